What follows belongs to an exercise in optimizing a design on an open flow for small area, a short achievable clock period and few clock cycles per item; a production flow would make more cautious choices. Where RTL was checked, it was by simulation tests only, not by an equivalence proof against the original. Runs are listed by start time; runs that overlapped did not see each other's results, and the first one shown may already differ from the original design. The series may have gaps, and a smaller design here may also do less where the tests do not look. No functional check of the RTL was part of runs 2, 4, 5, 8, 9 and 11.

==> design/flow/run.sh <==
#!/bin/bash
# synth_recipe.tcl (not shown) runs the flow's synth.tcl, then flattens the netlist and writes it again
# the make line also repeats each setting of config.mk as NAME=value (left out here)
make -C /OpenROAD-flow-scripts/flow DESIGN_CONFIG=/design/flow/config.mk WORK_HOME=/design/flow/orfs CLKGATE_MAP_FILE= SYNTH_SCRIPT=/design/flow/synth_recipe.tcl finish
==> design/flow/design.v <==
module idct_8x8 #(
    parameter int DATA_W      = 16,
    parameter int COEF_FRAC   = 14,
    parameter int LEVEL_SHIFT = 0
) (
    input  logic              clk,
    input  logic              rst_n,
    input  logic              in_valid,
    output logic              in_ready,
    input  logic [DATA_W-1:0] in_data,
    output logic              out_valid,
    input  logic              out_ready,
    output logic [7:0]        out_data,
    output logic              busy,
    output logic              block_done
);
    localparam int PROD_W = DATA_W + 16;
    localparam int ACC_W  = PROD_W + 3;
    localparam int PIX_W  = DATA_W - 8 + 3;
    localparam logic signed [ACC_W-1:0] RND    = ACC_W'(1) <<< (COEF_FRAC - 1);
    localparam logic signed [ACC_W-1:0] SAT_HI = ACC_W'((1 << (DATA_W - 1)) - 1);
    localparam logic signed [ACC_W-1:0] SAT_LO = -SAT_HI - ACC_W'(1);
    function automatic logic signed [15:0] c_rom(input logic [5:0] i);
        case (i)
            6'd0: c_rom = 16'sd5793;
            6'd1: c_rom = 16'sd5793;
            6'd2: c_rom = 16'sd5793;
            6'd3: c_rom = 16'sd5793;
            6'd4: c_rom = 16'sd5793;
            6'd5: c_rom = 16'sd5793;
            6'd6: c_rom = 16'sd5793;
            6'd7: c_rom = 16'sd5793;
            6'd8: c_rom = 16'sd8035;
            6'd9: c_rom = 16'sd6811;
            6'd10: c_rom = 16'sd4551;
            6'd11: c_rom = 16'sd1598;
            6'd12: c_rom = -16'sd1598;
            6'd13: c_rom = -16'sd4551;
            6'd14: c_rom = -16'sd6811;
            6'd15: c_rom = -16'sd8035;
            6'd16: c_rom = 16'sd7568;
            6'd17: c_rom = 16'sd3135;
            6'd18: c_rom = -16'sd3135;
            6'd19: c_rom = -16'sd7568;
            6'd20: c_rom = -16'sd7568;
            6'd21: c_rom = -16'sd3135;
            6'd22: c_rom = 16'sd3135;
            6'd23: c_rom = 16'sd7568;
            6'd24: c_rom = 16'sd6811;
            6'd25: c_rom = -16'sd1598;
            6'd26: c_rom = -16'sd8035;
            6'd27: c_rom = -16'sd4551;
            6'd28: c_rom = 16'sd4551;
            6'd29: c_rom = 16'sd8035;
            6'd30: c_rom = 16'sd1598;
            6'd31: c_rom = -16'sd6811;
            6'd32: c_rom = 16'sd5793;
            6'd33: c_rom = -16'sd5793;
            6'd34: c_rom = -16'sd5793;
            6'd35: c_rom = 16'sd5793;
            6'd36: c_rom = 16'sd5793;
            6'd37: c_rom = -16'sd5793;
            6'd38: c_rom = -16'sd5793;
            6'd39: c_rom = 16'sd5793;
            6'd40: c_rom = 16'sd4551;
            6'd41: c_rom = -16'sd8035;
            6'd42: c_rom = 16'sd1598;
            6'd43: c_rom = 16'sd6811;
            6'd44: c_rom = -16'sd6811;
            6'd45: c_rom = -16'sd1598;
            6'd46: c_rom = 16'sd8035;
            6'd47: c_rom = -16'sd4551;
            6'd48: c_rom = 16'sd3135;
            6'd49: c_rom = -16'sd7568;
            6'd50: c_rom = 16'sd7568;
            6'd51: c_rom = -16'sd3135;
            6'd52: c_rom = -16'sd3135;
            6'd53: c_rom = 16'sd7568;
            6'd54: c_rom = -16'sd7568;
            6'd55: c_rom = 16'sd3135;
            6'd56: c_rom = 16'sd1598;
            6'd57: c_rom = -16'sd4551;
            6'd58: c_rom = 16'sd6811;
            6'd59: c_rom = -16'sd8035;
            6'd60: c_rom = 16'sd8035;
            6'd61: c_rom = -16'sd6811;
            6'd62: c_rom = 16'sd4551;
            6'd63: c_rom = -16'sd1598;
            default: c_rom = 16'sd0;
        endcase
    endfunction
    typedef enum logic [1:0] {S_LOAD, S_ROW, S_COL, S_OUT} state_t;
    state_t r_state;
    state_t w_next;
    logic signed [DATA_W-1:0] r_buf_a [64];
    logic signed [DATA_W-1:0] r_buf_b [64];
    logic [5:0]               r_idx;
    logic [2:0]               r_line;
    logic [2:0]               r_outn;
    logic [3:0]               r_k;
    logic signed [ACC_W-1:0]  r_acc;
    logic [7:0]               r_out_data;
    logic                     r_busy;
    logic                     w_in_hs;
    logic                     w_out_hs;
    logic                     w_mac_run;
    logic                     w_wr_step;
    logic                     w_pass_end;
    logic signed [DATA_W-1:0] w_op;
    logic signed [15:0]       w_coef;
    logic signed [PROD_W-1:0] w_prod;
    logic signed [ACC_W-1:0]  w_acc_base;
    logic signed [ACC_W-1:0]  w_rnd;
    logic signed [DATA_W-1:0] w_sat;
    function automatic logic [7:0] pix(input logic signed [DATA_W-1:0] a);
        logic [DATA_W:0]         s;
        logic signed [PIX_W-1:0] t;
        s = {a[DATA_W-1], a} + (DATA_W + 1)'(128);
        t = PIX_W'($signed(s[DATA_W:8])) + PIX_W'(LEVEL_SHIFT);
        if (t[PIX_W-1])
            pix = 8'd0;
        else if (t[PIX_W-2:8] != '0)
            pix = 8'd255;
        else
            pix = t[7:0];
    endfunction
    assign w_in_hs    = in_valid && (r_state == S_LOAD);
    assign w_out_hs   = out_ready && (r_state == S_OUT);
    assign w_mac_run  = (r_state == S_ROW) || (r_state == S_COL);
    assign w_wr_step  = (r_k == 4'd8);
    assign w_pass_end = w_wr_step && (r_line == 3'd7) && (r_outn == 3'd7);
    always_comb begin
        w_op = r_buf_a[{r_line, r_k[2:0]}];
        if (r_state == S_COL)
            w_op = r_buf_b[{r_k[2:0], r_line}];
    end
    assign w_coef     = c_rom({r_k[2:0], r_outn});
    assign w_prod     = w_op * w_coef;
    assign w_acc_base = (r_k == 4'd0) ? '0 : r_acc;
    assign w_rnd      = (r_acc + RND) >>> COEF_FRAC;
    always_comb begin
        w_sat = w_rnd[DATA_W-1:0];
        if (w_rnd > SAT_HI)
            w_sat = {1'b0, {(DATA_W - 1){1'b1}}};
        else if (w_rnd < SAT_LO)
            w_sat = {1'b1, {(DATA_W - 1){1'b0}}};
    end
    always_ff @(posedge clk or negedge rst_n) begin
        if (!rst_n)
            r_state <= S_LOAD;
        else
            r_state <= w_next;
    end
    always_comb begin
        w_next = r_state;
        unique case (r_state)
            S_LOAD:  if (w_in_hs && r_idx == 6'd63) w_next = S_ROW;
            S_ROW:   if (w_pass_end) w_next = S_COL;
            S_COL:   if (w_pass_end) w_next = S_OUT;
            S_OUT:   if (w_out_hs && r_idx == 6'd63) w_next = S_LOAD;
            default: w_next = S_LOAD;
        endcase
    end
    always_comb begin
        in_ready   = (r_state == S_LOAD);
        out_valid  = (r_state == S_OUT);
        out_data   = r_out_data;
        busy       = r_busy;
        block_done = w_out_hs && (r_idx == 6'd63);
    end
    always_ff @(posedge clk or negedge rst_n) begin
        if (!rst_n) begin
            r_idx      <= '0;
            r_line     <= '0;
            r_outn     <= '0;
            r_k        <= '0;
            r_acc      <= '0;
            r_out_data <= '0;
            r_busy     <= 1'b0;
        end else begin
            if (w_in_hs) begin
                r_idx  <= r_idx + 6'd1;
                r_busy <= 1'b1;
            end
            if (w_out_hs) begin
                r_idx <= r_idx + 6'd1;
                if (r_idx == 6'd63)
                    r_busy <= 1'b0;
                else
                    r_out_data <= pix(r_buf_a[r_idx + 6'd1]);
            end
            if (r_state == S_COL && w_pass_end)
                r_out_data <= pix(r_buf_a[0]);
            if (w_mac_run) begin
                if (w_wr_step) begin
                    r_k    <= '0;
                    r_outn <= r_outn + 3'd1;
                    if (r_outn == 3'd7)
                        r_line <= r_line + 3'd1;
                end else begin
                    r_k   <= r_k + 4'd1;
                    r_acc <= w_acc_base + ACC_W'(w_prod);
                end
            end
        end
    end
    always_ff @(posedge clk) begin
        if (w_in_hs)
            r_buf_a[r_idx] <= in_data;
        else if (r_state == S_COL && w_wr_step)
            r_buf_a[{r_outn, r_line}] <= w_sat;
        if (r_state == S_ROW && w_wr_step)
            r_buf_b[{r_line, r_outn}] <= w_sat;
    end
endmodule
==> design/flow/constraint.sdc <==
create_clock -name core_clock -period 12.0 [get_ports {clk}]
set_input_delay 2.4000 -clock core_clock [delete_from_list [all_inputs] [get_ports {clk}]]
set_output_delay 2.4000 -clock core_clock [all_outputs]
set_load 0.01 [all_outputs]
==> design/flow/config.mk <==
export PLATFORM = sky130hd
export DESIGN_NAME = idct_8x8
export DESIGN_NICKNAME = idct_8x8
export VERILOG_FILES = /design/flow/design.v
export SDC_FILE = /design/flow/constraint.sdc
export NUM_CORES = 4
export LEC_CHECK = 0
export CAP_MARGIN = 20
export CORE_MARGIN = 2
export CORE_UTILIZATION = 40
export SLEW_MARGIN = 20
==> summary.md, run 1 <==
| Metric | Value |
|---|---|
| CP Depth | `29` |
| Worst r2r path cells | `29` |
| Post-Syn Instances | `a little under 6k` |
| Pre-antenna DRT Iters | `8` |
| Dpl ws | `1.69 ns` |
| Die X | `about 500 um` |
| CP most frequent cell | `fa_1` |
| DRT met1 WL | `around 120000 um` |
| DR vias | `57.8k` |
| Die Y | `roughly 500 um` |
| Max-Cap Viols | `0` |
| Post-DRT Antenna Nets | `0` |
| Fin area | `111000 sq um` |
| Post-synth EDFFs | `2048` |
| Placer Congestion | `0.906` |
| GRT Total Usage | `0.236` |
| Hpwl dp | `184000 um` |
| Sequential element share of the synthesized area | `0.639` |
| Worst Path Max Fanout | `42` |
| Critical path data required time | `about 13 ns` |
| Worst path top cell family by delay | `adder cells` |
| Number of I/O pins | `32` |
| Most frequent cells in the layout | `edfxtp_1, mux4_2, inv_1` |
| Met2 routed WL | `between 100000 and 150000 um` |
| Final setup violation count | `0` |
| Nets | `6539` |
| Final setup TNS | `0 ns` |
| Peak Freq | `~0.095 GHz` |
| Average size of a mapped cell | `16.6 sq um` |
| Die Area | `roughly 250000 sq um` |
| Post-CTS resize count | `0` |
| Uppermost layer routed | `met5` |
| R2R setup slack | `1.45 ns` |
| Initial antenna violation count | `20` |
| Area Overhead vs Synth | `12.7%` |
| Drt drc | `0` |
| Min-Delay Path Depth | `2` |
| Post-CTS Setup Bufs | `0` |
| CP arrival | `11.30 ns` |
| Clk latency of the worst-skew pair | `0.91 ns` |
| Rows | `about 180` |
| Crit share post-route | `0.879` |
| Worst path slowest cell | `dfrtp_4` |
| Most common cell after layout, fill and taps aside | `edfxtp_1` |
| Slew margin rel. | `0.162` |
| Vias in the first global route | `around 58k` |
| Async SR Flop Fraction | `0.0294` |
| H-Tree Depth | `4` |
| Clock buffer depth | `3` |
| Most used DFF post-synth | `edfxtp_1` |
| RSZ-0062 raised after global routing | `false` |
| Syn nets | `about 6.4k` |
| Crit Path Class | `reg2reg` |
| Dpl cell area | `approximately 100000 sq um` |
| Synth Register Bits | `about 2.1k` |
| Min-Delay Endpoint | `r_acc[1]` |
| CP Launch Point | `r_line[2]` |
| Initial core utilization | `0.402` |
| CTS tree | `built` |
| RR Startpoint | `r_line[2]` |
| End of the worst register-to-register path | `r_acc[33]` |
| WL final | `between 200000 and 300000 um` |
| First-pass GRT wire length | `between 400000 and 500000 um` |
| Library cells used by synthesis | `84` |
| Largest net degree at the start of global routing | `between 100 and 150` |
| CTS buffer count | `213` |
| DR WL met3 | `between 30000 and 40000 um` |
| CP startpoint kind | `flip-flop` |
| Via-to-Cell Ratio | `just over 6` |
| GR Overflow Total | `0` |
| DRT iter0 DRCs | `between 7k and 8k` |
| Crit. End Element | `flip-flop` |
| Routed wire per std cell | `31.4 um` |
| Hold Path Class | `reg2reg` |
| Root buffer cell | `clkbuf_16` |
| Final worst slack | `between 1 and 1.5 ns` |
| Mapped cell area | `98600 sq um` |
| Hold path start | `r_acc[1]` |
| Layout fillers | `between 20k and 25k` |
| Share of layout cells above drive strength 1 | `0.209` |
| Num Clock Sinks | `approximately 2.1k` |
| Clk pin slew, worst setup/hold paths | `0.06 ns` |
| Fin crit period | `10.55 ns` |
| Final Skew | `about 0.11 ns` |
| Outcome | `complete, no violations` |
| Core ar. | `between 200000 and 250000 sq um` |
| Slew Viols, Final | `0` |
| Slew at the pin closest to its max-slew limit | `between 1 and 1.5 ns` |
| Yosys warning count | `1` |
| Cts hold-fix bufs | `0` |
| Fin. Hold Viols | `0` |
| Crit path largest cell delay | `between 0.8 and 0.9 ns` |
| WP buf/inv | `6` |
| Port-buffer cells | `31` |
Yosys cell counts, types with 101 or more instances:
| cell type | count | area share |
|---|---|---|
| ha_1 | 126 | 0.016 |
| fa_1 | 308 | 0.063 |
| a22oi_1 | 256 | 0.019 |
| inv_1 | 391 | 0.015 |
| nand2_1 | 285 | 0.011 |
| o21ai_0 | 146 | 0.0074 |
| edfxtp_1 | 2048 | 0.62 |
| nor2_1 | 349 | 0.013 |
| mux2i_1 | 101 | 0.010 |
| clkbuf_1 | 141 | 0.0054 |
| mux4_2 | 492 | 0.11 |
| buf_2 | 130 | 0.0066 |
area by class of cell:
cell class	instances	area (sq um)	share of cell area
multi-input combinational	3074	33100	0.298
timing repair buffer	289	2410	0.0217
clock inverter	119	1450	0.0130
sequential	2110	63100	0.567
antenna	5	12.5	0.000113
inverter	397	1500	0.0134
clock buffer	270	5600	0.0504
tap	3220	4030	0.0362
worst max path at each step:
| stage | to | slack (ns) |
|---|---|---|
| final | r_acc[33] | 1.45 |
| after global routing | r_acc[33] | 1.08 |
| after CTS | r_acc[33] | 1.62 |
| after detailed placement | r_acc[33] | 1.69 |
| after global placement | r_acc[33] | 1.78 |
| after floorplan | r_acc[33] | 3.68 |
worst reg2reg max path, delay by kind of cell (launching register included):
| family | cells | cell delay [ns] |
|---|---|---|
| adder cells (fa/ha/maj) | 7 | 3.47 |
| AND/OR/NAND/NOR | 6 | 2.60 |
| flip-flops | 1 | 0.86 |
| AO/OA/AOI/OAI | 10 | 2.60 |
| buffers and inverters | 6 | 0.91 |
layer usage:
metal	track usage	vias up
met5	0	-
met4	0.0805	12
met3	0.0519	510
met2	0.365	3221
met1	0.331	30630
li1	-	23473
flip-flops by register name, summed over array words and instances, names as in the netlist:
| register | cells |
|---|---|
| r_idx | 6 |
| r_buf_a | 1024 |
| r_k | 4 |
| r_out_data | 8 |
| r_line | 3 |
| r_busy | 1 |
| r_buf_b | 1024 |
| r_state | 2 |
| r_acc | 35 |
| r_outn | 3 |
kinds of logic (layout without fill, tap and decap cells):
kind of cell	after synthesis	in the layout	synth area share
buffers and inverters	746	1075	0.0321
AND/OR/NAND/NOR	1017	1017	0.0478
XOR/XNOR	73	73	0.00656
AO/OA/AOI/OAI	877	877	0.0637
flip-flops	2110	2110	0.639
multiplexers	672	672	0.132
other	0	5	0
adder cells (fa/ha/maj)	435	435	0.0786
through the flow:
step	cells	utilization	hold WS, ns
final	9484	0.453	0.468
after global routing	9480	0.453	0.508
after CTS	9478	0.453	0.474
after detailed placement	9089	0.424	0.458
after global placement	9088	0.424	0.455
after floorplan	5930	-	0.438
Testbench counts, summed over its fixed seeds: cycles 81,920, items 64.
Power of run 1 is not shown: the default activity estimate is doubtful for this run.
==> run 2, diff against run 1 <==
==> design/flow/design.v (replaced) <==
module idct_8x8 #(
    parameter int DATA_W      = 16,
    parameter int COEF_FRAC   = 14,
    parameter int LEVEL_SHIFT = 0
) (
    input  logic              clk,
    input  logic              rst_n,
    input  logic              in_valid,
    output logic              in_ready,
    input  logic [DATA_W-1:0] in_data,
    output logic              out_valid,
    input  logic              out_ready,
    output logic [7:0]        out_data,
    output logic              busy,
    output logic              block_done
);
    function automatic logic [5:0] tr6(input logic [5:0] a);
        tr6 = {a[2:0], a[5:3]};
    endfunction
    function automatic logic [7:0] tr8(input logic [7:0] a);
        tr8 = {a[7:6], a[2:0], a[5:3]};
    endfunction
    function automatic logic [7:0] pix(input logic signed [15:0] a);
        logic [16:0]       s;
        logic signed [10:0] t;
        s = {a[15], a} + 17'd128;
        t = 11'($signed(s[16:8])) + 11'(LEVEL_SHIFT);
        if (t[10])
            pix = 8'd0;
        else if (t[9:8] != '0)
            pix = 8'd255;
        else
            pix = t[7:0];
    endfunction
    logic [15:0] fx [2];
    logic        f_wp, f_rp;
    logic [1:0]  f_cnt;
    logic        f_full;
    logic        w_in_hs, w_f_pop;
    logic [2:0]  r_ru_k;
    assign in_ready = ~f_full;
    assign w_in_hs  = in_valid & ~f_full;
    always_ff @(posedge clk) begin
        if (w_in_hs) fx[f_wp] <= in_data;
    end
    always_ff @(posedge clk or negedge rst_n) begin
        if (!rst_n) begin
            f_wp   <= 1'b0;
            f_rp   <= 1'b0;
            f_cnt  <= 2'd0;
            f_full <= 1'b0;
            r_ru_k <= 3'd0;
        end else begin
            if (w_in_hs) f_wp <= ~f_wp;
            if (w_f_pop) begin
                f_rp   <= ~f_rp;
                r_ru_k <= r_ru_k + 3'd1;
            end
            f_cnt  <= f_cnt + {1'b0, w_in_hs} - {1'b0, w_f_pop};
            f_full <= (f_cnt + {1'b0, w_in_hs} - {1'b0, w_f_pop}) == 2'd2;
        end
    end
    logic               w_ru_done;
    logic [127:0]       w_ru_res;
    logic               w_ru_free;
    idct_mac8 u_ru (
        .clk(clk), .rst_n(rst_n),
        .in_v(f_cnt != 2'd0), .in_x(fx[f_rp]), .in_k(r_ru_k), .in_take(w_f_pop),
        .out_free(w_ru_free), .done(w_ru_done), .res(w_ru_res)
    );
    logic signed [15:0] sr [8];
    logic [3:0]         sr_cnt;
    logic [7:0]         r_wb, r_rb;
    logic               w_b_wr, w_b_rd;
    logic [15:0]        bmem [64];
    assign w_b_wr    = (sr_cnt != 4'd0) && ((r_wb - r_rb) < 8'd64);
    assign w_ru_free = (sr_cnt == 4'd0) || (sr_cnt == 4'd1 && w_b_wr);
    always_ff @(posedge clk) begin
        if (w_ru_done) begin
            for (int i = 0; i < 8; i++) sr[i] <= w_ru_res[16*i +: 16];
        end else if (w_b_wr) begin
            for (int i = 0; i < 7; i++) sr[i] <= sr[i+1];
        end
        if (w_b_wr)
            bmem[r_wb[6] ? tr6(r_wb[5:0]) : r_wb[5:0]] <= sr[0];
    end
    always_ff @(posedge clk or negedge rst_n) begin
        if (!rst_n) begin
            sr_cnt <= 4'd0;
            r_wb   <= 8'd0;
        end else begin
            if (w_ru_done) sr_cnt <= 4'd8;
            else if (w_b_wr) sr_cnt <= sr_cnt - 4'd1;
            if (w_b_wr) r_wb <= r_wb + 8'd1;
        end
    end
    logic        r_cv;
    logic [15:0] r_cx;
    logic [2:0]  r_ck;
    logic        w_cu_take;
    logic [7:0]  w_bd;
    logic        w_b_avail;
    assign w_bd      = r_wb - tr8(r_rb);
    assign w_b_avail = (w_bd != 8'd0) && !w_bd[7];
    assign w_b_rd    = w_b_avail && (!r_cv || w_cu_take);
    always_ff @(posedge clk) begin
        if (w_b_rd) begin
            r_cx <= bmem[r_rb[6] ? r_rb[5:0] : tr6(r_rb[5:0])];
            r_ck <= r_rb[2:0];
        end
    end
    always_ff @(posedge clk or negedge rst_n) begin
        if (!rst_n) begin
            r_cv <= 1'b0;
            r_rb <= 8'd0;
        end else begin
            if (w_b_rd) begin
                r_cv <= 1'b1;
                r_rb <= r_rb + 8'd1;
            end else if (w_cu_take) begin
                r_cv <= 1'b0;
            end
        end
    end
    logic               w_cu_done;
    logic [127:0]       w_cu_res;
    logic               w_cu_free;
    idct_mac8 u_cu (
        .clk(clk), .rst_n(rst_n),
        .in_v(r_cv), .in_x(r_cx), .in_k(r_ck), .in_take(w_cu_take),
        .out_free(w_cu_free), .done(w_cu_done), .res(w_cu_res)
    );
    logic [7:0] ps [8];
    logic [3:0] ps_cnt;
    logic [7:0] r_wp, r_rp;
    logic       w_p_wr, w_p_rd;
    logic [7:0] pmem [64];
    assign w_p_wr    = (ps_cnt != 4'd0) && ((r_wp - r_rp) < 8'd64);
    assign w_cu_free = (ps_cnt == 4'd0) || (ps_cnt == 4'd1 && w_p_wr);
    always_ff @(posedge clk) begin
        if (w_cu_done) begin
            for (int i = 0; i < 8; i++) ps[i] <= pix(w_cu_res[16*i +: 16]);
        end else if (w_p_wr) begin
            for (int i = 0; i < 7; i++) ps[i] <= ps[i+1];
        end
        if (w_p_wr)
            pmem[r_wp[6] ? tr6(r_wp[5:0]) : r_wp[5:0]] <= ps[0];
    end
    always_ff @(posedge clk or negedge rst_n) begin
        if (!rst_n) begin
            ps_cnt <= 4'd0;
            r_wp   <= 8'd0;
        end else begin
            if (w_cu_done) ps_cnt <= 4'd8;
            else if (w_p_wr) ps_cnt <= ps_cnt - 4'd1;
            if (w_p_wr) r_wp <= r_wp + 8'd1;
        end
    end
    logic       r_ov, r_olast;
    logic [7:0] r_od;
    logic [7:0] w_pd;
    logic       w_p_avail;
    logic       w_out_hs;
    assign w_pd      = r_wp - tr8(r_rp);
    assign w_p_avail = (w_pd != 8'd0) && !w_pd[7];
    assign w_out_hs  = r_ov && out_ready;
    assign w_p_rd    = w_p_avail && (!r_ov || out_ready);
    always_ff @(posedge clk) begin
        if (w_p_rd)
            r_od <= pmem[r_rp[6] ? r_rp[5:0] : tr6(r_rp[5:0])];
    end
    always_ff @(posedge clk or negedge rst_n) begin
        if (!rst_n) begin
            r_ov    <= 1'b0;
            r_olast <= 1'b0;
            r_rp    <= 8'd0;
        end else begin
            if (w_p_rd) begin
                r_ov    <= 1'b1;
                r_olast <= (r_rp[5:0] == 6'd63);
                r_rp    <= r_rp + 8'd1;
            end else if (out_ready) begin
                r_ov <= 1'b0;
            end
        end
    end
    assign out_valid  = r_ov;
    assign out_data   = r_od;
    assign block_done = w_out_hs && r_olast;
    logic [9:0] r_pend;
    logic [9:0] w_pend_nx;
    logic       r_busy;
    assign w_pend_nx = r_pend + {9'd0, w_in_hs} - {9'd0, w_out_hs};
    always_ff @(posedge clk or negedge rst_n) begin
        if (!rst_n) begin
            r_pend <= 10'd0;
            r_busy <= 1'b0;
        end else begin
            r_pend <= w_pend_nx;
            r_busy <= (w_pend_nx != 10'd0);
        end
    end
    assign busy = r_busy;
endmodule
module idct_mac8 (
    input  logic               clk,
    input  logic               rst_n,
    input  logic               in_v,
    input  logic signed [15:0] in_x,
    input  logic [2:0]         in_k,
    output logic               in_take,
    input  logic               out_free,
    output logic               done,
    output logic [127:0]       res
);
    function automatic logic [2:0] route(input logic [2:0] k, input logic [1:0] j);
        case ({k, j})
            5'd0:  route = {1'b0, 2'd0};
            5'd1:  route = {1'b0, 2'd0};
            5'd2:  route = {1'b0, 2'd0};
            5'd3:  route = {1'b0, 2'd0};
            5'd4:  route = {1'b0, 2'd0};
            5'd5:  route = {1'b0, 2'd1};
            5'd6:  route = {1'b0, 2'd2};
            5'd7:  route = {1'b0, 2'd3};
            5'd8:  route = {1'b0, 2'd0};
            5'd9:  route = {1'b0, 2'd1};
            5'd10: route = {1'b1, 2'd1};
            5'd11: route = {1'b1, 2'd0};
            5'd12: route = {1'b0, 2'd1};
            5'd13: route = {1'b1, 2'd3};
            5'd14: route = {1'b1, 2'd0};
            5'd15: route = {1'b1, 2'd2};
            5'd16: route = {1'b0, 2'd0};
            5'd17: route = {1'b1, 2'd0};
            5'd18: route = {1'b1, 2'd0};
            5'd19: route = {1'b0, 2'd0};
            5'd20: route = {1'b0, 2'd2};
            5'd21: route = {1'b1, 2'd0};
            5'd22: route = {1'b0, 2'd3};
            5'd23: route = {1'b0, 2'd1};
            5'd24: route = {1'b0, 2'd1};
            5'd25: route = {1'b1, 2'd0};
            5'd26: route = {1'b0, 2'd0};
            5'd27: route = {1'b1, 2'd1};
            5'd28: route = {1'b0, 2'd3};
            5'd29: route = {1'b1, 2'd2};
            5'd30: route = {1'b0, 2'd1};
            5'd31: route = {1'b1, 2'd0};
            default: route = 3'd0;
        endcase
    endfunction
    function automatic logic [15:0] rnd(input logic [31:0] s);
        if (s[31:29] == 3'b000 || s[31:29] == 3'b111)
            rnd = s[29:14];
        else if (s[31])
            rnd = 16'h8000;
        else
            rnd = 16'h7fff;
    endfunction
    logic signed [29:0] xs;
    logic signed [29:0] m3, m7, m49, m455, m799;
    logic signed [29:0] m8035, m6811, m4551, m1598, m7568, m5793, m3135;
    logic signed [29:0] w_lane [4];
    assign xs    = 30'(in_x);
    assign m3    = (xs <<< 1) + xs;
    assign m7    = (xs <<< 3) - xs;
    assign m49   = (m7 <<< 3) - m7;
    assign m455  = (m7 <<< 6) + m7;
    assign m799  = (m3 <<< 8) + (xs <<< 5) - xs;
    assign m4551 = (xs <<< 12) + m455;
    assign m6811 = (m455 <<< 4) - m455 - (m7 <<< 1);
    assign m1598 = m799 <<< 1;
    assign m8035 = (xs <<< 13) - (xs <<< 7) - (xs <<< 5) + m3;
    assign m3135 = (m49 <<< 6) - xs;
    assign m7568 = ((xs <<< 9) - (xs <<< 5) - m7) <<< 4;
    assign m5793 = m6811 - (xs <<< 10) + (m3 <<< 1);
    assign w_lane[0] = in_k[0] ? m8035 : (in_k[1] ? m7568 : m5793);
    assign w_lane[1] = in_k[0] ? m6811 : m3135;
    assign w_lane[2] = m4551;
    assign w_lane[3] = m1598;
    logic               r_pv;
    logic [2:0]         r_pk;
    logic signed [29:0] r_q [4];
    logic [3:0]         r_qn;
    logic               w_p_take;
    logic [31:0]        w_sum [8];
    logic [31:0]        r_acc [8];
    assign w_p_take = r_pv && (r_pk != 3'd7 || out_free);
    assign in_take  = in_v && (!r_pv || w_p_take);
    assign done     = r_pv && r_pk == 3'd7 && out_free;
    always_ff @(posedge clk or negedge rst_n) begin
        if (!rst_n) begin
            r_pv <= 1'b0;
        end else begin
            if (in_take) r_pv <= 1'b1;
            else if (w_p_take) r_pv <= 1'b0;
        end
    end
    always_ff @(posedge clk) begin
        if (in_take) begin
            r_pk <= in_k;
            for (int j = 0; j < 4; j++) begin
                logic [2:0] rt;
                rt = route(in_k, 2'(j));
                r_q[j]  <= w_lane[rt[1:0]];
                r_qn[j] <= rt[2];
            end
        end
    end
    always_comb begin
        for (int n = 0; n < 8; n++) begin
            logic [31:0] base;
            logic [31:0] p;
            logic        neg;
            base = (r_pk == 3'd0) ? 32'd8192 : r_acc[n];
            p    = 32'(r_q[n < 4 ? n : 7 - n]);
            neg  = r_qn[n < 4 ? n : 7 - n] ^ (n >= 4 && r_pk[0]);
            w_sum[n] = neg ? base - p : base + p;
            res[16*n +: 16] = rnd(w_sum[n]);
        end
    end
    always_ff @(posedge clk) begin
        if (w_p_take && r_pk != 3'd7) begin
            for (int n = 0; n < 8; n++) r_acc[n] <= w_sum[n];
        end
    end
endmodule
==> run 2 against run 1 <==
  * Global-route usage about the same
  * Worst hold slack improved by 0.021 ns
  * Cell area grew 71%
  * Non-clock buffer count up 63
  * Clock-buffer cell count up 84
  * Sequential cell count is 505 higher
  * First-iteration DRC count up 74%
  * Register-to-register slack lost 0.81 ns
  * Routed wire length is 78% higher
  * Core utilization is 1.1 points lower
  * Largest cell class is now multi-input combinational cells
==> summary.md, run 2 <==
| Metric | Value |
|---|---|
| Clock buffer depth | `4 (+1)` |
| Drt drc | `0 (unchanged)` |
| H-Tree Depth | `5 (+1)` |
| Placer Congestion | `0.976 (+7.7%)` |
| Num Clock Sinks | `2615 (+24%)` |
| DRT iter0 DRCs | `12.9k (+74%)` |
| Most used DFF post-synth | `edfxtp_1` |
| Crit share post-route | `0.947 (+0.0675)` |
| First-pass GRT wire length | `784000 um (+85%)` |
| Dpl cell area | `181000 sq um (+74%)` |
| Clk latency of the worst-skew pair | `0.93 ns (+0.02 ns)` |
| Clk pin slew, worst setup/hold paths | `0.06 ns (about the same)` |
| Initial antenna violation count | `20 (unchanged)` |
| Die Y | `661 um (+32%)` |
| Via-to-Cell Ratio | `5.85 (-4.2%)` |
| Hold Path Class | `reg2reg` |
| Sequential element share of the synthesized area | `0.453 (-0.186)` |
| CP Launch Point | `f_rp` |
| Most frequent cells in the layout | `edfxtp_1, nor2_1, ha_1` |
| Hpwl dp | `379000 um (+110%)` |
| CP arrival | `11.99 ns (+0.69 ns)` |
| Syn nets | `17.2k (+170%)` |
| Slew at the pin closest to its max-slew limit | `1.31 ns (+0.0510 ns)` |
| Layout fillers | `40.0k (+91%)` |
| Top post-synthesis cells by count | `edfxtp_1, nor2_1, a21oi_1, ha_1, nand2_1` |
| Share of layout cells above drive strength 1 | `0.0854 (-0.123)` |
| Crit Path Class | `reg2reg` |
| RSZ-0062 raised after global routing | `false` |
| Worst r2r path cells | `42 (+45%)` |
| Worst path top cell family by delay | `compound AO/OA/AOI/OAI gates` |
| DR vias | `128k (+120%)` |
| Fin crit period | `11.36 ns (+0.810 ns)` |
| GR Overflow Total | `0 (unchanged)` |
| Critical path data required time | `12.64 ns (-0.11 ns)` |
| Sequential cell area | `78200 sq um (+24%)` |
| Async SR Flop Fraction | `0.0245 (-0.00491)` |
| CP startpoint kind | `flip-flop` |
| RR Startpoint | `f_rp` |
| Final Skew | `0.0816 ns (-0.0324 ns)` |
| Number of flip-flops in the largest register | `~1k` |
| WL final | `531000 um (+78%)` |
| Worst path slowest cell | `dfrtp_1` |
| End of the worst register-to-register path | `u_ru.r_q[1][26]` |
| Post-synth EDFFs | `2551 (+25%)` |
| Routed wire per std cell | `24.3 um (-23%)` |
| Average size of a mapped cell | `10.9 sq um (-34%)` |
| CP most frequent cell | `a21o_1` |
| Area of the multi-input gates | `89700 sq um (+170%)` |
| Largest net degree at the start of global routing | `150 (+30%)` |
| CTS buffer count | `292 (+37%)` |
| R2R setup slack | `0.64 ns (-0.81 ns)` |
| Number of I/O pins | `32 (unchanged)` |
| Root buffer cell | `clkbuf_16` |
| Cts hold-fix bufs | `0 (unchanged)` |
| Hold slack final | `0.490 ns (+0.0215 ns)` |
| Share of the synthesized area in the top cell type | `0.444 (-0.180)` |
| Hold path start | `r_cv` |
| Post-synth top area cell | `edfxtp_1` |
| Crit path largest cell delay | `0.60 ns (-0.26 ns)` |
| Synth Register Bits | `2615 (+24%)` |
| Min-Delay Path Depth | `2 (unchanged)` |
| Slew Viols, Final | `0 (unchanged)` |
| Final setup violation count | `0 (unchanged)` |
| Worst Path Max Fanout | `12 (-71%)` |
| Post-Syn Instances | `15.8k (+170%)` |
| Nets | `17.2k (+160%)` |
| WP buf/inv | `6 (unchanged)` |
| Count leader, synth | `edfxtp_1` |
| Max-Cap Viols | `0 (unchanged)` |
| Initial core utilization | `0.401 (-0.000597)` |
| Area Overhead vs Synth | `10.3%` |
| Slew margin rel. | `0.118 (-0.0432)` |
| Yosys warning count | `10 (+9)` |
| Util after Layout | `0.442 (-0.0105)` |
| Most common cell after layout, fill and taps aside | `edfxtp_1` |
| Final setup TNS | `0 ns (unchanged)` |
| Outcome | `complete, no violations` |
| Vias in the first global route | `121k (+110%)` |
| CTS tree | `built` |
| Fin. Hold Viols | `0 (unchanged)` |
| Pre-antenna DRT Iters | `8 (unchanged)` |
| Mapped cell area | `173000 sq um (+75%)` |
| Fin area | `190000 sq um (+71%)` |
| Port-buffer cells | `31 (unchanged)` |
| GRT Total Usage | `0.236 (about the same)` |
| Crit. End Element | `flip-flop` |
| Die X | `661 um (+32%)` |
| Min-Delay Endpoint | `u_cu.r_pv` |
| Library cells used by synthesis | `122 (+45%)` |
| Post-DRT Antenna Nets | `0 (unchanged)` |
| Peak Freq | `0.0880 GHz (-7.1%)` |
| Rows | `241 (+32%)` |
| Core ar. | `430000 sq um (+75%)` |
| Synth top area cells | `edfxtp_1, ha_1, xnor2_1` |
| Die Area | `437000 sq um (+74%)` |
## run 2: cell count changes in the layout (fill, tap and decap cells not counted), sizes merged, moves of 248 or more
cell	change
ha	+1034
inv	+362
and2	+631
a21o	+399
edfxtp	+503
a21oi	+1074
a211oi	+248
xor2	+374
nand2	+856
o21ai	+588
nor2	+947
xnor2	+988
## run 2: cell families (layout without fill, tap and decap cells)
family          Yosys count  count (layout)  synth area share
compound gates         4143            4143             0.158
xor+xnor               1437            1437            0.0732
fa+ha+maj              1325            1325             0.103
buf+inv                1347            1622            0.0295
flops                  2615            2615             0.453
mux                     493             493            0.0571
other cells               0              12                 0
simple gates           4471            4471             0.126
## run 2: worst max path at each step
stage / cells after the start / end / slack (ns)
final: 42 / u_ru.r_q[1][26] / 0.64
after CTS: 40 / u_ru.r_q[1][26] / 0.64
after floorplan: 36 / u_ru.r_q[3][29] / 0.76
after global placement: 42 / u_ru.r_q[1][26] / 0.73
after global routing: 42 / u_ru.r_q[3][26] / 0.01
after detailed placement: 40 / u_ru.r_q[1][26] / 0.70
## run 2: final cells by class
| type | count | share of cell area |
|---|---|---|
| Multi-Input combinational cell | 11869 | 0.471 |
| Sequential cell | 2615 | 0.411 |
| Inverter | 748 | 0.0148 |
| Tap cell | 5710 | 0.0375 |
| Antenna cell | 12 | 0.000158 |
| Clock inverter | 168 | 0.00981 |
| Clock buffer | 354 | 0.0402 |
| Timing Repair Buffer | 352 | 0.0152 |
## run 2: per-layer routing
| metal | part of all wire | vias up | global-route usage |
|---|---|---|---|
| met4 | 0.047 | 10 | 0.0952 |
| met2 | 0.45 | 4728 | 0.374 |
| met5 | 0.00013 | - | 0 |
| met3 | 0.073 | 903 | 0.0350 |
| li1 | - | 59331 | - |
| met1 | 0.43 | 62628 | 0.324 |
## run 2: repair_timing
item,4_1_cts,5_1_grt
resized for setup,0,3
endpoints found under the setup margin,0,11
setup buffers,0,4
endpoints found under the hold margin,0,0
## run 2: per-stage QoR
stage	setup WS, ns	std cells
2_1_floorplan	0.762	15831
3_3_place_gp	0.732	21287
5_1_grt	0.0118	21827
6_report	0.641	21828
4_1_cts	0.638	21811
3_5_place_dp	0.695	21289
## run 2: worst reg2reg max path: cells and delay by family, from the launching register on
kind | cells | cell delay, ns
compound gates | 21 | 4.99
mux | 1 | 0.23
xor+xnor | 5 | 1.16
simple gates | 1 | 0.19
buf+inv | 6 | 0.78
fa+ha+maj | 8 | 3.11
flops | 1 | 0.60
Power of run 2 is not shown: default switching activity piles up to over one toggle a cycle in this logic, so the estimate is an artifact.
==> run 3, diff against run 2 <==
--- a/design/flow/design.v
+++ b/design/flow/design.v
@@ -32,53 +32,51 @@
         else
             pix = t[7:0];
     endfunction
-    logic [15:0] fx [2];
-    logic        f_wp, f_rp;
-    logic [1:0]  f_cnt;
-    logic        f_full;
+    logic [15:0] r_fh, r_ft;
+    logic        r_fhv, r_ftv;
     logic        w_in_hs, w_f_pop;
     logic [2:0]  r_ru_k;
-    assign in_ready = ~f_full;
-    assign w_in_hs  = in_valid & ~f_full;
+    assign in_ready = ~r_ftv;
+    assign w_in_hs  = in_valid & ~r_ftv;
     always_ff @(posedge clk) begin
-        if (w_in_hs) fx[f_wp] <= in_data;
+        if (w_f_pop ? (r_ftv || w_in_hs) : (w_in_hs && !r_fhv))
+            r_fh <= r_ftv ? r_ft : in_data;
+        if (w_in_hs && (r_ftv || (r_fhv && !w_f_pop)))
+            r_ft <= in_data;
     end
     always_ff @(posedge clk or negedge rst_n) begin
         if (!rst_n) begin
-            f_wp   <= 1'b0;
-            f_rp   <= 1'b0;
-            f_cnt  <= 2'd0;
-            f_full <= 1'b0;
+            r_fhv  <= 1'b0;
+            r_ftv  <= 1'b0;
             r_ru_k <= 3'd0;
         end else begin
-            if (w_in_hs) f_wp <= ~f_wp;
-            if (w_f_pop) begin
-                f_rp   <= ~f_rp;
-                r_ru_k <= r_ru_k + 3'd1;
-            end
-            f_cnt  <= f_cnt + {1'b0, w_in_hs} - {1'b0, w_f_pop};
-            f_full <= (f_cnt + {1'b0, w_in_hs} - {1'b0, w_f_pop}) == 2'd2;
+            if (w_f_pop) r_ru_k <= r_ru_k + 3'd1;
+            r_fhv <= r_ftv || w_in_hs || (r_fhv && !w_f_pop);
+            r_ftv <= (r_ftv && !w_f_pop) || (w_in_hs && ((r_fhv && !w_f_pop) || r_ftv));
         end
     end
-    logic               w_ru_done;
-    logic [127:0]       w_ru_res;
-    logic               w_ru_free;
+    logic         w_ru_done;
+    logic [127:0] w_ru_res;
+    logic         w_ru_ok7;
+    assign w_f_pop = r_fhv && (r_ru_k != 3'd7 || w_ru_ok7);
     idct_mac8 u_ru (
         .clk(clk), .rst_n(rst_n),
-        .in_v(f_cnt != 2'd0), .in_x(fx[f_rp]), .in_k(r_ru_k), .in_take(w_f_pop),
-        .out_free(w_ru_free), .done(w_ru_done), .res(w_ru_res)
+        .in_v(w_f_pop), .in_x(r_fh), .in_k(r_ru_k),
+        .done(w_ru_done), .res(w_ru_res)
     );
-    logic signed [15:0] sr [8];
-    logic [3:0]         sr_cnt;
-    logic [7:0]         r_wb, r_rb;
-    logic               w_b_wr, w_b_rd;
-    logic [15:0]        bmem [64];
-    assign w_b_wr    = (sr_cnt != 4'd0) && ((r_wb - r_rb) < 8'd64);
-    assign w_ru_free = (sr_cnt == 4'd0) || (sr_cnt == 4'd1 && w_b_wr);
+    logic [15:0] sr [8];
+    logic [3:0]  sr_cnt;
+    logic [7:0]  r_wb, r_rb;
+    logic        w_b_wr, w_b_rd;
+    logic [7:0]  w_bfill;
+    logic [15:0] bmem [64];
+    assign w_b_wr   = (sr_cnt != 4'd0);
+    assign w_bfill  = r_wb - r_rb + {4'd0, sr_cnt};
+    assign w_ru_ok7 = (sr_cnt <= 4'd3) && (w_bfill <= 8'd56);
     always_ff @(posedge clk) begin
         if (w_ru_done) begin
             for (int i = 0; i < 8; i++) sr[i] <= w_ru_res[16*i +: 16];
-        end else if (w_b_wr) begin
+        end else begin
             for (int i = 0; i < 7; i++) sr[i] <= sr[i+1];
         end
         if (w_b_wr)
@@ -97,50 +95,45 @@
     logic        r_cv;
     logic [15:0] r_cx;
     logic [2:0]  r_ck;
-    logic        w_cu_take;
     logic [7:0]  w_bd;
     logic        w_b_avail;
+    logic        w_cu_ok7;
     assign w_bd      = r_wb - tr8(r_rb);
     assign w_b_avail = (w_bd != 8'd0) && !w_bd[7];
-    assign w_b_rd    = w_b_avail && (!r_cv || w_cu_take);
+    assign w_b_rd    = w_b_avail && (r_rb[2:0] != 3'd7 || w_cu_ok7);
     always_ff @(posedge clk) begin
-        if (w_b_rd) begin
-            r_cx <= bmem[r_rb[6] ? r_rb[5:0] : tr6(r_rb[5:0])];
-            r_ck <= r_rb[2:0];
-        end
+        r_cx <= bmem[r_rb[6] ? r_rb[5:0] : tr6(r_rb[5:0])];
+        r_ck <= r_rb[2:0];
     end
     always_ff @(posedge clk or negedge rst_n) begin
         if (!rst_n) begin
             r_cv <= 1'b0;
             r_rb <= 8'd0;
         end else begin
-            if (w_b_rd) begin
-                r_cv <= 1'b1;
-                r_rb <= r_rb + 8'd1;
-            end else if (w_cu_take) begin
-                r_cv <= 1'b0;
-            end
+            r_cv <= w_b_rd;
+            if (w_b_rd) r_rb <= r_rb + 8'd1;
         end
     end
-    logic               w_cu_done;
-    logic [127:0]       w_cu_res;
-    logic               w_cu_free;
-    idct_mac8 u_cu (
+    logic         w_cu_done;
+    logic [127:0] w_cu_res;
+    idct_mac8 #(.PIX(1'b1)) u_cu (
         .clk(clk), .rst_n(rst_n),
-        .in_v(r_cv), .in_x(r_cx), .in_k(r_ck), .in_take(w_cu_take),
-        .out_free(w_cu_free), .done(w_cu_done), .res(w_cu_res)
+        .in_v(r_cv), .in_x(r_cx), .in_k(r_ck),
+        .done(w_cu_done), .res(w_cu_res)
     );
     logic [7:0] ps [8];
     logic [3:0] ps_cnt;
     logic [7:0] r_wp, r_rp;
     logic       w_p_wr, w_p_rd;
+    logic [7:0] w_pfill;
     logic [7:0] pmem [64];
-    assign w_p_wr    = (ps_cnt != 4'd0) && ((r_wp - r_rp) < 8'd64);
-    assign w_cu_free = (ps_cnt == 4'd0) || (ps_cnt == 4'd1 && w_p_wr);
+    assign w_p_wr   = (ps_cnt != 4'd0);
+    assign w_pfill  = r_wp - r_rp + {4'd0, ps_cnt};
+    assign w_cu_ok7 = (ps_cnt <= 4'd4) && (w_pfill <= 8'd56);
     always_ff @(posedge clk) begin
         if (w_cu_done) begin
-            for (int i = 0; i < 8; i++) ps[i] <= pix(w_cu_res[16*i +: 16]);
-        end else if (w_p_wr) begin
+            for (int i = 0; i < 8; i++) ps[i] <= w_cu_res[16*i +: 8];
+        end else begin
             for (int i = 0; i < 7; i++) ps[i] <= ps[i+1];
         end
         if (w_p_wr)
@@ -202,14 +195,14 @@
     end
     assign busy = r_busy;
 endmodule
-module idct_mac8 (
+module idct_mac8 #(
+    parameter bit PIX = 1'b0
+) (
     input  logic               clk,
     input  logic               rst_n,
     input  logic               in_v,
     input  logic signed [15:0] in_x,
     input  logic [2:0]         in_k,
-    output logic               in_take,
-    input  logic               out_free,
     output logic               done,
     output logic [127:0]       res
 );
@@ -250,7 +243,7 @@
             default: route = 3'd0;
         endcase
     endfunction
-    function automatic logic [15:0] rnd(input logic [31:0] s);
+function automatic logic [15:0] rnd(input logic [31:0] s);
         if (s[31:29] == 3'b000 || s[31:29] == 3'b111)
             rnd = s[29:14];
         else if (s[31])
@@ -258,54 +251,68 @@
         else
             rnd = 16'h7fff;
     endfunction
-    logic signed [29:0] xs;
-    logic signed [29:0] m3, m7, m49, m455, m799;
+    function automatic logic [15:0] rpix(input logic [31:0] s);
+        if (s[31])
+            rpix = 16'd0;
+        else if (s[30:29] != 2'b00)
+            rpix = 16'd128;
+        else
+            rpix = {8'd0, s[29:22]};
+    endfunction
+    logic               r_av;
+    logic [2:0]         r_ak;
+    logic signed [15:0] r_x;
+    logic signed [29:0] xs, ws;
+    logic signed [29:0] r_m3, r_m7, r_m455, r_m799;
+    assign ws = 30'(in_x);
+    always_ff @(posedge clk or negedge rst_n) begin
+        if (!rst_n) r_av <= 1'b0;
+        else        r_av <= in_v;
+    end
+    always_ff @(posedge clk) begin
+        r_ak   <= in_k;
+        r_x    <= in_x;
+        r_m3   <= (ws <<< 1) + ws;
+        r_m7   <= (ws <<< 3) - ws;
+        r_m455 <= (ws <<< 9) - (ws <<< 6) + (ws <<< 3) - ws;
+        r_m799 <= (ws <<< 10) - (ws <<< 8) + (ws <<< 5) - ws;
+    end
     logic signed [29:0] m8035, m6811, m4551, m1598, m7568, m5793, m3135;
     logic signed [29:0] w_lane [4];
-    assign xs    = 30'(in_x);
-    assign m3    = (xs <<< 1) + xs;
-    assign m7    = (xs <<< 3) - xs;
-    assign m49   = (m7 <<< 3) - m7;
-    assign m455  = (m7 <<< 6) + m7;
-    assign m799  = (m3 <<< 8) + (xs <<< 5) - xs;
-    assign m4551 = (xs <<< 12) + m455;
-    assign m6811 = (m455 <<< 4) - m455 - (m7 <<< 1);
-    assign m1598 = m799 <<< 1;
-    assign m8035 = (xs <<< 13) - (xs <<< 7) - (xs <<< 5) + m3;
-    assign m3135 = (m49 <<< 6) - xs;
-    assign m7568 = ((xs <<< 9) - (xs <<< 5) - m7) <<< 4;
-    assign m5793 = m6811 - (xs <<< 10) + (m3 <<< 1);
-    assign w_lane[0] = in_k[0] ? m8035 : (in_k[1] ? m7568 : m5793);
-    assign w_lane[1] = in_k[0] ? m6811 : m3135;
+    assign xs    = 30'(r_x);
+    assign m4551 = (xs <<< 12) + r_m455;
+    assign m6811 = (r_m455 <<< 4) - r_m455 - (r_m7 <<< 1);
+    assign m1598 = r_m799 <<< 1;
+    assign m8035 = (xs <<< 13) - (xs <<< 7) - (xs <<< 5) + r_m3;
+    assign m3135 = (r_m7 <<< 9) - (r_m7 <<< 6) - xs;
+    assign m7568 = ((xs <<< 9) - (xs <<< 5) - r_m7) <<< 4;
+    assign m5793 = (xs <<< 13) - (r_m799 <<< 1) - r_m799 - (xs <<< 1);
+    assign w_lane[0] = r_ak[0] ? m8035 : (r_ak[1] ? m7568 : m5793);
+    assign w_lane[1] = r_ak[0] ? m6811 : m3135;
     assign w_lane[2] = m4551;
     assign w_lane[3] = m1598;
-    logic               r_pv;
-    logic [2:0]         r_pk;
+    logic               r_first, r_odd, r_last;
     logic signed [29:0] r_q [4];
     logic [3:0]         r_qn;
-    logic               w_p_take;
     logic [31:0]        w_sum [8];
     logic [31:0]        r_acc [8];
-    assign w_p_take = r_pv && (r_pk != 3'd7 || out_free);
-    assign in_take  = in_v && (!r_pv || w_p_take);
-    assign done     = r_pv && r_pk == 3'd7 && out_free;
+    assign done = r_last;
     always_ff @(posedge clk or negedge rst_n) begin
         if (!rst_n) begin
-            r_pv <= 1'b0;
+            r_first <= 1'b0;
+            r_last  <= 1'b0;
         end else begin
-            if (in_take) r_pv <= 1'b1;
-            else if (w_p_take) r_pv <= 1'b0;
+            r_first <= r_av && r_ak == 3'd0;
+            r_last  <= r_av && r_ak == 3'd7;
         end
     end
     always_ff @(posedge clk) begin
-        if (in_take) begin
-            r_pk <= in_k;
-            for (int j = 0; j < 4; j++) begin
-                logic [2:0] rt;
-                rt = route(in_k, 2'(j));
-                r_q[j]  <= w_lane[rt[1:0]];
-                r_qn[j] <= rt[2];
-            end
+        r_odd <= r_ak[0];
+        for (int j = 0; j < 4; j++) begin
+            logic [2:0] rt;
+            rt = route(r_ak, 2'(j));
+            r_q[j]  <= r_av ? w_lane[rt[1:0]] : 30'sd0;
+            r_qn[j] <= r_av && rt[2];
         end
     end
     always_comb begin
@@ -313,16 +320,14 @@
             logic [31:0] base;
             logic [31:0] p;
             logic        neg;
-            base = (r_pk == 3'd0) ? 32'd8192 : r_acc[n];
+            base = r_first ? (PIX ? 32'd2105344 : 32'd8192) : r_acc[n];
             p    = 32'(r_q[n < 4 ? n : 7 - n]);
-            neg  = r_qn[n < 4 ? n : 7 - n] ^ (n >= 4 && r_pk[0]);
-            w_sum[n] = neg ? base - p : base + p;
-            res[16*n +: 16] = rnd(w_sum[n]);
+            neg  = r_qn[n < 4 ? n : 7 - n] ^ (n >= 4 && r_odd);
+            w_sum[n] = base + (p ^ {32{neg}}) + {31'd0, neg};
+            res[16*n +: 16] = PIX ? rpix(w_sum[n]) : rnd(w_sum[n]);
         end
     end
     always_ff @(posedge clk) begin
-        if (w_p_take && r_pk != 3'd7) begin
-            for (int n = 0; n < 8; n++) r_acc[n] <= w_sum[n];
-        end
+        for (int n = 0; n < 8; n++) r_acc[n] <= w_sum[n];
     end
 endmodule
==> run 3 against run 2 <==
  * Non-clock buffer count decreased by 118
  * Register-to-register slack better by 5.5 ns
  * Clock-buffer cell count rose by 61
  * Via count down 8.5%
  * Cell area down 4.4%
  * Sequential cell count up 208
  * Die area fell by 4.5%
  * Core utilization is 0.14 points higher
  * Clock skew down 0.017 ns
  * Sequential share of layout area shrank 1.0 points
  * Critical endpoint is now block_done
==> summary.md, run 3 <==
| Metric | Value |
|---|---|
| Outcome | `complete, no violations` |
| Number of I/O pins | `32 (unchanged)` |
| GR Overflow Total | `0 (unchanged)` |
| H-Tree Depth | `5 (unchanged)` |
| Initial core utilization | `0.402 (+0.000831)` |
| Most frequent cells in the layout | `edfxtp_1, ha_1, dfxtp_1` |
| Crit path cell chain | `clkdlybuf4s50_1, inv_1, nor3_1, clkdlybuf4s50_1` |
| Die Y | `646 um (-2.3%)` |
| Global routing's busiest layer | `met2` |
| Post-CTS resize count | `0 (unchanged)` |
| Synth top area cells | `edfxtp_1, dfxtp_1, ha_1` |
| Core ar. | `410000 sq um (-4.7%)` |
| CTS tree | `built` |
| Post-synth EDFFs | `1600 (-37%)` |
| Async SR Flop Fraction | `0.0230 (-0.00145)` |
| Nets | `16.6k (-3.3%)` |
| Port-buffer cells | `31 (unchanged)` |
| Clk pin slew, worst setup/hold paths | `0.06 ns (about the same)` |
| Vias in the first global route | `114k (-6.2%)` |
| Min-Delay Path Depth | `0 (-2)` |
| Library cells used by synthesis | `109 (-11%)` |
| Worst setup path endpoint | `block_done` |
| End of the worst register-to-register path | `u_cu.r_m455[26]` |
| Die Area | `417000 sq um (-4.5%)` |
| Largest net degree at the start of global routing | `143 (-4.7%)` |
| Share of layout cells above drive strength 1 | `0.0840 (-0.00147)` |
| Share of the synthesized area in the top cell type | `0.291 (-0.152)` |
| M3 GR Usage | `0.0274 (-0.00759)` |
| Num Clock Sinks | `2823 (+8.0%)` |
| Syn nets | `16.6k (-3.1%)` |
| CTS buffer count | `312 (+6.8%)` |
| Initial antenna violation count | `9 (-55%)` |
| Slew at the pin closest to its max-slew limit | `1.30 ns (-0.0126 ns)` |
| Slew Viols, Final | `0 (unchanged)` |
| Worst path slowest cell | `clkdlybuf4s50_1` |
| Crit. End Element | `output pin` |
| Yosys warning count | `13 (+3)` |
| WL final | `456000 um (-14%)` |
| Sequential cell area | `72900 sq um (-6.7%)` |
| Clock buffer depth | `4 (unchanged)` |
| Met2 Track Usage GR | `0.327 (-0.0467)` |
| Final Skew | `0.0642 ns (-0.0175 ns)` |
| Routed wire per std cell | `21.9 um (-10%)` |
| Hold Path Class | `reg2reg` |
| Via-to-Cell Ratio | `5.60 (-4.2%)` |
| Sequential element share of the synthesized area | `0.442 (-0.0112)` |
| Crit share post-route | `0.509 (-0.438)` |
| CP startpoint kind | `primary input` |
| Top post-synthesis cells by count | `edfxtp_1, dfxtp_1, ha_1` |
| Worst r2r path cells | `20 (-52%)` |
| Worst Path Max Fanout | `3 (-9)` |
| Slew margin rel. | `0.133 (+0.0144)` |
| R2R setup slack | `6.17 ns (+5.53 ns)` |
| Area of the multi-input gates | `87200 sq um (-2.8%)` |
| WP buf/inv | `3 (-3)` |
| CP Launch Point | `out_ready` |
| Root buffer cell | `clkbuf_16` |
| CP Depth | `4 (-90%)` |
| Average size of a mapped cell | `10.9 sq um (about the same)` |
| DR vias | `117k (-8.5%)` |
| Placer Congestion | `0.956 (-2.0%)` |
| RSZ-0062 raised after global routing | `false` |
| Fin. Hold Viols | `0 (unchanged)` |
| DRT iter0 DRCs | `10.8k (-16%)` |
| Cts hold-fix bufs | `0 (unchanged)` |
| Area Overhead vs Synth | `10.4%` |
| Peak Freq | `0.164 GHz (+86%)` |
| Fin crit period | `6.10 ns (-5.26 ns)` |
| Die X | `646 um (-2.3%)` |
| GRT Total Usage | `0.214 (-0.0222)` |
| Number of flip-flops in the largest register | `1024 (unchanged)` |
| Critical path data required time | `9.60 ns (-3.04 ns)` |
| CP most frequent cell | `clkdlybuf4s50_1` |
| Mapped cell area | `165000 sq um (-4.5%)` |
| Rows | `235 (-2.5%)` |
| Synth Register Bits | `2823 (+8.0%)` |
| Clk latency of the worst-skew pair | `0.94 ns (about the same)` |
| RR Startpoint | `r_cx[0]` |
| Worst path top cell family by delay | `buffers and inverters` |
| Post-Syn Instances | `15.1k (-4.4%)` |
| Crit path largest cell delay | `0.56 ns (-0.04 ns)` |
| Pre-antenna DRT Iters | `8 (unchanged)` |
| Hpwl dp | `322000 um (-15%)` |
| Post-DRT Antenna Nets | `0 (unchanged)` |
| Final setup violation count | `0 (unchanged)` |
| Most used DFF post-synth | `edfxtp_1` |
| Post-CTS Setup Bufs | `0 (unchanged)` |
| CP arrival | `3.70 ns (-8.29 ns)` |
| Crit Path Class | `in2out` |
| Final setup TNS | `0 ns (unchanged)` |
| Most common cell after layout, fill and taps aside | `edfxtp_1` |
| Max-Cap Viols | `0 (unchanged)` |
| Count leader, synth | `edfxtp_1` |
| First-pass GRT wire length | `694000 um (-11%)` |
| Post-synth top area cell | `edfxtp_1` |
| Drt drc | `0 (unchanged)` |
| Layout fillers | `38.2k (-4.5%)` |
| GR Layer Usage met1 | `0.314 (-0.0101)` |
run 3: cell count changes after synthesis, moves of 73 or more:
cell      change
nand2_1     -182
edfxtp_1    -951
dfxtp_1    +1158
o211ai_1     -75
a21oi_1     -102
xnor2_1     -341
nor2b_1     +452
fa_1        +171
a21o_1       +77
xor2_1      +327
and2_1      -502
clkbuf_1     -73
nor2_1      -375
run 3: logic make-up (layout without fill, tap and decap cells):
logic type	after synthesis	count (layout)	synth area share
simple gates	3667	3667	0.109
compound gates	3911	3911	0.156
flops	2823	2823	0.442
xor+xnor	1419	1419	0.0755
other cells	0	7	0
mux	490	490	0.0592
fa+ha+maj	1488	1488	0.128
buf+inv	1337	1589	0.0308
run 3: per-layer routing:
| metal | part of all wire | vias to the layer above |
|---|---|---|
| li1 | - | 55477 |
| met1 | 0.46 | 56573 |
| met2 | 0.43 | 3994 |
| met3 | 0.071 | 735 |
| met4 | 0.032 | 0 |
| met5 | 0 | - |
run 3: final cells by class:
cell class | instances | area share
multi-input combinational | 10975 | 0.479
sequential | 2823 | 0.401
clock buffer | 415 | 0.0471
tap | 5451 | 0.0375
inverter | 789 | 0.0163
timing repair buffer | 234 | 0.0105
clock inverter | 151 | 0.00876
antenna | 7 | 0.0000962
run 3: worst min path at each step:
stage / startpoint / slack, ns / to
after floorplan: r_ck[0] / 0.31 / u_cu.r_ak[0]
after global placement: r_cv / 0.34 / u_cu.r_av
after detailed placement: r_cv / 0.34 / u_cu.r_av
after CTS: r_ck[1] / 0.38 / u_cu.r_ak[1]
after global routing: r_ck[1] / 0.39 / u_cu.r_ak[1]
final: r_cv / 0.39 / u_cu.r_av
run 3: stage by stage:
stage	hold slack, ns	cells	utilization	worst slack (ns)	area, sq um
final	0.386	20845	0.444	5.90	182000
after floorplan	0.310	15135	-	6.87	165000
after detailed placement	0.338	20270	0.419	5.64	172000
after global routing	0.388	20840	0.444	5.59	182000
after CTS	0.375	20836	0.444	5.91	182000
after global placement	0.336	20270	0.419	5.61	172000
Testbench counts for the RTL of run 3, summed over its fixed seeds: cycles 5,080, items 64.
Power of run 3 is left out for the same reason.
==> run 4, diff against run 3 <==
--- a/design/flow/design.v
+++ b/design/flow/design.v
@@ -20,18 +20,6 @@
     function automatic logic [7:0] tr8(input logic [7:0] a);
         tr8 = {a[7:6], a[2:0], a[5:3]};
     endfunction
-    function automatic logic [7:0] pix(input logic signed [15:0] a);
-        logic [16:0]       s;
-        logic signed [10:0] t;
-        s = {a[15], a} + 17'd128;
-        t = 11'($signed(s[16:8])) + 11'(LEVEL_SHIFT);
-        if (t[10])
-            pix = 8'd0;
-        else if (t[9:8] != '0)
-            pix = 8'd255;
-        else
-            pix = t[7:0];
-    endfunction
     logic [15:0] r_fh, r_ft;
     logic        r_fhv, r_ftv;
     logic        w_in_hs, w_f_pop;
@@ -72,7 +60,7 @@
     logic [15:0] bmem [64];
     assign w_b_wr   = (sr_cnt != 4'd0);
     assign w_bfill  = r_wb - r_rb + {4'd0, sr_cnt};
-    assign w_ru_ok7 = (sr_cnt <= 4'd3) && (w_bfill <= 8'd56);
+    assign w_ru_ok7 = (sr_cnt <= 4'd4) && (w_bfill <= 8'd56);
     always_ff @(posedge clk) begin
         if (w_ru_done) begin
             for (int i = 0; i < 8; i++) sr[i] <= w_ru_res[16*i +: 16];
@@ -129,7 +117,7 @@
     logic [7:0] pmem [64];
     assign w_p_wr   = (ps_cnt != 4'd0);
     assign w_pfill  = r_wp - r_rp + {4'd0, ps_cnt};
-    assign w_cu_ok7 = (ps_cnt <= 4'd4) && (w_pfill <= 8'd56);
+    assign w_cu_ok7 = (ps_cnt <= 4'd5) && (w_pfill <= 8'd56);
     always_ff @(posedge clk) begin
         if (w_cu_done) begin
             for (int i = 0; i < 8; i++) ps[i] <= w_cu_res[16*i +: 8];
@@ -291,19 +279,21 @@
     assign w_lane[1] = r_ak[0] ? m6811 : m3135;
     assign w_lane[2] = m4551;
     assign w_lane[3] = m1598;
-    logic               r_first, r_odd, r_last;
+    logic               r_first, r_odd, r_last, r_done;
     logic signed [29:0] r_q [4];
     logic [3:0]         r_qn;
     logic [31:0]        w_sum [8];
     logic [31:0]        r_acc [8];
-    assign done = r_last;
+    assign done = r_done;
     always_ff @(posedge clk or negedge rst_n) begin
         if (!rst_n) begin
             r_first <= 1'b0;
             r_last  <= 1'b0;
+            r_done  <= 1'b0;
         end else begin
             r_first <= r_av && r_ak == 3'd0;
             r_last  <= r_av && r_ak == 3'd7;
+            r_done  <= r_last;
         end
     end
     always_ff @(posedge clk) begin
@@ -324,7 +314,7 @@
             p    = 32'(r_q[n < 4 ? n : 7 - n]);
             neg  = r_qn[n < 4 ? n : 7 - n] ^ (n >= 4 && r_odd);
             w_sum[n] = base + (p ^ {32{neg}}) + {31'd0, neg};
-            res[16*n +: 16] = PIX ? rpix(w_sum[n]) : rnd(w_sum[n]);
+            res[16*n +: 16] = PIX ? rpix(r_acc[n]) : rnd(r_acc[n]);
         end
     end
     always_ff @(posedge clk) begin
==> design/flow/flow/run.sh (new file) <==
#!/bin/bash
# Standard ORFS layout at the design's clock and constraints; the timing
# repair after CTS and after global routing is asked to keep extra setup
# slack so that the achieved period shrinks. Tool output goes to flow.log.
set -euo pipefail
bash standard.sh SETUP_SLACK_MARGIN=6.5 finish > flow.log 2>&1
==> design/flow/standard.sh (new file) <==
#!/bin/bash
# synth_recipe.tcl (not shown) runs the flow's synth.tcl, then flattens the netlist and writes it again
# the make line also repeats each setting of config.mk as NAME=value (left out here)
make -C /OpenROAD-flow-scripts/flow DESIGN_CONFIG=/design/flow/config.mk WORK_HOME=/design/flow/orfs CLKGATE_MAP_FILE= SYNTH_SCRIPT=/design/flow/synth_recipe.tcl "${@:-finish}"
removed: design/flow/run.sh
==> run 4 against run 3 <==
  * Still clean on timing, DRC and antenna
  * Clock skew rose by 0.016 ns
  * Non-clock buffer count increased by 41
  * Setup slack improved by 0.69 ns
  * Global-route usage is essentially flat
  * Routed wire length increased by 2.0%
  * Sequential cell count is 3 higher
  * Clock-buffer cell count is 12 lower
  * Synthesized cell count rose by 3.1%
  * Area after synthesis increased by 1.0%
  * Cell area up 1.3%
  * Critical path type unchanged
  * Critical endpoint unchanged
  * Largest cell class unchanged
==> summary.md, run 4 <==
| Metric | Value |
|---|---|
| Critical path data required time | `9.60 ns (about the same)` |
| Hpwl dp | `328000 um (+1.9%)` |
| Slew at the pin closest to its max-slew limit | `1.27 ns (-0.0215 ns)` |
| Placer Congestion | `0.960 (+0.46%)` |
| Root buffer cell | `clkbuf_16` |
| Average size of a mapped cell | `10.7 sq um (-2.0%)` |
| Sequential element share of the synthesized area | `0.438 (-0.00414)` |
| Post-DRT Antenna Nets | `0 (unchanged)` |
| Max-Cap Viols | `0 (unchanged)` |
| Port-buffer cells | `31 (unchanged)` |
| Nets | `17.1k (+2.8%)` |
| Crit path cell chain | `buf_2, and3_1, dlygate4sd2_1` |
| Dpl ws | `5.84 ns (+0.198 ns)` |
| Most frequent cells in the layout | `edfxtp_1, nor2_1, ha_1` |
| Clk pin slew, worst setup/hold paths | `0.06 ns (about the same)` |
| Crit Path Class | `in2out` |
| Fin crit period | `5.41 ns (-0.695 ns)` |
| Sequential cell area | `73000 sq um (+0.13%)` |
| CP startpoint kind | `primary input` |
| Post-synth top area cell | `edfxtp_1` |
| DR vias | `120k (+2.7%)` |
| Fin. Hold Viols | `0 (unchanged)` |
| Initial core utilization | `0.401 (-0.00124)` |
| Via-to-Cell Ratio | `5.62 (+0.26%)` |
| Core ar. | `416000 sq um (+1.4%)` |
| Largest net degree at the start of global routing | `134 (-6.3%)` |
| CTS buffer count | `315 (+0.96%)` |
| Die Y | `649 um (+0.52%)` |
| Count leader, synth | `edfxtp_1` |
| Clock buffer depth | `4 (unchanged)` |
| Pre-antenna DRT Iters | `9 (+1)` |
| Routed wire per std cell | `21.8 um (-0.42%)` |
| Post-synth EDFFs | `1600 (unchanged)` |
| Final setup violation count | `0 (unchanged)` |
| Crit. End Element | `output pin` |
| Synth top area cells | `edfxtp_1, dfxtp_1, ha_1` |
| Number of I/O pins | `32 (unchanged)` |
| Crit share post-route | `0.451 (-0.0579)` |
| Area Overhead vs Synth | `10.7%` |
| H-Tree Depth | `5 (unchanged)` |
| Final setup TNS | `0 ns (unchanged)` |
| Final Skew | `0.0801 ns (+0.0159 ns)` |
| Final worst slack | `6.59 ns (+0.695 ns)` |
| Slew margin rel. | `0.150 (+0.0175)` |
| Top post-synthesis cells by count | `edfxtp_1, nor2_1, dfxtp_1, ha_1, nand2_1` |
| RSZ-0062 raised after global routing | `true` |
| First-pass GRT wire length | `706000 um (+1.8%)` |
| Most common cell after layout, fill and taps aside | `edfxtp_1` |
| Die X | `649 um (+0.52%)` |
| Number of flip-flops in the largest register | `1024 (unchanged)` |
| WP buf/inv | `2 (-1)` |
| Synth Register Bits | `2826 (+0.11%)` |
| Async SR Flop Fraction | `0.0237 (+0.000683)` |
| R2R setup slack | `6.63 ns (+0.46 ns)` |
| Clk latency of the worst-skew pair | `0.96 ns (+0.02 ns)` |
| CP arrival | `3.01 ns (-0.69 ns)` |
| Vias in the first global route | `116k (+2.1%)` |
| Most used DFF post-synth | `edfxtp_1` |
| Post-Syn Instances | `15.6k (+3.1%)` |
| Worst path slowest cell | `dlygate4sd2_1` |
| GRT Total Usage | `0.214 (+0.000473)` |
| Worst path top cell family by delay | `buffers and inverters` |
| DRT iter0 DRCs | `11.6k (+7.2%)` |
| Hold Path Class | `reg2reg` |
| Share of layout cells above drive strength 1 | `0.0879 (+0.00389)` |
| GR Overflow Total | `0 (unchanged)` |
| Slew Viols, Final | `0 (unchanged)` |
| Mapped cell area | `167000 sq um (+1.0%)` |
| Num Clock Sinks | `2826 (+0.11%)` |
| Drt drc | `0 (unchanged)` |
| Peak Freq | `0.185 GHz (+13%)` |
| Syn nets | `17.1k (+2.9%)` |
| Library cells used by synthesis | `98 (-10%)` |
| Share of the synthesized area in the top cell type | `0.288 (-0.00301)` |
| WL final | `465000 um (+2.0%)` |
| Util after Layout | `0.444 (about the same)` |
| Area of the multi-input gates | `88500 sq um (+1.5%)` |
| Layout fillers | `38.9k (+1.9%)` |
| Rows | `237 (+0.85%)` |
| Initial antenna violation count | `15 (+6)` |
| CTS tree | `built` |
| Worst Path Max Fanout | `3 (unchanged)` |
| Outcome | `complete, no violations` |
| Die Area | `422000 sq um (+1.0%)` |
| Crit path largest cell delay | `0.28 ns (-0.28 ns)` |
| Yosys warning count | `13 (unchanged)` |
==> run 4: changes by cell type after synthesis, sizes merged, moves of 49 or more <==
cell	delta
o21ai	+49
nand3	-53
inv	+58
clkbuf	+72
xor2	-166
nor2	+250
o211ai	+133
a21o	-50
xnor2	+184
nand2	+155
==> run 4: layer usage <==
| metal | vias to the layer above | global-route usage | part of all wire |
|---|---|---|---|
| met5 | - | 0 | 0.000077 |
| met4 | 6 | 0.0680 | 0.033 |
| met2 | 4156 | 0.328 | 0.43 |
| li1 | 56779 | - | - |
| met1 | 58211 | 0.313 | 0.46 |
| met3 | 808 | 0.0290 | 0.072 |
==> run 4: worst reg2reg max path: stages (launching register included) <==
cell and delay [ns]:
dfxtp_1 0.72, inv_1 0.34, fa_1 0.59, fa_1 0.42
ha_1 0.43, inv_1 0.06, a2111oi_0 0.33, a211o_1 0.15
a21oi_1 0.10, o21ai_2 0.36, a41oi_1 0.26, a311oi_1 0.43
o21ai_0 0.13, a32o_1 0.38, a222oi_1 0.35, a31oi_1 0.13
==> run 4: layout make-up <==
| type | instances | area share |
|---|---|---|
| tap | 5497 | 0.0373 |
| sequential | 2826 | 0.396 |
| inverter | 846 | 0.0174 |
| timing repair buffer | 275 | 0.0124 |
| clock inverter | 172 | 0.0107 |
| multi-input combinational | 11333 | 0.480 |
| clock buffer | 403 | 0.0465 |
| antenna | 6 | 0.0000814 |
==> run 4: worst paths after layout <==
path	startpoint	endpoint	cells after the start
min in group asynchronous	rst_n	u_cu.r_first	1
worst max-delay path	out_ready	block_done	3
worst min register to register	r_ck[2]	u_cu.r_ak[2]	0
worst max register to register	u_ru.r_x[7]	u_ru.r_q[3][29]	15
worst min-delay path	r_ck[2]	u_cu.r_ak[2]	0
max in group asynchronous	rst_n	ps_cnt[0]	2
==> run 4: repair_timing <==
item / CTS / global route
resized for setup: 11 / 51
pin swaps: 0 / 2
endpoints found under the hold margin: 0 / 0
hold buffers: 0 / 0
endpoints found under the setup margin: 23 / 62
setup buffers: 1 / 33
==> run 4: through the flow <==
step | std cells | area, sq um | hold slack (ns)
3_5_place_dp | 20742 | 173000 | 0.312
5_1_grt | 21353 | 184000 | 0.325
4_1_cts | 21318 | 184000 | 0.320
2_1_floorplan | 15609 | 167000 | 0.310
3_3_place_gp | 20741 | 173000 | 0.311
6_report | 21358 | 184000 | 0.320
==> run 4: logic make-up after synthesis <==
family | Yosys count | share of synthesized area
AOI/OAI and AO/OA | 4014 | 0.158
xor gates and xnor gates | 1436 | 0.0755
adders and majority gates | 1488 | 0.127
buffers and inverters | 1450 | 0.0330
DFF | 2826 | 0.438
muxes | 480 | 0.0580
and+or+nand+nor | 3915 | 0.111
Power of run 4 is left out for the same reason.
==> run 5, diff against run 4 <==
--- a/design/flow/design.v
+++ b/design/flow/design.v
@@ -52,23 +52,36 @@
         .in_v(w_f_pop), .in_x(r_fh), .in_k(r_ru_k),
         .done(w_ru_done), .res(w_ru_res)
     );
+    localparam int PH_BW = 12;            
+    localparam int PH_BR = PH_BW + 50;    
+    localparam int PH_PW = PH_BR + 12;    
+    localparam int PH_PR = PH_PW + 50;    
+    function automatic int stg(input int base, input int d);
+        stg = (base + 7 * (d - 7) + 128) % 64;
+    endfunction
+    logic [5:0] r_ph;
     logic [15:0] sr [8];
     logic [3:0]  sr_cnt;
     logic [7:0]  r_wb, r_rb;
     logic        w_b_wr, w_b_rd;
     logic [7:0]  w_bfill;
-    logic [15:0] bmem [64];
-    assign w_b_wr   = (sr_cnt != 4'd0);
+    logic [3:0]  w_b_wd, w_b_rdd;
+    logic [15:0] bring [64];
+    assign w_b_wr   = (sr_cnt != 4'd0) && (r_ph - r_wb[5:0] == 6'(PH_BW)) &&
+                      ((r_wb - r_rb) < 8'd64);
     assign w_bfill  = r_wb - r_rb + {4'd0, sr_cnt};
-    assign w_ru_ok7 = (sr_cnt <= 4'd4) && (w_bfill <= 8'd56);
+    assign w_ru_ok7 = (sr_cnt == 4'd0) ||
+                      ((sr_cnt <= 4'd4) && w_b_wr && (w_bfill <= 8'd64));
+    assign w_b_wd   = r_wb[6] ? 4'd7 + {1'b0, r_wb[5:3]} - {1'b0, r_wb[2:0]} : 4'd7;
     always_ff @(posedge clk) begin
         if (w_ru_done) begin
             for (int i = 0; i < 8; i++) sr[i] <= w_ru_res[16*i +: 16];
-        end else begin
+        end else if (w_b_wr) begin
             for (int i = 0; i < 7; i++) sr[i] <= sr[i+1];
         end
-        if (w_b_wr)
-            bmem[r_wb[6] ? tr6(r_wb[5:0]) : r_wb[5:0]] <= sr[0];
+        for (int q = 0; q < 64; q++) bring[q] <= bring[(q + 63) % 64];
+        for (int d = 0; d < 15; d++)
+            if (w_b_wr && w_b_wd == 4'(d)) bring[stg(PH_BW + 1, d)] <= sr[0];
     end
     always_ff @(posedge clk or negedge rst_n) begin
         if (!rst_n) begin
@@ -81,16 +94,22 @@
         end
     end
     logic        r_cv;
-    logic [15:0] r_cx;
+    logic [15:0] r_cx, w_bq;
     logic [2:0]  r_ck;
     logic [7:0]  w_bd;
     logic        w_b_avail;
     logic        w_cu_ok7;
     assign w_bd      = r_wb - tr8(r_rb);
-    assign w_b_avail = (w_bd != 8'd0) && !w_bd[7];
+    assign w_b_avail = (w_bd != 8'd0) && !w_bd[7] && (r_ph - r_rb[5:0] == 6'(PH_BR));
     assign w_b_rd    = w_b_avail && (r_rb[2:0] != 3'd7 || w_cu_ok7);
+    assign w_b_rdd   = r_rb[6] ? 4'd7 : 4'd7 + {1'b0, r_rb[5:3]} - {1'b0, r_rb[2:0]};
+    always_comb begin
+        w_bq = bring[stg(PH_BR, 7)];
+        for (int d = 0; d < 15; d++)
+            if (w_b_rdd == 4'(d)) w_bq = bring[stg(PH_BR, d)];
+    end
     always_ff @(posedge clk) begin
-        r_cx <= bmem[r_rb[6] ? r_rb[5:0] : tr6(r_rb[5:0])];
+        r_cx <= w_bq;
         r_ck <= r_rb[2:0];
     end
     always_ff @(posedge clk or negedge rst_n) begin
@@ -114,18 +133,23 @@
     logic [7:0] r_wp, r_rp;
     logic       w_p_wr, w_p_rd;
     logic [7:0] w_pfill;
-    logic [7:0] pmem [64];
-    assign w_p_wr   = (ps_cnt != 4'd0);
+    logic [3:0] w_p_wd, w_p_rdd;
+    logic [7:0] pring [64];
+    assign w_p_wr   = (ps_cnt != 4'd0) && (r_ph - r_wp[5:0] == 6'(PH_PW)) &&
+                      ((r_wp - r_rp) < 8'd64);
     assign w_pfill  = r_wp - r_rp + {4'd0, ps_cnt};
-    assign w_cu_ok7 = (ps_cnt <= 4'd5) && (w_pfill <= 8'd56);
+    assign w_cu_ok7 = (ps_cnt == 4'd0) ||
+                      ((ps_cnt <= 4'd5) && w_p_wr && (w_pfill <= 8'd64));
+    assign w_p_wd   = r_wp[6] ? 4'd7 + {1'b0, r_wp[5:3]} - {1'b0, r_wp[2:0]} : 4'd7;
     always_ff @(posedge clk) begin
         if (w_cu_done) begin
             for (int i = 0; i < 8; i++) ps[i] <= w_cu_res[16*i +: 8];
-        end else begin
+        end else if (w_p_wr) begin
             for (int i = 0; i < 7; i++) ps[i] <= ps[i+1];
         end
-        if (w_p_wr)
-            pmem[r_wp[6] ? tr6(r_wp[5:0]) : r_wp[5:0]] <= ps[0];
+        for (int q = 0; q < 64; q++) pring[q] <= pring[(q + 63) % 64];
+        for (int d = 0; d < 15; d++)
+            if (w_p_wr && w_p_wd == 4'(d)) pring[stg(PH_PW + 1, d)] <= ps[0];
     end
     always_ff @(posedge clk or negedge rst_n) begin
         if (!rst_n) begin
@@ -138,17 +162,23 @@
         end
     end
     logic       r_ov, r_olast;
-    logic [7:0] r_od;
+    logic [7:0] r_od, w_pq;
     logic [7:0] w_pd;
     logic       w_p_avail;
     logic       w_out_hs;
     assign w_pd      = r_wp - tr8(r_rp);
-    assign w_p_avail = (w_pd != 8'd0) && !w_pd[7];
+    assign w_p_avail = (w_pd != 8'd0) && !w_pd[7] && (r_ph - r_rp[5:0] == 6'(PH_PR));
     assign w_out_hs  = r_ov && out_ready;
     assign w_p_rd    = w_p_avail && (!r_ov || out_ready);
+    assign w_p_rdd   = r_rp[6] ? 4'd7 : 4'd7 + {1'b0, r_rp[5:3]} - {1'b0, r_rp[2:0]};
+    always_comb begin
+        w_pq = pring[stg(PH_PR, 7)];
+        for (int d = 0; d < 15; d++)
+            if (w_p_rdd == 4'(d)) w_pq = pring[stg(PH_PR, d)];
+    end
     always_ff @(posedge clk) begin
         if (w_p_rd)
-            r_od <= pmem[r_rp[6] ? r_rp[5:0] : tr6(r_rp[5:0])];
+            r_od <= w_pq;
     end
     always_ff @(posedge clk or negedge rst_n) begin
         if (!rst_n) begin
@@ -176,8 +206,10 @@
         if (!rst_n) begin
             r_pend <= 10'd0;
             r_busy <= 1'b0;
+            r_ph   <= 6'd0;
         end else begin
             r_pend <= w_pend_nx;
+            r_ph   <= (w_in_hs && r_pend == 10'd0) ? 6'd1 : r_ph + 6'd1;
             r_busy <= (w_pend_nx != 10'd0);
         end
     end
==> run 5 against run 4 <==
  * Sequential share of layout area is 3.3 points lower
  * Routed wire length is 12% lower
  * Clock skew is 0.023 ns lower
  * Die area is 12% lower
  * Clock-buffer cell count is 9 lower
  * Still clean on timing, DRC and antenna
  * Setup slack better by 0.028 ns
==> summary.md, run 5 <==
| Metric | Value |
|---|---|
| Post-DRT Antenna Nets | `0 (unchanged)` |
| DRT met1 WL | `181000 um (-16%)` |
| Pre-antenna DRT Iters | `8 (-1)` |
| Post-Syn Instances | `15.2k (-2.4%)` |
| Nets | `16.8k (-1.8%)` |
| Rows | `222 (-6.3%)` |
| Fin crit period | `5.38 ns (-0.0284 ns)` |
| Clk latency of the worst-skew pair | `0.94 ns (-0.02 ns)` |
| Dpl ws | `5.80 ns (-0.0445 ns)` |
| Slew Viols, Final | `0 (unchanged)` |
| Sequential element share of the synthesized area | `0.404 (-0.0340)` |
| Top post-synthesis cells by count | `dfxtp_1, ha_1, nor2_1` |
| Clk pin slew, worst setup/hold paths | `0.06 ns (about the same)` |
| Synth top area cells | `dfxtp_1, ha_1, xnor2_1` |
| Slew at the pin closest to its max-slew limit | `1.28 ns (+0.00588 ns)` |
| Critical path data required time | `9.60 ns (about the same)` |
| Number of flip-flops in the largest register | `1024 (unchanged)` |
| Hold slack final | `0.306 ns (-0.0144 ns)` |
| Outcome | `complete, no violations` |
| Share of layout cells above drive strength 1 | `0.0890 (+0.00110)` |
| Crit Path Class | `in2out` |
| CTS tree | `built` |
| First-pass GRT wire length | `623000 um (-12%)` |
| Final setup TNS | `0 ns (unchanged)` |
| Mapped cell area | `147000 sq um (-12%)` |
| Drt drc | `0 (unchanged)` |
| Min-Delay Path Depth | `0 (unchanged)` |
| GR Overflow Total | `0 (unchanged)` |
| Util after Layout | `0.448 (+0.00409)` |
| Num Clock Sinks | `2830 (+0.14%)` |
| Count leader, synth | `dfxtp_1` |
| Final worst slack | `6.62 ns (+0.0284 ns)` |
| Root buffer cell | `clkbuf_16` |
| Async SR Flop Fraction | `0.0258 (+0.00209)` |
| Met2 routed WL | `184000 um (-8.9%)` |
| Library cells used by synthesis | `113 (+15%)` |
| Uppermost layer routed | `met5` |
| Hold Path Class | `reg2reg` |
| Max-Cap Viols | `0 (unchanged)` |
| Area Overhead vs Synth | `11.4%` |
| RSZ-0062 raised after global routing | `true` |
| Final Skew | `0.0567 ns (-0.0234 ns)` |
| Slew margin rel. | `0.146 (-0.00392)` |
| Worst r2r path cells | `16 (+1)` |
| WL final | `411000 um (-12%)` |
| Peak Freq | `0.186 GHz (+0.53%)` |
| Worst Path Max Fanout | `3 (unchanged)` |
| Initial core utilization | `0.402 (+0.00104)` |
| Die X | `610 um (-6.0%)` |
| Port-buffer cells | `31 (unchanged)` |
| Post-synth EDFFs | `232 (-86%)` |
| CTS buffer count | `301 (-4.4%)` |
| Synth Register Bits | `2830 (+0.14%)` |
| Most used DFF post-synth | `dfxtp_1` |
| Hpwl dp | `305000 um (-7.1%)` |
| Largest net degree at the start of global routing | `203 (+51%)` |
| Die Y | `610 um (-6.0%)` |
| DR vias | `109k (-8.9%)` |
| Via-to-Cell Ratio | `5.37 (-4.4%)` |
| GRT Total Usage | `0.214 (about the same)` |
| DR WL met3 | `22800 um (-32%)` |
| Clock buffer depth | `4 (unchanged)` |
| H-Tree Depth | `5 (unchanged)` |
| Number of I/O pins | `32 (unchanged)` |
| CP arrival | `2.98 ns (-0.03 ns)` |
| Initial antenna violation count | `25 (+10)` |
| Final setup violation count | `0 (unchanged)` |
| Share of the synthesized area in the top cell type | `0.344 (+0.0555)` |
| Yosys warning count | `15 (+2)` |
| Crit path cell chain | `dlygate4sd2_1, inv_2, nor3_2, buf_2` |
| Crit path largest cell delay | `0.22 ns (-0.06 ns)` |
| Syn nets | `16.8k (-2.0%)` |
| Core ar. | `366000 sq um (-12%)` |
| Placer Congestion | `0.960 (about the same)` |
| Post-synth top area cell | `dfxtp_1` |
| Routed wire per std cell | `20.2 um (-7.3%)` |
| Cts hold-fix bufs | `0 (unchanged)` |
| CP startpoint kind | `primary input` |
| Die Area | `372000 sq um (-12%)` |
| Worst path slowest cell | `dlygate4sd2_1` |
| Most common cell after layout, fill and taps aside | `dfxtp_1` |
| Vias in the first global route | `105k (-10%)` |
| Most frequent cells in the layout | `dfxtp_1, ha_1, nor2_1` |
| Fin. Hold Viols | `0 (unchanged)` |
| DRT iter0 DRCs | `8522 (-27%)` |
| Crit. End Element | `output pin` |
| Average size of a mapped cell | `9.65 sq um (-9.6%)` |
| Crit share post-route | `0.448 (-0.00237)` |
[run 5: cell count changes after synthesis, sizes merged, moves of 128 or more]
cell	change
a21o	-128
dfxtp	+1366
mux4	-381
mux2	+362
nand2	-171
edfxtp	-1368
[run 5: timing repair]
item | 4_1_cts | 5_1_grt
setup endpoints to repair | 31 | 150
pin swaps | 1 | 4
setup buffers | 11 | 25
gates resized for setup | 23 | 96
gates cloned | 0 | 1
hold endpoints to repair | 0 | 0
[run 5: worst max-delay path: cells and delay by family]
| family | cells | cell delay [ns] |
|---|---|---|
| buf+inv | 3 | 0.43 |
| simple gates | 1 | 0.16 |
[run 5: final timing paths]
kind / start / to / slack [ns]
min in group asynchronous: rst_n / r_olast / 1.39
worst min register to register: bring[39][6] / bring[40][6] / 0.31
worst max register to register: u_ru.r_m455[0] / u_ru.r_q[2][22] / 6.64
worst min-delay path: bring[39][6] / bring[40][6] / 0.31
max in group asynchronous: rst_n / u_ru.r_first / 9.39
worst max-delay path: out_ready / block_done / 6.62
[run 5: layout make-up]
type                            instances  area, sq um
Antenna cell                           30         75.1
Fill cell                           34830       202000
Sequential cell                      2830        59400
Clock buffer                          394         8510
Inverter                              903         3430
Multi-Input combinational cell      11008        82800
Tap cell                             4816         6030
Clock inverter                        156         1800
Timing Repair Buffer                  211         1730
[run 5: through the flow]
stage,area [sq um],instances
4_1_cts,163000,20290
3_3_place_gp,153000,19727
3_5_place_dp,153000,19729
6_report,164000,20348
2_1_floorplan,147000,15237
5_1_grt,164000,20337
[run 5: per-layer routing]
metal  vias up  global-route usage
li1      53458                   -
met1     51675               0.281
met2      3182               0.346
met3       906              0.0270
met4        14               0.106
met5         -                   0
[run 5: cell families after synthesis]
kind of cell    Yosys count  synth area share
compound gates         3779             0.167
simple gates           3740             0.121
flops                  2830             0.404
fa+ha+maj              1531             0.147
xor+xnor               1443            0.0860
buf+inv                1400            0.0360
mux                     514            0.0388
Power of run 5 is left out for the same reason.
==> run 6, diff against run 5 <==
--- a/design/flow/design.v
+++ b/design/flow/design.v
@@ -67,16 +67,16 @@
     logic [7:0]  w_bfill;
     logic [3:0]  w_b_wd, w_b_rdd;
     logic [15:0] bring [64];
-    assign w_b_wr   = (sr_cnt != 4'd0) && (r_ph - r_wb[5:0] == 6'(PH_BW)) &&
-                      ((r_wb - r_rb) < 8'd64);
-    assign w_bfill  = r_wb - r_rb + {4'd0, sr_cnt};
-    assign w_ru_ok7 = (sr_cnt == 4'd0) ||
-                      ((sr_cnt <= 4'd4) && w_b_wr && (w_bfill <= 8'd64));
+    logic [7:0]  w_brow;
+    assign w_brow   = r_wb + {4'd0, sr_cnt};
+    assign w_b_wr   = (sr_cnt != 4'd0);
+    assign w_bfill  = w_brow - r_rb;
+    assign w_ru_ok7 = (r_ph - w_brow[5:0] == 6'(PH_BW - 4)) && (w_bfill <= 8'd56);
     assign w_b_wd   = r_wb[6] ? 4'd7 + {1'b0, r_wb[5:3]} - {1'b0, r_wb[2:0]} : 4'd7;
     always_ff @(posedge clk) begin
         if (w_ru_done) begin
             for (int i = 0; i < 8; i++) sr[i] <= w_ru_res[16*i +: 16];
-        end else if (w_b_wr) begin
+        end else begin
             for (int i = 0; i < 7; i++) sr[i] <= sr[i+1];
         end
         for (int q = 0; q < 64; q++) bring[q] <= bring[(q + 63) % 64];
@@ -135,16 +135,14 @@
     logic [7:0] w_pfill;
     logic [3:0] w_p_wd, w_p_rdd;
     logic [7:0] pring [64];
-    assign w_p_wr   = (ps_cnt != 4'd0) && (r_ph - r_wp[5:0] == 6'(PH_PW)) &&
-                      ((r_wp - r_rp) < 8'd64);
+    assign w_p_wr   = (ps_cnt != 4'd0);
     assign w_pfill  = r_wp - r_rp + {4'd0, ps_cnt};
-    assign w_cu_ok7 = (ps_cnt == 4'd0) ||
-                      ((ps_cnt <= 4'd5) && w_p_wr && (w_pfill <= 8'd64));
+    assign w_cu_ok7 = (w_pfill <= 8'd56);
     assign w_p_wd   = r_wp[6] ? 4'd7 + {1'b0, r_wp[5:3]} - {1'b0, r_wp[2:0]} : 4'd7;
     always_ff @(posedge clk) begin
         if (w_cu_done) begin
             for (int i = 0; i < 8; i++) ps[i] <= w_cu_res[16*i +: 8];
-        end else if (w_p_wr) begin
+        end else begin
             for (int i = 0; i < 7; i++) ps[i] <= ps[i+1];
         end
         for (int q = 0; q < 64; q++) pring[q] <= pring[(q + 63) % 64];
@@ -282,39 +280,49 @@
     logic               r_av;
     logic [2:0]         r_ak;
     logic signed [15:0] r_x;
-    logic signed [29:0] xs, ws;
-    logic signed [29:0] r_m3, r_m7, r_m455, r_m799;
-    assign ws = 30'(in_x);
+    logic signed [18:0] r_m7;
+    logic signed [19:0] r_m15;
+    logic signed [21:0] r_m63;
     always_ff @(posedge clk or negedge rst_n) begin
         if (!rst_n) r_av <= 1'b0;
         else        r_av <= in_v;
     end
     always_ff @(posedge clk) begin
-        r_ak   <= in_k;
-        r_x    <= in_x;
-        r_m3   <= (ws <<< 1) + ws;
-        r_m7   <= (ws <<< 3) - ws;
-        r_m455 <= (ws <<< 9) - (ws <<< 6) + (ws <<< 3) - ws;
-        r_m799 <= (ws <<< 10) - (ws <<< 8) + (ws <<< 5) - ws;
-    end
-    logic signed [29:0] m8035, m6811, m4551, m1598, m7568, m5793, m3135;
-    logic signed [29:0] w_lane [4];
-    assign xs    = 30'(r_x);
-    assign m4551 = (xs <<< 12) + r_m455;
-    assign m6811 = (r_m455 <<< 4) - r_m455 - (r_m7 <<< 1);
-    assign m1598 = r_m799 <<< 1;
-    assign m8035 = (xs <<< 13) - (xs <<< 7) - (xs <<< 5) + r_m3;
-    assign m3135 = (r_m7 <<< 9) - (r_m7 <<< 6) - xs;
-    assign m7568 = ((xs <<< 9) - (xs <<< 5) - r_m7) <<< 4;
-    assign m5793 = (xs <<< 13) - (r_m799 <<< 1) - r_m799 - (xs <<< 1);
-    assign w_lane[0] = r_ak[0] ? m8035 : (r_ak[1] ? m7568 : m5793);
-    assign w_lane[1] = r_ak[0] ? m6811 : m3135;
-    assign w_lane[2] = m4551;
-    assign w_lane[3] = m1598;
+        r_ak  <= in_k;
+        r_x   <= in_x;
+        r_m7  <= (19'(in_x) <<< 3) - 19'(in_x);
+        r_m15 <= (20'(in_x) <<< 4) - 20'(in_x);
+        r_m63 <= (22'(in_x) <<< 6) - 22'(in_x);
+    end
+    logic signed [28:0] xs, m7, m15, m63;
+    logic signed [28:0] a1, a2, a3, b1, b2, b4;
+    logic               odd, k2;
+    logic signed [28:0] w_lane [4];
+    assign xs  = 29'(r_x);
+    assign m7  = 29'(r_m7);
+    assign m15 = 29'(r_m15);
+    assign m63 = 29'(r_m63);
+    assign odd = r_ak[0];
+    assign k2  = r_ak[1];
+    assign a1 = odd ? (m63 <<< 7) : (k2 ? (m15 <<< 9) : (m15 <<< 8));
+    assign a2 = odd ? ~(m7 <<< 1) : (k2 ? ~(m7 <<< 4) : (m63 <<< 5));
+    assign a3 = odd ? ~m15 : (k2 ? 29'sd0 : ~m63);
+    assign b1 = odd ? (m7 <<< 10) : (m7 <<< 9);
+    assign b2 = odd ? m63 : ~xs;
+    assign b4 = odd ? (m7 <<< 2) : 29'sd0;
+    assign w_lane[0] = a1 + a2 + a3 + 29'({1'b0, odd} + 2'd1);
+    assign w_lane[1] = b1 + b2 - (m7 <<< 6) + b4 + 29'({1'b0, !odd});
+    assign w_lane[2] = (xs <<< 12) + m7 + (m7 <<< 6);
+    assign w_lane[3] = (xs <<< 11) - (xs <<< 1) - (m7 <<< 6);
     logic               r_first, r_odd, r_last, r_done;
-    logic signed [29:0] r_q [4];
+    logic signed [28:0] r_q [4];
     logic [3:0]         r_qn;
     logic [31:0]        w_sum [8];
+    logic [31:0]        w_sa [8], w_sb [8];
+    logic               w_sc [8];
+    for (genvar n = 0; n < 8; n++) begin : g_add
+        idct_bk32 u_add (.a(w_sa[n]), .b(w_sb[n]), .cin(w_sc[n]), .s(w_sum[n]));
+    end
     logic [31:0]        r_acc [8];
     assign done = r_done;
     always_ff @(posedge clk or negedge rst_n) begin
@@ -333,7 +341,7 @@
         for (int j = 0; j < 4; j++) begin
             logic [2:0] rt;
             rt = route(r_ak, 2'(j));
-            r_q[j]  <= r_av ? w_lane[rt[1:0]] : 30'sd0;
+            r_q[j]  <= r_av ? w_lane[rt[1:0]] : 29'sd0;
             r_qn[j] <= r_av && rt[2];
         end
     end
@@ -345,7 +353,9 @@
             base = r_first ? (PIX ? 32'd2105344 : 32'd8192) : r_acc[n];
             p    = 32'(r_q[n < 4 ? n : 7 - n]);
             neg  = r_qn[n < 4 ? n : 7 - n] ^ (n >= 4 && r_odd);
-            w_sum[n] = base + (p ^ {32{neg}}) + {31'd0, neg};
+            w_sa[n] = base;
+            w_sb[n] = p ^ {32{neg}};
+            w_sc[n] = neg;
             res[16*n +: 16] = PIX ? rpix(r_acc[n]) : rnd(r_acc[n]);
         end
     end
@@ -353,3 +363,29 @@
         for (int n = 0; n < 8; n++) r_acc[n] <= w_sum[n];
     end
 endmodule
+module idct_bk32 (
+    input  logic [31:0] a,
+    input  logic [31:0] b,
+    input  logic        cin,
+    output logic [31:0] s
+);
+    logic [31:0] g0, p0;
+    logic [31:0] gg, pp;
+    assign g0 = a & b;
+    assign p0 = a ^ b;
+    always_comb begin
+        gg = {g0[31:1], g0[0] | (p0[0] & cin)};
+        pp = p0;
+        for (int l = 1; l < 32; l = l * 2)
+            for (int i = 2 * l - 1; i < 32; i = i + 2 * l) begin
+                gg[i] = gg[i] | (pp[i] & gg[i-l]);
+                pp[i] = pp[i] & pp[i-l];
+            end
+        for (int l = 8; l >= 1; l = l / 2)
+            for (int i = 3 * l - 1; i < 32; i = i + 2 * l) begin
+                gg[i] = gg[i] | (pp[i] & gg[i-l]);
+                pp[i] = pp[i] & pp[i-l];
+            end
+    end
+    assign s = p0 ^ {gg[30:0], cin};
+endmodule
==> run 6 against run 5 <==
  * Register-to-register slack improved by 0.03 ns
  * Synthesized cell count fell by 16%
  * Setup slack improved by 0.054 ns
  * Clock-buffer cell count rose by 1
  * Via count fell by 18%
  * Global-route usage fell by 1.1 points
  * Sequential share of layout area rose by 2.6 points
  * Maximum frequency rose by 1.0%
  * Cell area fell by 12%
==> summary.md, run 6 <==
| Metric | Value |
|---|---|
| Outcome | `complete, no violations` |
| Pre-antenna DRT Iters | `6 (-2)` |
| Core ar. | `321000 sq um (-12%)` |
| Max-Cap Viols | `0 (unchanged)` |
| DR vias | `89.5k (-18%)` |
| Mux contribution to synthesized area | `0.0507 (+0.0120)` |
| Top post-synthesis cells by count | `dfxtp_1, inv_1, ha_1` |
| XOR/XNOR share of the synthesized area | `0.0681 (-0.0179)` |
| Syn nets | `14.1k (-16%)` |
| Layout fillers | `30.4k (-13%)` |
| Final setup TNS | `0 ns (unchanged)` |
| Library cells used by synthesis | `100 (-12%)` |
| Slew margin rel. | `0.183 (+0.0369)` |
| CP arrival | `6.10 ns (+3.12 ns)` |
| Yosys warning count | `34 (+19)` |
| Simple-Gate Fraction of Synth Area | `0.102 (-0.0192)` |
| Min-Delay Path Depth | `0 (unchanged)` |
| Initial core utilization | `0.402 (about the same)` |
| Area Overhead vs Synth | `12.2%` |
| Worst r2r path cells | `18 (+2)` |
| GRT Total Usage | `0.203 (-0.0114)` |
| Clock buffer depth | `4 (unchanged)` |
| Rows | `208 (-6.3%)` |
| Die Area | `327000 sq um (-12%)` |
| Most frequent cells in the layout | `dfxtp_1, inv_1, ha_1` |
| Most used DFF post-synth | `dfxtp_1` |
| Adder-Cell Fraction of Synth Area | `0.155 (+0.00813)` |
| Via-to-Cell Ratio | `5.19 (-3.3%)` |
| Cts hold-fix bufs | `0 (unchanged)` |
| H-Tree Depth | `5 (unchanged)` |
| Crit share post-route | `0.444 (-0.00452)` |
| Placer Congestion | `0.931 (-3.1%)` |
| Dpl ws | `5.99 ns (+0.199 ns)` |
| WL final | `338000 um (-18%)` |
| Compound-Gate Fraction of Synth Area | `0.142 (-0.0250)` |
| Final setup violation count | `0 (unchanged)` |
| Sequential element share of the synthesized area | `0.436 (+0.0325)` |
| Slew at the pin closest to its max-slew limit | `1.22 ns (-0.0554 ns)` |
| Final Skew | `0.0868 ns (+0.0301 ns)` |
| Critical path data required time | `12.77 ns (+3.17 ns)` |
| Cell total after placement | `16.7k (-15%)` |
| Fin. Hold Viols | `0 (unchanged)` |
| Post-DRT Antenna Nets | `0 (unchanged)` |
| RSZ-0062 raised after global routing | `false` |
| Hpwl dp | `243000 um (-20%)` |
| Post-Syn Instances | `12.7k (-16%)` |
| Die Y | `571 um (-6.4%)` |
| CP startpoint kind | `flip-flop` |
| Port-buffer cells | `31 (unchanged)` |
| Initial antenna violation count | `10 (-60%)` |
| Count leader, synth | `dfxtp_1` |
| Non-Filler Instances | `17.2k (-15%)` |
| Die X | `571 um (-6.4%)` |
| Synth Register Bits | `2756 (-2.6%)` |
| Crit. End Element | `flip-flop` |
| Average size of a mapped cell | `10.1 sq um (+4.9%)` |
| Share of the synthesized area in the top cell type | `0.407 (+0.0632)` |
| Hold Path Class | `reg2reg` |
| Fin crit period | `5.33 ns (-0.0543 ns)` |
| CTS tree | `built` |
| Share of layout cells above drive strength 1 | `0.102 (+0.0130)` |
| GR Overflow Total | `0 (unchanged)` |
| CTS buffer count | `291 (-3.3%)` |
| Crit Path Class | `reg2reg` |
| Post-synth top area cell | `dfxtp_1` |
| Final worst slack | `6.67 ns (+0.0543 ns)` |
| Num Clock Sinks | `2756 (-2.6%)` |
| Largest family of logic cells by synthesized area | `adder cells` |
| Most common cell after layout, fill and taps aside | `dfxtp_1` |
| Worst Path Max Fanout | `62 (+59)` |
| Async SR Flop Fraction | `0.0265 (+0.000693)` |
| Drt drc | `0 (unchanged)` |
| Clk latency of the worst-skew pair | `0.91 ns (-0.03 ns)` |
| Vias in the first global route | `87.3k (-17%)` |
| Number of I/O pins | `32 (unchanged)` |
| Post-synth EDFFs | `64 (-72%)` |
| Slew Viols, Final | `0 (unchanged)` |
| Nets | `14.0k (-16%)` |
| Mapped cell area | `129000 sq um (-12%)` |
| Routed wire per std cell | `19.6 um (-2.9%)` |
| Clk pin slew, worst setup/hold paths | `0.06 ns (about the same)` |
| Synth top area cells | `dfxtp_1, ha_1, fa_1` |
| First-pass GRT wire length | `519000 um (-17%)` |
| Number of flip-flops in the largest register | `1024 (unchanged)` |
| Peak Freq | `0.188 GHz (+1.0%)` |
| Root buffer cell | `clkbuf_16` |
| DRT iter0 DRCs | `7230 (-15%)` |
| Largest net degree at the start of global routing | `146 (-28%)` |
==> run 6: worst max-delay path: stages, from the launching register on <==
cell and delay, ns:
dfxtp_4 0.52, clkinv_2 0.22, buf_16 0.25, nand2_1 0.20, o21ai_0 0.16, fa_1 0.49
fa_1 0.49, inv_1 0.04, ha_1 0.47, and3_1 0.24, nand2_1 0.16, nor4_1 0.32
nand3_1 0.27, a31oi_4 0.28, o21a_1 0.22, o211ai_1 0.26, a22oi_1 0.28, nor2_1 0.09
nor3_1 0.26
==> run 6: path summary, 6_finish.rpt <==
path | end | startpoint | slack [ns]
max in group asynchronous | u_ru.r_done | rst_n | 9.15
hold reg to reg | bring[46][7] | bring[45][7] | 0.26
setup reg to reg | u_cu.r_q[0][28] | u_cu.r_ak[0] | 6.67
min in group asynchronous | r_pend[4] | rst_n | 1.49
hold / removal | bring[46][7] | bring[45][7] | 0.26
setup / recovery | u_cu.r_q[0][28] | u_cu.r_ak[0] | 6.67
==> run 6: repair_timing <==
item	4_1_cts	5_1_grt
setup buffers	2	6
endpoints found under the setup margin	62	93
gates cloned	0	4
pin swaps	0	3
gates resized for setup	14	46
==> run 6: cells by family after synthesis <==
kind of cell | after synthesis
AOI/OAI and AO/OA | 2797
DFF | 2756
muxes | 590
adders and majority gates | 1332
and+or+nand+nor | 2693
xor gates and xnor gates | 1002
buffers and inverters | 1556
==> run 6: stage by stage <==
stage,util,instance area (sq um),hold WS (ns)
floorplan,-,129000,0.310
global placement,0.417,134000,0.310
detailed placement,0.417,134000,0.312
CTS,0.449,144000,0.259
global route,0.451,144000,0.247
finish,0.451,144000,0.265
==> run 6: layer usage <==
metal	track usage	routed length, um	vias to the layer above
met4	0.0764	13700	4
li1	-	-	43499
met2	0.312	145000	2849
met3	0.0297	21500	710
met5	0	23	-
met1	0.286	158000	42443
==> run 6: final cells by class <==
cell class | count | area (sq um) | area share
Antenna cell | 5 | 12.5 | 0.0000866
Clock buffer | 395 | 8250 | 0.0571
Clock inverter | 135 | 1970 | 0.0136
Inverter | 1065 | 4010 | 0.0277
Multi-Input combinational cell | 8414 | 67000 | 0.464
Sequential cell | 2756 | 56200 | 0.389
Tap cell | 4305 | 5390 | 0.0373
Timing Repair Buffer | 169 | 1580 | 0.0110
Testbench counts for the RTL of run 6, summed over its fixed seeds: cycles 5,096, items 64.
Power of run 6 is left out for the same reason.
==> run 7, diff against run 6 <==
==> design/flow/flow/run.sh (replaced) <==
#!/bin/bash
# Standard ORFS layout at the design's clock and constraints; the timing
# repair after CTS and after global routing is asked to keep extra setup
# slack so that the achieved period shrinks. Tool output goes to flow.log.
set -euo pipefail
bash standard.sh SETUP_SLACK_MARGIN=6.8 finish > flow.log 2>&1
--- a/design/flow/config.mk
+++ b/design/flow/config.mk
@@ -7,5 +7,5 @@
 export LEC_CHECK = 0
 export CAP_MARGIN = 20
 export CORE_MARGIN = 2
-export CORE_UTILIZATION = 40
+export CORE_UTILIZATION = 55
 export SLEW_MARGIN = 20
==> run 7 against run 6 <==
  * Clock-buffer cell count rose by 8
  * Via count rose by 3.5%
  * Critical path depth fell by 15
  * Sequential share of layout area rose by 0.34 points
  * First-iteration DRC count rose by 6.5%
  * Routed wire length rose by 8.1%
  * Cell count fell by 6.8%
  * Non-clock buffer count rose by 24
  * Sequential cell count did not move
  * Core utilization rose by 16 points
  * Worst hold slack got worse by 0.0061 ns
  * Maximum frequency rose by 2.8%
  * Critical endpoint is now block_done
==> summary.md, run 7 <==
| Metric | Value |
|---|---|
| Hpwl dp | `267000 um (+9.7%)` |
| Max-Cap Viols | `0 (unchanged)` |
| Pre-antenna DRT Iters | `9 (+3)` |
| Placer Congestion | `0.982 (+5.5%)` |
| Synth Register Bits | `2756 (unchanged)` |
| Slew at the pin closest to its max-slew limit | `1.23 ns (+0.00627 ns)` |
| Outcome | `complete, no violations` |
| Number of flip-flops in the largest register | `1024 (unchanged)` |
| Most common cell after layout, fill and taps aside | `dfxtp_1` |
| Peak Freq | `0.193 GHz (+2.8%)` |
| Worst path slowest cell | `and3_4` |
| Port-buffer cells | `31 (unchanged)` |
| DRT iter0 DRCs | `7697 (+6.5%)` |
| Final Skew | `0.119 ns (+0.0323 ns)` |
| Number of I/O pins | `32 (unchanged)` |
| WL final | `366000 um (+8.1%)` |
| DR vias | `92.6k (+3.5%)` |
| Hold Path Class | `reg2reg` |
| R2R setup slack | `6.90 ns (+0.23 ns)` |
| End of the worst register-to-register path | `u_cu.r_q[0][24]` |
| Min-Delay Path Depth | `0 (unchanged)` |
| Mapped cell area | `129000 sq um (unchanged)` |
| Initial core utilization | `0.553 (+0.152)` |
| CTS tree | `built` |
| Most used DFF post-synth | `dfxtp_1` |
| CTS buffer count | `295 (+1.4%)` |
| CP Launch Point | `out_ready` |
| Async SR Flop Fraction | `0.0265 (unchanged)` |
| Share of the synthesized area in the top cell type | `0.407 (unchanged)` |
| Fin area | `143000 sq um (-0.88%)` |
| Num Clock Sinks | `2756 (unchanged)` |
| Dpl cell area | `132000 sq um (-1.1%)` |
| RR Startpoint | `u_cu.r_ak[0]` |
| Min-Delay Endpoint | `bring[46][12]` |
| Root buffer cell | `clkbuf_16` |
| Post-synth top area cell | `dfxtp_1` |
| Crit path cell chain | `buf_2, and3_4, buf_6` |
| CP arrival | `2.78 ns (-3.32 ns)` |
| Hold path start | `bring[45][12]` |
| Fin. Hold Viols | `0 (unchanged)` |
| Clk latency of the worst-skew pair | `0.97 ns (+0.06 ns)` |
| Critical path data required time | `9.60 ns (-3.17 ns)` |
| Crit path largest cell delay | `0.16 ns (-0.36 ns)` |
| Drt drc | `0 (unchanged)` |
| Fin crit period | `5.18 ns (-0.143 ns)` |
| Cts hold-fix bufs | `0 (unchanged)` |
| Vias in the first global route | `92.5k (+6.0%)` |
| Via-to-Cell Ratio | `5.76 (+11%)` |
| Routed wire per std cell | `22.7 um (+16%)` |
| Sequential element share of the synthesized area | `0.436 (unchanged)` |
| Initial antenna violation count | `9 (-1)` |
| Share of layout cells above drive strength 1 | `0.106 (+0.00383)` |
| Library cells used by synthesis | `100 (unchanged)` |
| Die X | `488 um (-15%)` |
| Count leader, synth | `dfxtp_1` |
| Layout fillers | `19.2k (-37%)` |
| Crit share post-route | `0.432 (-0.0119)` |
| Worst path top cell family by delay | `buffers and inverters` |
| Core ar. | `233000 sq um (-27%)` |
| Post-synth EDFFs | `64 (unchanged)` |
| GRT Total Usage | `0.300 (+0.0979)` |
| Worst r2r path cells | `19 (+1)` |
| Average size of a mapped cell | `10.1 sq um (unchanged)` |
| Post-Syn Instances | `12.7k (unchanged)` |
| WP buf/inv | `2 (-1)` |
| Clock buffer depth | `4 (unchanged)` |
| Post-DRT Antenna Nets | `0 (unchanged)` |
| Final setup TNS | `0 ns (unchanged)` |
| Yosys warning count | `34 (unchanged)` |
| Largest net degree at the start of global routing | `100 (-32%)` |
| Most frequent cells in the layout | `dfxtp_1, inv_1, ha_1` |
| Nets | `14.1k (+0.21%)` |
| Worst Path Max Fanout | `3 (-95%)` |
| Top post-synthesis cells by count | `dfxtp_1, inv_1, ha_1` |
| Syn nets | `14.1k (unchanged)` |
| CP startpoint kind | `primary input` |
| Slew margin rel. | `0.179 (-0.00418)` |
| RSZ-0062 raised after global routing | `true` |
| Die Area | `238000 sq um (-27%)` |
| GR Overflow Total | `0 (unchanged)` |
| Area Overhead vs Synth | `11.2%` |
| Slew Viols, Final | `0 (unchanged)` |
| First-pass GRT wire length | `553000 um (+6.7%)` |
| Rows | `177 (-15%)` |
| Clk pin slew, worst setup/hold paths | `0.06 ns (about the same)` |
| Final setup violation count | `0 (unchanged)` |
| Die Y | `488 um (-15%)` |
| H-Tree Depth | `5 (unchanged)` |
| Synth top area cells | `dfxtp_1, ha_1, fa_1` |
| Crit. End Element | `output pin` |
| Crit Path Class | `in2out` |
-- run 7: cell count changes in the layout (fill, tap and decap cells not counted), sizes merged --
cell / previous run / this run
bufbuf: 0 / 1
bufinv: 33 / 25
buf: 134 / 159
clkbuf: 401 / 408
inv: 1080 / 1068
clkinv: 75 / 63
clkinvlp: 12 / 16
dlymetal6s2s: 1 / 0
diode: 5 / 4
-- run 7: worst max-delay path by stage --
| stage | endpoint | slack (ns) | cells after the start |
|---|---|---|---|
| after floorplan | r_busy | 6.90 | 15 |
| after detailed placement | u_ru.r_acc[6][31] | 5.50 | 16 |
| after CTS | u_ru.r_acc[2][31] | 6.75 | 16 |
| final | block_done | 6.82 | 3 |
| after global routing | u_ru.r_acc[6][31] | 6.67 | 18 |
| after global placement | u_ru.r_acc[6][31] | 5.58 | 16 |
-- run 7: worst register-to-register path, stage by stage, from the launching register on --
cell	delay, ns
dfxtp_4	0.43
buf_4	0.16
buf_16	0.20
buf_16	0.29
nand2_1	0.23
fa_1	0.47
fa_1	0.53
inv_1	0.05
ha_1	0.40
and3_1	0.24
nand2_1	0.17
nor4_2	0.30
nand3_2	0.17
a31oi_4	0.32
nor2_1	0.11
xnor2_2	0.29
buf_4	0.18
a21oi_1	0.06
a211o_1	0.31
a21oi_1	0.11
-- run 7: layout make-up --
cell class	count	area, sq um	share of cell area
Tap cell	3132	3920	0.0274
Inverter	1065	4030	0.0281
Antenna cell	4	10.0	0.0000699
Multi-Input combinational cell	8414	67400	0.471
Clock inverter	106	1320	0.00922
Sequential cell	2756	56200	0.393
Clock buffer	403	8390	0.0586
Timing Repair Buffer	193	1890	0.0132
Timing Repair inverter	1	8.76	0.0000612
-- run 7: kinds of logic (layout without fill, tap and decap cells) --
group | after synthesis | in the layout | synth area share
AO/OA/AOI/OAI | 2797 | 2797 | 0.142
flip-flops | 2756 | 2756 | 0.436
AND/OR/NAND/NOR | 2693 | 2693 | 0.102
buffers and inverters | 1556 | 1768 | 0.0455
adder cells (fa/ha/maj) | 1332 | 1332 | 0.155
XOR/XNOR | 1002 | 1002 | 0.0681
multiplexers | 590 | 590 | 0.0507
other | 0 | 4 | 0
-- run 7: per-stage QoR --
step	util	hold slack [ns]	cells	worst slack [ns]
2_1_floorplan	-	0.310	12726	6.90
3_3_place_gp	0.568	0.310	15527	5.58
3_5_place_dp	0.568	0.312	15528	5.50
4_1_cts	0.612	0.244	16046	6.75
5_1_grt	0.615	0.255	16072	6.67
6_report	0.615	0.259	16074	6.82
-- run 7: metal layers --
layer,GRT usage,routed length [um],vias to the layer above
li1,-,-,43543
met4,0.139,18900,2
met1,0.398,159000,45114
met3,0.0406,20700,906
met2,0.488,167000,3072
met5,0,11,-
-- run 7: repair_timing --
action,in CTS,in global routing
gates resized for setup,86,82
pin swaps,6,12
setup buffers,8,17
setup endpoints to repair,195,134
gates cloned,1,5
Power of run 7 is left out for the same reason.
==> run 8, diff against run 7 <==
--- a/design/flow/design.v
+++ b/design/flow/design.v
@@ -189,13 +189,14 @@
                 r_olast <= (r_rp[5:0] == 6'd63);
                 r_rp    <= r_rp + 8'd1;
             end else if (out_ready) begin
-                r_ov <= 1'b0;
+                r_ov    <= 1'b0;
+                r_olast <= 1'b0;
             end
         end
     end
     assign out_valid  = r_ov;
     assign out_data   = r_od;
-    assign block_done = w_out_hs && r_olast;
+    assign block_done = out_ready && r_olast;
     logic [9:0] r_pend;
     logic [9:0] w_pend_nx;
     logic       r_busy;
@@ -287,12 +288,20 @@
         if (!rst_n) r_av <= 1'b0;
         else        r_av <= in_v;
     end
+    logic [18:0] w_m7;
+    logic [19:0] w_m15;
+    logic [21:0] w_m63;
+    logic [21:0] w_xe;
+    assign w_xe = {{6{in_x[15]}}, in_x};
+    idct_bka #(.W(19)) u_m7  (.a({w_xe[15:0], 3'd0}), .b(~w_xe[18:0]), .cin(1'b1), .s(w_m7));
+    idct_bka #(.W(20)) u_m15 (.a({w_xe[15:0], 4'd0}), .b(~w_xe[19:0]), .cin(1'b1), .s(w_m15));
+    idct_bka #(.W(22)) u_m63 (.a({w_xe[15:0], 6'd0}), .b(~w_xe[21:0]), .cin(1'b1), .s(w_m63));
     always_ff @(posedge clk) begin
         r_ak  <= in_k;
         r_x   <= in_x;
-        r_m7  <= (19'(in_x) <<< 3) - 19'(in_x);
-        r_m15 <= (20'(in_x) <<< 4) - 20'(in_x);
-        r_m63 <= (22'(in_x) <<< 6) - 22'(in_x);
+        r_m7  <= w_m7;
+        r_m15 <= w_m15;
+        r_m63 <= w_m63;
     end
     logic signed [28:0] xs, m7, m15, m63;
     logic signed [28:0] a1, a2, a3, b1, b2, b4;
@@ -321,7 +330,7 @@
     logic [31:0]        w_sa [8], w_sb [8];
     logic               w_sc [8];
     for (genvar n = 0; n < 8; n++) begin : g_add
-        idct_bk32 u_add (.a(w_sa[n]), .b(w_sb[n]), .cin(w_sc[n]), .s(w_sum[n]));
+        idct_bka #(.W(32)) u_add (.a(w_sa[n]), .b(w_sb[n]), .cin(w_sc[n]), .s(w_sum[n]));
     end
     logic [31:0]        r_acc [8];
     assign done = r_done;
@@ -363,29 +372,33 @@
         for (int n = 0; n < 8; n++) r_acc[n] <= w_sum[n];
     end
 endmodule
-module idct_bk32 (
-    input  logic [31:0] a,
-    input  logic [31:0] b,
-    input  logic        cin,
-    output logic [31:0] s
+module idct_bka #(
+    parameter int W = 32
+) (
+    input  logic [W-1:0] a,
+    input  logic [W-1:0] b,
+    input  logic         cin,
+    output logic [W-1:0] s
 );
-    logic [31:0] g0, p0;
-    logic [31:0] gg, pp;
+    localparam int TOP = 1 << ($clog2(W) - 1);    
+    logic [W-1:0] g0, p0;
+    logic [W-1:0] gg, pp;
     assign g0 = a & b;
     assign p0 = a ^ b;
     always_comb begin
-        gg = {g0[31:1], g0[0] | (p0[0] & cin)};
+        gg = g0;
+        gg[0] = g0[0] | (p0[0] & cin);
         pp = p0;
-        for (int l = 1; l < 32; l = l * 2)
-            for (int i = 2 * l - 1; i < 32; i = i + 2 * l) begin
+        for (int l = 1; l < W; l = l * 2)
+            for (int i = 2 * l - 1; i < W; i = i + 2 * l) begin
                 gg[i] = gg[i] | (pp[i] & gg[i-l]);
                 pp[i] = pp[i] & pp[i-l];
             end
-        for (int l = 8; l >= 1; l = l / 2)
-            for (int i = 3 * l - 1; i < 32; i = i + 2 * l) begin
+        for (int l = TOP / 2; l >= 1; l = l / 2)
+            for (int i = 3 * l - 1; i < W; i = i + 2 * l) begin
                 gg[i] = gg[i] | (pp[i] & gg[i-l]);
                 pp[i] = pp[i] & pp[i-l];
             end
     end
-    assign s = p0 ^ {gg[30:0], cin};
+    assign s = p0 ^ {gg[W-2:0], cin};
 endmodule
--- a/design/flow/config.mk
+++ b/design/flow/config.mk
@@ -8,4 +8,6 @@
 export CAP_MARGIN = 20
 export CORE_MARGIN = 2
 export CORE_UTILIZATION = 55
+export CTS_CLUSTER_DIAMETER = 100
+export CTS_CLUSTER_SIZE = 20
 export SLEW_MARGIN = 20
==> run 8 against run 7 <==
  * Still clean
  * Clock-buffer cell count down 203
  * Sequential cell count unchanged
  * Die area is 0.90% lower
  * Via count fell by 4.9%
  * Cell area fell by 4.1%
  * Routed wire length shrank 3.9%
  * Non-clock buffer count rose by 6
  * Register-to-register slack improved by 0.05 ns
  * Area after synthesis down 0.91%
  * First-iteration DRC count down 14%
  * Setup slack better by 0.013 ns
  * Critical endpoint unchanged
  * Largest cell class unchanged
==> summary.md, run 8 <==
| Metric | Value |
|---|---|
| Die Area | `236000 sq um (-0.90%)` |
| Via-to-Cell Ratio | `5.71 (-0.85%)` |
| CP most frequent cell | `buf_2` |
| Post-synth top area cell | `dfxtp_1` |
| Critical path data required time | `9.60 ns (about the same)` |
| Top post-synthesis cells by count | `dfxtp_1, inv_1, ha_1` |
| Post-Syn Instances | `12.4k (-2.3%)` |
| Fin crit period | `5.17 ns (-0.0131 ns)` |
| Initial antenna violation count | `11 (+2)` |
| Most used DFF post-synth | `dfxtp_1` |
| Fin. Hold Viols | `0 (unchanged)` |
| Final setup violation count | `0 (unchanged)` |
| Sequential element share of the synthesized area | `0.440 (+0.00401)` |
| Crit Path Class | `in2out` |
| Pre-antenna DRT Iters | `6 (-3)` |
| Most frequent cells in the layout | `dfxtp_1, inv_1, ha_1` |
| Synth top area cells | `dfxtp_1, ha_1, fa_1` |
| Nets | `13.7k (-2.5%)` |
| Slew Viols, Final | `0 (unchanged)` |
| Library cells used by synthesis | `97 (-3.0%)` |
| Hold slack final | `0.286 ns (+0.0274 ns)` |
| Largest net degree at the start of global routing | `81 (-19%)` |
| Vias in the first global route | `89.7k (-3.1%)` |
| Worst Path Max Fanout | `3 (unchanged)` |
| CP arrival | `2.77 ns (about the same)` |
| Final setup TNS | `0 ns (unchanged)` |
| Number of flip-flops in the largest register | `1024 (unchanged)` |
| Outcome | `complete, no violations` |
| Worst path slowest cell | `buf_2` |
| Slew margin rel. | `0.219 (+0.0393)` |
| Area Overhead vs Synth | `7.55%` |
| Hpwl dp | `263000 um (-1.4%)` |
| Crit path cell chain | `buf_2, and2_1, buf_2` |
| Layout fillers | `19.6k (+2.1%)` |
| RSZ-0062 raised after global routing | `true` |
| Clk pin slew, worst setup/hold paths | `0.08 ns (+0.02 ns)` |
| Share of layout cells above drive strength 1 | `0.0875 (-0.0183)` |
| Hold Path Class | `reg2reg` |
| Die Y | `486 um (-0.45%)` |
| Most common cell after layout, fill and taps aside | `dfxtp_1` |
| GRT Total Usage | `0.293 (-0.00773)` |
| CTS tree | `built` |
| Num Clock Sinks | `2756 (unchanged)` |
| Port-buffer cells | `31 (unchanged)` |
| First-pass GRT wire length | `536000 um (-3.1%)` |
| GR Overflow Total | `0 (unchanged)` |
| Syn nets | `13.8k (-1.7%)` |
| Max-Cap Viols | `0 (unchanged)` |
| Yosys warning count | `37 (+8.8%)` |
| Crit. End Element | `output pin` |
| Cts hold-fix bufs | `0 (unchanged)` |
| Clk latency of the worst-skew pair | `0.87 ns (-0.10 ns)` |
| Count leader, synth | `dfxtp_1` |
| Rows | `176 (-0.56%)` |
| Mapped cell area | `128000 sq um (-0.91%)` |
| Placer Congestion | `0.968 (-1.4%)` |
| Core ar. | `230000 sq um (-1.0%)` |
| Post-synth EDFFs | `64 (unchanged)` |
| Drt drc | `0 (unchanged)` |
| DR vias | `88.1k (-4.9%)` |
| Async SR Flop Fraction | `0.0265 (unchanged)` |
| Clock buffer depth | `3 (-1)` |
| H-Tree Depth | `4 (-1)` |
| Average size of a mapped cell | `10.3 sq um (+1.4%)` |
| Post-DRT Antenna Nets | `0 (unchanged)` |
| Number of I/O pins | `32 (unchanged)` |
| Crit share post-route | `0.431 (-0.00109)` |
| Root buffer cell | `clkbuf_16` |
| Peak Freq | `0.193 GHz (+0.25%)` |
| CP startpoint kind | `primary input` |
| Final Skew | `0.0889 ns (-0.0302 ns)` |
| Slew at the pin closest to its max-slew limit | `1.16 ns (-0.0680 ns)` |
| WL final | `352000 um (-3.9%)` |
| Share of the synthesized area in the top cell type | `0.411 (+0.00374)` |
| Crit path largest cell delay | `0.14 ns (-0.02 ns)` |
| Initial core utilization | `0.554 (+0.000709)` |
| Die X | `486 um (-0.45%)` |
| Routed wire per std cell | `22.8 um (+0.21%)` |
| Synth Register Bits | `2756 (unchanged)` |
| CTS buffer count | `161 (-45%)` |
| DRT iter0 DRCs | `6608 (-14%)` |
==> run 8: final timing paths <==
check / from / cells past startpoint / to / slack, ns
worst max-delay path: out_ready / 3 / block_done / 6.83
worst min-delay path: bring[43][6] / 0 / bring[44][6] / 0.29
worst max register to register: u_cu.r_ak[1] / 17 / u_cu.r_q[1][28] / 6.95
worst min register to register: bring[43][6] / 0 / bring[44][6] / 0.29
min in group asynchronous: rst_n / 1 / r_pend[1] / 1.57
max in group asynchronous: rst_n / 2 / u_cu.r_av / 9.18
==> run 8: area by class of cell <==
class                      instances  area [sq um]  area share
multi-input combinational       8099         66200       0.482
sequential                      2756         56200       0.410
clock buffer                     200          4200      0.0306
inverter                        1105          4170      0.0304
tap                             3026          3790      0.0276
timing repair buffer             199          2010      0.0147
clock inverter                    30           642     0.00468
antenna                            5          12.5   0.0000912
==> run 8: cells by family (layout without fill, tap and decap cells) <==
family,Yosys count,in the layout,synth area share
mux,626,626,0.0540
simple gates,2524,2524,0.0975
compound gates,2572,2572,0.129
xor+xnor,995,995,0.0683
flops,2756,2756,0.440
buf+inv,1578,1534,0.0465
other cells,0,5,0
fa+ha+maj,1382,1382,0.164
==> run 8: layer usage <==
layer | GRT usage | share of wire | vias to the layer above
met5 | 0 | 0.000071 | -
met4 | 0.130 | 0.049 | 4
met3 | 0.0392 | 0.051 | 737
met2 | 0.491 | 0.47 | 2524
met1 | 0.377 | 0.43 | 43074
li1 | - | - | 41775
==> run 8: per-stage QoR <==
stage               setup WS, ns  instances  cell area (sq um)  utilization
finish                      6.83      15420             137000        0.596
global route                6.71      15417             137000        0.596
CTS                         6.76      15385             136000        0.593
detailed placement          5.61      15136             131000        0.569
global placement            5.67      15136             131000        0.569
floorplan                   6.82      12433             128000            -
==> run 8: repair_timing <==
action | 4_1_cts | 5_1_grt
resized for setup | 91 | 94
cloned | 2 | 4
pin swaps | 4 | 15
endpoints found under the setup margin | 241 | 140
setup buffers | 17 | 25
==> run 8: worst max-delay path, delay by kind of cell <==
kind	cells	cell delay, ns
buf+inv	2	0.25
simple gates	1	0.12
Power of run 8 is left out for the same reason.
==> run 9, diff against run 8 <==
==> design/flow/flow/run.sh (replaced) <==
#!/bin/bash
# Standard ORFS layout at the design's clock and constraints; the timing
# repair after CTS and after global routing is asked to keep extra setup
# slack so that the achieved period shrinks. Tool output goes to flow.log.
set -euo pipefail
bash standard.sh SETUP_SLACK_MARGIN=7.0 finish > flow.log 2>&1
--- a/design/flow/config.mk
+++ b/design/flow/config.mk
@@ -7,7 +7,7 @@
 export LEC_CHECK = 0
 export CAP_MARGIN = 20
 export CORE_MARGIN = 2
-export CORE_UTILIZATION = 55
+export CORE_UTILIZATION = 60
 export CTS_CLUSTER_DIAMETER = 100
 export CTS_CLUSTER_SIZE = 20
 export SLEW_MARGIN = 20
==> run 9 against run 8 <==
  * First-iteration DRC count increased by 9.4%
  * Via count rose by 0.88%
  * Synthesized cell count stayed put
  * Cell area rose by 0.40%
  * Area after synthesis stayed put
  * Core utilization rose by 5.5 points
  * Cell count down 1.3%
  * Critical path type unchanged
==> summary.md, run 9 <==
| Metric | Value |
|---|---|
| Initial antenna violation count | `19 (+8)` |
| RSZ-0062 raised after global routing | `true` |
| Die Y | `465 um (-4.2%)` |
| Share of layout cells above drive strength 1 | `0.0937 (+0.00622)` |
| Outcome | `complete, no violations` |
| CP arrival | `2.73 ns (-0.04 ns)` |
| Final worst slack | `6.87 ns (+0.0391 ns)` |
| Non-Filler Instances | `15.2k (-1.3%)` |
| Slew Viols, Final | `0 (unchanged)` |
| CP most frequent cell | `buf_6` |
| Worst path top cell family by delay | `buffers and inverters` |
| Post-Syn Instances | `12.4k (unchanged)` |
| Routed wire per std cell | `22.8 um (-0.18%)` |
| Crit path largest cell delay | `0.13 ns (about the same)` |
| Area Overhead vs Synth | `7.98%` |
| Syn nets | `13.8k (unchanged)` |
| Dpl cell area | `131000 sq um (-0.28%)` |
| Final Skew | `0.0715 ns (-0.0174 ns)` |
| Clk pin slew, worst setup/hold paths | `0.07 ns (about the same)` |
| Number of flip-flops in the largest register | `1024 (unchanged)` |
| Clock buffer depth | `3 (unchanged)` |
| Worst Path Max Fanout | `2 (-1)` |
| Min-Delay Path Depth | `0 (unchanged)` |
| Post-DRT Antenna Nets | `0 (unchanged)` |
| Mapped cell area | `128000 sq um (unchanged)` |
| CP Depth | `3 (unchanged)` |
| First-pass GRT wire length | `531000 um (-0.93%)` |
| Yosys warning count | `37 (unchanged)` |
| Most used DFF post-synth | `dfxtp_1` |
| CP Launch Point | `out_ready` |
| Fin. Hold Viols | `0 (unchanged)` |
| Number of I/O pins | `32 (unchanged)` |
| Top post-synthesis cells by count | `dfxtp_1, inv_1, ha_1` |
| Crit share post-route | `0.428 (-0.00326)` |
| Port-buffer cells | `31 (unchanged)` |
| Drt drc | `0 (unchanged)` |
| Hpwl dp | `258000 um (-1.9%)` |
| Via-to-Cell Ratio | `5.84 (+2.2%)` |
| Share of the synthesized area in the top cell type | `0.411 (unchanged)` |
| Cell total after placement | `14.9k (-1.4%)` |
| Initial core utilization | `0.603 (+0.0489)` |
| Synth Register Bits | `2756 (unchanged)` |
| Clk latency of the worst-skew pair | `0.88 ns (about the same)` |
| Hold Path Class | `reg2reg` |
| RR Startpoint | `u_cu.r_ak[0]` |
| Final setup violation count | `0 (unchanged)` |
| Count leader, synth | `dfxtp_1` |
| Async SR Flop Fraction | `0.0265 (unchanged)` |
| H-Tree Depth | `4 (unchanged)` |
| Vias in the first global route | `90.9k (+1.3%)` |
| Average size of a mapped cell | `10.3 sq um (unchanged)` |
| WL final | `346000 um (-1.4%)` |
| Sequential element share of the synthesized area | `0.440 (unchanged)` |
| Pre-antenna DRT Iters | `9 (+3)` |
| Crit. End Element | `output pin` |
| Root buffer cell | `clkbuf_16` |
| Die X | `465 um (-4.2%)` |
| Slew margin rel. | `0.188 (-0.0307)` |
| CTS tree | `built` |
| Placer Congestion | `0.982 (+1.5%)` |
| Die Area | `216000 sq um (-8.3%)` |
| Fin crit period | `5.13 ns (-0.0391 ns)` |
| Slew at the pin closest to its max-slew limit | `1.20 ns (+0.0360 ns)` |
| Worst path slowest cell | `and2_4` |
| Core ar. | `212000 sq um (-8.1%)` |
| DR vias | `88.9k (+0.88%)` |
| Peak Freq | `0.195 GHz (+0.76%)` |
| Critical path data required time | `9.60 ns (about the same)` |
| GRT Total Usage | `0.315 (+0.0221)` |
| Max-Cap Viols | `0 (unchanged)` |
| Most frequent cells in the layout | `dfxtp_1, inv_1, ha_1` |
| Hold path start | `pring[56][6]` |
| Rows | `169 (-4.0%)` |
| Crit Path Class | `in2out` |
| WP buf/inv | `2 (unchanged)` |
| Largest net degree at the start of global routing | `86 (+6.2%)` |
| Nets | `13.7k (+0.051%)` |
| Num Clock Sinks | `2756 (unchanged)` |
| Fin area | `138000 sq um (+0.40%)` |
| GR Overflow Total | `0 (unchanged)` |
| CP startpoint kind | `primary input` |
| Worst r2r path cells | `21 (+4)` |
| DRT iter0 DRCs | `7228 (+9.4%)` |
| Crit path cell chain | `buf_6, and2_4, buf_6` |
| Most common cell after layout, fill and taps aside | `dfxtp_1` |
| Post-synth EDFFs | `64 (unchanged)` |
| Post-synth top area cell | `dfxtp_1` |
| Dpl ws | `5.36 ns (-0.245 ns)` |
| CTS buffer count | `161 (unchanged)` |
| Synth top area cells | `dfxtp_1, ha_1, fa_1` |
| Final setup TNS | `0 ns (unchanged)` |
| Library cells used by synthesis | `97 (unchanged)` |
-- run 9: cell counts after synthesis --
Identical to the previous run, type by type.
-- run 9: logic make-up (layout without fill, tap and decap cells) --
family / after synthesis / count (layout) / share of synthesized area
adder cells (fa/ha/maj): 1382 / 1382 / 0.164
other: 0 / 5 / 0
buffers and inverters: 1578 / 1544 / 0.0465
multiplexers: 626 / 626 / 0.0540
flip-flops: 2756 / 2756 / 0.440
AO/OA/AOI/OAI: 2572 / 2572 / 0.129
XOR/XNOR: 995 / 995 / 0.0683
AND/OR/NAND/NOR: 2524 / 2524 / 0.0975
-- run 9: metrics by stage --
step            util  hold WS (ns)
3_5_place_dp   0.617         0.312
2_1_floorplan      -         0.310
5_1_grt        0.651         0.278
4_1_cts        0.646         0.270
3_3_place_gp   0.617         0.310
6_report       0.651         0.270
-- run 9: final timing paths --
path | to | slack [ns]
max in group asynchronous | u_cu.r_first | 9.23
setup reg to reg | u_cu.r_q[1][27] | 7.09
min in group asynchronous | r_ph[4] | 1.58
setup / recovery | block_done | 6.87
hold reg to reg | pring[57][6] | 0.27
hold / removal | pring[57][6] | 0.27
-- run 9: final cells by class --
cell class,count,area [sq um]
tap,2821,3530
inverter,1105,4170
antenna,5,12.5
timing repair inverter,1,8.76
sequential,2756,56300
clock inverter,29,631
timing repair buffer,205,2320
clock buffer,204,4200
multi-input combinational,8099,66700
fill,16678,73900
-- run 9: per-layer routing --
metal | GRT usage | wire, um | vias up
met5 | 0 | 69 | -
met4 | 0.159 | 20500 | 10
met3 | 0.0446 | 19500 | 942
met2 | 0.531 | 164000 | 2979
met1 | 0.395 | 142000 | 43169
li1 | - | - | 41785
-- run 9: timing repair --
action / CTS / global route
hold buffers: 0 / 0
pin swaps: 13 / 29
gates cloned: 7 / 8
resized for setup: 166 / 153
setup endpoints to repair: 333 / 153
setup buffers: 28 / 23
-- run 9: worst reg2reg max path: cells and delay by family, from the launching register on --
family	cells	cell delay (ns)
compound gates	7	1.36
fa+ha+maj	3	1.25
buf+inv	6	0.93
simple gates	5	0.92
flops	1	0.38
Power of run 9 is left out for the same reason.
==> run 10, diff against run 9 <==
--- a/design/flow/design.v
+++ b/design/flow/design.v
@@ -54,7 +54,7 @@
     );
     localparam int PH_BW = 12;            
     localparam int PH_BR = PH_BW + 50;    
-    localparam int PH_PW = PH_BR + 12;    
+    localparam int PH_PW = PH_BR + 11;    
     localparam int PH_PR = PH_PW + 50;    
     function automatic int stg(input int base, input int d);
         stg = (base + 7 * (d - 7) + 128) % 64;
@@ -93,9 +93,7 @@
             if (w_b_wr) r_wb <= r_wb + 8'd1;
         end
     end
-    logic        r_cv;
-    logic [15:0] r_cx, w_bq;
-    logic [2:0]  r_ck;
+    logic [15:0] w_bq;
     logic [7:0]  w_bd;
     logic        w_b_avail;
     logic        w_cu_ok7;
@@ -108,16 +106,10 @@
         for (int d = 0; d < 15; d++)
             if (w_b_rdd == 4'(d)) w_bq = bring[stg(PH_BR, d)];
     end
-    always_ff @(posedge clk) begin
-        r_cx <= w_bq;
-        r_ck <= r_rb[2:0];
-    end
     always_ff @(posedge clk or negedge rst_n) begin
         if (!rst_n) begin
-            r_cv <= 1'b0;
             r_rb <= 8'd0;
         end else begin
-            r_cv <= w_b_rd;
             if (w_b_rd) r_rb <= r_rb + 8'd1;
         end
     end
@@ -125,7 +117,7 @@
     logic [127:0] w_cu_res;
     idct_mac8 #(.PIX(1'b1)) u_cu (
         .clk(clk), .rst_n(rst_n),
-        .in_v(r_cv), .in_x(r_cx), .in_k(r_ck),
+        .in_v(w_b_rd), .in_x(w_bq), .in_k(r_rb[2:0]),
         .done(w_cu_done), .res(w_cu_res)
     );
     logic [7:0] ps [8];
@@ -380,7 +372,11 @@
     input  logic         cin,
     output logic [W-1:0] s
 );
-    localparam int TOP = 1 << ($clog2(W) - 1);    
+    function automatic int top_span(input int w);
+        top_span = 1;
+        while (2 * top_span < w) top_span = 2 * top_span;
+    endfunction
+    localparam int TOP = top_span(W);    
     logic [W-1:0] g0, p0;
     logic [W-1:0] gg, pp;
     assign g0 = a & b;
==> design/flow/flow/run.sh (replaced) <==
#!/bin/bash
# Standard ORFS layout at the design's clock and constraints; the timing
# repair after CTS and after global routing is asked to keep extra setup
# slack so that the achieved period shrinks. Tool output goes to flow.log.
set -euo pipefail
bash standard.sh SETUP_SLACK_MARGIN=6.8 finish > flow.log 2>&1
--- a/design/flow/config.mk
+++ b/design/flow/config.mk
@@ -7,7 +7,7 @@
 export LEC_CHECK = 0
 export CAP_MARGIN = 20
 export CORE_MARGIN = 2
-export CORE_UTILIZATION = 60
+export CORE_UTILIZATION = 55
 export CTS_CLUSTER_DIAMETER = 100
 export CTS_CLUSTER_SIZE = 20
 export SLEW_MARGIN = 20
==> run 10 against run 9 <==
  * Still clean
  * Synthesized cell count is 0.26% higher
  * Maximum frequency down 10%
  * Global-route usage decreased by 1.7 points
  * First-iteration DRC count is 1.2% higher
  * Routed wire length rose by 3.4%
  * Clock-buffer cell count down 11
==> summary.md, run 10 <==
| Metric | Value |
|---|---|
| Via-to-Cell Ratio | `5.76 (-1.3%)` |
| Largest net degree at the start of global routing | `83 (-3.5%)` |
| Post-Syn Instances | `12.5k (+0.26%)` |
| Final Skew | `0.0851 ns (+0.0136 ns)` |
| Crit Path Class | `reg2reg` |
| Crit share post-route | `0.478 (+0.0501)` |
| Routed wire per std cell | `23.1 um (+1.4%)` |
| CTS tree | `built` |
| RSZ-0062 raised after global routing | `true` |
| Count leader, synth | `dfxtp_1` |
| Async SR Flop Fraction | `0.0263 (-0.000172)` |
| Core ar. | `230000 sq um (+8.7%)` |
| Fin crit period | `5.73 ns (+0.601 ns)` |
| GR Overflow Total | `0 (unchanged)` |
| Hpwl dp | `263000 um (+2.0%)` |
| Number of flip-flops in the largest register | `1024 (unchanged)` |
| Clk latency of the worst-skew pair | `0.87 ns (about the same)` |
| RR Startpoint | `r_rb[3]` |
| First-pass GRT wire length | `542000 um (+2.1%)` |
| Peak Freq | `0.174 GHz (-10%)` |
| Final setup TNS | `0 ns (unchanged)` |
| Num Clock Sinks | `2736 (-0.73%)` |
| CP Launch Point | `r_rb[3]` |
| CP startpoint kind | `flip-flop` |
| Non-Filler Instances | `15.5k (+2.0%)` |
| GRT Total Usage | `0.298 (-0.0171)` |
| Critical path data required time | `12.77 ns (+3.17 ns)` |
| Hold path start | `bring[44][4]` |
| DRT iter0 DRCs | `7312 (+1.2%)` |
| Hold Path Class | `reg2reg` |
| Rows | `176 (+4.1%)` |
| Max-Cap Viols | `0 (unchanged)` |
| Drt drc | `0 (unchanged)` |
| Die Y | `485 um (+4.3%)` |
| Cts hold-fix bufs | `0 (unchanged)` |
| Sequential element share of the synthesized area | `0.438 (-0.00259)` |
| Crit. End Element | `flip-flop` |
| Most used DFF post-synth | `dfxtp_1` |
| Most common cell after layout, fill and taps aside | `dfxtp_1` |
| Yosys warning count | `37 (unchanged)` |
| Vias in the first global route | `89.3k (-1.7%)` |
| Die X | `485 um (+4.3%)` |
| Initial antenna violation count | `23 (+4)` |
| Area Overhead vs Synth | `8.75%` |
| DR vias | `89.5k (+0.66%)` |
| Syn nets | `13.9k (+0.23%)` |
| Root buffer cell | `clkbuf_16` |
| Share of layout cells above drive strength 1 | `0.104 (+0.0101)` |
| Initial core utilization | `0.554 (-0.0491)` |
| Clk pin slew, worst setup/hold paths | `0.09 ns (+0.02 ns)` |
| Worst Path Max Fanout | `7 (+5)` |
| Post-DRT Antenna Nets | `0 (unchanged)` |
| CP arrival | `6.51 ns (+3.78 ns)` |
| Slew at the pin closest to its max-slew limit | `1.20 ns (+0.00438 ns)` |
| Synth top area cells | `dfxtp_1, ha_1, fa_1` |
| Placer Congestion | `0.965 (-1.8%)` |
| Post-synth top area cell | `dfxtp_1` |
| Share of the synthesized area in the top cell type | `0.408 (-0.00244)` |
| Fin. Hold Viols | `0 (unchanged)` |
| Most frequent cells in the layout | `dfxtp_1, inv_1, ha_1` |
| Final setup violation count | `0 (unchanged)` |
| Slew margin rel. | `0.195 (+0.00675)` |
| Synth Register Bits | `2736 (-0.73%)` |
| Library cells used by synthesis | `99 (+2.1%)` |
| Pre-antenna DRT Iters | `9 (unchanged)` |
| Layout fillers | `19.4k (+16%)` |
| Die Area | `236000 sq um (+8.9%)` |
| Mapped cell area | `127000 sq um (-0.13%)` |
| Post-synth EDFFs | `64 (unchanged)` |
| Hold slack final | `0.286 ns (+0.0160 ns)` |
| Clock buffer depth | `3 (unchanged)` |
| CTS buffer count | `160 (-0.62%)` |
| WL final | `358000 um (+3.4%)` |
| Number of I/O pins | `32 (unchanged)` |
| Cell total after placement | `15.2k (+1.7%)` |
| Top post-synthesis cells by count | `dfxtp_1, inv_1, ha_1` |
| H-Tree Depth | `4 (unchanged)` |
| Util after Layout | `0.602 (-0.0487)` |
| Nets | `13.8k (+0.68%)` |
| Slew Viols, Final | `0 (unchanged)` |
| Average size of a mapped cell | `10.2 sq um (-0.39%)` |
| Outcome | `complete, no violations` |
| Port-buffer cells | `31 (unchanged)` |
## run 10: routing by layer
layer / global-route usage / wire length [um]
met5: 0 / 74
met4: 0.103 / 13400
met1: 0.414 / 161000
met2: 0.475 / 162000
met3: 0.0431 / 21800
## run 10: cells by family (layout without fill, tap and decap cells)
family / Yosys count / in the layout / share of synthesized area
flops: 2736 / 2736 / 0.438
compound gates: 2615 / 2615 / 0.132
simple gates: 2463 / 2463 / 0.0941
buf+inv: 1638 / 1655 / 0.0485
fa+ha+maj: 1383 / 1383 / 0.165
xor+xnor: 1005 / 1005 / 0.0691
mux: 625 / 625 / 0.0541
other cells: 0 / 15 / 0
## run 10: layout make-up
type	count	area, sq um	area share
Timing Repair Buffer	276	2880	0.0208
Sequential cell	2736	55800	0.403
Antenna cell	15	37.5	0.000271
Multi-Input combinational cell	8091	66900	0.483
Clock buffer	193	4180	0.0301
Clock inverter	29	582	0.00420
Tap cell	3026	3790	0.0273
Inverter	1157	4380	0.0316
## run 10: worst max-delay path, stage by stage (launching register included)
cell and delay, ns:
dfrtp_2 0.44, ha_4 0.17, fa_2 0.57, buf_12 0.14
or3b_4 0.40, a211oi_4 0.20, buf_6 0.14, buf_12 0.14
a211oi_4 0.04, a21oi_2 0.11, nor2_1 0.05, a21oi_1 0.12
o211ai_1 0.10, o2111ai_1 0.10, nand2_1 0.16, buf_4 0.17
a221o_2 0.41, buf_12 0.15, ha_4 0.22, o21ai_2 0.12
nand2b_1 0.09, nand2_1 0.09, o21bai_2 0.09, a41o_1 0.23
a221o_1 0.36, o41ai_4 0.29, fa_1 0.47, inv_1 0.06
## run 10: path summary, 6_finish.rpt
path	slack, ns	end	depth (start not counted)
min in group asynchronous	1.58	r_ov	1
hold reg to reg	0.29	bring[45][4]	0
setup reg to reg	6.27	u_cu.r_m7[16]	27
setup / recovery	6.27	u_cu.r_m7[16]	27
max in group asynchronous	9.29	u_cu.r_first	2
hold / removal	0.29	bring[45][4]	0
## run 10: timing repair
| action | 4_1_cts | 5_1_grt |
|---|---|---|
| endpoints found under the hold margin | 0 | 0 |
| cloned | 6 | 4 |
| setup buffers | 65 | 42 |
| pin swaps | 44 | 51 |
| setup endpoints to repair | 328 | 194 |
| gates resized for setup | 156 | 205 |
## run 10: stage by stage
stage | area [sq um] | worst slack [ns]
final | 139000 | 6.27
after global routing | 139000 | 6.09
after CTS | 137000 | 6.28
after detailed placement | 131000 | 5.31
after global placement | 131000 | 5.31
after floorplan | 128000 | 6.51
Testbench counts for the RTL of run 10, summed over its fixed seeds: cycles 5,088, items 64.
Power of run 10 is left out for the same reason.
==> run 11, diff against run 10 <==
--- a/design/flow/design.v
+++ b/design/flow/design.v
@@ -20,36 +20,31 @@
     function automatic logic [7:0] tr8(input logic [7:0] a);
         tr8 = {a[7:6], a[2:0], a[5:3]};
     endfunction
-    logic [15:0] r_fh, r_ft;
-    logic        r_fhv, r_ftv;
-    logic        w_in_hs, w_f_pop;
-    logic [2:0]  r_ru_k;
-    assign in_ready = ~r_ftv;
-    assign w_in_hs  = in_valid & ~r_ftv;
+    logic [15:0] r_x;
+    logic        r_xv;
+    logic [2:0]  r_xk, r_ru_k;
+    logic        w_in_hs;
+    logic        w_ru_ok7;
+    assign in_ready = (r_ru_k != 3'd7) || w_ru_ok7;
+    assign w_in_hs  = in_valid && in_ready;
     always_ff @(posedge clk) begin
-        if (w_f_pop ? (r_ftv || w_in_hs) : (w_in_hs && !r_fhv))
-            r_fh <= r_ftv ? r_ft : in_data;
-        if (w_in_hs && (r_ftv || (r_fhv && !w_f_pop)))
-            r_ft <= in_data;
+        r_x  <= in_data;
+        r_xk <= r_ru_k;
     end
     always_ff @(posedge clk or negedge rst_n) begin
         if (!rst_n) begin
-            r_fhv  <= 1'b0;
-            r_ftv  <= 1'b0;
+            r_xv   <= 1'b0;
             r_ru_k <= 3'd0;
         end else begin
-            if (w_f_pop) r_ru_k <= r_ru_k + 3'd1;
-            r_fhv <= r_ftv || w_in_hs || (r_fhv && !w_f_pop);
-            r_ftv <= (r_ftv && !w_f_pop) || (w_in_hs && ((r_fhv && !w_f_pop) || r_ftv));
+            r_xv <= w_in_hs;
+            if (w_in_hs) r_ru_k <= r_ru_k + 3'd1;
         end
     end
     logic         w_ru_done;
     logic [127:0] w_ru_res;
-    logic         w_ru_ok7;
-    assign w_f_pop = r_fhv && (r_ru_k != 3'd7 || w_ru_ok7);
     idct_mac8 u_ru (
         .clk(clk), .rst_n(rst_n),
-        .in_v(w_f_pop), .in_x(r_fh), .in_k(r_ru_k),
+        .in_v(r_xv), .in_x(r_x), .in_k(r_xk),
         .done(w_ru_done), .res(w_ru_res)
     );
     localparam int PH_BW = 12;            
@@ -71,7 +66,7 @@
     assign w_brow   = r_wb + {4'd0, sr_cnt};
     assign w_b_wr   = (sr_cnt != 4'd0);
     assign w_bfill  = w_brow - r_rb;
-    assign w_ru_ok7 = (r_ph - w_brow[5:0] == 6'(PH_BW - 4)) && (w_bfill <= 8'd56);
+    assign w_ru_ok7 = (r_ph - w_brow[5:0] == 6'(PH_BW - 5)) && (w_bfill <= 8'd56);
     assign w_b_wd   = r_wb[6] ? 4'd7 + {1'b0, r_wb[5:3]} - {1'b0, r_wb[2:0]} : 4'd7;
     always_ff @(posedge clk) begin
         if (w_ru_done) begin
==> design/flow/flow/run.sh (replaced) <==
#!/bin/bash
# Standard ORFS layout at the design's clock and constraints; the timing
# repair after CTS and after global routing is asked to keep extra setup
# slack so that the achieved period shrinks. Tool output goes to flow.log.
set -euo pipefail
bash standard.sh SETUP_SLACK_MARGIN=6.9 finish > flow.log 2>&1
--- a/design/flow/config.mk
+++ b/design/flow/config.mk
@@ -7,7 +7,7 @@
 export LEC_CHECK = 0
 export CAP_MARGIN = 20
 export CORE_MARGIN = 2
-export CORE_UTILIZATION = 55
-export CTS_CLUSTER_DIAMETER = 100
-export CTS_CLUSTER_SIZE = 20
+export CORE_UTILIZATION = 65
+export CTS_CLUSTER_DIAMETER = 120
+export CTS_CLUSTER_SIZE = 25
 export SLEW_MARGIN = 20
==> run 11 against run 10 <==
  * Core utilization is 11 points higher
  * Routed wire length down 1.5%
  * Clock skew increased by 0.0091 ns
  * Via count rose by 2.2%
  * Cell count decreased by 1.9%
  * Setup slack lost 0.55 ns
==> summary.md, run 11 <==
| Metric | Value |
|---|---|
| Most common cell after layout, fill and taps aside | `dfxtp_1` |
| Top post-synthesis cells by count | `dfxtp_1, inv_1, ha_1` |
| Pre-antenna DRT Iters | `8 (-1)` |
| Crit Path Class | `reg2out` |
| Post-DRT Antenna Nets | `0 (unchanged)` |
| Syn nets | `14.0k (+0.80%)` |
| Clock buffer depth | `3 (unchanged)` |
| Via-to-Cell Ratio | `6.01 (+4.2%)` |
| WL final | `353000 um (-1.5%)` |
| Cts hold-fix bufs | `0 (unchanged)` |
| Initial antenna violation count | `16 (-30%)` |
| Share of the synthesized area in the top cell type | `0.412 (+0.00311)` |
| Routed wire per std cell | `23.2 um (+0.41%)` |
| Share of layout cells above drive strength 1 | `0.109 (+0.00537)` |
| Mux contribution to synthesized area | `0.0511 (-0.00298)` |
| Num Clock Sinks | `2722 (-0.51%)` |
| Slew Viols, Final | `0 (unchanged)` |
| Synth top area cells | `dfxtp_1, ha_1, fa_1` |
| Fin. Hold Viols | `0 (unchanged)` |
| Yosys warning count | `37 (unchanged)` |
| Area of the multi-input gates | `68200 sq um (+1.8%)` |
| Hold Path Class | `reg2reg` |
| Nets | `14.0k (+0.97%)` |
| Layout fillers | `14.1k (-27%)` |
| Largest family of logic cells by synthesized area | `adder cells` |
| CTS tree | `built` |
| RSZ-0062 raised after global routing | `true` |
| XOR/XNOR share of the synthesized area | `0.0684 (-0.000676)` |
| Adder-Cell Fraction of Synth Area | `0.165 (about the same)` |
| CP startpoint kind | `flip-flop` |
| Port-buffer cells | `31 (unchanged)` |
| Hold slack final | `0.264 ns (-0.0224 ns)` |
| Clk pin slew, worst setup/hold paths | `0.10 ns (about the same)` |
| Post-synth EDFFs | `32 (-50%)` |
| Critical path data required time | `9.60 ns (-3.17 ns)` |
| Synth Register Bits | `2722 (-0.51%)` |
| DR vias | `91.4k (+2.2%)` |
| Crit share post-route | `0.524 (+0.0462)` |
| Largest net degree at the start of global routing | `79 (-4.8%)` |
| Count leader, synth | `dfxtp_1` |
| Number of flip-flops in the largest register | `1024 (unchanged)` |
| Die X | `447 um (-8.0%)` |
| Outcome | `complete, no violations` |
| GRT Total Usage | `0.346 (+0.0480)` |
| Vias in the first global route | `91.8k (+2.8%)` |
| Die Y | `447 um (-8.0%)` |
| Rows | `162 (-8.0%)` |
| H-Tree Depth | `3 (-1)` |
| Drt drc | `0 (unchanged)` |
| CP arrival | `3.89 ns (-2.62 ns)` |
| Sequential element share of the synthesized area | `0.433 (-0.00462)` |
| Root buffer cell | `clkbuf_16` |
| Sequential cell area | `55200 sq um (-1.1%)` |
| Core ar. | `195000 sq um (-15%)` |
| Library cells used by synthesis | `100 (+1.0%)` |
| Most used DFF post-synth | `dfxtp_1` |
| CTS buffer count | `121 (-24%)` |
| Compound-Gate Fraction of Synth Area | `0.135 (+0.00298)` |
| Placer Congestion | `0.997 (+3.3%)` |
| Fin crit period | `6.29 ns (+0.554 ns)` |
| First-pass GRT wire length | `536000 um (-1.2%)` |
| Post-synth top area cell | `dfxtp_1` |
| Async SR Flop Fraction | `0.0261 (-0.000232)` |
| Final Skew | `0.0942 ns (+0.00906 ns)` |
| Worst Path Max Fanout | `3 (-4)` |
| Area Overhead vs Synth | `8.24%` |
| Peak Freq | `0.159 GHz (-8.8%)` |
| GR Overflow Total | `0 (unchanged)` |
| Post-Syn Instances | `12.6k (+0.88%)` |
| Final setup TNS | `0 ns (unchanged)` |
| Average size of a mapped cell | `10.1 sq um (-0.91%)` |
| Max-Cap Viols | `0 (unchanged)` |
| Slew margin rel. | `0.198 (+0.00301)` |
| Slew at the pin closest to its max-slew limit | `1.20 ns (-0.00450 ns)` |
| Final setup violation count | `0 (unchanged)` |
| Crit. End Element | `output pin` |
| Simple-Gate Fraction of Synth Area | `0.0991 (+0.00495)` |
| Die Area | `200000 sq um (-15%)` |
| Mapped cell area | `127000 sq um (about the same)` |
| DRT iter0 DRCs | `8169 (+12%)` |
| Clk latency of the worst-skew pair | `0.88 ns (about the same)` |
| Hpwl dp | `258000 um (-2.1%)` |
| Most frequent cells in the layout | `dfxtp_1, inv_1, ha_1` |
| Number of I/O pins | `32 (unchanged)` |
| Initial core utilization | `0.654 (+0.100)` |
run 11: cell types whose count changed after synthesis, moves of 16 or more:
| cell | before | now |
|---|---|---|
| nor2_1 | 813 | 762 |
| o21ai_1 | 9 | 25 |
| nand3_1 | 91 | 138 |
| edfxtp_1 | 64 | 32 |
| a221oi_1 | 84 | 65 |
| nand2_1 | 490 | 528 |
| mux2i_1 | 122 | 103 |
| a211o_1 | 16 | 40 |
| and3_1 | 35 | 62 |
| dfxtp_1 | 2600 | 2619 |
| a31oi_1 | 49 | 68 |
| a211oi_1 | 69 | 105 |
run 11: stage by stage:
step	utilization	std cells	setup WS [ns]	instance area [sq um]
after detailed placement	0.669	14866	4.81	130000
after global placement	0.669	14866	4.83	130000
after global routing	0.708	15217	5.53	138000
final	0.708	15224	5.71	138000
after CTS	0.700	15149	5.70	136000
after floorplan	-	12575	6.54	128000
run 11: cell type report:
| type | count | area share |
|---|---|---|
| repair inverters | 1 | 0.0000817 |
| flip-flops and latches | 2722 | 0.401 |
| well taps | 2624 | 0.0238 |
| clock inverters | 12 | 0.00228 |
| clock buffers | 148 | 0.0227 |
| repair buffers | 331 | 0.0240 |
| multi-input cells | 8212 | 0.494 |
| inverters | 1166 | 0.0322 |
| diodes | 8 | 0.000145 |
run 11: layer usage:
metal  GRT usage  share of wire  vias up  wire [um]
met3      0.0511          0.067     1056      23500
li1            -              -    42480          -
met1       0.431           0.40    44342     141000
met2       0.586           0.47     3555     168000
met5           0        0.00021        -         73
met4       0.169          0.059       12      20700
run 11: worst paths after layout:
path / slack, ns / to / cells after the start / start
hold / removal: 0.26 / pring[49][1] / 0 / pring[48][1]
setup reg to reg: 5.98 / u_cu.r_m15[18] / 27 / r_rb[3]
hold reg to reg: 0.26 / pring[49][1] / 0 / pring[48][1]
max in group asynchronous: 9.33 / u_ru.r_av / 2 / rst_n
min in group asynchronous: 1.58 / u_cu.r_done / 1 / rst_n
setup / recovery: 5.71 / in_ready / 12 / r_wb[0]
run 11: cell families (layout without fill, tap and decap cells):
kind of cell | after synthesis | count (layout)
compound gates | 2674 | 2675
other cells | 0 | 8
flops | 2722 | 2722
simple gates | 2568 | 2569
fa+ha+maj | 1383 | 1383
mux | 590 | 590
buf+inv | 1644 | 1658
xor+xnor | 994 | 995
run 11: critical path: stages, from the launching register on:
cell       delay, ns
dfrtp_1         0.43
ha_4            0.18
fa_2            0.60
ha_4            0.22
nor2b_1         0.12
o21ai_1         0.16
a21oi_1         0.10
o21ai_1         0.13
nand2b_1        0.12
a211oi_2        0.26
a2bb2oi_2       0.10
o41ai_4         0.45
buf_2           0.20
run 11: timing repair:
| action | in CTS | in global routing |
|---|---|---|
| setup buffers | 116 | 63 |
| gates cloned | 7 | 3 |
| endpoints found under the setup margin | 336 | 193 |
| pin swaps | 95 | 78 |
| hold endpoints to repair | 0 | 0 |
| resized for setup | 290 | 209 |
Power of run 11 is left out for the same reason.
==> run 12, diff against run 11 <==
--- a/design/flow/design.v
+++ b/design/flow/design.v
@@ -20,36 +20,41 @@
     function automatic logic [7:0] tr8(input logic [7:0] a);
         tr8 = {a[7:6], a[2:0], a[5:3]};
     endfunction
-    logic [15:0] r_x;
-    logic        r_xv;
-    logic [2:0]  r_xk, r_ru_k;
-    logic        w_in_hs;
-    logic        w_ru_ok7;
-    assign in_ready = (r_ru_k != 3'd7) || w_ru_ok7;
-    assign w_in_hs  = in_valid && in_ready;
+    logic [15:0] r_fh, r_ft;
+    logic        r_fhv, r_ftv;
+    logic        w_in_hs, w_f_pop;
+    logic [2:0]  r_ru_k;
+    assign in_ready = ~r_ftv;
+    assign w_in_hs  = in_valid & ~r_ftv;
     always_ff @(posedge clk) begin
-        r_x  <= in_data;
-        r_xk <= r_ru_k;
+        if (w_f_pop ? (r_ftv || w_in_hs) : (w_in_hs && !r_fhv))
+            r_fh <= r_ftv ? r_ft : in_data;
+        if (w_in_hs && (r_ftv || (r_fhv && !w_f_pop)))
+            r_ft <= in_data;
     end
     always_ff @(posedge clk or negedge rst_n) begin
         if (!rst_n) begin
-            r_xv   <= 1'b0;
+            r_fhv  <= 1'b0;
+            r_ftv  <= 1'b0;
             r_ru_k <= 3'd0;
         end else begin
-            r_xv <= w_in_hs;
-            if (w_in_hs) r_ru_k <= r_ru_k + 3'd1;
+            if (w_f_pop) r_ru_k <= r_ru_k + 3'd1;
+            r_fhv <= r_ftv || w_in_hs || (r_fhv && !w_f_pop);
+            r_ftv <= (r_ftv && !w_f_pop) || (w_in_hs && ((r_fhv && !w_f_pop) || r_ftv));
         end
     end
     logic         w_ru_done;
     logic [127:0] w_ru_res;
+    logic         w_ru_ok7;
+    assign w_f_pop = r_fhv && (r_ru_k != 3'd7 || w_ru_ok7);
     idct_mac8 u_ru (
         .clk(clk), .rst_n(rst_n),
-        .in_v(r_xv), .in_x(r_x), .in_k(r_xk),
+        .in_v(w_f_pop), .in_x(r_fh), .in_k(r_ru_k),
         .done(w_ru_done), .res(w_ru_res)
     );
     localparam int PH_BW = 12;            
     localparam int PH_BR = PH_BW + 50;    
-    localparam int PH_PW = PH_BR + 11;    
+    localparam int PH_PW = PH_BR + 12;    
     localparam int PH_PR = PH_PW + 50;    
     function automatic int stg(input int base, input int d);
         stg = (base + 7 * (d - 7) + 128) % 64;
@@ -66,7 +71,7 @@
     assign w_brow   = r_wb + {4'd0, sr_cnt};
     assign w_b_wr   = (sr_cnt != 4'd0);
     assign w_bfill  = w_brow - r_rb;
-    assign w_ru_ok7 = (r_ph - w_brow[5:0] == 6'(PH_BW - 5)) && (w_bfill <= 8'd56);
+    assign w_ru_ok7 = (r_ph - w_brow[5:0] == 6'(PH_BW - 4)) && (w_bfill <= 8'd56);
     assign w_b_wd   = r_wb[6] ? 4'd7 + {1'b0, r_wb[5:3]} - {1'b0, r_wb[2:0]} : 4'd7;
     always_ff @(posedge clk) begin
         if (w_ru_done) begin
@@ -88,7 +93,9 @@
             if (w_b_wr) r_wb <= r_wb + 8'd1;
         end
     end
-    logic [15:0] w_bq;
+    logic        r_cv;
+    logic [15:0] r_cx, w_bq;
+    logic [2:0]  r_ck;
     logic [7:0]  w_bd;
     logic        w_b_avail;
     logic        w_cu_ok7;
@@ -101,10 +108,16 @@
         for (int d = 0; d < 15; d++)
             if (w_b_rdd == 4'(d)) w_bq = bring[stg(PH_BR, d)];
     end
+    always_ff @(posedge clk) begin
+        r_cx <= w_bq;
+        r_ck <= r_rb[2:0];
+    end
     always_ff @(posedge clk or negedge rst_n) begin
         if (!rst_n) begin
+            r_cv <= 1'b0;
             r_rb <= 8'd0;
         end else begin
+            r_cv <= w_b_rd;
             if (w_b_rd) r_rb <= r_rb + 8'd1;
         end
     end
@@ -112,7 +125,7 @@
     logic [127:0] w_cu_res;
     idct_mac8 #(.PIX(1'b1)) u_cu (
         .clk(clk), .rst_n(rst_n),
-        .in_v(w_b_rd), .in_x(w_bq), .in_k(r_rb[2:0]),
+        .in_v(r_cv), .in_x(r_cx), .in_k(r_ck),
         .done(w_cu_done), .res(w_cu_res)
     );
     logic [7:0] ps [8];
==> design/flow/flow/run.sh (replaced) <==
#!/bin/bash
# Standard ORFS layout at the design's clock and constraints; the timing
# repair after CTS and after global routing is asked to keep extra setup
# slack so that the achieved period shrinks. Tool output goes to flow.log.
set -euo pipefail
bash standard.sh SETUP_SLACK_MARGIN=6.8 finish > flow.log 2>&1
--- a/design/flow/config.mk
+++ b/design/flow/config.mk
@@ -7,7 +7,7 @@
 export LEC_CHECK = 0
 export CAP_MARGIN = 20
 export CORE_MARGIN = 2
-export CORE_UTILIZATION = 65
-export CTS_CLUSTER_DIAMETER = 120
-export CTS_CLUSTER_SIZE = 25
+export CORE_UTILIZATION = 55
+export CTS_CLUSTER_DIAMETER = 100
+export CTS_CLUSTER_SIZE = 20
 export SLEW_MARGIN = 20
==> run 12 against run 11 <==
  * Die area is 18% higher
  * Core utilization is 11 points lower
  * Area after synthesis is 0.16% higher
  * Still clean on timing, DRC and antenna
  * Non-clock buffer count is 132 lower
  * Sequential share of layout area is 0.92 points higher
  * Sequential cell count is 34 higher
==> summary.md, run 12 <==
| Metric | Value |
|---|---|
| Adder-Cell Fraction of Synth Area | `0.164 (-0.000487)` |
| Routed wire per std cell | `22.8 um (-1.6%)` |
| CTS tree | `built` |
| Vias in the first global route | `89.7k (-2.4%)` |
| Crit Path Class | `in2out` |
| Slew at the pin closest to its max-slew limit | `1.16 ns (-0.0359 ns)` |
| RSZ-0062 raised after global routing | `true` |
| Crit share post-route | `0.431 (-0.0930)` |
| Final setup TNS | `0 ns (unchanged)` |
| Yosys warning count | `37 (unchanged)` |
| Most frequent cells in the layout | `dfxtp_1, inv_1, ha_1` |
| Final Skew | `0.0889 ns (-0.00529 ns)` |
| Mux contribution to synthesized area | `0.0540 (+0.00286)` |
| Fin area | `137000 sq um (-0.47%)` |
| Post-synth EDFFs | `64 (+100%)` |
| Util after Layout | `0.596 (-0.112)` |
| Fin. Hold Viols | `0 (unchanged)` |
| Drt drc | `0 (unchanged)` |
| Die X | `486 um (+8.7%)` |
| Initial core utilization | `0.554 (-0.100)` |
| WL final | `352000 um (-0.37%)` |
| Post-Syn Instances | `12.4k (-1.1%)` |
| CTS buffer count | `161 (+33%)` |
| Clk pin slew, worst setup/hold paths | `0.08 ns (-0.02 ns)` |
| Die Area | `236000 sq um (+18%)` |
| Simple-Gate Fraction of Synth Area | `0.0975 (-0.00157)` |
| Mapped cell area | `128000 sq um (+0.16%)` |
| Top post-synthesis cells by count | `dfxtp_1, inv_1, ha_1` |
| Most common cell after layout, fill and taps aside | `dfxtp_1` |
| Rows | `176 (+8.6%)` |
| Slew Viols, Final | `0 (unchanged)` |
| Core ar. | `230000 sq um (+18%)` |
| Hold Path Class | `reg2reg` |
| Critical path data required time | `9.60 ns (about the same)` |
| GRT Total Usage | `0.293 (-0.0529)` |
| Synth top area cells | `dfxtp_1, ha_1, fa_1` |
| Worst Path Max Fanout | `3 (unchanged)` |
| Average size of a mapped cell | `10.3 sq um (+1.3%)` |
| Library cells used by synthesis | `97 (-3.0%)` |
| Slew margin rel. | `0.219 (+0.0209)` |
| Fin crit period | `5.17 ns (-1.12 ns)` |
| Dpl cell area | `131000 sq um (+0.48%)` |
| Crit. End Element | `output pin` |
| CP startpoint kind | `primary input` |
| Die Y | `486 um (+8.7%)` |
| Clock buffer depth | `3 (unchanged)` |
| First-pass GRT wire length | `536000 um (about the same)` |
| GR Overflow Total | `0 (unchanged)` |
| Compound-Gate Fraction of Synth Area | `0.129 (-0.00567)` |
| Port-buffer cells | `31 (unchanged)` |
| Initial antenna violation count | `11 (-5)` |
| Number of I/O pins | `32 (unchanged)` |
| Final setup violation count | `0 (unchanged)` |
| Peak Freq | `0.193 GHz (+22%)` |
| Outcome | `complete, no violations` |
| Via-to-Cell Ratio | `5.71 (-4.9%)` |
| CP arrival | `2.77 ns (-1.12 ns)` |
| Async SR Flop Fraction | `0.0265 (+0.000404)` |
| Count leader, synth | `dfxtp_1` |
| Share of the synthesized area in the top cell type | `0.411 (-0.000678)` |
| Post-DRT Antenna Nets | `0 (unchanged)` |
| Syn nets | `13.8k (-1.0%)` |
| Share of layout cells above drive strength 1 | `0.0875 (-0.0217)` |
| DRT iter0 DRCs | `6608 (-19%)` |
| Root buffer cell | `clkbuf_16` |
| Nets | `13.7k (-1.7%)` |
| Largest family of logic cells by synthesized area | `adder cells` |
| Hpwl dp | `263000 um (+2.1%)` |
| Area Overhead vs Synth | `7.55%` |
| XOR/XNOR share of the synthesized area | `0.0683 (-0.000103)` |
| DR vias | `88.1k (-3.6%)` |
| Placer Congestion | `0.968 (-2.8%)` |
| Pre-antenna DRT Iters | `6 (-2)` |
| Num Clock Sinks | `2756 (+1.2%)` |
| Clk latency of the worst-skew pair | `0.87 ns (about the same)` |
| Number of flip-flops in the largest register | `1024 (unchanged)` |
| Largest net degree at the start of global routing | `81 (+2.5%)` |
| Max-Cap Viols | `0 (unchanged)` |
| Most used DFF post-synth | `dfxtp_1` |
| Synth Register Bits | `2756 (+1.2%)` |
| Post-synth top area cell | `dfxtp_1` |
| Cts hold-fix bufs | `0 (unchanged)` |
| Sequential element share of the synthesized area | `0.440 (+0.00721)` |
| H-Tree Depth | `4 (+1)` |
## run 12: changes by cell type in the layout (fill, tap and decap cells not counted), sizes merged, moves of 21 or more
| cell | before | now |
|---|---|---|
| buf | 298 | 164 |
| clkbuf | 151 | 205 |
| inv | 1159 | 1111 |
| nor2 | 764 | 716 |
| a211oi | 106 | 66 |
| edfxtp | 32 | 64 |
| a211o | 40 | 12 |
| nand2 | 529 | 557 |
| a21o | 182 | 207 |
| nor3 | 150 | 125 |
| mux2i | 103 | 127 |
| and2 | 47 | 69 |
| and3 | 62 | 41 |
## run 12: logic make-up (layout without fill, tap and decap cells)
family,Yosys count,count (layout)
AO/OA/AOI/OAI,2572,2572
XOR/XNOR,995,995
adder cells (fa/ha/maj),1382,1382
buffers and inverters,1578,1534
flip-flops,2756,2756
multiplexers,626,626
other,0,5
AND/OR/NAND/NOR,2524,2524
## run 12: through the flow
stage | setup slack (ns) | hold WS (ns) | instances
after floorplan | 6.82 | 0.310 | 12433
after global placement | 5.67 | 0.310 | 15136
after detailed placement | 5.61 | 0.312 | 15136
after CTS | 6.76 | 0.286 | 15385
after global routing | 6.71 | 0.299 | 15417
final | 6.83 | 0.286 | 15420
## run 12: timing repair
item,CTS,global route
setup buffers,17,25
resized for setup,91,94
pin swaps,4,15
endpoints found under the setup margin,241,140
cloned,2,4
## run 12: layout make-up
class / count / area [sq um]
flip-flops and latches: 2756 / 56200
repair buffers: 199 / 2010
clock buffers: 200 / 4200
inverters: 1105 / 4170
fillers: 19612 / 93100
multi-input cells: 8099 / 66200
diodes: 5 / 12.5
clock inverters: 30 / 642
well taps: 3026 / 3790
## run 12: routing by layer
metal  GRT usage  wire length, um
met1       0.377           151000
met2       0.491           166000
met3      0.0392            18000
met4       0.130            17200
met5           0               25
## run 12: worst paths after layout
path / start / endpoint / slack, ns / cells past startpoint
worst max-delay path: out_ready / block_done / 6.83 / 3
worst min-delay path: bring[43][6] / bring[44][6] / 0.29 / 0
worst max register to register: u_cu.r_ak[1] / u_cu.r_q[1][28] / 6.95 / 17
worst min register to register: bring[43][6] / bring[44][6] / 0.29 / 0
max in group asynchronous: rst_n / u_cu.r_av / 9.18 / 2
min in group asynchronous: rst_n / r_pend[1] / 1.57 / 1
## run 12: critical path: stages
cell	delay, ns
buf_2	0.11
and2_1	0.12
buf_2	0.14
Testbench counts for the RTL of run 12, summed over its fixed seeds: cycles 5,096, items 64.
Power of run 12 is left out for the same reason.
==> run 13, diff against run 12 <==
--- a/design/flow/config.mk
+++ b/design/flow/config.mk
@@ -7,7 +7,7 @@
 export LEC_CHECK = 0
 export CAP_MARGIN = 20
 export CORE_MARGIN = 2
-export CORE_UTILIZATION = 55
-export CTS_CLUSTER_DIAMETER = 100
-export CTS_CLUSTER_SIZE = 20
+export CORE_UTILIZATION = 65
+export CTS_CLUSTER_DIAMETER = 110
+export CTS_CLUSTER_SIZE = 22
 export SLEW_MARGIN = 20
==> run 13 against run 12 <==
  * Critical path type unchanged
  * Highest routed layer unchanged
  * Register-to-register slack lost 0.12 ns
  * Worst hold slack gained 0.012 ns
  * Global-route usage grew 5.2 points
  * Sequential share of layout area grew 0.40 points
  * Clock-buffer cell count shrank 23
  * Cell area shrank 0.96%
  * Die area shrank 15%
==> summary.md, run 13 <==
| Metric | Value |
|---|---|
| Num Clock Sinks | `2756 (unchanged)` |
| Post-DRT Antenna Nets | `0 (unchanged)` |
| Peak Freq | `0.193 GHz (about the same)` |
| Library cells used by synthesis | `97 (unchanged)` |
| Post-synth top area cell | `dfxtp_1` |
| First-pass GRT wire length | `534000 um (-0.38%)` |
| Slew margin rel. | `0.0490 (-0.170)` |
| Placer Congestion | `0.988 (+2.1%)` |
| RR Startpoint | `u_ru.r_ak[1]` |
| Cts hold-fix bufs | `0 (unchanged)` |
| Crit share post-route | `0.431 (about the same)` |
| Count leader, synth | `dfxtp_1` |
| Final Skew | `0.0827 ns (-0.00621 ns)` |
| Sequential element share of the synthesized area | `0.440 (unchanged)` |
| Largest net degree at the start of global routing | `90 (+11%)` |
| Crit. End Element | `output pin` |
| CP startpoint kind | `primary input` |
| Clock buffer depth | `3 (unchanged)` |
| Slew Viols, Final | `0 (unchanged)` |
| DR vias | `90.0k (+2.1%)` |
| Rows | `162 (-8.0%)` |
| Root buffer cell | `clkbuf_16` |
| Final setup violation count | `0 (unchanged)` |
| Initial core utilization | `0.654 (+0.100)` |
| Routed wire per std cell | `23.4 um (+2.5%)` |
| DRT iter0 DRCs | `8110 (+23%)` |
| Min-Delay Path Depth | `0 (unchanged)` |
| Hold path start | `bring[42][11]` |
| Drt drc | `0 (unchanged)` |
| R2R setup slack | `6.83 ns (-0.12 ns)` |
| Hold Path Class | `reg2reg` |
| Worst r2r path cells | `18 (+1)` |
| Crit Path Class | `in2out` |
| Synth top area cells | `dfxtp_1, ha_1, fa_1` |
| WL final | `350000 um (-0.51%)` |
| H-Tree Depth | `4 (unchanged)` |
| Worst path slowest cell | `and2_4` |
| Worst path top cell family by delay | `buffers and inverters` |
| WP buf/inv | `2 (unchanged)` |
| Share of layout cells above drive strength 1 | `0.0827 (-0.00480)` |
| Most common cell after layout, fill and taps aside | `dfxtp_1` |
| Crit path largest cell delay | `0.15 ns (about the same)` |
| Fin. Hold Viols | `0 (unchanged)` |
| Vias in the first global route | `91.4k (+1.9%)` |
| Die Area | `200000 sq um (-15%)` |
| Most frequent cells in the layout | `dfxtp_1, inv_1, ha_1` |
| GRT Total Usage | `0.345 (+0.0524)` |
| Share of the synthesized area in the top cell type | `0.411 (unchanged)` |
| Number of I/O pins | `32 (unchanged)` |
| Min-Delay Endpoint | `bring[43][11]` |
| Final setup TNS | `0 ns (unchanged)` |
| Most used DFF post-synth | `dfxtp_1` |
| Area Overhead vs Synth | `6.51%` |
| Die Y | `447 um (-7.9%)` |
| Hpwl dp | `255000 um (-3.1%)` |
| Core ar. | `195000 sq um (-15%)` |
| Nets | `13.7k (-0.28%)` |
| Worst Path Max Fanout | `3 (unchanged)` |
| Slew at the pin closest to its max-slew limit | `1.43 ns (+0.263 ns)` |
| Layout fillers | `14.4k (-27%)` |
| Pre-antenna DRT Iters | `10 (+4)` |
| Post-synth EDFFs | `64 (unchanged)` |
| RSZ-0062 raised after global routing | `false` |
| CTS tree | `built` |
| Synth Register Bits | `2756 (unchanged)` |
| Mapped cell area | `128000 sq um (unchanged)` |
| Yosys warning count | `37 (unchanged)` |
| Average size of a mapped cell | `10.3 sq um (unchanged)` |
| Critical path data required time | `9.60 ns (about the same)` |
| CP arrival | `2.77 ns (about the same)` |
| Max-Cap Viols | `0 (unchanged)` |
| Initial antenna violation count | `16 (+5)` |
| Clk latency of the worst-skew pair | `0.89 ns (+0.02 ns)` |
| Async SR Flop Fraction | `0.0265 (unchanged)` |
| Number of flip-flops in the largest register | `1024 (unchanged)` |
| CTS buffer count | `144 (-11%)` |
| Top post-synthesis cells by count | `dfxtp_1, inv_1, ha_1` |
| Syn nets | `13.8k (unchanged)` |
| Fin crit period | `5.17 ns (+0.00422 ns)` |
| Post-Syn Instances | `12.4k (unchanged)` |
| Outcome | `complete, no violations` |
| Clk pin slew, worst setup/hold paths | `0.09 ns (about the same)` |
| End of the worst register-to-register path | `u_ru.r_q[0][27]` |
| Crit path cell chain | `buf_2, and2_4, buf_6` |
| Die X | `447 um (-7.9%)` |
| GR Overflow Total | `0 (unchanged)` |
| Via-to-Cell Ratio | `6.01 (+5.2%)` |
| Port-buffer cells | `31 (unchanged)` |
==> run 13: cell counts after synthesis <==
Identical to the previous run, type by type.
==> run 13: worst max path at each step <==
| stage | end | cells past startpoint | from |
|---|---|---|---|
| 2_1_floorplan | u_cu.r_q[1][27] | 23 | u_cu.r_ak[0] |
| 3_3_place_gp | u_cu.r_q[1][28] | 17 | u_cu.r_ak[0] |
| 3_5_place_dp | u_cu.r_q[1][28] | 17 | u_cu.r_ak[0] |
| 4_1_cts | u_cu.r_q[1][28] | 16 | u_cu.r_m15[1] |
| 5_1_grt | u_ru.r_q[0][27] | 18 | u_ru.r_ak[1] |
| 6_report | block_done | 3 | out_ready |
==> run 13: worst register-to-register path, delay by kind of cell (launching register included) <==
kind | cells | cell delay (ns)
AOI/OAI and AO/OA | 5 | 1.54
buffers and inverters | 3 | 0.77
xor gates and xnor gates | 1 | 0.23
adders and majority gates | 2 | 0.61
DFF | 1 | 0.52
and+or+nand+nor | 7 | 1.45
==> run 13: logic make-up after synthesis <==
logic type                 after synthesis  share of synthesized area
DFF                                   2756                      0.440
adders and majority gates             1382                      0.164
xor gates and xnor gates               995                     0.0683
and+or+nand+nor                       2524                     0.0975
buffers and inverters                 1578                     0.0465
AOI/OAI and AO/OA                     2572                      0.129
muxes                                  626                     0.0540
==> run 13: per-layer routing <==
| metal | track usage | vias to the layer above | share of wire |
|---|---|---|---|
| met5 | 0 | - | 0.00026 |
| met1 | 0.429 | 43682 | 0.40 |
| met3 | 0.0550 | 1064 | 0.066 |
| met4 | 0.173 | 10 | 0.059 |
| met2 | 0.582 | 3552 | 0.47 |
| li1 | - | 41683 | - |
==> run 13: area by class of cell <==
type	count	area (sq um)	share of cell area
antenna	8	20.0	0.000147
clock buffer	177	3730	0.0274
clock inverter	20	463	0.00341
inverter	1105	4190	0.0308
multi-input combinational	8099	66100	0.486
timing repair buffer	177	1890	0.0139
sequential	2756	56200	0.414
tap	2624	3280	0.0242
==> run 13: per-stage QoR <==
| step | setup WS (ns) | instance area (sq um) | utilization | hold slack, ns | cells |
|---|---|---|---|---|---|
| after floorplan | 6.82 | 128000 | - | 0.310 | 12433 |
| after global placement | 5.03 | 130000 | 0.669 | 0.309 | 14716 |
| after detailed placement | 4.95 | 130000 | 0.669 | 0.312 | 14716 |
| after CTS | 6.71 | 135000 | 0.694 | 0.294 | 14938 |
| after global routing | 6.69 | 136000 | 0.697 | 0.302 | 14958 |
| final | 6.83 | 136000 | 0.697 | 0.298 | 14966 |
==> run 13: what timing repair did <==
| action | 4_1_cts | 5_1_grt |
|---|---|---|
| pin swaps | 3 | 10 |
| setup buffers | 22 | 17 |
| cloned | 3 | 1 |
| gates resized for setup | 78 | 76 |
| setup endpoints to repair | 245 | 119 |
Power of run 13 is left out for the same reason.
==> run 14, diff against run 13 <==
--- a/design/flow/design.v
+++ b/design/flow/design.v
@@ -20,36 +20,34 @@
     function automatic logic [7:0] tr8(input logic [7:0] a);
         tr8 = {a[7:6], a[2:0], a[5:3]};
     endfunction
-    logic [15:0] r_fh, r_ft;
-    logic        r_fhv, r_ftv;
-    logic        w_in_hs, w_f_pop;
-    logic [2:0]  r_ru_k;
-    assign in_ready = ~r_ftv;
-    assign w_in_hs  = in_valid & ~r_ftv;
+    logic [15:0] r_x;
+    logic        r_xv, r_rdy;
+    logic [2:0]  r_xk, r_ru_k, w_k_nx;
+    logic        w_in_hs;
+    logic        w_ok7_nx;
+    assign in_ready = r_rdy;
+    assign w_in_hs  = in_valid && r_rdy;
+    assign w_k_nx   = r_ru_k + {2'd0, w_in_hs};
     always_ff @(posedge clk) begin
-        if (w_f_pop ? (r_ftv || w_in_hs) : (w_in_hs && !r_fhv))
-            r_fh <= r_ftv ? r_ft : in_data;
-        if (w_in_hs && (r_ftv || (r_fhv && !w_f_pop)))
-            r_ft <= in_data;
+        r_x  <= in_data;
+        r_xk <= r_ru_k;
     end
     always_ff @(posedge clk or negedge rst_n) begin
         if (!rst_n) begin
-            r_fhv  <= 1'b0;
-            r_ftv  <= 1'b0;
+            r_xv   <= 1'b0;
+            r_rdy  <= 1'b1;
             r_ru_k <= 3'd0;
         end else begin
-            if (w_f_pop) r_ru_k <= r_ru_k + 3'd1;
-            r_fhv <= r_ftv || w_in_hs || (r_fhv && !w_f_pop);
-            r_ftv <= (r_ftv && !w_f_pop) || (w_in_hs && ((r_fhv && !w_f_pop) || r_ftv));
+            r_xv   <= w_in_hs;
+            r_ru_k <= w_k_nx;
+            r_rdy  <= (w_k_nx != 3'd7) || w_ok7_nx;
         end
     end
     logic         w_ru_done;
     logic [127:0] w_ru_res;
-    logic         w_ru_ok7;
-    assign w_f_pop = r_fhv && (r_ru_k != 3'd7 || w_ru_ok7);
     idct_mac8 u_ru (
         .clk(clk), .rst_n(rst_n),
-        .in_v(w_f_pop), .in_x(r_fh), .in_k(r_ru_k),
+        .in_v(r_xv), .in_x(r_x), .in_k(r_xk),
         .done(w_ru_done), .res(w_ru_res)
     );
     localparam int PH_BW = 12;            
@@ -64,14 +62,15 @@
     logic [3:0]  sr_cnt;
     logic [7:0]  r_wb, r_rb;
     logic        w_b_wr, w_b_rd;
-    logic [7:0]  w_bfill;
     logic [3:0]  w_b_wd, w_b_rdd;
     logic [15:0] bring [64];
-    logic [7:0]  w_brow;
+    logic [7:0]  w_brow, w_brow_nx;
+    logic [5:0]  w_ph_nx;
     assign w_brow   = r_wb + {4'd0, sr_cnt};
     assign w_b_wr   = (sr_cnt != 4'd0);
-    assign w_bfill  = w_brow - r_rb;
-    assign w_ru_ok7 = (r_ph - w_brow[5:0] == 6'(PH_BW - 4)) && (w_bfill <= 8'd56);
+    assign w_brow_nx = w_brow + (w_ru_done ? 8'd8 : 8'd0);
+    assign w_ok7_nx  = (w_ph_nx - w_brow_nx[5:0] == 6'(PH_BW - 5)) &&
+                       (w_brow_nx - r_rb - {7'd0, w_b_rd} <= 8'd56);
     assign w_b_wd   = r_wb[6] ? 4'd7 + {1'b0, r_wb[5:3]} - {1'b0, r_wb[2:0]} : 4'd7;
     always_ff @(posedge clk) begin
         if (w_ru_done) begin
@@ -201,6 +200,7 @@
     logic [9:0] w_pend_nx;
     logic       r_busy;
     assign w_pend_nx = r_pend + {9'd0, w_in_hs} - {9'd0, w_out_hs};
+    assign w_ph_nx   = (w_in_hs && r_pend == 10'd0) ? 6'd1 : r_ph + 6'd1;
     always_ff @(posedge clk or negedge rst_n) begin
         if (!rst_n) begin
             r_pend <= 10'd0;
@@ -208,7 +208,7 @@
             r_ph   <= 6'd0;
         end else begin
             r_pend <= w_pend_nx;
-            r_ph   <= (w_in_hs && r_pend == 10'd0) ? 6'd1 : r_ph + 6'd1;
+            r_ph   <= w_ph_nx;
             r_busy <= (w_pend_nx != 10'd0);
         end
     end
--- a/design/flow/config.mk
+++ b/design/flow/config.mk
@@ -7,7 +7,8 @@
 export LEC_CHECK = 0
 export CAP_MARGIN = 20
 export CORE_MARGIN = 2
-export CORE_UTILIZATION = 65
-export CTS_CLUSTER_DIAMETER = 110
-export CTS_CLUSTER_SIZE = 22
+export CORE_UTILIZATION = 55
+export CTS_BUF_LIST = sky130_fd_sc_hd__clkbuf_8
+export CTS_CLUSTER_DIAMETER = 80
+export CTS_CLUSTER_SIZE = 15
 export SLEW_MARGIN = 20
==> run 14 against run 13 <==
  * Clock skew up 0.028 ns
  * Cell area decreased by 0.11%
  * Global-route usage shrank 5.1 points
  * Clock-buffer cell count grew 36
  * Setup slack improved by 0.019 ns
  * Core utilization decreased by 11 points
  * Area after synthesis up 0.10%
  * Routed wire length is 0.62% higher
  * Critical path type unchanged
==> summary.md, run 14 <==
| Metric | Value |
|---|---|
| Initial antenna violation count | `19 (+3)` |
| Slew margin rel. | `0.214 (+0.165)` |
| Num Clock Sinks | `2743 (-0.47%)` |
| Post-Syn Instances | `12.5k (+0.89%)` |
| Fin crit period | `5.16 ns (-0.0190 ns)` |
| Clk latency of the worst-skew pair | `1.08 ns (+0.19 ns)` |
| Crit path cell chain | `clkbuf_2, and2_1, buf_2` |
| Hold Path Class | `reg2reg` |
| Root buffer cell | `clkbuf_8` |
| Initial core utilization | `0.554 (-0.100)` |
| RSZ-0062 raised after global routing | `false` |
| CP arrival | `2.76 ns (about the same)` |
| Final setup violation count | `0 (unchanged)` |
| Hold slack final | `0.289 ns (-0.00903 ns)` |
| First-pass GRT wire length | `538000 um (+0.72%)` |
| Nets | `13.9k (+1.5%)` |
| Most common cell after layout, fill and taps aside | `dfxtp_1` |
| Yosys warning count | `37 (unchanged)` |
| Worst Path Max Fanout | `4 (+1)` |
| Share of the synthesized area in the top cell type | `0.413 (+0.00256)` |
| Final setup TNS | `0 ns (unchanged)` |
| Cts hold-fix bufs | `0 (unchanged)` |
| Worst path slowest cell | `and2_1` |
| H-Tree Depth | `4 (unchanged)` |
| Number of flip-flops in the largest register | `1024 (unchanged)` |
| Syn nets | `14.0k (+0.87%)` |
| WL final | `352000 um (+0.62%)` |
| GR Overflow Total | `0 (unchanged)` |
| Max-Cap Viols | `0 (unchanged)` |
| Post-DRT Antenna Nets | `0 (unchanged)` |
| Vias in the first global route | `90.3k (-1.2%)` |
| Average size of a mapped cell | `10.2 sq um (-0.78%)` |
| Number of I/O pins | `32 (unchanged)` |
| Share of layout cells above drive strength 1 | `0.0873 (+0.00462)` |
| Rows | `176 (+8.6%)` |
| Async SR Flop Fraction | `0.0266 (+0.000126)` |
| Count leader, synth | `dfxtp_1` |
| Crit path largest cell delay | `0.13 ns (-0.02 ns)` |
| Peak Freq | `0.194 GHz (+0.37%)` |
| Drt drc | `0 (unchanged)` |
| DR vias | `89.3k (-0.72%)` |
| Synth top area cells | `dfxtp_1, ha_1, fa_1` |
| Die Y | `486 um (+8.7%)` |
| Clock buffer depth | `3 (unchanged)` |
| Post-synth EDFFs | `32 (-50%)` |
| Clk pin slew, worst setup/hold paths | `0.10 ns (about the same)` |
| Layout fillers | `19.7k (+37%)` |
| Area of the multi-input gates | `66500 sq um (+0.56%)` |
| Most frequent cells in the layout | `dfxtp_1, inv_1, ha_1` |
| Final Skew | `0.111 ns (+0.0282 ns)` |
| Via-to-Cell Ratio | `5.73 (-4.7%)` |
| DRT iter0 DRCs | `6391 (-21%)` |
| GRT Total Usage | `0.294 (-0.0511)` |
| Slew Viols, Final | `0 (unchanged)` |
| Post-synth top area cell | `dfxtp_1` |
| Routed wire per std cell | `22.6 um (-3.4%)` |
| Core ar. | `231000 sq um (+18%)` |
| Fin. Hold Viols | `0 (unchanged)` |
| Area Overhead vs Synth | `6.29%` |
| Crit Path Class | `in2out` |
| Outcome | `complete, no violations` |
| Sequential element share of the synthesized area | `0.435 (-0.00498)` |
| CTS tree | `built` |
| Placer Congestion | `0.989 (about the same)` |
| Slew at the pin closest to its max-slew limit | `1.17 ns (-0.259 ns)` |
| Port-buffer cells | `31 (unchanged)` |
| Synth Register Bits | `2743 (-0.47%)` |
| Pre-antenna DRT Iters | `7 (-3)` |
| Sequential cell area | `55700 sq um (-1.0%)` |
| CP startpoint kind | `primary input` |
| Mapped cell area | `128000 sq um (+0.10%)` |
| Critical path data required time | `9.60 ns (about the same)` |
| Crit share post-route | `0.430 (-0.00158)` |
| Top post-synthesis cells by count | `dfxtp_1, inv_1, ha_1` |
| CTS buffer count | `208 (+44%)` |
| Most used DFF post-synth | `dfxtp_1` |
| Hpwl dp | `262000 um (+2.9%)` |
| Library cells used by synthesis | `107 (+10%)` |
| Crit. End Element | `output pin` |
| Die Area | `236000 sq um (+18%)` |
| Largest net degree at the start of global routing | `131 (+46%)` |
| Die X | `486 um (+8.7%)` |
[run 14: cell count changes after synthesis, moves of 41 or more]
cell / previous run / this run
nor2_1: 716 / 809
o21ai_0: 485 / 442
nand2_1: 557 / 514
a211oi_1: 63 / 119
nor3_1: 124 / 165
inv_1: 1103 / 1161
[run 14: path summary, 6_finish.rpt]
| check | from | end | slack, ns | cells after the start |
|---|---|---|---|---|
| min reg2reg | pring[62][7] | pring[63][7] | 0.29 | 0 |
| max reg2reg | u_cu.r_ak[1] | u_cu.r_q[3][24] | 6.95 | 16 |
| max | out_ready | block_done | 6.84 | 3 |
| min | pring[62][7] | pring[63][7] | 0.29 | 0 |
| min in group asynchronous | rst_n | r_ru_k[0] | 1.28 | 1 |
| max in group asynchronous | rst_n | u_cu.r_first | 9.45 | 2 |
[run 14: area by class of cell]
| type | instances | area share |
|---|---|---|
| timing repair buffer | 193 | 0.0133 |
| inverter | 1168 | 0.0325 |
| tap | 3026 | 0.0279 |
| clock buffer | 213 | 0.0216 |
| multi-input combinational | 8164 | 0.490 |
| clock inverter | 71 | 0.00512 |
| antenna | 6 | 0.000111 |
| sequential | 2743 | 0.410 |
[run 14: worst max-delay path: cells and delay by family]
family	cells	cell delay, ns
buffers and inverters	2	0.23
AND/OR/NAND/NOR	1	0.13
[run 14: what timing repair did]
| item | in CTS | in global routing |
|---|---|---|
| pin swaps | 0 | 3 |
| gates cloned | 0 | 1 |
| hold endpoints to repair | 0 | 0 |
| resized for setup | 62 | 74 |
| setup endpoints to repair | 162 | 111 |
| setup buffers | 6 | 14 |
[run 14: layer usage]
metal / routed length, um / global-route usage / up-vias
met1: 149000 / 0.376 / 43446
met5: 52 / 0.000612 / -
li1: - / - / 42323
met4: 18200 / 0.135 / 8
met3: 19200 / 0.0406 / 845
met2: 165000 / 0.493 / 2723
[run 14: cell families after synthesis]
group                    count (synthesis)  share of synthesized area
AND/OR/NAND/NOR                       2594                     0.0990
AO/OA/AOI/OAI                         2609                      0.134
flip-flops                            2743                      0.435
adder cells (fa/ha/maj)               1392                      0.165
multiplexers                           578                     0.0500
buffers and inverters                 1637                     0.0483
XOR/XNOR                               991                     0.0682
[run 14: per-stage QoR]
step | instances | instance area [sq um] | util | setup WS [ns]
final | 15584 | 136000 | 0.589 | 6.84
after global routing | 15580 | 136000 | 0.589 | 6.80
after CTS | 15563 | 135000 | 0.587 | 6.68
after detailed placement | 15273 | 131000 | 0.570 | 6.04
after global placement | 15271 | 131000 | 0.569 | 6.04
after floorplan | 12544 | 128000 | - | 6.81
Testbench counts for the RTL of run 14, summed over its fixed seeds: cycles 5,096, items 64.
Power of run 14 is left out for the same reason.
==> run 15, diff against run 14 <==
--- a/design/flow/config.mk
+++ b/design/flow/config.mk
@@ -8,7 +8,6 @@
 export CAP_MARGIN = 20
 export CORE_MARGIN = 2
 export CORE_UTILIZATION = 55
-export CTS_BUF_LIST = sky130_fd_sc_hd__clkbuf_8
-export CTS_CLUSTER_DIAMETER = 80
-export CTS_CLUSTER_SIZE = 15
+export CTS_CLUSTER_DIAMETER = 100
+export CTS_CLUSTER_SIZE = 20
 export SLEW_MARGIN = 20
==> run 15 against run 14 <==
  * Routed wire length about the same
  * Register-to-register slack hardly changed
  * Still clean on timing, DRC and antenna
  * Highest routed layer unchanged
  * Largest cell class unchanged
  * Clock skew down 0.021 ns
  * Via count grew 0.15%
==> summary.md, run 15 <==
| Metric | Value |
|---|---|
| H-Tree Depth | `4 (unchanged)` |
| Syn nets | `14.0k (unchanged)` |
| Worst setup path endpoint | `block_done` |
| Slew at the pin closest to its max-slew limit | `1.14 ns (-0.0260 ns)` |
| Root buffer cell | `clkbuf_16` |
| R2R setup slack | `6.95 ns (about the same)` |
| CP Launch Point | `out_ready` |
| Cell total after placement | `15.3k (unchanged)` |
| Synth top area cells | `dfxtp_1, ha_1, fa_1` |
| Num Clock Sinks | `2743 (unchanged)` |
| Synth Register Bits | `2743 (unchanged)` |
| DR vias | `89.5k (+0.15%)` |
| Library cells used by synthesis | `107 (unchanged)` |
| Layout fillers | `19.5k (-0.92%)` |
| Pre-antenna DRT Iters | `9 (+2)` |
| Rows | `176 (unchanged)` |
| Share of layout cells above drive strength 1 | `0.0848 (-0.00249)` |
| Die X | `486 um (unchanged)` |
| CTS buffer count | `162 (-22%)` |
| Port-buffer cells | `31 (unchanged)` |
| Critical path data required time | `9.60 ns (about the same)` |
| Clock buffer depth | `3 (unchanged)` |
| CP startpoint kind | `primary input` |
| Top post-synthesis cells by count | `dfxtp_1, inv_1, ha_1` |
| Sequential element share of the synthesized area | `0.435 (unchanged)` |
| Final setup violation count | `0 (unchanged)` |
| Placer Congestion | `0.989 (unchanged)` |
| Slew Viols, Final | `0 (unchanged)` |
| GRT Total Usage | `0.294 (about the same)` |
| Final Skew | `0.0903 ns (-0.0206 ns)` |
| Crit. End Element | `output pin` |
| GR Overflow Total | `0 (unchanged)` |
| DRT iter0 DRCs | `6443 (+0.81%)` |
| Post-Syn Instances | `12.5k (unchanged)` |
| Number of flip-flops in the largest register | `1024 (unchanged)` |
| Worst Path Max Fanout | `4 (unchanged)` |
| Clk latency of the worst-skew pair | `0.89 ns (-0.19 ns)` |
| Die Area | `236000 sq um (unchanged)` |
| Most common cell after layout, fill and taps aside | `dfxtp_1` |
| Fin. Hold Viols | `0 (unchanged)` |
| CP arrival | `2.75 ns (about the same)` |
| Final setup TNS | `0 ns (unchanged)` |
| Vias in the first global route | `90.0k (-0.30%)` |
| Cts hold-fix bufs | `0 (unchanged)` |
| Post-synth EDFFs | `32 (unchanged)` |
| Count leader, synth | `dfxtp_1` |
| Initial core utilization | `0.554 (unchanged)` |
| Slew margin rel. | `0.233 (+0.0197)` |
| Hold Path Class | `reg2reg` |
| Max-Cap Viols | `0 (unchanged)` |
| Most used DFF post-synth | `dfxtp_1` |
| Core ar. | `231000 sq um (unchanged)` |
| Hpwl dp | `262000 um (unchanged)` |
| RSZ-0062 raised after global routing | `false` |
| Async SR Flop Fraction | `0.0266 (unchanged)` |
| Via-to-Cell Ratio | `5.76 (+0.44%)` |
| Mapped cell area | `128000 sq um (unchanged)` |
| Routed wire per std cell | `22.7 um (+0.38%)` |
| CTS tree | `built` |
| Die Y | `486 um (unchanged)` |
| Clk pin slew, worst setup/hold paths | `0.09 ns (about the same)` |
| Non-Filler Instances | `15.5k (-0.28%)` |
| Outcome | `complete, no violations` |
| Worst r2r path cells | `16 (unchanged)` |
| Area Overhead vs Synth | `7.32%` |
| Share of the synthesized area in the top cell type | `0.413 (unchanged)` |
| Drt drc | `0 (unchanged)` |
| Initial antenna violation count | `15 (-4)` |
| First-pass GRT wire length | `538000 um (about the same)` |
| WL final | `352000 um (about the same)` |
| RR Startpoint | `u_cu.r_first` |
| Number of I/O pins | `32 (unchanged)` |
| Dpl ws | `6.04 ns (unchanged)` |
| Post-DRT Antenna Nets | `0 (unchanged)` |
| Yosys warning count | `37 (unchanged)` |
| Final worst slack | `6.85 ns (+0.000310 ns)` |
| Post-synth top area cell | `dfxtp_1` |
| Crit share post-route | `0.430 (about the same)` |
| Nets | `13.9k (-0.27%)` |
| End of the worst register-to-register path | `u_cu.r_acc[1][31]` |
| Fin crit period | `5.15 ns (-0.000310 ns)` |
| Average size of a mapped cell | `10.2 sq um (unchanged)` |
| Most frequent cells in the layout | `dfxtp_1, inv_1, ha_1` |
| Crit Path Class | `in2out` |
| Largest net degree at the start of global routing | `131 (unchanged)` |
| Peak Freq | `0.194 GHz (about the same)` |
[run 15: worst min path at each step]
stage	from	end	slack, ns	cells past startpoint
floorplan	bring[63][0]	bring[0][0]	0.31	0
global placement	bring[1][11]	bring[2][11]	0.31	0
detailed placement	bring[49][10]	bring[50][10]	0.31	0
CTS	bring[60][1]	bring[61][1]	0.29	0
global route	pring[9][1]	pring[10][1]	0.30	0
finish	bring[60][1]	bring[61][1]	0.29	0
[run 15: cells by family (layout without fill, tap and decap cells)]
family | count (synthesis) | in the layout | share of synthesized area
other cells | 0 | 6 | 0
fa+ha+maj | 1392 | 1392 | 0.165
mux | 578 | 578 | 0.0500
compound gates | 2609 | 2609 | 0.134
xor+xnor | 991 | 991 | 0.0682
flops | 2743 | 2743 | 0.435
simple gates | 2594 | 2594 | 0.0990
buf+inv | 1637 | 1601 | 0.0483
[run 15: final cells by class]
class / instances / area [sq um] / share of cell area
Clock inverter: 31 / 629 / 0.00459
Tap cell: 3026 / 3790 / 0.0276
Inverter: 1168 / 4410 / 0.0322
Multi-Input combinational cell: 8164 / 66500 / 0.485
Antenna cell: 6 / 15.0 / 0.000110
Clock buffer: 201 / 4260 / 0.0311
Timing Repair Buffer: 201 / 1860 / 0.0135
Sequential cell: 2743 / 55700 / 0.406
[run 15: repair_timing]
| item | 4_1_cts | 5_1_grt |
|---|---|---|
| endpoints found under the setup margin | 169 | 113 |
| setup buffers | 6 | 22 |
| hold endpoints to repair | 0 | 0 |
| gates resized for setup | 61 | 75 |
| pin swaps | 0 | 4 |
| gates cloned | 0 | 1 |
[run 15: worst max-delay path, stage by stage]
cell,delay (ns)
clkbuf_2,0.10
and2_1,0.13
buf_2,0.13
[run 15: metal layers]
metal  vias up  GRT usage  wire [um]
met5         -    0.00122         45
met4         8      0.133      18200
met3       844     0.0384      19100
met2      2820      0.494     165000
met1     43550      0.377     149000
li1      42261          -          -
[run 15: through the flow]
step	hold WS (ns)	util	instance area, sq um
after floorplan	0.310	-	128000
after CTS	0.286	0.592	137000
after global routing	0.298	0.595	137000
after global placement	0.309	0.569	131000
final	0.291	0.595	137000
after detailed placement	0.312	0.570	131000
Power of run 15 is left out for the same reason.
==> run 16, diff against run 15 <==
==> design/flow/flow/run.sh (replaced) <==
#!/bin/bash
# Standard ORFS layout at the design's clock and constraints; the timing
# repair after CTS and after global routing is asked to keep extra setup
# slack so that the achieved period shrinks. Tool output goes to flow.log.
set -euo pipefail
bash standard.sh SETUP_SLACK_MARGIN=7.0 finish > flow.log 2>&1
--- a/design/flow/config.mk
+++ b/design/flow/config.mk
@@ -8,6 +8,7 @@
 export CAP_MARGIN = 20
 export CORE_MARGIN = 2
 export CORE_UTILIZATION = 55
-export CTS_CLUSTER_DIAMETER = 100
-export CTS_CLUSTER_SIZE = 20
+export CTS_BUF_LIST = sky130_fd_sc_hd__clkbuf_8
+export CTS_CLUSTER_DIAMETER = 80
+export CTS_CLUSTER_SIZE = 15
 export SLEW_MARGIN = 20
==> run 16 against run 15 <==
  * Still clean
  * Sequential cell count stayed put
  * Sequential share of layout area is 0.11 points higher
  * Die area stayed put
  * Clock skew is 0.018 ns higher
  * Cell area is 0.27% lower
  * Global-route usage is 0.10 points higher
  * Non-clock buffer count is 30 higher
  * Critical path type unchanged
  * Critical endpoint unchanged
  * Highest routed layer unchanged
==> summary.md, run 16 <==
| Metric | Value |
|---|---|
| Outcome | `complete, no violations` |
| WL final | `354000 um (+0.60%)` |
| Min-Delay Path Depth | `0 (unchanged)` |
| Hold path start | `bring[2][8]` |
| Rows | `176 (unchanged)` |
| Async SR Flop Fraction | `0.0266 (unchanged)` |
| Die Y | `486 um (unchanged)` |
| Count leader, synth | `dfxtp_1` |
| Most used DFF post-synth | `dfxtp_1` |
| Root buffer cell | `clkbuf_8` |
| Syn nets | `14.0k (unchanged)` |
| Slew margin rel. | `0.203 (-0.0300)` |
| Final Skew | `0.108 ns (+0.0175 ns)` |
| DRT iter0 DRCs | `6716 (+4.2%)` |
| Vias in the first global route | `90.5k (+0.57%)` |
| Sequential element share of the synthesized area | `0.435 (unchanged)` |
| RSZ-0062 raised after global routing | `true` |
| Port-buffer cells | `31 (unchanged)` |
| Num Clock Sinks | `2743 (unchanged)` |
| CTS tree | `built` |
| Hold Path Class | `reg2reg` |
| Initial core utilization | `0.554 (unchanged)` |
| Post-DRT Antenna Nets | `0 (unchanged)` |
| Number of flip-flops in the largest register | `1024 (unchanged)` |
| Number of I/O pins | `32 (unchanged)` |
| Post-synth top area cell | `dfxtp_1` |
| Drt drc | `0 (unchanged)` |
| Die X | `486 um (unchanged)` |
| Yosys warning count | `37 (unchanged)` |
| Routed wire per std cell | `22.7 um (about the same)` |
| Placer Congestion | `0.980 (-0.90%)` |
| H-Tree Depth | `4 (unchanged)` |
| Worst Path Max Fanout | `2 (-2)` |
| DR WL met3 | `19800 um (+3.6%)` |
| First-pass GRT wire length | `540000 um (+0.44%)` |
| Average size of a mapped cell | `10.2 sq um (unchanged)` |
| Synth top area cells | `dfxtp_1, ha_1, fa_1` |
| CP Launch Point | `out_ready` |
| Crit. End Element | `output pin` |
| Nets | `13.9k (+0.58%)` |
| Worst r2r path cells | `16 (unchanged)` |
| Post-synth EDFFs | `32 (unchanged)` |
| Hpwl dp | `262000 um (-0.17%)` |
| Slew at the pin closest to its max-slew limit | `1.19 ns (+0.0473 ns)` |
| Top post-synthesis cells by count | `dfxtp_1, inv_1, ha_1` |
| Clock buffer depth | `3 (unchanged)` |
| Core ar. | `231000 sq um (unchanged)` |
| R2R setup slack | `6.99 ns (+0.04 ns)` |
| CP startpoint kind | `primary input` |
| Max-Cap Viols | `0 (unchanged)` |
| Clk latency of the worst-skew pair | `1.04 ns (+0.15 ns)` |
| Final worst slack | `6.87 ns (+0.0268 ns)` |
| Most common cell after layout, fill and taps aside | `dfxtp_1` |
| Largest net degree at the start of global routing | `99 (-24%)` |
| Most frequent cells in the layout | `dfxtp_1, inv_1, ha_1` |
| Slew Viols, Final | `0 (unchanged)` |
| Post-Syn Instances | `12.5k (unchanged)` |
| End of the worst register-to-register path | `u_ru.r_q[0][27]` |
| Min-Delay Endpoint | `bring[3][8]` |
| Crit Path Class | `in2out` |
| Library cells used by synthesis | `107 (unchanged)` |
| Pre-antenna DRT Iters | `10 (+1)` |
| Peak Freq | `0.195 GHz (+0.52%)` |
| Synth Register Bits | `2743 (unchanged)` |
| Initial antenna violation count | `10 (-5)` |
| Critical path data required time | `9.60 ns (about the same)` |
| Sequential cell area | `55700 sq um (about the same)` |
| Area Overhead vs Synth | `7.03%` |
| Die Area | `236000 sq um (unchanged)` |
| Via-to-Cell Ratio | `5.74 (-0.31%)` |
| Dpl ws | `5.87 ns (-0.169 ns)` |
| CTS buffer count | `210 (+30%)` |
| Met2 routed WL | `167000 um (+1.1%)` |
| Layout fillers | `19.7k (+0.59%)` |
| Final setup TNS | `0 ns (unchanged)` |
| CP arrival | `2.73 ns (-0.02 ns)` |
| GRT Total Usage | `0.295 (+0.00103)` |
| Fin crit period | `5.13 ns (-0.0268 ns)` |
| Clk pin slew, worst setup/hold paths | `0.09 ns (about the same)` |
| DR vias | `89.8k (+0.31%)` |
| DRT met1 WL | `150000 um (+0.21%)` |
| Fin. Hold Viols | `0 (unchanged)` |
| Share of layout cells above drive strength 1 | `0.0944 (+0.00952)` |
| GR Overflow Total | `0 (unchanged)` |
| Mapped cell area | `128000 sq um (unchanged)` |
| Final setup violation count | `0 (unchanged)` |
| Crit share post-route | `0.427 (-0.00223)` |
| Area of the multi-input gates | `66700 sq um (+0.36%)` |
| Hold slack final | `0.269 ns (-0.0219 ns)` |
| Share of the synthesized area in the top cell type | `0.413 (unchanged)` |
| Uppermost layer routed | `met5` |
| RR Startpoint | `u_ru.r_m7[14]` |
==> run 16: worst max-delay path, stage by stage <==
cell and delay (ns):
buf_6 0.09, and2_4 0.13, buf_6 0.11
==> run 16: cells by family after synthesis <==
logic type	after synthesis	share of synthesized area
adders and majority gates	1392	0.165
muxes	578	0.0500
xor gates and xnor gates	991	0.0682
DFF	2743	0.435
buffers and inverters	1637	0.0483
AOI/OAI and AO/OA	2609	0.134
and+or+nand+nor	2594	0.0990
==> run 16: worst max-delay path by stage <==
stage | to | cells after the start
after detailed placement | u_ru.r_q[3][25] | 17
final | block_done | 3
after global routing | r_rdy | 24
after CTS | block_done | 3
after global placement | u_ru.r_q[1][26] | 15
after floorplan | u_cu.r_q[3][24] | 23
==> run 16: final cells by class <==
| class | count | share of cell area |
|---|---|---|
| Multi-Input combinational cell | 8164 | 0.488 |
| Sequential cell | 2743 | 0.407 |
| Inverter | 1168 | 0.0324 |
| Tap cell | 3026 | 0.0277 |
| Clock buffer | 217 | 0.0218 |
| Timing Repair Buffer | 231 | 0.0170 |
| Clock inverter | 77 | 0.00574 |
| Antenna cell | 9 | 0.000165 |
| Timing Repair inverter | 2 | 0.000128 |
==> run 16: layer usage <==
metal / track usage / vias to the layer above
met4: 0.124 / 6
met3: 0.0437 / 831
met2: 0.498 / 2871
li1: - / 42425
met5: 0 / -
met1: 0.378 / 43631
==> run 16: timing repair <==
action / 4_1_cts / 5_1_grt
resized for setup: 106 / 99
cloned: 2 / 5
pin swaps: 5 / 9
setup buffers: 23 / 30
endpoints found under the setup margin: 253 / 127
hold buffers: 0 / 0
==> run 16: through the flow <==
| stage | util | instance area, sq um | std cells |
|---|---|---|---|
| after floorplan | - | 128000 | 12544 |
| after global placement | 0.569 | 131000 | 15270 |
| after detailed placement | 0.570 | 131000 | 15272 |
| after CTS | 0.589 | 136000 | 15591 |
| after global routing | 0.593 | 137000 | 15629 |
| final | 0.593 | 137000 | 15637 |
Power of run 16 is left out for the same reason.
==> run 17, diff against run 16 <==
==> design/flow/flow/run.sh (replaced) <==
#!/bin/bash
# Standard ORFS layout at the design's clock and constraints; the timing
# repair after CTS and after global routing is asked to keep extra setup
# slack so that the achieved period shrinks. Tool output goes to flow.log.
set -euo pipefail
bash standard.sh SETUP_SLACK_MARGIN=6.8 finish > flow.log 2>&1
--- a/design/flow/config.mk
+++ b/design/flow/config.mk
@@ -7,7 +7,7 @@
 export LEC_CHECK = 0
 export CAP_MARGIN = 20
 export CORE_MARGIN = 2
-export CORE_UTILIZATION = 55
+export CORE_UTILIZATION = 50
 export CTS_BUF_LIST = sky130_fd_sc_hd__clkbuf_8
 export CTS_CLUSTER_DIAMETER = 80
 export CTS_CLUSTER_SIZE = 15
==> run 17 against run 16 <==
  * Worst hold slack got worse by 0.0040 ns
  * Clock skew increased by 0.024 ns
  * First-iteration DRC count fell by 3.0%
  * Synthesized cell count is the same
  * Via count is 1.2% lower
  * Highest routed layer unchanged
  * Sequential cell count did not move
  * Still clean on timing, DRC and antenna
==> summary.md, run 17 <==
| Metric | Value |
|---|---|
| Number of flip-flops in the largest register | `1024 (unchanged)` |
| Outcome | `complete, no violations` |
| Routed wire per std cell | `22.4 um (-1.3%)` |
| Initial antenna violation count | `12 (+2)` |
| Post-Syn Instances | `12.5k (unchanged)` |
| Nets | `13.9k (-0.20%)` |
| Root buffer cell | `clkbuf_8` |
| Mapped cell area | `128000 sq um (unchanged)` |
| GRT Total Usage | `0.270 (-0.0246)` |
| Max-Cap Viols | `0 (unchanged)` |
| Crit share post-route | `0.432 (+0.00431)` |
| Clk pin slew, worst setup/hold paths | `0.09 ns (about the same)` |
| Initial core utilization | `0.503 (-0.0514)` |
| Share of layout cells above drive strength 1 | `0.0895 (-0.00486)` |
| Adder-Cell Fraction of Synth Area | `0.165 (unchanged)` |
| Yosys warning count | `37 (unchanged)` |
| Num Clock Sinks | `2743 (unchanged)` |
| Hold Path Class | `reg2reg` |
| Clock buffer depth | `3 (unchanged)` |
| WL final | `357000 um (+0.66%)` |
| DRT iter0 DRCs | `6513 (-3.0%)` |
| Die Area | `260000 sq um (+9.9%)` |
| Port-buffer cells | `31 (unchanged)` |
| Die X | `509 um (+4.8%)` |
| Post-DRT Antenna Nets | `0 (unchanged)` |
| Final Skew | `0.132 ns (+0.0241 ns)` |
| Most used DFF post-synth | `dfxtp_1` |
| Share of the synthesized area in the top cell type | `0.413 (unchanged)` |
| Slew margin rel. | `0.172 (-0.0314)` |
| Worst Path Max Fanout | `4 (+2)` |
| Syn nets | `14.0k (unchanged)` |
| Core ar. | `254000 sq um (+10%)` |
| Simple-Gate Fraction of Synth Area | `0.0990 (unchanged)` |
| First-pass GRT wire length | `542000 um (+0.34%)` |
| Fin. Hold Viols | `0 (unchanged)` |
| Pre-antenna DRT Iters | `8 (-2)` |
| Clk latency of the worst-skew pair | `1.09 ns (+0.05 ns)` |
| CP arrival | `2.78 ns (+0.05 ns)` |
| CP startpoint kind | `primary input` |
| Final setup TNS | `0 ns (unchanged)` |
| Critical path data required time | `9.60 ns (about the same)` |
| Mux contribution to synthesized area | `0.0500 (unchanged)` |
| Post-synth EDFFs | `32 (unchanged)` |
| Most common cell after layout, fill and taps aside | `dfxtp_1` |
| Largest family of logic cells by synthesized area | `adder cells` |
| Drt drc | `0 (unchanged)` |
| Average size of a mapped cell | `10.2 sq um (unchanged)` |
| Largest net degree at the start of global routing | `103 (+4.0%)` |
| Hpwl dp | `264000 um (+0.92%)` |
| Async SR Flop Fraction | `0.0266 (unchanged)` |
| Vias in the first global route | `90.3k (-0.19%)` |
| Compound-Gate Fraction of Synth Area | `0.134 (unchanged)` |
| Rows | `185 (+5.1%)` |
| Die Y | `509 um (+4.8%)` |
| Slew at the pin closest to its max-slew limit | `1.23 ns (+0.0440 ns)` |
| XOR/XNOR share of the synthesized area | `0.0682 (unchanged)` |
| Final setup violation count | `0 (unchanged)` |
| Crit. End Element | `output pin` |
| Crit path largest cell delay | `0.13 ns (about the same)` |
| Crit Path Class | `in2out` |
| Crit path cell chain | `buf_4, and2_1, buf_2` |
| Top post-synthesis cells by count | `dfxtp_1, inv_1, ha_1` |
| Area Overhead vs Synth | `6.90%` |
| CTS buffer count | `212 (+0.95%)` |
| Hold slack final | `0.265 ns (-0.00400 ns)` |
| Post-synth top area cell | `dfxtp_1` |
| DR vias | `88.7k (-1.2%)` |
| Worst path slowest cell | `and2_1` |
| Most frequent cells in the layout | `dfxtp_1, inv_1, ha_1` |
| Via-to-Cell Ratio | `5.56 (-3.1%)` |
| Sequential element share of the synthesized area | `0.435 (unchanged)` |
| Count leader, synth | `dfxtp_1` |
| Fin crit period | `5.18 ns (+0.0517 ns)` |
| Synth Register Bits | `2743 (unchanged)` |
| Library cells used by synthesis | `107 (unchanged)` |
| GR Overflow Total | `0 (unchanged)` |
| Slew Viols, Final | `0 (unchanged)` |
| H-Tree Depth | `4 (unchanged)` |
| CTS tree | `built` |
| Peak Freq | `0.193 GHz (-1.0%)` |
| RSZ-0062 raised after global routing | `true` |
| Synth top area cells | `dfxtp_1, ha_1, fa_1` |
| Number of I/O pins | `32 (unchanged)` |
| Placer Congestion | `0.958 (-2.2%)` |
[run 17: cell counts after synthesis]
Identical to the previous run, type by type.
[run 17: final cells by class]
type | count | area, sq um
fillers | 22606 | 118000
multi-input cells | 8164 | 66500
flip-flops and latches | 2743 | 55700
inverters | 1168 | 4400
well taps | 3366 | 4210
clock buffers | 218 | 3000
repair buffers | 203 | 1990
clock inverters | 75 | 826
diodes | 7 | 17.5
[run 17: critical path: cells and delay by family]
family | cells | cell delay, ns
and+or+nand+nor | 1 | 0.13
buffers and inverters | 2 | 0.25
[run 17: final timing paths]
path | startpoint | endpoint | slack [ns] | cells past startpoint
min in group asynchronous | rst_n | u_ru.r_first | 1.28 | 1
worst max register to register | u_ru.r_ak[0] | u_ru.r_q[0][14] | 6.89 | 16
worst min register to register | pring[15][7] | pring[16][7] | 0.27 | 0
max in group asynchronous | rst_n | u_cu.r_first | 9.34 | 2
worst max-delay path | out_ready | block_done | 6.82 | 3
worst min-delay path | pring[15][7] | pring[16][7] | 0.27 | 0
[run 17: per-stage QoR]
stage	cells	setup slack (ns)	util	cell area [sq um]
4_1_cts	15913	6.80	0.535	136000
6_report	15944	6.82	0.537	137000
2_1_floorplan	12544	6.81	-	128000
5_1_grt	15941	6.77	0.537	137000
3_5_place_dp	15611	5.78	0.518	132000
3_3_place_gp	15611	5.83	0.518	132000
[run 17: metal layers]
metal  global-route usage  wire length, um  vias up
li1                     -                -    42333
met2                0.457           168000     2691
met3               0.0345            18000      788
met4                0.113            16900        6
met1                0.348           154000    42885
met5                    0               41        -
[run 17: cells by family after synthesis]
family,after synthesis
flip-flops,2743
AO/OA/AOI/OAI,2609
AND/OR/NAND/NOR,2594
buffers and inverters,1637
adder cells (fa/ha/maj),1392
XOR/XNOR,991
multiplexers,578
[run 17: repair_timing]
item,CTS,global route
pin swaps,2,13
resized for setup,80,61
gates cloned,1,2
setup endpoints to repair,220,126
setup buffers,8,20
hold buffers,0,0
Power of run 17 is left out for the same reason.

==> re-timing with driven ports <==
The results above use ideal ports. As a check the final layouts listed here were re-extracted and re-timed, cells and wires unchanged. Step 1 (the two cells are an assumption about what drives the block):
set clk [get_ports {clk}]
set_driving_cell -lib_cell sky130_fd_sc_hd__clkbuf_16 $clk
set_driving_cell -lib_cell sky130_fd_sc_hd__buf_2 [delete_from_list [all_inputs] $clk]
Step 2 adds t to the input delays and takes it off the output delays; t is the mean of the earliest and latest rising clock arrival at the registers after step 1. Input paths then give back, and output paths get back, about the clock's delay inside the block. Three values: no drivers, after step 1, after step 2; two values: the first two.
run	t, ns	setup WS [ns]	hold WS [ns]
run 1	0.942	1.451 / 1.451 / 1.451	0.468 / 0.468 / 0.468
run 2	1.024	0.641 / 0.641 / 0.641	0.490 / 0.490 / 0.490
run 3	1.018	5.897 / 5.869 / 5.760	0.386 / 0.386 / 0.386
run 4	1.038	6.592 / 6.564 / 6.043	0.320 / 0.320 / 0.320
run 5	1.026	6.620 / 6.595 / 6.092	0.306 / 0.306 / 0.306
run 6	0.963	6.674 / 6.674 / 6.313	0.265 / 0.265 / 0.265
run 7	1.004	6.817 / 6.794 / 6.261	0.259 / 0.259 / 0.259
run 8	0.917	6.830 / 6.810 / 6.156	0.286 / 0.286 / 0.286
run 9	0.932	6.869 / 6.839 / 6.239	0.270 / 0.270 / 0.270
run 10	0.928	6.268 / 6.268 / 6.077	0.286 / 0.286 / 0.286
run 11	0.913	5.714 / 5.626 / 5.983	0.264 / 0.264 / 0.264
run 12	0.917	6.830 / 6.810 / 6.156	0.286 / 0.286 / 0.286
run 13	0.942	6.826 / 6.807 / 6.106	0.298 / 0.298 / 0.298
run 14	1.108	6.845 / 6.822 / 6.221	0.289 / 0.289 / 0.289
run 15	0.944	6.845 / 6.822 / 6.342	0.291 / 0.291 / 0.291
run 16	1.086	6.872 / 6.837 / 6.232	0.269 / 0.269 / 0.269
run 17	1.109	6.820 / 6.798 / 6.319	0.265 / 0.265 / 0.265
After both steps setup and hold are still met in every run listed. For run 13, which loses most, drivers alone change the setup slack by -0.019 ns; drivers and shift together by -0.720 ns.
